Source: an optimization exercise on an open RTL-to-GDS flow (aim: a short achievable clock period and few clock cycles). Production flows keep margins and buffers that such runs may drop. RTL that was checked went through simulation tests only; none was proved equivalent to the original. Order is by start time. A run may have started before the one above it ended, and the first run may already hold edits. The series may have gaps, and a smaller design here may also do less where the tests do not look. Function not checked in runs 2 and 6: the RTL went through the layout flow alone.

$ cat design/flow/constraint.sdc
create_clock -name core_clock -period 9.0 [get_ports {clock}]
set_input_delay 1.8000 -clock core_clock [delete_from_list [all_inputs] [get_ports {clock}]]
set_output_delay 1.8000 -clock core_clock [all_outputs]
set_load 0.01 [all_outputs]
$ cat design/flow/config.mk
export PLATFORM = sky130hd
export DESIGN_NAME = y86_pipeline
export DESIGN_NICKNAME = y86_pipeline
export VERILOG_FILES = /design/flow/design.v
export SDC_FILE = /design/flow/constraint.sdc
export NUM_CORES = 8
export LEC_CHECK = 0
export CAP_MARGIN = 20
export CORE_MARGIN = 2
export CORE_UTILIZATION = 30
export PLACE_DENSITY = 0.5
export SLEW_MARGIN = 20
$ cat design/flow/run.sh
#!/bin/bash
# synth_recipe.tcl (not shown) runs the flow's synth.tcl, then flattens the netlist and writes it again
# the make line also repeats each setting of config.mk as NAME=value (left out here)
make -C /OpenROAD-flow-scripts/flow DESIGN_CONFIG=/design/flow/config.mk WORK_HOME=/design/flow/orfs CLKGATE_MAP_FILE= SYNTH_SCRIPT=/design/flow/synth_recipe.tcl finish
$ cat design/flow/design.v
package y86_pkg;
    localparam int word_width   = 64;
    localparam int reg_id_width = 4;
    localparam int code_width   = 4;
    typedef logic [word_width-1:0]   word_t;
    typedef logic [reg_id_width-1:0] reg_id_t;
    localparam reg_id_t reg_none = 4'hf;
    typedef enum logic [code_width-1:0] {
        i_halt   = 4'h0,
        i_nop    = 4'h1,
        i_rrmovq = 4'h2,
        i_irmovq = 4'h3,
        i_rmmovq = 4'h4,
        i_mrmovq = 4'h5,
        i_opq    = 4'h6,
        i_jxx    = 4'h7
    } icode_t;
    typedef enum logic [code_width-1:0] {
        alu_add = 4'h0,
        alu_sub = 4'h1,
        alu_and = 4'h2,
        alu_xor = 4'h3
    } alu_fun_t;
    typedef enum logic [code_width-1:0] {
        c_always = 4'h0,
        c_le     = 4'h1,
        c_l      = 4'h2,
        c_e      = 4'h3,
        c_ne     = 4'h4,
        c_ge     = 4'h5,
        c_g      = 4'h6
    } cond_t;
    typedef enum logic [2:0] {
        s_bub = 3'h0,
        s_aok = 3'h1,
        s_hlt = 3'h2,
        s_adr = 3'h3,
        s_ins = 3'h4
    } stat_t;
    typedef struct packed {
        logic zf;
        logic sf;
        logic of;
    } cc_t;
    typedef struct packed {
        stat_t                 stat;
        logic [code_width-1:0] icode;
        logic [code_width-1:0] ifun;
        reg_id_t               ra;
        reg_id_t               rb;
        word_t                 valc;
        word_t                 valp;
    } decode_reg_t;
    typedef struct packed {
        stat_t                 stat;
        logic [code_width-1:0] icode;
        logic [code_width-1:0] ifun;
        word_t                 valc;
        word_t                 vala;
        word_t                 valb;
        reg_id_t               dst_e;
        reg_id_t               dst_m;
    } execute_reg_t;
    typedef struct packed {
        stat_t   stat;
        logic [code_width-1:0] icode;
        logic    cnd;
        word_t   val_e;
        word_t   val_a;
        reg_id_t dst_e;
        reg_id_t dst_m;
    } memory_reg_t;
    typedef struct packed {
        stat_t   stat;
        word_t   val_e;
        word_t   val_m;
        reg_id_t dst_e;
        reg_id_t dst_m;
    } writeback_reg_t;
    typedef struct packed {
        reg_id_t dst_e;
        word_t   val_e;
        reg_id_t dst_m;
        word_t   val_m;
    } reg_write_t;
    localparam int decode_reg_bits    = 147;
    localparam int execute_reg_bits   = 211;
    localparam int memory_reg_bits    = 144;
    localparam int writeback_reg_bits = 139;
    localparam decode_reg_t decode_bubble = {
        s_bub, i_nop, 4'h0, reg_none, reg_none, 64'h0, 64'h0
    };
    localparam execute_reg_t execute_bubble = {
        s_bub, i_nop, 4'h0, 64'h0, 64'h0, 64'h0, reg_none, reg_none
    };
    localparam memory_reg_t memory_bubble = {
        s_bub, i_nop, 1'b0, 64'h0, 64'h0, reg_none, reg_none
    };
    localparam writeback_reg_t writeback_bubble = {
        s_bub, 64'h0, 64'h0, reg_none, reg_none
    };
    function automatic logic stat_is_exception(input logic [2:0] s);
        stat_is_exception = (s == 3'h2) || (s == 3'h3) || (s == 3'h4);
    endfunction
endpackage
module pipe_reg #(
    parameter int width = 1,
    parameter logic [width-1:0] bubble_value = '0
) (
    input  logic             clock,
    input  logic             reset,
    input  logic             stall,
    input  logic             bubble,
    input  logic [width-1:0] d,
    output logic [width-1:0] q
);
    always_ff @(posedge clock) begin
        if (reset || bubble) begin
            q <= bubble_value;
        end else if (!stall) begin
            q <= d;
        end
    end
endmodule
module fetch_stage (
    input  logic                 clock,
    input  logic                 reset,
    input  logic                 f_stall,
    input  logic [79:0]          imem_bytes,
    input  y86_pkg::memory_reg_t m_reg,
    output y86_pkg::word_t       imem_addr,
    output y86_pkg::decode_reg_t f_out
);
    y86_pkg::word_t                 pred_pc;
    y86_pkg::word_t                 f_pc;
    y86_pkg::word_t                 f_pred_next;
    logic [y86_pkg::code_width-1:0] raw_icode;
    logic                  instr_valid;
    logic                  need_regids;
    logic                  need_valc;
    pipe_reg #(
        .width        (y86_pkg::word_width),
        .bubble_value ('0)
    ) u_pred_pc_reg (
        .clock  (clock),
        .reset  (reset),
        .stall  (f_stall),
        .bubble (1'b0),
        .d      (f_pred_next),
        .q      (pred_pc)
    );
    assign f_pc = (m_reg.icode == y86_pkg::i_jxx && !m_reg.cnd) ? m_reg.val_a : pred_pc;
    assign imem_addr = f_pc;
    assign raw_icode   = imem_bytes[7:4];
    assign instr_valid = raw_icode <= 4'h7;
    assign need_regids = (raw_icode == y86_pkg::i_rrmovq || raw_icode == y86_pkg::i_irmovq || raw_icode == y86_pkg::i_rmmovq || raw_icode == y86_pkg::i_mrmovq || raw_icode == y86_pkg::i_opq);
    assign need_valc   = (raw_icode == y86_pkg::i_irmovq || raw_icode == y86_pkg::i_rmmovq || raw_icode == y86_pkg::i_mrmovq || raw_icode == y86_pkg::i_jxx);
    always_comb begin
        f_out.icode = instr_valid ? raw_icode : y86_pkg::i_nop;
        f_out.ifun  = imem_bytes[3:0];
        f_out.ra    = need_regids ? imem_bytes[15:12] : y86_pkg::reg_none;
        f_out.rb    = need_regids ? imem_bytes[11:8] : y86_pkg::reg_none;
        f_out.valc  = need_regids ? imem_bytes[79:16] : imem_bytes[71:8];
        f_out.valp  = f_pc + 64'd1 + (need_regids ? 64'd1 : 64'd0)
                      + (need_valc ? 64'd8 : 64'd0);
        if (!instr_valid) begin
            f_out.stat = y86_pkg::s_ins;
        end else if (raw_icode == y86_pkg::i_halt) begin
            f_out.stat = y86_pkg::s_hlt;
        end else begin
            f_out.stat = y86_pkg::s_aok;
        end
    end
    assign f_pred_next = (f_out.icode == y86_pkg::i_jxx) ? f_out.valc : f_out.valp;
endmodule
module register_file (
    input  logic                clock,
    input  logic                reset,
    input  y86_pkg::reg_write_t write,
    input  y86_pkg::reg_id_t    src_a,
    input  y86_pkg::reg_id_t    src_b,
    output y86_pkg::word_t      val_a,
    output y86_pkg::word_t      val_b
);
    y86_pkg::word_t regs [0:14];
    always_ff @(posedge clock) begin
        if (reset) begin
            for (int i = 0; i < 15; i++) begin
                regs[i] <= '0;
            end
        end else begin
            if (write.dst_e != y86_pkg::reg_none) begin
                regs[write.dst_e] <= write.val_e;
            end
            if (write.dst_m != y86_pkg::reg_none) begin
                regs[write.dst_m] <= write.val_m;
            end
        end
    end
    assign val_a = (src_a == y86_pkg::reg_none) ? '0 : regs[src_a];
    assign val_b = (src_b == y86_pkg::reg_none) ? '0 : regs[src_b];
endmodule
module decode_stage (
    input  logic                    clock,
    input  logic                    reset,
    input  y86_pkg::decode_reg_t    d_reg,
    input  y86_pkg::reg_id_t        e_dst_e,
    input  y86_pkg::word_t          e_val_e,
    input  y86_pkg::memory_reg_t    m_reg,
    input  y86_pkg::word_t          m_val_m,
    input  y86_pkg::writeback_reg_t w_reg,
    output y86_pkg::reg_id_t        d_src_a,
    output y86_pkg::reg_id_t        d_src_b,
    output y86_pkg::execute_reg_t   e_in,
    output y86_pkg::reg_write_t     reg_write
);
    y86_pkg::word_t rf_val_a;
    y86_pkg::word_t rf_val_b;
    logic  w_ok;
    function automatic y86_pkg::word_t forward(input y86_pkg::reg_id_t src, input y86_pkg::word_t rf_val);
        if (src == y86_pkg::reg_none) forward = rf_val;
        else if (src == e_dst_e) forward = e_val_e;
        else if (src == m_reg.dst_m) forward = m_val_m;
        else if (src == m_reg.dst_e) forward = m_reg.val_e;
        else if (src == w_reg.dst_m) forward = w_reg.val_m;
        else if (src == w_reg.dst_e) forward = w_reg.val_e;
        else forward = rf_val;
    endfunction
    assign w_ok = w_reg.stat == y86_pkg::s_aok;
    assign reg_write.dst_e = w_ok ? w_reg.dst_e : y86_pkg::reg_none;
    assign reg_write.val_e = w_reg.val_e;
    assign reg_write.dst_m = w_ok ? w_reg.dst_m : y86_pkg::reg_none;
    assign reg_write.val_m = w_reg.val_m;
    register_file u_register_file (
        .clock (clock),
        .reset (reset),
        .write (reg_write),
        .src_a (d_src_a),
        .src_b (d_src_b),
        .val_a (rf_val_a),
        .val_b (rf_val_b)
    );
    assign d_src_a = (d_reg.icode == y86_pkg::i_rrmovq || d_reg.icode == y86_pkg::i_rmmovq || d_reg.icode == y86_pkg::i_opq) ? d_reg.ra : y86_pkg::reg_none;
    assign d_src_b = (d_reg.icode == y86_pkg::i_opq || d_reg.icode == y86_pkg::i_rmmovq || d_reg.icode == y86_pkg::i_mrmovq) ? d_reg.rb : y86_pkg::reg_none;
    always_comb begin
        e_in.stat  = d_reg.stat;
        e_in.icode = d_reg.icode;
        e_in.ifun  = d_reg.ifun;
        e_in.valc  = d_reg.valc;
        e_in.vala  = (d_reg.icode == y86_pkg::i_jxx) ? d_reg.valp : forward(d_src_a, rf_val_a);
        e_in.valb  = forward(d_src_b, rf_val_b);
        e_in.dst_e = (d_reg.icode == y86_pkg::i_rrmovq || d_reg.icode == y86_pkg::i_irmovq || d_reg.icode == y86_pkg::i_opq) ? d_reg.rb : y86_pkg::reg_none;
        e_in.dst_m = (d_reg.icode == y86_pkg::i_mrmovq) ? d_reg.ra : y86_pkg::reg_none;
    end
endmodule
module execute_stage (
    input  logic                  clock,
    input  logic                  reset,
    input  y86_pkg::execute_reg_t e_reg,
    input  y86_pkg::stat_t        m_stat,
    input  y86_pkg::stat_t        w_stat,
    output logic                  e_cnd,
    output y86_pkg::reg_id_t      e_dst_e,
    output y86_pkg::word_t        e_val_e,
    output y86_pkg::memory_reg_t  m_in
);
    localparam int msb = y86_pkg::word_width - 1;
    y86_pkg::word_t    alu_a;
    y86_pkg::word_t    alu_b;
    logic [y86_pkg::code_width-1:0] alu_fun;
    y86_pkg::cc_t      cc;
    y86_pkg::cc_t      new_cc;
    logic     set_cc;
    logic     lt;
    assign alu_a = (e_reg.icode == y86_pkg::i_rrmovq || e_reg.icode == y86_pkg::i_opq) ? e_reg.vala : e_reg.valc;
    assign alu_b = (e_reg.icode == y86_pkg::i_rrmovq || e_reg.icode == y86_pkg::i_irmovq) ? '0 : e_reg.valb;
    assign alu_fun = (e_reg.icode == y86_pkg::i_opq) ? e_reg.ifun : y86_pkg::alu_add;
    always_comb begin
        new_cc.of = 1'b0;
        case (alu_fun)
            y86_pkg::alu_sub: begin
                e_val_e = alu_b - alu_a;
                new_cc.of = (alu_a[msb] != alu_b[msb]) && (e_val_e[msb] != alu_b[msb]);
            end
            y86_pkg::alu_and: e_val_e = alu_b & alu_a;
            y86_pkg::alu_xor: e_val_e = alu_b ^ alu_a;
            default: begin
                e_val_e = alu_b + alu_a;
                new_cc.of = (alu_a[msb] == alu_b[msb]) && (e_val_e[msb] != alu_a[msb]);
            end
        endcase
        new_cc.zf = e_val_e == '0;
        new_cc.sf = e_val_e[msb];
    end
    assign set_cc = (e_reg.icode == y86_pkg::i_opq) && !y86_pkg::stat_is_exception(m_stat)
                    && !y86_pkg::stat_is_exception(w_stat);
    always_ff @(posedge clock) begin
        if (reset) begin
            cc <= 3'b100;  
        end else if (set_cc) begin
            cc <= new_cc;
        end
    end
    assign lt = cc.sf ^ cc.of;
    always_comb begin
        case (e_reg.ifun)
            y86_pkg::c_always: e_cnd = 1'b1;
            y86_pkg::c_le:     e_cnd = lt || cc.zf;
            y86_pkg::c_l:      e_cnd = lt;
            y86_pkg::c_e:      e_cnd = cc.zf;
            y86_pkg::c_ne:     e_cnd = !cc.zf;
            y86_pkg::c_ge:     e_cnd = !lt;
            y86_pkg::c_g:      e_cnd = !lt && !cc.zf;
            default:  e_cnd = 1'b0;
        endcase
    end
    assign e_dst_e = (e_reg.icode == y86_pkg::i_rrmovq && !e_cnd) ? y86_pkg::reg_none : e_reg.dst_e;
    assign m_in = {
        e_reg.stat, e_reg.icode, e_cnd, e_val_e, e_reg.vala, e_dst_e, e_reg.dst_m
    };
endmodule
module memory_stage #(
    parameter int dmem_words = 64
) (
    input  logic                    clock,
    input  logic                    reset,
    input  y86_pkg::memory_reg_t    m_reg,
    output y86_pkg::stat_t          m_stat,
    output y86_pkg::word_t          m_val_m,
    output y86_pkg::writeback_reg_t w_in
);
    localparam int    index_width = $clog2(dmem_words);
    localparam y86_pkg::word_t mem_bytes   = y86_pkg::word_t'(8 * dmem_words);
    y86_pkg::word_t                  mem [dmem_words];
    logic [index_width-1:0] word_index;
    logic                   mem_read;
    logic                   mem_write;
    logic                   addr_error;
    assign mem_read   = m_reg.icode == y86_pkg::i_mrmovq;
    assign mem_write  = m_reg.icode == y86_pkg::i_rmmovq;
    assign addr_error = (mem_read || mem_write) && (m_reg.val_e >= mem_bytes);
    assign word_index = m_reg.val_e[index_width+2:3];
    always_ff @(posedge clock) begin
        if (!reset && mem_write && !addr_error && m_reg.stat == y86_pkg::s_aok) begin
            mem[word_index] <= m_reg.val_a;
        end
    end
    assign m_val_m = (mem_read && !addr_error) ? mem[word_index] : '0;
    assign m_stat  = addr_error ? y86_pkg::s_adr : m_reg.stat;
    assign w_in = {
        m_stat, m_reg.val_e, m_val_m, m_reg.dst_e, m_reg.dst_m
    };
endmodule
module hazard_control (
    input  y86_pkg::reg_id_t d_src_a,
    input  y86_pkg::reg_id_t d_src_b,
    input  logic [3:0]       e_icode,
    input  y86_pkg::reg_id_t e_dst_m,
    input  logic             e_cnd,
    input  y86_pkg::stat_t   m_stat,
    input  y86_pkg::stat_t   w_stat,
    output logic             f_stall,
    output logic             d_stall,
    output logic             d_bubble,
    output logic             e_bubble,
    output logic             m_bubble,
    output logic             w_stall
);
    logic load_use;
    logic mispredict;
    assign load_use = (e_icode == y86_pkg::i_mrmovq) && (e_dst_m != y86_pkg::reg_none)
                      && (e_dst_m == d_src_a || e_dst_m == d_src_b);
    assign mispredict = (e_icode == y86_pkg::i_jxx) && !e_cnd;
    assign f_stall  = load_use;
    assign d_stall  = load_use;
    assign d_bubble = mispredict;
    assign e_bubble = mispredict || load_use;
    assign m_bubble = y86_pkg::stat_is_exception(m_stat) || y86_pkg::stat_is_exception(w_stat);
    assign w_stall  = y86_pkg::stat_is_exception(w_stat);
endmodule
module y86_pipeline #(
    parameter int dmem_words = 64
) (
    input  logic                clock,
    input  logic                reset,
    output y86_pkg::word_t      imem_addr,
    input  logic [79:0]         imem_bytes,
    output y86_pkg::reg_write_t reg_write,
    output y86_pkg::stat_t      stat
);
    y86_pkg::decode_reg_t    f_out;
    y86_pkg::decode_reg_t    d_reg;
    y86_pkg::execute_reg_t   e_in;
    y86_pkg::execute_reg_t   e_reg;
    y86_pkg::memory_reg_t    m_in;
    y86_pkg::memory_reg_t    m_reg;
    y86_pkg::writeback_reg_t w_in;
    y86_pkg::writeback_reg_t w_reg;
    y86_pkg::reg_id_t        d_src_a;
    y86_pkg::reg_id_t        d_src_b;
    y86_pkg::reg_id_t        e_dst_e;
    y86_pkg::word_t          e_val_e;
    logic           e_cnd;
    y86_pkg::stat_t          m_stat;
    y86_pkg::word_t          m_val_m;
    logic           f_stall;
    logic           d_stall;
    logic           d_bubble;
    logic           e_bubble;
    logic           m_bubble;
    logic           w_stall;
    fetch_stage u_fetch (
        .clock (clock), .reset (reset), .f_stall (f_stall), .imem_bytes (imem_bytes),
        .m_reg (m_reg), .imem_addr (imem_addr), .f_out (f_out)
    );
    pipe_reg #(.width(y86_pkg::decode_reg_bits), .bubble_value(y86_pkg::decode_bubble)) u_d_reg (
        .clock (clock), .reset (reset), .stall (d_stall), .bubble (d_bubble),
        .d (f_out), .q (d_reg)
    );
    decode_stage u_decode (
        .clock (clock), .reset (reset), .d_reg (d_reg), .e_dst_e (e_dst_e),
        .e_val_e (e_val_e), .m_reg (m_reg), .m_val_m (m_val_m), .w_reg (w_reg),
        .d_src_a (d_src_a), .d_src_b (d_src_b), .e_in (e_in), .reg_write (reg_write)
    );
    pipe_reg #(.width(y86_pkg::execute_reg_bits), .bubble_value(y86_pkg::execute_bubble)) u_e_reg (
        .clock (clock), .reset (reset), .stall (1'b0), .bubble (e_bubble),
        .d (e_in), .q (e_reg)
    );
    execute_stage u_execute (
        .clock (clock), .reset (reset), .e_reg (e_reg), .m_stat (m_stat),
        .w_stat (w_reg.stat), .e_cnd (e_cnd), .e_dst_e (e_dst_e),
        .e_val_e (e_val_e), .m_in (m_in)
    );
    pipe_reg #(.width(y86_pkg::memory_reg_bits), .bubble_value(y86_pkg::memory_bubble)) u_m_reg (
        .clock (clock), .reset (reset), .stall (1'b0), .bubble (m_bubble),
        .d (m_in), .q (m_reg)
    );
    memory_stage #(.dmem_words(dmem_words)) u_memory (
        .clock (clock), .reset (reset), .m_reg (m_reg), .m_stat (m_stat),
        .m_val_m (m_val_m), .w_in (w_in)
    );
    pipe_reg #(.width(y86_pkg::writeback_reg_bits), .bubble_value(y86_pkg::writeback_bubble)) u_w_reg (
        .clock (clock), .reset (reset), .stall (w_stall), .bubble (1'b0),
        .d (w_in), .q (w_reg)
    );
    hazard_control u_hazard (
        .d_src_a (d_src_a), .d_src_b (d_src_b), .e_icode (e_reg.icode),
        .e_dst_m (e_reg.dst_m), .e_cnd (e_cnd), .m_stat (m_stat), .w_stat (w_reg.stat),
        .f_stall (f_stall), .d_stall (d_stall), .d_bubble (d_bubble),
        .e_bubble (e_bubble), .m_bubble (m_bubble), .w_stall (w_stall)
    );
    assign stat = (w_reg.stat == y86_pkg::s_bub) ? y86_pkg::s_aok : w_reg.stat;
endmodule
==> impl_results.md, run 1 <==
- Top_reg_cell synth: edfxtp_1
- Largest family of logic cells by synthesized area: compound AO/OA/AOI/OAI gates
- Fmax achieved: 134.2 MHz
- Chip height: 919.9 um
- Initial antenna violation count: 78
- Post-CTS Hold Buffers: 0
- Outcome: finished clean
- Nets: 21290
- Final ANT Viol Nets: 0
- Worst-path clk slew: 0.07 ns
- CORE AREA: 836600 um2
- Port Buf Inserts: 284
- Vias in the first global route: 182500
- Seq/Total Area, Yosys: 66.73%
- XOR/XNOR share of the synthesized area: 0.5464%
- Final Hold Vio Count: 0
- Cell Rows: 336
- Root Buffer: clkbuf_16
- Worst path slowest cell: a2111oi_0
- Origin of the worst setup path: u_e_reg.q[205]
- First-pass GRT wire length: 1591000 um
- Pins over their slew limit: 0
- Post-synth top area share: 61.09%
- R2r startpoint: u_e_reg.q[205]
- Vias post-DR: 196700
- Crit path to: u_execute.cc[2]
- Gr usage total: 26.62%
- Relative slew margins: 10.58%
- Post-cts sizing count: 0
- DRT Pass-1 Iters: 9
- Area growth syn-to-layout: 14.71%
- Via density: 6.008
- Flops & latches, synth: 5828
- Yosys warnings: 11
- Ys async rst share: 0%
- Setup Skew: 0.1080 ns
- Most common cell after layout, fill and taps aside: edfxtp_1
- Final setup fails: 0
- CP required: 10.07 ns
- Complex-gate fraction of the synthesized area: 15.95%
- Synth area leaders: edfxtp_1, dfxtp_1, o22ai_1
- Nature of the critical path endpoint: flop
- Crit-path cells: or3b_4 > and2_1 > ha_1 > a21oi_1 > o21ai_0 > a211oi_2 > xnor2_1 > o22ai_1 > a2111oi_0 > nand4b_1 > or4b_1 > nor4_2 > nand4b_1 > nor4_1 > buf_2 > buf_4 > nand4_1 > o21ai_1
- Detailed Route Iter0 Violations: 30220
- Synth Area per Inst: 11.72 um2
- Initial Util: 30.08%
- Synthesized-area fraction occupied by adder cells: 0.6493%
- Overflow after GRT: 0
- Synthesized cell area: 251700 um2
- RSZ-0062 raised after global routing: false
- Crit path max-delay family: simple AND/OR/NAND/NOR gates
- FILL cells: 82480
- H-Tree Depth: 6
- R2R cell count: 18
- Post-route clock period utilization: 82.78%
- Internal reg-to-reg setup slack: 1.55 ns
- Io pins: 285
- Die W: 919.9 um
- Layout cell share with drive strength beyond 1: 9.144%
- CP max stage delay: 1.02 ns
- Pin count of the biggest net entering global routing: 150
- GPL Wtd Cong: 0.9843
- Detailed placement HPWL: 714600 um
- Distinct cells, synth: 110
- Worst-Margin Slew: 1.327 ns
- Crit path max fanout: 45
- CP Data Arrival Time: 8.52 ns
- Clk buf depth: 4
- Post-synthesis mux area share: 0.7269%
- # DRC: 0
- Yosys top cell by area: edfxtp_1
- Commonest cells after routing, fill and taps aside: edfxtp_1, nand2_1, o22ai_1
- WL/cell: 36.22 um
- R2R Path End: u_execute.cc[2]
- Setup bufs post-CTS: 0
- Clock Latency Late Sink: 1.17 ns
- Most used cell, CP: nand4b_1
- Minimum clock period after layout: 7.450 ns
- CP Launch Type: flop
- CTS tree: done
- DIE AREA: 846200 um2
- Post-Route WL: 1186000 um
- Post-synth EDFFs: 5120
- Syn Inst Count: 21470
- Buf+Inv Stages, Crit Path: 2
- CP Depth: 18
- HP Class: flop to flop
- Sum Neg Setup Slack: 0 ns
- Setup CP Type: flop to flop
- Max-cap violations: 0
- Num CTS Buffers: 617
- Clock Sinks: 5828
- Post-synthesis simple-gate area fraction: 11.68%
## layer usage
layer,wire (um),vias to the layer above,global-route usage [%]
met5,534,-,0
met4,67160,40,12.35
met3,133800,2550,6.815
met2,520900,12790,40.88
met1,463600,100200,35.35
li1,-,81100,-
## layout make-up
type | count | area, um2 | share of cell area (%)
clock inverters | 306 | 3100 | 1.074
well taps | 11150 | 13960 | 4.835
repair buffers | 1054 | 10150 | 3.516
diodes | 34 | 85.08 | 0.02947
flip-flops and latches | 5828 | 168000 | 58.21
clock buffers | 793 | 16420 | 5.689
multi-input cells | 13360 | 76110 | 26.37
inverters | 217 | 814.5 | 0.2822
## sequential cells by signal, summed over array words and instances (netlist names)
signal and count:
u_w_reg.q 139, u_m_reg.q 144, u_d_reg.q 147, u_e_reg.q 211, u_memory.mem 4096, u_decode.u_register_file.regs 1024, u_execute.cc 3, u_fetch.u_pred_pc_reg.q 64
## worst min-delay path by stage
stage                   startpoint             end  slack, ns  cells after the start
floorplan           u_e_reg.q[208]  u_m_reg.q[141]       0.41                      1
global placement    u_e_reg.q[210]  u_m_reg.q[143]       0.41                      1
detailed placement  u_e_reg.q[209]  u_m_reg.q[142]       0.41                      1
CTS                 u_e_reg.q[208]  u_m_reg.q[141]       0.42                      1
global route        u_e_reg.q[208]  u_m_reg.q[141]       0.43                      1
finish              u_e_reg.q[208]  u_m_reg.q[141]       0.42                      1
## synthesized netlist by cell type (142+ instances only)
| master | n |
|---|---|
| dfxtp_1 | 708 |
| nand2_1 | 3589 |
| nor2_1 | 1192 |
| o21ai_0 | 902 |
| a211oi_1 | 376 |
| nor3_1 | 348 |
| mux2i_1 | 167 |
| edfxtp_1 | 5120 |
| nor4_1 | 475 |
| a22o_1 | 446 |
| nand3_1 | 364 |
| xnor2_1 | 142 |
| and3_1 | 239 |
| o22ai_1 | 2237 |
| buf_1 | 273 |
| inv_1 | 212 |
| and2_1 | 188 |
| a221oi_1 | 317 |
| clkbuf_1 | 1703 |
| a21oi_1 | 907 |
## stage by stage
step	instances	cell area [um2]	hold slack (ns)	setup WS, ns	utilization [%]
3_5_place_dp	31610	269000	0.4097	1.739	32.15
6_report	32740	288700	0.4156	1.550	34.50
5_1_grt	32710	288600	0.4279	1.449	34.50
3_3_place_gp	31590	268800	0.4101	0.6992	32.13
4_1_cts	32710	288500	0.4200	1.724	34.49
2_1_floorplan	21530	251900	0.4057	1.453	-
## cell families after synthesis
logic type / after synthesis
DFF: 5828
xor gates and xnor gates: 157
buffers and inverters: 2347
muxes: 177
other: 1
adders and majority gates: 131
and+or+nand+nor: 6716
AOI/OAI and AO/OA: 6110
Testbench counts, summed over its fixed seeds: cycles 46,103.
Power of run 1 is not shown: the default activity estimate is doubtful for this run.
==> inputs of run 2 (changes only) <==
==> design/flow/design.v (replaced) <==
package y86_pkg;
    typedef logic [63:0] word_t;
    typedef logic [3:0]  reg_id_t;
    typedef enum logic [2:0] {
        s_bub = 3'h0,
        s_aok = 3'h1,
        s_hlt = 3'h2,
        s_adr = 3'h3,
        s_ins = 3'h4
    } stat_t;
    typedef struct packed {
        reg_id_t dst_e;
        word_t   val_e;
        reg_id_t dst_m;
        word_t   val_m;
    } reg_write_t;
endpackage
module y86_pipeline (
    input  logic                clock,
    input  logic                reset,
    output y86_pkg::word_t      imem_addr,
    input  logic [79:0]         imem_bytes,
    output y86_pkg::reg_write_t reg_write,
    output y86_pkg::stat_t      stat
);
    localparam logic [3:0] RNONE = 4'hf;
    logic [63:0] pc;             
    logic [63:0] pc_out;         
    logic [63:0] rf [15];        
    logic [63:0] dmem [64];      
    logic        cc_zf;          
    logic        cc_lt;
    logic        x_op;           
    logic        x_sub;
    logic        x_and;
    logic        x_xor;
    logic        x_rr;           
    logic        x_mr;           
    logic        x_rm;           
    logic [3:0]  x_ifun;
    logic [3:0]  x_dst;          
    logic [63:0] x_a;
    logic [63:0] x_b;
    logic [63:0] x_sd;           
    logic [3:0]  o_dst_e;
    logic [63:0] o_val_e;
    logic [3:0]  o_dst_m;
    logic [63:0] o_val_m;
    logic [2:0]  o_stat;
    assign imem_addr       = pc_out;
    assign reg_write.dst_e = o_dst_e;
    assign reg_write.val_e = o_val_e;
    assign reg_write.dst_m = o_dst_m;
    assign reg_write.val_m = o_val_m;
    assign stat            = y86_pkg::stat_t'(o_stat);
    function automatic logic cond(input logic [3:0] fn, input logic zf, input logic lt);
        case (fn)
            4'd0:    cond = 1'b1;
            4'd1:    cond = lt | zf;
            4'd2:    cond = lt;
            4'd3:    cond = zf;
            4'd4:    cond = !zf;
            4'd5:    cond = !lt;
            4'd6:    cond = !lt && !zf;
            default: cond = 1'b0;
        endcase
    endfunction
    logic [63:0] xa_add;         
    logic [64:0] x_sum;
    logic [63:0] x_res;
    logic        x_zf;
    logic        x_lt;
    logic [63:0] x_zero_ok;
    logic [5:0]  x_idx;
    logic        x_adr;
    logic [63:0] x_ld;
    logic        x_cnd;
    logic [3:0]  x_wdst;         
    logic [63:0] x_wval;
    assign xa_add = x_sub ? ~x_a : x_a;
    assign x_sum  = {1'b0, x_b} + {1'b0, xa_add} + {64'h0, x_sub};
    always_comb begin
        if (x_and)      x_res = x_b & x_a;
        else if (x_xor) x_res = x_b ^ x_a;
        else            x_res = x_sum[63:0];
    end
    assign x_zero_ok[0] = (x_b[0] ^ xa_add[0]) == x_sub;
    for (genvar i = 1; i < 64; i++) begin : g_zf
        assign x_zero_ok[i] = (x_b[i] ^ xa_add[i]) == (x_b[i-1] | xa_add[i-1]);
    end
    always_comb begin
        if (x_and) begin
            x_zf = (x_b & x_a) == 64'h0;
            x_lt = x_b[63] & x_a[63];
        end else if (x_xor) begin
            x_zf = x_b == x_a;
            x_lt = x_b[63] ^ x_a[63];
        end else begin
            x_zf = &x_zero_ok;
            x_lt = x_b[63] ^ xa_add[63] ^ x_sum[64];
        end
    end
    logic [8:0] x_lo_sum;
    assign x_lo_sum = x_b[8:0] + x_a[8:0];
    assign x_idx    = x_lo_sum[8:3];
    assign x_adr    = (x_mr || x_rm) && (x_sum[63:9] != 55'h0);
    assign x_ld     = dmem[x_idx];
    assign x_cnd  = cond(x_ifun, cc_zf, cc_lt);
    assign x_wdst = (x_rr && !x_cnd) ? RNONE : x_dst;
    assign x_wval = x_mr ? x_ld : x_res;
    logic [3:0]  f_icode;
    logic [3:0]  f_ifun;
    logic [3:0]  f_ra;
    logic [3:0]  f_rb;
    logic        f_halt, f_nop, f_rr, f_ir, f_rm, f_mr, f_op, f_j, f_bad;
    logic [3:0]  f_srca;
    logic [3:0]  f_srcb;
    logic [63:0] f_vala;
    logic [63:0] f_valb;
    logic [63:0] f_valc;
    logic        f_zf;
    logic        f_lt;
    logic        f_taken;
    logic [63:0] f_seq;
    logic [63:0] f_next;
    assign f_icode = imem_bytes[7:4];
    assign f_ifun  = imem_bytes[3:0];
    assign f_ra    = imem_bytes[15:12];
    assign f_rb    = imem_bytes[11:8];
    assign f_valc  = imem_bytes[79:16];
    assign f_halt = f_icode == 4'h0;
    assign f_nop  = f_icode == 4'h1;
    assign f_rr   = f_icode == 4'h2;
    assign f_ir   = f_icode == 4'h3;
    assign f_rm   = f_icode == 4'h4;
    assign f_mr   = f_icode == 4'h5;
    assign f_op   = f_icode == 4'h6;
    assign f_j    = f_icode == 4'h7;
    assign f_bad  = f_icode[3];
    assign f_srca = (f_rr || f_rm || f_op) ? f_ra : RNONE;
    assign f_srcb = (f_op || f_rm || f_mr) ? f_rb : RNONE;
    always_comb begin
        if (f_srca == RNONE)       f_vala = 64'h0;
        else if (f_srca == x_wdst) f_vala = x_wval;
        else                       f_vala = rf[f_srca];
        if (f_srcb == RNONE)       f_valb = 64'h0;
        else if (f_srcb == x_wdst) f_valb = x_wval;
        else                       f_valb = rf[f_srcb];
    end
    assign f_zf    = x_op ? x_zf : cc_zf;
    assign f_lt    = x_op ? x_lt : cc_lt;
    assign f_taken = f_j && cond(f_ifun, f_zf, f_lt);
    always_comb begin
        if (f_rr || f_op)              f_seq = pc + 64'd2;
        else if (f_ir || f_rm || f_mr) f_seq = pc + 64'd10;
        else if (f_j)                  f_seq = pc + 64'd9;
        else                           f_seq = pc + 64'd1;
    end
    assign f_next = f_taken ? imem_bytes[71:8] : f_seq;
    always_ff @(posedge clock) begin
        if (reset) begin
            pc     <= 64'h0;
            pc_out <= 64'h0;
            cc_zf  <= 1'b1;
            cc_lt  <= 1'b0;
            x_op   <= 1'b0;
            x_sub  <= 1'b0;
            x_and  <= 1'b0;
            x_xor  <= 1'b0;
            x_rr   <= 1'b0;
            x_mr   <= 1'b0;
            x_rm   <= 1'b0;
            x_ifun <= 4'h0;
            x_dst  <= RNONE;
        end else begin
            pc     <= f_next;
            pc_out <= f_next;
            if (x_op) begin
                cc_zf <= x_zf;
                cc_lt <= x_lt;
            end
            x_op   <= f_op;
            x_sub  <= f_op && f_ifun == 4'h1;
            x_and  <= f_op && f_ifun == 4'h2;
            x_xor  <= f_op && f_ifun == 4'h3;
            x_rr   <= f_rr;
            x_mr   <= f_mr;
            x_rm   <= f_rm;
            x_ifun <= f_ifun;
            x_dst  <= (f_rr || f_ir || f_op) ? f_rb : (f_mr ? f_ra : RNONE);
        end
    end
    always_ff @(posedge clock) begin
        x_a  <= (f_rr || f_op) ? f_vala : f_valc;
        x_b  <= (f_op || f_rm || f_mr) ? f_valb : 64'h0;
        x_sd <= f_vala;
    end
    always_ff @(posedge clock) begin
        if (reset) begin
            for (int i = 0; i < 15; i++) rf[i] <= 64'h0;
        end else if (x_wdst != RNONE) begin
            rf[x_wdst] <= x_wval;
        end
    end
    always_ff @(posedge clock) begin
        if (x_rm) dmem[x_idx] <= x_sd;
    end
    always_ff @(posedge clock) begin
        if (reset) begin
            o_stat  <= 3'd1;
            o_dst_e <= RNONE;
            o_dst_m <= RNONE;
        end else if (o_stat != 3'd1) begin
            o_dst_e <= RNONE;
            o_dst_m <= RNONE;
        end else begin
            o_dst_e <= x_mr ? RNONE : x_wdst;
            o_dst_m <= (x_mr && !x_adr) ? x_dst : RNONE;
            if (x_adr)      o_stat <= 3'd3;
            else if (f_bad)  o_stat <= 3'd4;
            else if (f_halt) o_stat <= 3'd2;
        end
    end
    always_ff @(posedge clock) begin
        o_val_e <= x_res;
        o_val_m <= x_ld;
    end
endmodule
==> run 2 against run 1 <==
Cell area down 7.7%; critical path depth is 4 lower; global-route usage is 1.5 points lower; first-iteration DRC count is 14% lower; cell count is 14% lower; synthesized area decreased by 8.7%; fmax increased by 1.7%; hold slack better by 0.17 ns; sequential share of layout area increased by 2.6 points; register-to-register slack better by 0.12 ns; still clean.
==> impl_results.md, run 2 <==
- Outcome: finished clean
- Via density: 5.886 (-2.0%)
- Overflow after GRT: 0 (unchanged)
- Hold Crit Depth: 1 (unchanged)
- R2R cell count: 14 (-4)
- Fin area: 266500 um2 (-7.7%)
- Detailed placement HPWL: 599500 um (-16%)
- RSZ-0062 raised after global routing: false
- GPL Wtd Cong: 0.9685 (-1.6%)
- Vias post-DR: 165000 (-16%)
- Worst-path clk slew: 0.07 ns (about the same)
- Cell Area, Placed: 247000 um2 (-8.2%)
- CTS tree: done
- Final Hold Vio Count: 0 (unchanged)
- Gr usage total: 25.09% (-1.5 points)
- CP required: 9.90 ns (-0.17 ns)
- Cell Rows: 321 (-4.5%)
- Vias in the first global route: 155100 (-15%)
- Initial antenna violation count: 76 (-2.6%)
- Die W: 879.4 um (-4.4%)
- Post-synthesis simple-gate area fraction: 9.169% (-2.5 points)
- Io pins: 285 (unchanged)
- Pin count of the biggest net entering global routing: 132 (-12%)
- Port Buf Inserts: 284 (unchanged)
- Worst-Margin Slew: 1.390 ns (+0.06284 ns)
- Most frequent cell after synthesis: edfxtp_1
- Initial Util: 30.09% (about the same)
- Sum Neg Setup Slack: 0 ns (unchanged)
- Synth area leaders: edfxtp_1, nand2_1, dfxtp_1
- Root Buffer: clkbuf_16
- Final setup fails: 0 (unchanged)
- Post-synth top area share: 66.88% (+5.8 points)
- Top_reg_cell synth: edfxtp_1
- CP Launch Type: flop
- Nature of the critical path endpoint: flop
- Max-cap violations: 0 (unchanged)
- Area growth syn-to-layout: 15.94%
- Minimum clock period after layout: 7.329 ns (-0.1214 ns)
- Final ANT Viol Nets: 0 (unchanged)
- First-pass GRT wire length: 1361000 um (-15%)
- XOR/XNOR share of the synthesized area: 0.8153% (+0.27 points)
- Seq/Total Area, Yosys: 70.47% (+3.7 points)
- Post-cts sizing count: 0 (unchanged)
- Syn Inst Count: 17090 (-20%)
- DRT Pass-1 Iters: 11 (+2)
- Flops & latches, synth: 5532 (-5.1%)
- Max reg flops: 4096 (unchanged)
- Setup bufs post-CTS: 0 (unchanged)
- Clk buf depth: 4 (unchanged)
- Yosys warnings: 1 (-10)
- Layout cell share with drive strength beyond 1: 11.04% (+1.9 points)
- Biggest regs: dmem (4096), rf (1024)
- WL/cell: 36.15 um (-0.21%)
- Detailed Route Iter0 Violations: 25960 (-14%)
- Post-synthesis mux area share: 2.073% (+1.3 points)
- Crit path max fanout: 44 (-2.2%)
- DIE AREA: 773300 um2 (-8.6%)
- Internal reg-to-reg setup slack: 1.67 ns (+0.12 ns)
- Post-CTS Hold Buffers: 0 (unchanged)
- R2R Path End: x_a[41]
- R2r startpoint: x_sub
- Clock Latency Late Sink: 1.17 ns (about the same)
- Relative slew margins: 7.323% (-3.3 points)
- Fmax achieved: 136.5 MHz (+1.7%)
- Hold Path Sink: o_stat[2]
- # DRC: 0 (unchanged)
- Nets: 17540 (-18%)
- Post-Route WL: 1013000 um (-15%)
- Ys async rst share: 0% (unchanged)
- Complex-gate fraction of the synthesized area: 13.45% (-2.5 points)
- Hold path start: o_stat[2]
- H-Tree Depth: 6 (unchanged)
- Largest family of logic cells by synthesized area: compound AO/OA/AOI/OAI gates
- Commonest cells after routing, fill and taps aside: edfxtp_1, nand2_1, nor2_1
- CP Data Arrival Time: 8.23 ns (-0.29 ns)
- CORE AREA: 763900 um2 (-8.7%)
- Post-route clock period utilization: 81.43% (-1.3 points)
- HP Class: flop to flop
- Most common cell after layout, fill and taps aside: edfxtp_1
- Pins over their slew limit: 0 (unchanged)
- Clock Sinks: 5532 (-5.1%)
- Synthesized cell area: 229900 um2 (-8.7%)
- Post-synth EDFFs: 5120 (unchanged)
- Chip height: 879.4 um (-4.4%)
- Register bank with the most flops: dmem
- Distinct cells, synth: 110 (unchanged)
- Setup CP Type: flop to flop
- Yosys top cell by area: edfxtp_1
- Num CTS Buffers: 612 (-0.81%)
- Synth Area per Inst: 13.45 um2 (+15%)
- Synthesized-area fraction occupied by adder cells: 1.054% (+0.40 points)
- Commonest cells in the netlist: edfxtp_1, nand2_1, nor2_1
- Setup Skew: 0.1021 ns (-0.005885 ns)
run 2: changes by cell type after synthesis, moves of 222 or more:
cell | previous run | this run
a22o_1 | 446 | 30
clkbuf_1 | 1703 | 821
a21oi_1 | 907 | 626
o22ai_1 | 2237 | 132
nand2_1 | 3589 | 2209
a22oi_1 | 116 | 634
a222oi_1 | 7 | 346
o21ai_0 | 902 | 515
nor4_1 | 475 | 140
buf_2 | 19 | 329
a211oi_1 | 376 | 154
dfxtp_1 | 708 | 412
run 2: worst max-delay path: stages, from the launching register on:
cell      delay (ns)
dfxtp_4         0.89
buf_4           0.39
xor2_1          0.22
inv_1           0.07
ha_1            0.52
a21oi_1         0.30
o21ai_1         0.22
a221oi_1        0.31
o21bai_1        0.12
a211oi_1        0.76
xor2_1          0.42
o221ai_2        1.06
mux2i_4         0.43
o21a_1          0.37
o31ai_1         0.92
run 2: cell families after synthesis:
logic type      after synthesis
flops                      5532
simple gates               4882
compound gates             4253
buf+inv                    1603
mux                         416
xor+xnor                    214
fa+ha+maj                   193
other cells                   1
run 2: layer usage:
layer  routed length (um)  global-route usage [%]
met5                   66                       0
met4                57020                   12.52
met3                99270                   4.578
met2               454800                   38.83
met1               402300                   33.92
run 2: layout make-up:
type / count / area [um2]
clock buffer: 799 / 16400
fill: 74000 / 497400
sequential: 5532 / 162100
timing repair buffer: 860 / 8592
inverter: 238 / 900.9
tap: 10170 / 12730
clock inverter: 295 / 2761
antenna: 117 / 292.8
multi-input combinational: 10020 / 62720
run 2: worst max path at each step:
stage | start | end | slack (ns)
3_3_place_gp | imem_bytes[6] | x_b[18] | 1.25
5_1_grt | x_b[3] | x_a[44] | 1.76
3_5_place_dp | x_b[3] | x_a[31] | 1.93
4_1_cts | x_b[3] | x_a[31] | 1.89
2_1_floorplan | x_a[4] | dmem[0][0] | 3.04
6_report | x_sub | x_a[41] | 1.67
run 2: stage by stage:
stage	hold slack, ns	cells	setup WS, ns	util (%)
after floorplan	0.5526	17160	3.037	-
final	0.5807	28040	1.671	34.89
after global routing	0.5901	28000	1.756	34.88
after detailed placement	0.5813	26820	1.932	32.33
after global placement	0.5867	26810	1.250	32.29
after CTS	0.6001	27920	1.892	34.84
Power of run 2 is not shown: the default activity estimate is doubtful for this run.
==> inputs of run 3 (changes only) <==
--- a/design/flow/design.v
+++ b/design/flow/design.v
@@ -25,6 +25,6 @@
 );
     localparam logic [3:0] RNONE = 4'hf;
-    logic [63:0] pc;             
     logic [63:0] pc_out;         
+    logic [63:0] pc_p1;          
     logic [63:0] rf [15];        
     logic [63:0] dmem [64];      
@@ -40,6 +40,7 @@
     logic [3:0]  x_ifun;
     logic [3:0]  x_dst;          
-    logic [63:0] x_a;
-    logic [63:0] x_b;
+    logic [63:0] x_a;            
+    logic [63:0] x_aa;           
+    logic [63:0] x_b;            
     logic [63:0] x_sd;           
     logic [3:0]  o_dst_e;
@@ -66,11 +67,9 @@
         endcase
     endfunction
-    logic [63:0] xa_add;         
-    logic [64:0] x_sum;
+    logic [65:0] x_sum;          
     logic [63:0] x_res;
     logic        x_zf;
     logic        x_lt;
     logic [63:0] x_zero_ok;
-    logic [5:0]  x_idx;
     logic        x_adr;
     logic [63:0] x_ld;
@@ -78,14 +77,13 @@
     logic [3:0]  x_wdst;         
     logic [63:0] x_wval;
-    assign xa_add = x_sub ? ~x_a : x_a;
-    assign x_sum  = {1'b0, x_b} + {1'b0, xa_add} + {64'h0, x_sub};
+    assign x_sum = {1'b0, x_b, 1'b1} + {1'b0, x_aa, x_sub};
     always_comb begin
         if (x_and)      x_res = x_b & x_a;
         else if (x_xor) x_res = x_b ^ x_a;
-        else            x_res = x_sum[63:0];
-    end
-    assign x_zero_ok[0] = (x_b[0] ^ xa_add[0]) == x_sub;
+        else            x_res = x_sum[64:1];
+    end
+    assign x_zero_ok[0] = (x_b[0] ^ x_aa[0]) == x_sub;
     for (genvar i = 1; i < 64; i++) begin : g_zf
-        assign x_zero_ok[i] = (x_b[i] ^ xa_add[i]) == (x_b[i-1] | xa_add[i-1]);
+        assign x_zero_ok[i] = (x_b[i] ^ x_aa[i]) == (x_b[i-1] | x_aa[i-1]);
     end
     always_comb begin
@@ -98,12 +96,13 @@
         end else begin
             x_zf = &x_zero_ok;
-            x_lt = x_b[63] ^ xa_add[63] ^ x_sum[64];
-        end
-    end
-    logic [8:0] x_lo_sum;
-    assign x_lo_sum = x_b[8:0] + x_a[8:0];
-    assign x_idx    = x_lo_sum[8:3];
-    assign x_adr    = (x_mr || x_rm) && (x_sum[63:9] != 55'h0);
-    assign x_ld     = dmem[x_idx];
+            x_lt = x_b[63] ^ x_aa[63] ^ x_sum[65];
+        end
+    end
+    logic [8:0]  x_lo;
+    logic [5:0]  x_idx;
+    assign x_lo  = x_a[8:0] + x_b[8:0];
+    assign x_idx = x_lo[8:3];
+    assign x_adr = (x_mr || x_rm) && (x_sum[64:10] != 55'h0);
+    assign x_ld  = dmem[x_idx];
     assign x_cnd  = cond(x_ifun, cc_zf, cc_lt);
     assign x_wdst = (x_rr && !x_cnd) ? RNONE : x_dst;
@@ -113,15 +112,16 @@
     logic [3:0]  f_ra;
     logic [3:0]  f_rb;
-    logic        f_halt, f_nop, f_rr, f_ir, f_rm, f_mr, f_op, f_j, f_bad;
-    logic [3:0]  f_srca;
-    logic [3:0]  f_srcb;
-    logic [63:0] f_vala;
-    logic [63:0] f_valb;
+    logic        f_halt, f_rr, f_ir, f_rm, f_mr, f_op, f_j, f_bad;
+    logic        f_usea;         
+    logic        f_useb;         
+    logic        f_bypa;         
+    logic        f_bypb;
     logic [63:0] f_valc;
+    logic [63:0] f_opa;          
+    logic [63:0] f_opb;          
+    logic [63:0] f_vala;         
     logic        f_zf;
     logic        f_lt;
     logic        f_taken;
-    logic [63:0] f_seq;
-    logic [63:0] f_next;
     assign f_icode = imem_bytes[7:4];
     assign f_ifun  = imem_bytes[3:0];
@@ -130,5 +130,4 @@
     assign f_valc  = imem_bytes[79:16];
     assign f_halt = f_icode == 4'h0;
-    assign f_nop  = f_icode == 4'h1;
     assign f_rr   = f_icode == 4'h2;
     assign f_ir   = f_icode == 4'h3;
@@ -138,28 +137,57 @@
     assign f_j    = f_icode == 4'h7;
     assign f_bad  = f_icode[3];
-    assign f_srca = (f_rr || f_rm || f_op) ? f_ra : RNONE;
-    assign f_srcb = (f_op || f_rm || f_mr) ? f_rb : RNONE;
-    always_comb begin
-        if (f_srca == RNONE)       f_vala = 64'h0;
-        else if (f_srca == x_wdst) f_vala = x_wval;
-        else                       f_vala = rf[f_srca];
-        if (f_srcb == RNONE)       f_valb = 64'h0;
-        else if (f_srcb == x_wdst) f_valb = x_wval;
-        else                       f_valb = rf[f_srcb];
+    assign f_usea = f_rr || f_op;
+    assign f_useb = f_op || f_rm || f_mr;
+    assign f_bypa = f_ra != RNONE && f_ra == x_wdst;
+    assign f_bypb = f_rb != RNONE && f_rb == x_wdst;
+    logic [63:0] f_rfa;
+    logic [63:0] f_rfb;
+    always_comb begin
+        f_rfa   = 64'h0;
+        f_rfb   = 64'h0;
+        for (int i = 0; i < 15; i++) begin
+            if (f_ra == 4'(i)) f_rfa = f_rfa | rf[i];
+            if (f_rb == 4'(i)) f_rfb = f_rfb | rf[i];
+        end
+    end
+    always_comb begin
+        f_vala = f_bypa ? x_wval : f_rfa;
+        f_opa  = !f_usea ? f_valc : f_vala;
+        f_opb  = !f_useb ? 64'h0 : f_bypb ? x_wval : f_rfb;
     end
     assign f_zf    = x_op ? x_zf : cc_zf;
     assign f_lt    = x_op ? x_lt : cc_lt;
     assign f_taken = f_j && cond(f_ifun, f_zf, f_lt);
-    always_comb begin
-        if (f_rr || f_op)              f_seq = pc + 64'd2;
-        else if (f_ir || f_rm || f_mr) f_seq = pc + 64'd10;
-        else if (f_j)                  f_seq = pc + 64'd9;
-        else                           f_seq = pc + 64'd1;
-    end
-    assign f_next = f_taken ? imem_bytes[71:8] : f_seq;
+    logic [63:0] pc_p2;
+    logic [63:0] pc_p3;
+    logic [63:0] pc_p9;
+    logic [63:0] pc_p10;
+    logic [63:0] pc_p11;
+    logic [63:0] f_seq;
+    logic [63:0] f_seq_p1;
+    logic [63:0] f_dest;
+    logic [63:0] f_dest_p1;
+    assign pc_p2  = pc_p1 + 64'd1;
+    assign pc_p3  = pc_p1 + 64'd2;
+    assign pc_p9  = pc_p1 + 64'd8;
+    assign pc_p10 = pc_p1 + 64'd9;
+    assign pc_p11 = pc_p1 + 64'd10;
+    always_comb begin
+        if (f_rr || f_op) begin
+            f_seq = pc_p2;  f_seq_p1 = pc_p3;
+        end else if (f_ir || f_rm || f_mr) begin
+            f_seq = pc_p10; f_seq_p1 = pc_p11;
+        end else if (f_j) begin
+            f_seq = pc_p9;  f_seq_p1 = pc_p10;
+        end else begin
+            f_seq = pc_p1;  f_seq_p1 = pc_p2;
+        end
+    end
+    assign f_dest    = imem_bytes[71:8];
+    assign f_dest_p1 = f_dest + 64'd1;
     always_ff @(posedge clock) begin
         if (reset) begin
-            pc     <= 64'h0;
             pc_out <= 64'h0;
+            pc_p1  <= 64'd1;
             cc_zf  <= 1'b1;
             cc_lt  <= 1'b0;
@@ -174,6 +202,6 @@
             x_dst  <= RNONE;
         end else begin
-            pc     <= f_next;
-            pc_out <= f_next;
+            pc_out <= f_taken ? f_dest : f_seq;
+            pc_p1  <= f_taken ? f_dest_p1 : f_seq_p1;
             if (x_op) begin
                 cc_zf <= x_zf;
@@ -192,7 +220,8 @@
     end
     always_ff @(posedge clock) begin
-        x_a  <= (f_rr || f_op) ? f_vala : f_valc;
-        x_b  <= (f_op || f_rm || f_mr) ? f_valb : 64'h0;
-        x_sd <= f_vala;
+        x_a   <= f_opa;
+        x_aa  <= (f_op && f_ifun == 4'h1) ? ~f_opa : f_opa;
+        x_b   <= f_opb;
+        x_sd  <= f_vala;
     end
     always_ff @(posedge clock) begin
@@ -217,5 +246,5 @@
             o_dst_e <= x_mr ? RNONE : x_wdst;
             o_dst_m <= (x_mr && !x_adr) ? x_dst : RNONE;
-            if (x_adr)      o_stat <= 3'd3;
+            if (x_adr)       o_stat <= 3'd3;
             else if (f_bad)  o_stat <= 3'd4;
             else if (f_halt) o_stat <= 3'd2;
--- a/design/flow/config.mk
+++ b/design/flow/config.mk
@@ -8,5 +8,6 @@
 export CAP_MARGIN = 20
 export CORE_MARGIN = 2
-export CORE_UTILIZATION = 30
-export PLACE_DENSITY = 0.5
+export CORE_UTILIZATION = 40
+export PLACE_DENSITY = 0.6
+export SETUP_SLACK_MARGIN = 5
 export SLEW_MARGIN = 20
==> run 3 against run 2 <==
The layout now fails its checks (max-capacitance violations, max-slew violations); worst setup slack improved by 2.3 ns; register-to-register slack gained 2.3 ns; fmax grew 47%; critical path type unchanged; core utilization up 18 points; global-route usage grew 12 points; clock-buffer cell count fell by 39; first-iteration DRC count up 52%; cell area rose by 10%; sequential cell count rose by 64.
==> impl_results.md, run 3 <==
- Outcome: failed layout checks
- SO Faults: max-capacitance violations, max-slew violations
- Post-route clock period utilization: 55.55% (-26 points)
- H-Tree Depth: 6 (unchanged)
- Overflow after GRT: 0 (unchanged)
- Register bank with the most flops: dmem
- Final setup fails: 0 (unchanged)
- Sum Neg Setup Slack: 0 ns (unchanged)
- Detailed Route Iter0 Violations: 39430 (+52%)
- HP Class: flop to flop
- Crit path max fanout: 49 (+11%)
- Most common cell after layout, fill and taps aside: edfxtp_1
- GPL Wtd Cong: 1.030 (+6.4%)
- CTS tree: done
- CP required: 9.90 ns (about the same)
- Fin area: 293700 um2 (+10%)
- RSZ-0062 raised after global routing: true
- Final ANT Viol Nets: 0 (unchanged)
- Initial antenna violation count: 93 (+22%)
- FILL cells: 44540 (-40%)
- Ys async rst share: 0% (unchanged)
- WL/cell: 44.17 um (+22%)
- Worst-path clk slew: 0.06 ns (about the same)
- First-pass GRT wire length: 1438000 um (+5.7%)
- Commonest cells in the netlist: edfxtp_1, nor2_1, a22oi_1
- Io pins: 285 (unchanged)
- Root Buffer: clkbuf_16
- Max-cap violations: 2 (+2)
- Area growth syn-to-layout: 31.31%
- R2R cell count: 19 (+5)
- Grt peak-use layer: met2
- Synthesized cell area: 223700 um2 (-2.7%)
- Initial Util: 40.15% (+10 points)
- Biggest regs: dmem (4096), rf (960)
- Hold Crit Depth: 1 (unchanged)
- Vias post-DR: 176700 (+7.1%)
- Seq/Total Area, Yosys: 72.70% (+2.2 points)
- Commonest cells after routing, fill and taps aside: edfxtp_1, a22oi_1, nor2_1
- Post-CTS Hold Buffers: 0 (unchanged)
- Via density: 6.989 (+19%)
- Flops & latches, synth: 5596 (+1.2%)
- # DRC: 0 (unchanged)
- Met2 Use GR: 52.97% (+14 points)
- Syn Inst Count: 15520 (-9.2%)
- Pins over their slew limit: 37 (+37)
- Nature of the critical path endpoint: flop
- Distinct cells, synth: 111 (+0.91%)
- GR Layer Usage met3: 13.86% (+9.3 points)
- Gr usage total: 37.38% (+12 points)
- CP Launch Type: flop
- Top_reg_cell synth: edfxtp_1
- Num CTS Buffers: 587 (-4.1%)
- Post-synth top area share: 67.87% (+0.99 points)
- Internal reg-to-reg setup slack: 4.00 ns (+2.33 ns)
- R2r startpoint: x_b[1]
- Layout cell share with drive strength beyond 1: 28.84% (+18 points)
- Port Buf Inserts: 284 (unchanged)
- Hold path start: o_stat[0]
- Setup CP Type: flop to flop
- Yosys warnings: 1 (unchanged)
- Chip height: 751.8 um (-15%)
- Hold Path Sink: o_stat[0]
- Pin count of the biggest net entering global routing: 102 (-23%)
- CP Data Arrival Time: 5.90 ns (-2.33 ns)
- Post-Route WL: 1117000 um (+10%)
- Post-synth EDFFs: 5056 (-1.3%)
- Max reg flops: 4096 (unchanged)
- R2R Path End: x_b[24]
- Cell Area, Placed: 237800 um2 (-3.7%)
- Fin Hold WS: 0.5783 ns (-0.002425 ns)
- DIE AREA: 565200 um2 (-27%)
- Die W: 751.8 um (-15%)
- CORE AREA: 557100 um2 (-27%)
- Synth Area per Inst: 14.41 um2 (+7.2%)
- Relative slew margins: -7.448% (-15 points)
- Vias in the first global route: 159700 (+3.0%)
- Clk buf depth: 4 (unchanged)
- Nets: 17550 (+0.034%)
- Minimum clock period after layout: 4.999 ns (-2.329 ns)
- Fmax achieved: 200.0 MHz (+47%)
- Most frequent cell after synthesis: edfxtp_1
- Worst-Margin Slew: 1.606 ns (+0.2156 ns)
- Clock Latency Late Sink: 1.19 ns (+0.02 ns)
- Cell Rows: 274 (-15%)
- Detailed placement HPWL: 578900 um (-3.4%)
- Synth area leaders: edfxtp_1, dfxtp_1, a22oi_1
- DRT Pass-1 Iters: 13 (+2)
- Setup Skew: 0.08547 ns (-0.01668 ns)
- Yosys top cell by area: edfxtp_1
- Met1 usage: 47.66% (+14 points)
- Clock Sinks: 5596 (+1.2%)
- Final Hold Vio Count: 0 (unchanged)
[run 3: cell types whose count changed in the layout (fill, tap and decap cells not counted), moves of 198 or more]
cell      before   now
buf_6          2   437
nor2_1      1333   847
o21ai_0      498   102
a21oi_1      619   385
a41oi_1      202     0
buf_4        466   807
nor2_4        73   660
nand2_1     2178   795
a222oi_1     346   730
a22oi_1      633  1037
buf_16         5   227
nor2b_1      250    52
buf_12       104   373
[run 3: layout make-up]
| class | instances | area [um2] | area share (%) |
|---|---|---|---|
| inverter | 220 | 859.6 | 0.2926 |
| clock buffer | 760 | 15820 | 5.386 |
| timing repair buffer | 2329 | 31670 | 10.78 |
| sequential | 5596 | 162900 | 55.46 |
| multi-input combinational | 8531 | 69910 | 23.80 |
| antenna | 102 | 255.2 | 0.08689 |
| clock inverter | 292 | 3008 | 1.024 |
| tap | 7452 | 9324 | 3.174 |
[run 3: logic make-up (layout without fill, tap and decap cells)]
group	count (synthesis)	in the layout	share of synthesized area (%)
other cells	0	102	0
xor+xnor	344	344	1.347
flops	5596	5596	72.70
mux	227	227	1.165
fa+ha+maj	200	200	1.122
simple gates	3614	3641	7.152
compound gates	4110	4119	13.95
buf+inv	1430	3601	2.561
[run 3: how the worst max path moves through the flow]
stage                     slack [ns]   endpoint   start
after global routing            4.13    x_b[24]  x_b[1]
after floorplan                 4.84  rf[0][27]  x_b[2]
after detailed placement        1.72   x_aa[37]  x_b[5]
final                           4.00    x_b[24]  x_b[1]
after CTS                       4.44   x_aa[37]  x_a[2]
after global placement          1.43    x_b[31]  x_b[4]
[run 3: critical path, cell delays in order (launching register included)]
cell and delay, ns:
dfxtp_4 0.35, ha_4 0.24, and3_4 0.21, buf_6 0.13, buf_6 0.11, buf_4 0.13
nor3_4 0.21, buf_4 0.20, nand3_4 0.13, nand2_8 0.16, buf_12 0.20, bufbuf_16 0.48
nand2_1 0.11, a31oi_1 0.34, nor4_4 0.09, buf_4 0.17, a21oi_4 0.44, a21oi_4 0.09
buf_6 0.19, a211oi_4 0.76
[run 3: repair_timing]
| action | in CTS | in global routing |
|---|---|---|
| pin swaps | 1124 | 741 |
| resized for setup | 2448 | 1810 |
| setup endpoints to repair | 6168 | 3405 |
| setup buffers | 966 | 303 |
| cloned | 214 | 71 |
[run 3: routing by layer]
metal  wire length (um)  vias up
li1                   -    65950
met2             455000    18180
met3             185100     4374
met1             375700    88160
met4             100300       42
met5                701        -
[run 3: metrics by stage]
stage,setup slack (ns),std cells,util (%)
2_1_floorplan,4.844,15520,-
3_3_place_gp,1.430,22560,42.61
3_5_place_dp,1.717,22570,42.68
4_1_cts,4.441,24800,50.63
5_1_grt,4.128,25220,52.70
6_report,4.001,25280,52.73
Testbench counts for the RTL of run 3, summed over its fixed seeds: cycles 41,216.
Power of run 3 is not shown: the default activity estimate is doubtful for this run.
==> inputs of run 4 (changes only) <==
--- a/design/flow/config.mk
+++ b/design/flow/config.mk
@@ -12,2 +12,3 @@
 export SETUP_SLACK_MARGIN = 5
 export SLEW_MARGIN = 20
+export TNS_END_PERCENT = 0
==> run 4 against run 3 <==
Non-clock buffer count is 1152 lower; synthesized area stayed put; sequential cell count stayed put; highest routed layer unchanged; die area stayed put; register-to-register slack better by 0.33 ns; now clean on timing, DRC and antenna; largest cell class unchanged; synthesized cell count stayed put; routed wire length is 8.3% lower; cell area is 9.3% lower; first-iteration DRC count is 7.4% lower; global-route usage is 2.5 points lower; clock-buffer cell count is 16 higher.
==> impl_results.md, run 4 <==
- Sum Neg Setup Slack: 0 ns (unchanged)
- Worst setup margin: 4.201 ns (+0.2004 ns)
- Via density: 6.868 (-1.7%)
- Synthesized cell area: 223700 um2 (unchanged)
- Fin util: 47.81% (-4.9 points)
- Clock Latency Late Sink: 1.15 ns (-0.04 ns)
- R2r startpoint: x_b[2]
- Max-cap violations: 0 (-2)
- Crit path to: x_b[12]
- Pin count of the biggest net entering global routing: 95 (-6.9%)
- WL/cell: 42.47 um (-3.8%)
- Worst-Margin Slew: 1.341 ns (-0.2652 ns)
- Register bank with the most flops: dmem
- Final Hold Vio Count: 0 (unchanged)
- Max reg flops: 4096 (unchanged)
- Post-Route WL: 1024000 um (-8.3%)
- Setup Skew: 0.08426 ns (-0.001204 ns)
- CP max stage delay: 0.83 ns (+0.07 ns)
- Top_reg_cell synth: edfxtp_1
- Minimum clock period after layout: 4.799 ns (-0.2004 ns)
- Initial Util: 40.15% (unchanged)
- H-Tree Depth: 6 (unchanged)
- Commonest cells after routing, fill and taps aside: edfxtp_1, nor2_1, a22oi_1
- GPL Wtd Cong: 1.031 (about the same)
- Cell Rows: 274 (unchanged)
- Outcome: finished clean
- Post-route clock period utilization: 53.32% (-2.2 points)
- Nets: 16380 (-6.7%)
- Setup CP Type: input pin to flop
- Most common cell after layout, fill and taps aside: edfxtp_1
- Clk buf depth: 4 (unchanged)
- Buf+Inv Stages, Crit Path: 3 (-5)
- Most frequent cell after synthesis: edfxtp_1
- Internal reg-to-reg setup slack: 4.33 ns (+0.33 ns)
- Area growth syn-to-layout: 19.05%
- Post-synth EDFFs: 5056 (unchanged)
- # DRC: 0 (unchanged)
- First-pass GRT wire length: 1351000 um (-6.0%)
- R2R cell count: 19 (unchanged)
- CTS tree: done
- Crit-path cells: clkdlybuf4s15_1 > inv_1 > ha_1 > and2_4 > buf_4 > a222oi_1 > nand3_1 > nor3_1 > a211oi_4
- Clock Sinks: 5596 (unchanged)
- Io pins: 285 (unchanged)
- Final ANT Viol Nets: 0 (unchanged)
- Crit path max-delay family: buffers and inverters
- Hold path start: o_stat[2]
- Distinct cells, synth: 111 (unchanged)
- Cells after DPL: 22570 (-0.027%)
- Worst-path clk slew: 0.06 ns (about the same)
- CP Launch Type: input pin
- Commonest cells in the netlist: edfxtp_1, nor2_1, a22oi_1
- RSZ-0062 raised after global routing: true
- Initial antenna violation count: 110 (+18%)
- Chip height: 751.8 um (unchanged)
- FILL cells: 47580 (+6.8%)
- CP Depth: 9 (-10)
- Ys async rst share: 0% (unchanged)
- HP Class: flop to flop
- Post-CTS Hold Buffers: 0 (unchanged)
- Root Buffer: clkbuf_16
- CP required: 9.93 ns (+0.03 ns)
- Origin of the worst setup path: imem_bytes[8]
- Detailed placement HPWL: 583800 um (+0.83%)
- Layout cell share with drive strength beyond 1: 16.02% (-13 points)
- Flops & latches, synth: 5596 (unchanged)
- CORE AREA: 557100 um2 (unchanged)
- R2R Path End: x_aa[52]
- Nature of the critical path endpoint: flop
- Vias post-DR: 165600 (-6.3%)
- Synth area leaders: edfxtp_1, dfxtp_1, a22oi_1
- Syn Inst Count: 15520 (unchanged)
- Overflow after GRT: 0 (unchanged)
- Fmax achieved: 208.4 MHz (+4.2%)
- Synth Area per Inst: 14.41 um2 (unchanged)
- Crit path max fanout: 35 (-29%)
- CP Data Arrival Time: 5.73 ns (-0.17 ns)
- Yosys top cell by area: edfxtp_1
- Seq/Total Area, Yosys: 72.70% (unchanged)
- Pins over their slew limit: 0 (-100%)
- Final setup fails: 0 (unchanged)
- Num CTS Buffers: 591 (+0.68%)
- Die W: 751.8 um (unchanged)
- DRT Pass-1 Iters: 13 (unchanged)
- Fin cells: 24110 (-4.6%)
- Vias in the first global route: 152000 (-4.8%)
- Setup WS pre-CTS: 2.266 ns (+0.5488 ns)
- Port Buf Inserts: 284 (unchanged)
- Gr usage total: 34.87% (-2.5 points)
- Worst path slowest cell: buf_4
- Post-synth top area share: 67.87% (unchanged)
- Detailed Route Iter0 Violations: 36510 (-7.4%)
- Relative slew margins: 10.29% (+18 points)
- Yosys warnings: 1 (unchanged)
- Biggest regs: dmem (4096), rf (960)
- DIE AREA: 565200 um2 (unchanged)
[run 4: routing by layer]
| metal | part of all wire (%) | vias to the layer above | track usage (%) |
|---|---|---|---|
| li1 | - | 63380 | - |
| met4 | 7.4 | 56 | 21.00 |
| met1 | 36 | 83240 | 46.40 |
| met3 | 15 | 3191 | 11.04 |
| met5 | 0.037 | - | 0 |
| met2 | 42 | 15710 | 49.88 |
[run 4: logic make-up after synthesis]
logic type,Yosys count,synth area share (%)
flip-flops,5596,72.70
AO/OA/AOI/OAI,4110,13.95
AND/OR/NAND/NOR,3614,7.152
buffers and inverters,1430,2.561
XOR/XNOR,344,1.347
multiplexers,227,1.165
adder cells (fa/ha/maj),200,1.122
[run 4: repair_timing]
item                                   in CTS  in global routing
setup endpoints to repair                6195               4615
endpoints found under the hold margin       0                  0
pin swaps                                 191                 47
gates cloned                               49                  2
setup buffers                             316                 22
gates resized for setup                   870                 64
[run 4: final cells by class]
type	instances	area [um2]	share of cell area [%]
clock inverter	303	3187	1.197
sequential	5596	162800	61.14
multi-input combinational	8510	60550	22.73
timing repair buffer	1177	13520	5.075
antenna	74	185.2	0.06953
inverter	220	835.8	0.3138
clock buffer	776	15890	5.966
tap	7452	9324	3.501
[run 4: through the flow]
stage	cell area, um2	hold slack (ns)
2_1_floorplan	224200	0.5129
3_3_place_gp	237400	0.5794
3_5_place_dp	237800	0.5574
4_1_cts	265500	0.5660
5_1_grt	266200	0.6315
6_report	266300	0.5615
[run 4: how the worst min path moves through the flow]
| stage | end | slack, ns | cells after the start |
|---|---|---|---|
| floorplan | pc_out[1] | 0.51 | 2 |
| detailed placement | o_stat[2] | 0.56 | 2 |
| CTS | o_stat[2] | 0.57 | 2 |
| finish | o_stat[2] | 0.56 | 2 |
| global placement | o_stat[2] | 0.58 | 2 |
| global route | pc_out[63] | 0.63 | 2 |
[run 4: worst reg2reg max path: cells and delay by family, from the launching register on]
kind / cells / cell delay, ns
fa+ha+maj: 1 / 0.23
xor+xnor: 1 / 0.16
buf+inv: 6 / 1.30
compound gates: 8 / 1.91
simple gates: 3 / 0.51
flops: 1 / 0.37
Power of run 4 is not shown: the default activity estimate is doubtful for this run.
==> inputs of run 5 (changes only) <==
==> design/flow/design.v (replaced) <==
package y86_pkg;
    typedef logic [63:0] word_t;
    typedef logic [3:0]  reg_id_t;
    typedef enum logic [2:0] {
        s_bub = 3'h0,
        s_aok = 3'h1,
        s_hlt = 3'h2,
        s_adr = 3'h3,
        s_ins = 3'h4
    } stat_t;
    typedef struct packed {
        reg_id_t dst_e;
        word_t   val_e;
        reg_id_t dst_m;
        word_t   val_m;
    } reg_write_t;
endpackage
module y86_lo (
    input  logic [31:0] d1,      
    input  logic [31:0] d1_n,    
    input  logic [31:0] d2,      
    input  logic [31:0] d2_n,
    input  logic [31:0] a,       
    input  logic [31:0] aa,
    input  logic [31:0] b,
    input  logic        a1, a2, b1, b2,
    input  logic        sub, f_and, f_xor, rr,
    output logic [31:0] la,
    output logic [31:0] lb,
    output logic [31:0] lo,      
    output logic        c32,     
    output logic        zlo,     
    output logic        adr_lo,  
    output logic [63:0] sel      
);
    logic [31:0] laa;
    logic [33:0] sumc;
    logic [31:0] zero_ok;
    assign la  = ({32{a1}} & d1) | ({32{a2}} & d2) | ({32{!(a1 || a2)}} & a);
    assign laa = ({32{a1 && !sub}} & d1) | ({32{a1 && sub}} & d1_n) |
                 ({32{a2 && !sub}} & d2) | ({32{a2 && sub}} & d2_n) |
                 ({32{!(a1 || a2)}} & aa);
    assign lb  = ({32{b1}} & d1) | ({32{b2}} & d2) | ({32{!(b1 || b2)}} & b);
    assign sumc   = {1'b0, lb, 1'b1} + {1'b0, laa, sub};
    assign c32    = sumc[33];
    logic [8:0]  lo_c;
    logic [31:9] hi_ok;
    always_comb begin
        lo_c[0] = la[0] & lb[0];
        for (int i = 1; i < 9; i++)
            lo_c[i] = (la[i] & lb[i]) | ((la[i] | lb[i]) & lo_c[i-1]);
    end
    assign hi_ok[9] = (la[9] ^ lb[9]) == lo_c[8];
    for (genvar i = 10; i < 32; i++) begin : g_ah
        assign hi_ok[i] = (la[i] ^ lb[i]) == (la[i-1] | lb[i-1]);
    end
    assign adr_lo = !(&hi_ok);
    always_comb begin
        if (f_and)      lo = lb & la;
        else if (f_xor) lo = lb ^ la;
        else if (rr)    lo = la;
        else            lo = sumc[32:1];
    end
    assign zero_ok[0] = (lb[0] ^ laa[0]) == sub;
    for (genvar i = 1; i < 32; i++) begin : g_z
        assign zero_ok[i] = (lb[i] ^ laa[i]) == (lb[i-1] | laa[i-1]);
    end
    always_comb begin
        if (f_and)      zlo = (lb & la) == 32'h0;
        else if (f_xor) zlo = lb == la;
        else            zlo = &zero_ok;
    end
    logic c3;
    assign c3 = (la[2] & lb[2]) | ((la[2] | lb[2]) &
                ((la[1] & lb[1]) | ((la[1] | lb[1]) & (la[0] & lb[0]))));
    always_comb begin
        for (int k = 0; k < 64; k++) begin
            logic [5:0] kk;
            logic       m;
            kk = 6'(k);
            m  = ((la[3] ^ lb[3] ^ kk[0]) == c3);
            for (int j = 1; j < 6; j++) begin
                m = m & ((la[3+j] ^ lb[3+j] ^ kk[j]) ==
                         ((la[2+j] & lb[2+j]) | ((la[2+j] | lb[2+j]) & !kk[j-1])));
            end
            sel[k] = m;
        end
    end
endmodule
module y86_pipeline (
    input  logic                clock,
    input  logic                reset,
    output y86_pkg::word_t      imem_addr,
    input  logic [79:0]         imem_bytes,
    output y86_pkg::reg_write_t reg_write,
    output y86_pkg::stat_t      stat
);
    localparam logic [3:0] RNONE = 4'hf;
    logic [63:0] pc_out;         
    logic [63:0] pc_p1;          
    logic [63:0] rf [15];        
    logic [14:0] rf_v;           
    logic [3:0]  w_dst;          
    logic [63:0] dmem [64];      
    logic        cc_zf;          
    logic        cc_lt;
    logic        l_valid;
    logic        l_op, l_sub, l_and, l_xor;
    logic        l_rr;           
    logic        l_rrc;          
    logic        l_ir, l_mr, l_rm;
    logic        l_jl;           
    logic        l_jh;           
    logic        l_pred;         
    logic [63:0] l_alt;          
    logic [63:0] l_alt_p1;
    logic        l_halt, l_bad;
    logic [3:0]  l_ifun;
    logic [3:0]  l_dst;          
    logic [63:0] l_a;            
    logic [63:0] l_aa;           
    logic [63:0] l_b;            
    logic [63:0] l_sd;           
    logic        l_a1, l_a2;     
    logic        l_b1, l_b2;
    logic        l_s1, l_s2;     
    logic [31:0] l_last;         
    logic [31:0] l_last_n;       
    logic [31:0] l_last_b;       
    logic [31:0] l_last_bn;
    logic        h_valid;
    logic        h_op, h_sub, h_and, h_xor;
    logic        h_rr, h_rrc;
    logic        h_ir, h_mr, h_rm;
    logic        h_jh;
    logic        h_pred;
    logic [63:0] h_alt;
    logic [63:0] h_alt_p1;
    logic [3:0]  h_ifun;
    logic [3:0]  h_dst;
    logic [31:0] h_lo;           
    logic [31:0] h_lo_b;         
    logic        h_c32;          
    logic        h_zlo;          
    logic        h_adr_lo;       
    logic [63:0] h_sel;          
    logic [31:0] h_a, h_aa, h_b; 
    logic [63:0] h_sd;
    logic        h_a1, h_a2, h_b1, h_b2, h_s1, h_s2;
    logic [63:0] h_res;          
    logic [63:0] h_res2;         
    logic [63:0] h_res_n;        
    logic [63:0] h_res2_n;
    logic        hp_kz, hp_kl;   
    logic        hp_zf, hp_lt;
    logic [3:0]  o_dst_e;
    logic [63:0] o_val_e;
    logic [3:0]  o_dst_m;
    logic [63:0] o_val_m;
    logic [2:0]  o_stat;
    assign imem_addr       = pc_out;
    assign reg_write.dst_e = o_dst_e;
    assign reg_write.val_e = o_val_e;
    assign reg_write.dst_m = o_dst_m;
    assign reg_write.val_m = o_val_m;
    assign stat            = y86_pkg::stat_t'(o_stat);
    function automatic logic cond(input logic [3:0] fn, input logic zf, input logic lt);
        case (fn)
            4'd0:    cond = 1'b1;
            4'd1:    cond = lt | zf;
            4'd2:    cond = lt;
            4'd3:    cond = zf;
            4'd4:    cond = !zf;
            4'd5:    cond = !lt;
            4'd6:    cond = !lt && !zf;
            default: cond = 1'b0;
        endcase
    endfunction
    function automatic logic cond_known(input logic [3:0] fn, input logic kz,
                                        input logic kl, input logic zf);
        case (fn)
            4'd1, 4'd6: cond_known = (kz && kl) || (kz && zf);
            4'd2, 4'd5: cond_known = kl;
            4'd3, 4'd4: cond_known = kz;
            default:    cond_known = 1'b1;
        endcase
    endfunction
    logic        h_cnd;          
    logic [31:0] ha, haa, hb;
    logic [33:0] h_sumc;
    logic [32:0] h_sum;          
    logic [31:0] h_hi;
    logic [31:0] h_lo_v;
    logic [63:0] h_full;
    logic [31:0] h_zero_ok;
    logic        h_zf, h_lt;
    logic        h_adr;
    logic [63:0] h_ld;
    logic [63:0] h_wval;
    logic [63:0] h_sdv;
    logic        h_mis;          
    assign h_cnd = !h_rrc || cond(h_ifun, cc_zf, cc_lt);
    assign ha  = ({32{h_a1}} & h_res[63:32]) | ({32{h_a2}} & h_res2[63:32]) |
                 ({32{!(h_a1 || h_a2)}} & h_a);
    assign haa = ({32{h_a1 && !h_sub}} & h_res[63:32])  | ({32{h_a1 && h_sub}} & h_res_n[63:32]) |
                 ({32{h_a2 && !h_sub}} & h_res2[63:32]) | ({32{h_a2 && h_sub}} & h_res2_n[63:32]) |
                 ({32{!(h_a1 || h_a2)}} & h_aa);
    assign hb  = ({32{h_b1}} & h_res[63:32]) | ({32{h_b2}} & h_res2[63:32]) |
                 ({32{!(h_b1 || h_b2)}} & h_b);
    assign h_sumc = {1'b0, hb, 1'b1} + {1'b0, haa, h_c32};
    assign h_sum  = h_sumc[33:1];
    always_comb begin
        if (h_and)      h_hi = hb & ha;
        else if (h_xor) h_hi = hb ^ ha;
        else if (h_rr)  h_hi = h_cnd ? ha : hb;
        else            h_hi = h_sum[31:0];
    end
    assign h_lo_v = h_cnd ? h_lo : h_lo_b;
    assign h_full = {h_hi, h_lo_v};
    assign h_zero_ok[0] = (hb[0] ^ haa[0]) == h_c32;
    for (genvar i = 1; i < 32; i++) begin : g_hz
        assign h_zero_ok[i] = (hb[i] ^ haa[i]) == (hb[i-1] | haa[i-1]);
    end
    always_comb begin
        if (h_and) begin
            h_zf = h_zlo && (hb & ha) == 32'h0;
            h_lt = hb[31] & ha[31];
        end else if (h_xor) begin
            h_zf = h_zlo && hb == ha;
            h_lt = hb[31] ^ ha[31];
        end else begin
            h_zf = h_zlo && (&h_zero_ok);
            h_lt = hb[31] ^ haa[31] ^ h_sum[32];
        end
    end
    assign h_adr = (h_mr || h_rm) && (h_adr_lo || !(&h_zero_ok));
    always_comb begin
        h_ld = 64'h0;
        for (int k = 0; k < 64; k++) begin
            if (h_sel[k]) h_ld = h_ld | dmem[k];
        end
    end
    assign h_wval = h_mr ? h_ld : h_full;
    assign h_sdv  = h_s1 ? h_res : h_s2 ? h_res2 : h_sd;
    assign h_mis = h_valid && h_jh && (cond(h_ifun, cc_zf, cc_lt) != h_pred);
    logic        l_1b;           
    logic [31:0] la, lb;
    logic [31:0] l_lo;
    logic        l_c32;
    logic        l_zlo;
    logic        l_adr_lo;
    logic [63:0] l_sel;
    logic        l_mis;          
    assign l_1b = !h_cnd;
    logic [31:0] la_v [2], lb_v [2], lo_v [2];
    logic [1:0]  c32_v, zlo_v, adr_lo_v;
    logic [63:0] sel_v [2];
    for (genvar v = 0; v < 2; v++) begin : g_lo
        y86_lo u_lo (
            .d1     (v ? l_last_b : l_last),
            .d1_n   (v ? l_last_bn : l_last_n),
            .d2     (h_res[31:0]),
            .d2_n   (h_res_n[31:0]),
            .a      (l_a[31:0]),
            .aa     (l_aa[31:0]),
            .b      (l_b[31:0]),
            .a1     (l_a1),
            .a2     (l_a2),
            .b1     (l_b1),
            .b2     (l_b2),
            .sub    (l_sub),
            .f_and  (l_and),
            .f_xor  (l_xor),
            .rr     (l_rr),
            .la     (la_v[v]),
            .lb     (lb_v[v]),
            .lo     (lo_v[v]),
            .c32    (c32_v[v]),
            .zlo    (zlo_v[v]),
            .adr_lo (adr_lo_v[v]),
            .sel    (sel_v[v])
        );
    end
    assign la       = la_v[l_1b];
    assign lb       = lb_v[l_1b];
    assign l_lo     = lo_v[l_1b];
    assign l_c32    = c32_v[l_1b];
    assign l_zlo    = zlo_v[l_1b];
    assign l_adr_lo = adr_lo_v[l_1b];
    assign l_sel    = sel_v[l_1b];
    assign l_mis = l_valid && l_jl && (cond(l_ifun, cc_zf, cc_lt) != l_pred) && !h_mis;
    logic [63:0] p_ok;
    logic        p_zf, p_lt, p_kz, p_kl;
    assign p_ok[0] = (l_b[0] ^ l_aa[0]) == l_sub;
    for (genvar i = 1; i < 64; i++) begin : g_pz
        assign p_ok[i] = (l_b[i] ^ l_aa[i]) == (l_b[i-1] | l_aa[i-1]);
    end
    always_comb begin
        if (l_and)      p_zf = (l_b & l_a) == 64'h0;
        else if (l_xor) p_zf = l_b == l_a;
        else            p_zf = &p_ok;
    end
    assign p_kz = !(l_a1 || l_a2 || l_b1 || l_b2);
    assign p_kl = p_kz && (l_and || l_xor || (l_sub && p_zf));
    assign p_lt = l_and ? (l_b[63] & l_a[63]) : l_xor ? (l_b[63] ^ l_a[63]) : 1'b0;
    logic [3:0]  f_icode;
    logic [3:0]  f_ifun;
    logic [3:0]  f_ra;
    logic [3:0]  f_rb;
    logic        f_halt, f_rr, f_rrc, f_ir, f_rm, f_mr, f_op, f_j, f_bad, f_sub;
    logic        f_usea;         
    logic        f_useb;         
    logic [63:0] f_valc;
    logic [63:0] f_rfa;
    logic [63:0] f_rfb;
    logic [63:0] f_opa;
    logic [63:0] f_opb;
    logic        f_a1, f_a2, f_b1, f_b2;
    logic        f_stall;        
    logic        f_go;           
    assign f_icode = imem_bytes[7:4];
    assign f_ifun  = imem_bytes[3:0];
    assign f_ra    = imem_bytes[15:12];
    assign f_rb    = imem_bytes[11:8];
    assign f_valc  = imem_bytes[79:16];
    assign f_halt = f_icode == 4'h0;
    assign f_rr   = f_icode == 4'h2;
    assign f_rrc  = f_rr && f_ifun != 4'h0;
    assign f_ir   = f_icode == 4'h3;
    assign f_rm   = f_icode == 4'h4;
    assign f_mr   = f_icode == 4'h5;
    assign f_op   = f_icode == 4'h6;
    assign f_j    = f_icode == 4'h7;
    assign f_bad  = f_icode[3];
    assign f_sub  = f_op && f_ifun == 4'h1;
    assign f_usea = f_rr || f_op || f_rm;
    assign f_useb = f_op || f_rm || f_mr || f_rrc;
    assign f_a1 = f_ra != RNONE && f_ra == l_dst;
    assign f_a2 = f_ra != RNONE && f_ra == h_dst && !f_a1;
    assign f_b1 = f_rb != RNONE && f_rb == l_dst;
    assign f_b2 = f_rb != RNONE && f_rb == h_dst && !f_b1;
    assign f_stall = l_mr && ((f_usea && f_a1) || (f_useb && f_b1));
    assign f_go    = !f_stall && !l_mis && !h_mis;
    always_comb begin
        f_rfa = 64'h0;
        f_rfb = 64'h0;
        for (int i = 0; i < 15; i++) begin
            if (f_ra == 4'(i) && f_ra != w_dst && rf_v[i]) f_rfa = f_rfa | rf[i];
            if (f_rb == 4'(i) && f_rb != w_dst && rf_v[i]) f_rfb = f_rfb | rf[i];
        end
        if (f_ra != RNONE && f_ra == w_dst) f_rfa = f_rfa | h_res;
        if (f_rb != RNONE && f_rb == w_dst) f_rfb = f_rfb | h_res;
    end
    assign f_opa = (f_rr || f_op) ? f_rfa : f_valc;
    assign f_opb = f_useb ? f_rfb : 64'h0;
    logic f_kz, f_kl, f_zf, f_lt;
    always_comb begin
        if (l_op) begin
            f_kz = p_kz;  f_kl = p_kl;  f_zf = p_zf;  f_lt = p_lt;
        end else if (h_op) begin
            f_kz = hp_kz; f_kl = hp_kl; f_zf = hp_zf; f_lt = hp_lt;
        end else begin
            f_kz = 1'b1;  f_kl = 1'b1;  f_zf = cc_zf; f_lt = cc_lt;
        end
    end
    logic f_taken;
    logic f_pred;                
    assign f_taken = f_j && cond(f_ifun, f_kz && f_zf, f_kl && f_lt);
    assign f_pred  = f_j && !cond_known(f_ifun, f_kz, f_kl, f_zf);
    logic [63:0] pc_p2, pc_p3, pc_p9, pc_p10, pc_p11;
    logic [63:0] f_seq, f_seq_p1;
    logic [63:0] f_dest, f_dest_p1;
    assign pc_p2  = pc_p1 + 64'd1;
    assign pc_p3  = pc_p1 + 64'd2;
    assign pc_p9  = pc_p1 + 64'd8;
    assign pc_p10 = pc_p1 + 64'd9;
    assign pc_p11 = pc_p1 + 64'd10;
    always_comb begin
        if (f_rr || f_op) begin
            f_seq = pc_p2;  f_seq_p1 = pc_p3;
        end else if (f_ir || f_rm || f_mr) begin
            f_seq = pc_p10; f_seq_p1 = pc_p11;
        end else if (f_j) begin
            f_seq = pc_p9;  f_seq_p1 = pc_p10;
        end else begin
            f_seq = pc_p1;  f_seq_p1 = pc_p2;
        end
    end
    assign f_dest    = imem_bytes[71:8];
    assign f_dest_p1 = f_dest + 64'd1;
    always_ff @(posedge clock) begin
        if (reset) begin
            pc_out <= 64'h0;
            pc_p1  <= 64'd1;
        end else if (h_mis) begin
            pc_out <= h_alt;
            pc_p1  <= h_alt_p1;
        end else if (l_mis) begin
            pc_out <= l_alt;
            pc_p1  <= l_alt_p1;
        end else if (!f_stall) begin
            pc_out <= f_taken ? f_dest : f_seq;
            pc_p1  <= f_taken ? f_dest_p1 : f_seq_p1;
        end
    end
    always_ff @(posedge clock) begin
        if (reset || !f_go) begin
            l_valid <= 1'b0;
            l_op    <= 1'b0;
            l_sub   <= 1'b0;
            l_and   <= 1'b0;
            l_xor   <= 1'b0;
            l_rr    <= 1'b0;
            l_rrc   <= 1'b0;
            l_ir    <= 1'b0;
            l_mr    <= 1'b0;
            l_rm    <= 1'b0;
            l_jl    <= 1'b0;
            l_jh    <= 1'b0;
            l_halt  <= 1'b0;
            l_bad   <= 1'b0;
            l_dst   <= RNONE;
            l_a1    <= 1'b0;
            l_a2    <= 1'b0;
            l_b1    <= 1'b0;
            l_b2    <= 1'b0;
            l_s1    <= 1'b0;
            l_s2    <= 1'b0;
        end else begin
            l_valid <= 1'b1;
            l_op    <= f_op;
            l_sub   <= f_sub;
            l_and   <= f_op && f_ifun == 4'h2;
            l_xor   <= f_op && f_ifun == 4'h3;
            l_rr    <= f_rr;
            l_rrc   <= f_rrc;
            l_ir    <= f_ir;
            l_mr    <= f_mr;
            l_rm    <= f_rm;
            l_jl    <= f_pred && !l_op;
            l_jh    <= f_pred && l_op;
            l_halt  <= f_halt;
            l_bad   <= f_bad;
            l_dst   <= (f_rr || f_ir || f_op) ? f_rb : (f_mr ? f_ra : RNONE);
            l_a1    <= (f_rr || f_op) && f_a1;
            l_a2    <= (f_rr || f_op) && f_a2;
            l_b1    <= f_useb && f_b1;
            l_b2    <= f_useb && f_b2;
            l_s1    <= f_rm && f_a1;
            l_s2    <= f_rm && f_a2;
        end
    end
    always_ff @(posedge clock) begin
        l_ifun    <= f_ifun;
        l_pred    <= f_taken;
        l_alt     <= f_taken ? f_seq : f_dest;
        l_alt_p1  <= f_taken ? f_seq_p1 : f_dest_p1;
        l_a       <= f_opa;
        l_aa      <= f_sub ? ~f_opa : f_opa;
        l_b       <= f_opb;
        l_sd      <= f_rfa;
        l_last    <= l_lo;
        l_last_n  <= ~l_lo;
        l_last_b  <= lb;
        l_last_bn <= ~lb;
    end
    always_ff @(posedge clock) begin
        if (reset || !l_valid || h_mis) begin
            h_valid <= 1'b0;
            h_op    <= 1'b0;
            h_sub   <= 1'b0;
            h_and   <= 1'b0;
            h_xor   <= 1'b0;
            h_rr    <= 1'b0;
            h_rrc   <= 1'b0;
            h_ir    <= 1'b0;
            h_mr    <= 1'b0;
            h_rm    <= 1'b0;
            h_jh    <= 1'b0;
            h_dst   <= RNONE;
        end else begin
            h_valid <= 1'b1;
            h_op    <= l_op;
            h_sub   <= l_sub;
            h_and   <= l_and;
            h_xor   <= l_xor;
            h_rr    <= l_rr;
            h_rrc   <= l_rrc;
            h_ir    <= l_ir;
            h_mr    <= l_mr;
            h_rm    <= l_rm;
            h_jh    <= l_jh;
            h_dst   <= l_dst;
        end
    end
    always_ff @(posedge clock) begin
        h_ifun   <= l_ifun;
        h_pred   <= l_pred;
        h_alt    <= l_alt;
        h_alt_p1 <= l_alt_p1;
        h_lo     <= l_lo;
        h_lo_b   <= lb;
        h_c32    <= l_c32;
        h_zlo    <= l_zlo;
        h_adr_lo <= l_adr_lo;
        h_sel    <= l_sel;
        h_a      <= l_a[63:32];
        h_aa     <= l_aa[63:32];
        h_b      <= l_b[63:32];
        h_sd     <= l_sd;
        h_a1     <= l_a1;
        h_a2     <= l_a2;
        h_b1     <= l_b1;
        h_b2     <= l_b2;
        h_s1     <= l_s1;
        h_s2     <= l_s2;
        h_res    <= h_wval;
        h_res2   <= h_res;
        h_res_n  <= ~h_wval;
        h_res2_n <= h_res_n;
        hp_kz    <= p_kz;
        hp_kl    <= p_kl;
        hp_zf    <= p_zf;
        hp_lt    <= p_lt;
    end
    always_ff @(posedge clock) begin
        if (reset) begin
            cc_zf <= 1'b1;
            cc_lt <= 1'b0;
        end else if (h_op) begin
            cc_zf <= h_zf;
            cc_lt <= h_lt;
        end
    end
    always_ff @(posedge clock) begin
        if (reset) begin
            w_dst <= RNONE;
            rf_v  <= 15'h0;
        end else begin
            w_dst <= h_dst;
            if (w_dst != RNONE) rf_v[w_dst] <= 1'b1;
        end
    end
    always_ff @(posedge clock) begin
        if (w_dst != RNONE) rf[w_dst] <= h_res;
    end
    always_ff @(posedge clock) begin
        for (int k = 0; k < 64; k++) begin
            if (h_rm && h_sel[k]) dmem[k] <= h_sdv;
        end
    end
    always_ff @(posedge clock) begin
        if (reset) begin
            o_stat  <= 3'd1;
            o_dst_e <= RNONE;
            o_dst_m <= RNONE;
        end else if (o_stat != 3'd1) begin
            o_dst_e <= RNONE;
            o_dst_m <= RNONE;
        end else begin
            o_dst_e <= (h_ir || h_op || (h_rr && h_cnd)) ? h_dst : RNONE;
            o_dst_m <= (h_mr && !h_adr) ? h_dst : RNONE;
            if (h_adr)                 o_stat <= 3'd3;
            else if (l_bad && !h_mis)  o_stat <= 3'd4;
            else if (l_halt && !h_mis) o_stat <= 3'd2;
        end
    end
    always_ff @(posedge clock) begin
        o_val_e <= h_full;
        o_val_m <= h_ld;
    end
endmodule
==> design/flow/flow/run.sh (new file) <==
#!/bin/bash
# The standard layout, with slow many-input cells (nor3/nor4/or3/or4 and
# the 311/41/2111 and-or gates) added to the platform's don't-use list, for
# synthesis and for timing repair alike.
set -euo pipefail
DU="$(cat flow/dontuse.txt)"
bash standard.sh "DONT_USE_CELLS=$DU" finish > standard.log 2>&1
==> design/flow/flow/dontuse.txt (new file) <==
sky130_fd_sc_hd__probe_p_8 sky130_fd_sc_hd__probec_p_8 sky130_fd_sc_hd__lpflow_bleeder_1 sky130_fd_sc_hd__lpflow_clkbufkapwr_1 sky130_fd_sc_hd__lpflow_clkbufkapwr_16 sky130_fd_sc_hd__lpflow_clkbufkapwr_2 sky130_fd_sc_hd__lpflow_clkbufkapwr_4 sky130_fd_sc_hd__lpflow_clkbufkapwr_8 sky130_fd_sc_hd__lpflow_clkinvkapwr_1 sky130_fd_sc_hd__lpflow_clkinvkapwr_16 sky130_fd_sc_hd__lpflow_clkinvkapwr_2 sky130_fd_sc_hd__lpflow_clkinvkapwr_4 sky130_fd_sc_hd__lpflow_clkinvkapwr_8 sky130_fd_sc_hd__lpflow_decapkapwr_12 sky130_fd_sc_hd__lpflow_decapkapwr_3 sky130_fd_sc_hd__lpflow_decapkapwr_4 sky130_fd_sc_hd__lpflow_decapkapwr_6 sky130_fd_sc_hd__lpflow_decapkapwr_8 sky130_fd_sc_hd__lpflow_inputiso0n_1 sky130_fd_sc_hd__lpflow_inputiso0p_1 sky130_fd_sc_hd__lpflow_inputiso1n_1 sky130_fd_sc_hd__lpflow_inputiso1p_1 sky130_fd_sc_hd__lpflow_inputisolatch_1 sky130_fd_sc_hd__lpflow_isobufsrc_1 sky130_fd_sc_hd__lpflow_isobufsrc_16 sky130_fd_sc_hd__lpflow_isobufsrc_2 sky130_fd_sc_hd__lpflow_isobufsrc_4 sky130_fd_sc_hd__lpflow_isobufsrc_8 sky130_fd_sc_hd__lpflow_isobufsrckapwr_16 sky130_fd_sc_hd__lpflow_lsbuf_lh_hl_isowell_tap_1 sky130_fd_sc_hd__lpflow_lsbuf_lh_hl_isowell_tap_2 sky130_fd_sc_hd__lpflow_lsbuf_lh_hl_isowell_tap_4 sky130_fd_sc_hd__lpflow_lsbuf_lh_isowell_4 sky130_fd_sc_hd__lpflow_lsbuf_lh_isowell_tap_1 sky130_fd_sc_hd__lpflow_lsbuf_lh_isowell_tap_2 sky130_fd_sc_hd__lpflow_lsbuf_lh_isowell_tap_4 sky130_fd_sc_hd__fill_1 sky130_fd_sc_hd__fill_2 sky130_fd_sc_hd__fill_4 sky130_fd_sc_hd__fill_8  sky130_fd_sc_hd__a2111o_1 sky130_fd_sc_hd__a2111o_2 sky130_fd_sc_hd__a2111o_4 sky130_fd_sc_hd__a2111oi_0 sky130_fd_sc_hd__a2111oi_1 sky130_fd_sc_hd__a2111oi_2 sky130_fd_sc_hd__a2111oi_4 sky130_fd_sc_hd__a311o_1 sky130_fd_sc_hd__a311o_2 sky130_fd_sc_hd__a311o_4 sky130_fd_sc_hd__a311oi_1 sky130_fd_sc_hd__a311oi_2 sky130_fd_sc_hd__a311oi_4 sky130_fd_sc_hd__a41o_1 sky130_fd_sc_hd__a41o_2 sky130_fd_sc_hd__a41o_4 sky130_fd_sc_hd__a41oi_1 sky130_fd_sc_hd__a41oi_2 sky130_fd_sc_hd__a41oi_4 sky130_fd_sc_hd__nor3_1 sky130_fd_sc_hd__nor3_2 sky130_fd_sc_hd__nor3_4 sky130_fd_sc_hd__nor3b_1 sky130_fd_sc_hd__nor3b_2 sky130_fd_sc_hd__nor3b_4 sky130_fd_sc_hd__nor4_1 sky130_fd_sc_hd__nor4_2 sky130_fd_sc_hd__nor4_4 sky130_fd_sc_hd__nor4b_1 sky130_fd_sc_hd__nor4b_2 sky130_fd_sc_hd__nor4b_4 sky130_fd_sc_hd__nor4bb_1 sky130_fd_sc_hd__nor4bb_2 sky130_fd_sc_hd__nor4bb_4 sky130_fd_sc_hd__o2111a_1 sky130_fd_sc_hd__o2111a_2 sky130_fd_sc_hd__o2111a_4 sky130_fd_sc_hd__o2111ai_1 sky130_fd_sc_hd__o2111ai_2 sky130_fd_sc_hd__o2111ai_4 sky130_fd_sc_hd__o311a_1 sky130_fd_sc_hd__o311a_2 sky130_fd_sc_hd__o311a_4 sky130_fd_sc_hd__o311ai_0 sky130_fd_sc_hd__o311ai_1 sky130_fd_sc_hd__o311ai_2 sky130_fd_sc_hd__o311ai_4 sky130_fd_sc_hd__o41a_1 sky130_fd_sc_hd__o41a_2 sky130_fd_sc_hd__o41a_4 sky130_fd_sc_hd__o41ai_1 sky130_fd_sc_hd__o41ai_2 sky130_fd_sc_hd__o41ai_4 sky130_fd_sc_hd__or3_1 sky130_fd_sc_hd__or3_2 sky130_fd_sc_hd__or3_4 sky130_fd_sc_hd__or3b_1 sky130_fd_sc_hd__or3b_2 sky130_fd_sc_hd__or3b_4 sky130_fd_sc_hd__or4_1 sky130_fd_sc_hd__or4_2 sky130_fd_sc_hd__or4_4 sky130_fd_sc_hd__or4b_1 sky130_fd_sc_hd__or4b_2 sky130_fd_sc_hd__or4b_4 sky130_fd_sc_hd__or4bb_1 sky130_fd_sc_hd__or4bb_2 sky130_fd_sc_hd__or4bb_4 
==> design/flow/standard.sh (new file) <==
#!/bin/bash
# synth_recipe.tcl (not shown) runs the flow's synth.tcl, then flattens the netlist and writes it again
# the make line also repeats each setting of config.mk as NAME=value (left out here)
make -C /OpenROAD-flow-scripts/flow DESIGN_CONFIG=/design/flow/config.mk WORK_HOME=/design/flow/orfs CLKGATE_MAP_FILE= SYNTH_SCRIPT=/design/flow/synth_recipe.tcl "${@:-finish}"
--- a/design/flow/config.mk
+++ b/design/flow/config.mk
@@ -12,3 +12,3 @@
 export SETUP_SLACK_MARGIN = 5
 export SLEW_MARGIN = 20
-export TNS_END_PERCENT = 0
+export TNS_END_PERCENT = 100
removed: design/flow/run.sh
==> run 5 against run 4 <==
Now fails the layout checks on antenna violations; routed wire length rose by 24%; via count up 21%; clock-buffer cell count is 95 higher; global-route usage grew 1.8 points; register-to-register slack gained 0.34 ns; worst setup slack better by 0.47 ns; cell area grew 15%; first-iteration DRC count grew 16%; cell count up 18%; clock skew rose by 0.031 ns; fmax is 11% higher; critical path depth is 6 higher; critical path type is now flop to flop.
==> impl_results.md, run 5 <==
- Num CTS Buffers: 667 (+13%)
- Max-cap violations: 0 (unchanged)
- Final ANT Viol Nets: 1 (+1)
- Post-Route WL: 1271000 um (+24%)
- Pin count of the biggest net entering global routing: 90 (-5.3%)
- Clk buf depth: 4 (unchanged)
- Post-synth top area share: 58.61% (-9.3 points)
- Commonest cells in the netlist: edfxtp_1, a22oi_1, dfxtp_1
- Vias post-DR: 200400 (+21%)
- Worst-Margin Slew: 1.289 ns (-0.05201 ns)
- Seq/Total Area, Yosys: 69.72% (-3.0 points)
- Sequential Area: 181100 um2 (+11%)
- Worst-path clk slew: 0.06 ns (about the same)
- Initial Util: 40.15% (about the same)
- Multi-input logic area: 77230 um2 (+28%)
- Fmax achieved: 230.8 MHz (+11%)
- Root Buffer: clkbuf_16
- Synthesized cell area: 259100 um2 (+16%)
- Final setup fails: 0 (unchanged)
- Relative slew margins: 14.09% (+3.8 points)
- SO Faults: antenna violations
- Synth area leaders: edfxtp_1, dfxtp_1, a22oi_1
- Post-synthesis simple-gate area fraction: 6.937% (-0.21 points)
- Crit-path cells: buf_12 > buf_16 > a22o_1 > a221o_1 > ha_4 > a21o_1 > a21o_1 > a21o_1 > a21o_1 > a21o_1 > a22oi_2 > a31oi_4 > nand4_1 > nand3_2 > a21boi_4
- Sum Neg Setup Slack: 0 ns (unchanged)
- Cell Rows: 295 (+7.7%)
- Overflow after GRT: 0 (unchanged)
- Complex-gate fraction of the synthesized area: 14.47% (+0.52 points)
- XOR/XNOR share of the synthesized area: 1.988% (+0.64 points)
- GPL Wtd Cong: 1.016 (-1.4%)
- First-pass GRT wire length: 1635000 um (+21%)
- CP max stage delay: 0.69 ns (-0.14 ns)
- Nets: 19790 (+21%)
- Final Hold Vio Count: 0 (unchanged)
- WL/cell: 44.53 um (+4.8%)
- Port Buf Inserts: 284 (unchanged)
- Minimum clock period after layout: 4.334 ns (-0.4654 ns)
- Clock Latency Late Sink: 1.21 ns (+0.06 ns)
- Setup CP Type: flop to flop
- H-Tree Depth: 6 (unchanged)
- Post-route clock period utilization: 48.15% (-5.2 points)
- Worst setup margin: 4.666 ns (+0.4654 ns)
- CP Launch Type: flop
- Yosys top cell by area: edfxtp_1
- DRT Pass-1 Iters: 14 (+1)
- CORE AREA: 645200 um2 (+16%)
- Setup WS pre-CTS: 2.770 ns (+0.5045 ns)
- # DRC: 0 (unchanged)
- FILL cells: 55760 (+17%)
- RSZ-0062 raised after global routing: true
- Max reg flops: 4096 (unchanged)
- HP Class: flop to flop
- Most common cell after layout, fill and taps aside: edfxtp_1
- Die W: 808.8 um (+7.6%)
- Area growth syn-to-layout: 18.38%
- Detailed placement HPWL: 712600 um (+22%)
- Layout cell share with drive strength beyond 1: 16.15% (+0.13 points)
- Yosys warnings: 8 (+7)
- Pins over their slew limit: 0 (unchanged)
- Chip height: 808.8 um (+7.6%)
- Fin util: 47.53% (-0.27 points)
- Post-CTS Hold Buffers: 0 (unchanged)
- Top_reg_cell synth: edfxtp_1
- Commonest cells after routing, fill and taps aside: edfxtp_1, a22oi_1, dfxtp_1
- Setup Skew: 0.1148 ns (+0.03052 ns)
- Distinct cells, synth: 79 (-29%)
- CP Data Arrival Time: 5.29 ns (-0.44 ns)
- Ys async rst share: 0% (unchanged)
- Clock Sinks: 6494 (+16%)
- Post-synthesis mux area share: 1.702% (+0.54 points)
- Syn Inst Count: 18460 (+19%)
- DIE AREA: 654100 um2 (+16%)
- Via density: 7.022 (+2.2%)
- Outcome: failed layout checks
- Most frequent cell after synthesis: edfxtp_1
- Initial antenna violation count: 137 (+25%)
- Largest family of logic cells by synthesized area: compound AO/OA/AOI/OAI gates
- Flops & latches, synth: 6494 (+16%)
- Io pins: 285 (unchanged)
- Biggest regs: dmem (4096), rf (960)
- CTS tree: done
- Synth Area per Inst: 14.03 um2 (-2.6%)
- Worst path slowest cell: a21boi_4
- CP required: 9.95 ns (+0.02 ns)
- Vias in the first global route: 179700 (+18%)
- Gr usage total: 36.62% (+1.8 points)
- Most used cell, CP: a21o_1
- Nature of the critical path endpoint: flop
- Post-synth EDFFs: 5056 (unchanged)
- Synthesized-area fraction occupied by adder cells: 2.420% (+1.3 points)
- Detailed Route Iter0 Violations: 42540 (+16%)
- Crit path max fanout: 12 (-66%)
- Register bank with the most flops: dmem
==> run 5: layout make-up <==
type | count | share of cell area, %
flip-flops and latches | 6494 | 59.05
multi-input cells | 10160 | 25.18
clock buffers | 871 | 5.930
repair buffers | 1259 | 4.209
well taps | 8613 | 3.514
clock inverters | 360 | 1.202
inverters | 630 | 0.7886
diodes | 153 | 0.1248
repair inverters | 1 | 0.002040
==> run 5: critical path: cells and delay by family, from the launching register on <==
family	cells	cell delay (ns)
flip-flops	1	0.44
AND/OR/NAND/NOR	2	0.28
buffers and inverters	2	0.36
adder cells (fa/ha/maj)	1	0.24
AO/OA/AOI/OAI	10	2.75
==> run 5: per-stage QoR <==
step           hold slack [ns]  cells  instance area [um2]
2_1_floorplan           0.3096  18460               259100
3_3_place_gp            0.3102  26680               273900
3_5_place_dp            0.3121  26680               273900
4_1_cts                 0.3087  28170               301600
5_1_grt                 0.2958  28400               306300
6_report                0.2925  28540               306700
==> run 5: kinds of logic after synthesis <==
| kind of cell | Yosys count |
|---|---|
| AO/OA/AOI/OAI | 5049 |
| buffers and inverters | 1848 |
| multiplexers | 400 |
| XOR/XNOR | 588 |
| flip-flops | 6494 |
| AND/OR/NAND/NOR | 3583 |
| adder cells (fa/ha/maj) | 498 |
==> run 5: metal layers <==
| layer | up-vias | wire (um) | global-route usage (%) |
|---|---|---|---|
| li1 | 74360 | - | - |
| met1 | 99940 | 429900 | 46.71 |
| met2 | 20900 | 517800 | 52.33 |
| met3 | 5113 | 217500 | 14.45 |
| met4 | 86 | 104500 | 22.32 |
| met5 | - | 979 | 0 |
==> run 5: worst paths after layout <==
kind                              start          end  slack, ns  cells after the start
worst max register to register     h_a1  o_val_e[63]       4.67                     15
worst max-delay path               h_a1  o_val_e[63]       4.67                     15
worst min register to register  l_sd[7]      h_sd[7]       0.29                      0
worst min-delay path            l_sd[7]      h_sd[7]       0.29                      0
==> run 5: timing repair <==
action                                  in CTS  in global routing
setup buffers                              213                175
resized for setup                          731                537
pin swaps                                  175                260
endpoints found under the setup margin    1152                540
cloned                                      49                 39
Testbench counts for the RTL of run 5, summed over its fixed seeds: cycles 41,812.
Power of run 5 is not shown: the default activity estimate is doubtful for this run.
==> inputs of run 6 (changes only) <==
--- a/design/flow/design.v
+++ b/design/flow/design.v
@@ -24,6 +24,9 @@
     input  logic [31:0] aa,
     input  logic [31:0] b,
-    input  logic        a1, a2, b1, b2,
-    input  logic        sub, f_and, f_xor, rr,
+    input  logic [2:0]  sa,      
+    input  logic [4:0]  saa,     
+    input  logic [2:0]  sb,      
+    input  logic        cin,     
+    input  logic [3:0]  sr,      
     output logic [31:0] la,
     output logic [31:0] lb,
@@ -37,11 +40,18 @@
     logic [33:0] sumc;
     logic [31:0] zero_ok;
-    assign la  = ({32{a1}} & d1) | ({32{a2}} & d2) | ({32{!(a1 || a2)}} & a);
-    assign laa = ({32{a1 && !sub}} & d1) | ({32{a1 && sub}} & d1_n) |
-                 ({32{a2 && !sub}} & d2) | ({32{a2 && sub}} & d2_n) |
-                 ({32{!(a1 || a2)}} & aa);
-    assign lb  = ({32{b1}} & d1) | ({32{b2}} & d2) | ({32{!(b1 || b2)}} & b);
-    assign sumc   = {1'b0, lb, 1'b1} + {1'b0, laa, sub};
-    assign c32    = sumc[33];
+    assign la  = ({32{sa[0]}} & d1) | ({32{sa[1]}} & d2) | ({32{sa[2]}} & a);
+    assign laa = ({32{saa[0]}} & d1) | ({32{saa[1]}} & d1_n) |
+                 ({32{saa[2]}} & d2) | ({32{saa[3]}} & d2_n) | ({32{saa[4]}} & aa);
+    assign lb  = ({32{sb[0]}} & d1) | ({32{sb[1]}} & d2) | ({32{sb[2]}} & b);
+    assign sumc = {1'b0, lb, 1'b1} + {1'b0, laa, cin};
+    assign c32  = sumc[33];
+    assign lo = ({32{sr[0]}} & sumc[32:1]) | ({32{sr[1]}} & (lb & la)) |
+                ({32{sr[2]}} & (lb ^ la))  | ({32{sr[3]}} & la);
+    assign zero_ok[0] = (lb[0] ^ laa[0]) == cin;
+    for (genvar i = 1; i < 32; i++) begin : g_z
+        assign zero_ok[i] = (lb[i] ^ laa[i]) == (lb[i-1] | laa[i-1]);
+    end
+    assign zlo = (sr[1] && (lb & la) == 32'h0) || (sr[2] && lb == la) ||
+                 (sr[0] && (&zero_ok));
     logic [8:0]  lo_c;
     logic [31:9] hi_ok;
@@ -56,19 +66,4 @@
     end
     assign adr_lo = !(&hi_ok);
-    always_comb begin
-        if (f_and)      lo = lb & la;
-        else if (f_xor) lo = lb ^ la;
-        else if (rr)    lo = la;
-        else            lo = sumc[32:1];
-    end
-    assign zero_ok[0] = (lb[0] ^ laa[0]) == sub;
-    for (genvar i = 1; i < 32; i++) begin : g_z
-        assign zero_ok[i] = (lb[i] ^ laa[i]) == (lb[i-1] | laa[i-1]);
-    end
-    always_comb begin
-        if (f_and)      zlo = (lb & la) == 32'h0;
-        else if (f_xor) zlo = lb == la;
-        else            zlo = &zero_ok;
-    end
     logic c3;
     assign c3 = (la[2] & lb[2]) | ((la[2] | lb[2]) &
@@ -97,8 +92,6 @@
 );
     localparam logic [3:0] RNONE = 4'hf;
-    logic [63:0] pc_out;         
-    logic [63:0] pc_p1;          
+    logic [63:0] pc;             
     logic [63:0] rf [15];        
-    logic [14:0] rf_v;           
     logic [3:0]  w_dst;          
     logic [63:0] dmem [64];      
@@ -114,5 +107,4 @@
     logic        l_pred;         
     logic [63:0] l_alt;          
-    logic [63:0] l_alt_p1;
     logic        l_halt, l_bad;
     logic [3:0]  l_ifun;
@@ -125,4 +117,8 @@
     logic        l_b1, l_b2;
     logic        l_s1, l_s2;     
+    logic [2:0]  l_sa;           
+    logic [4:0]  l_saa;
+    logic [2:0]  l_sb;
+    logic [3:0]  l_sr;
     logic [31:0] l_last;         
     logic [31:0] l_last_n;       
@@ -136,5 +132,4 @@
     logic        h_pred;
     logic [63:0] h_alt;
-    logic [63:0] h_alt_p1;
     logic [3:0]  h_ifun;
     logic [3:0]  h_dst;
@@ -147,5 +142,9 @@
     logic [31:0] h_a, h_aa, h_b; 
     logic [63:0] h_sd;
-    logic        h_a1, h_a2, h_b1, h_b2, h_s1, h_s2;
+    logic [2:0]  h_sa;           
+    logic [4:0]  h_saa;
+    logic [2:0]  h_sb;
+    logic [2:0]  h_ss;
+    logic [3:0]  h_sr;
     logic [63:0] h_res;          
     logic [63:0] h_res2;         
@@ -159,5 +158,5 @@
     logic [63:0] o_val_m;
     logic [2:0]  o_stat;
-    assign imem_addr       = pc_out;
+    assign imem_addr       = pc;
     assign reg_write.dst_e = o_dst_e;
     assign reg_write.val_e = o_val_e;
@@ -189,5 +188,4 @@
     logic [31:0] ha, haa, hb;
     logic [33:0] h_sumc;
-    logic [32:0] h_sum;          
     logic [31:0] h_hi;
     logic [31:0] h_lo_v;
@@ -201,19 +199,15 @@
     logic        h_mis;          
     assign h_cnd = !h_rrc || cond(h_ifun, cc_zf, cc_lt);
-    assign ha  = ({32{h_a1}} & h_res[63:32]) | ({32{h_a2}} & h_res2[63:32]) |
-                 ({32{!(h_a1 || h_a2)}} & h_a);
-    assign haa = ({32{h_a1 && !h_sub}} & h_res[63:32])  | ({32{h_a1 && h_sub}} & h_res_n[63:32]) |
-                 ({32{h_a2 && !h_sub}} & h_res2[63:32]) | ({32{h_a2 && h_sub}} & h_res2_n[63:32]) |
-                 ({32{!(h_a1 || h_a2)}} & h_aa);
-    assign hb  = ({32{h_b1}} & h_res[63:32]) | ({32{h_b2}} & h_res2[63:32]) |
-                 ({32{!(h_b1 || h_b2)}} & h_b);
+    assign ha  = ({32{h_sa[0]}} & h_res[63:32]) | ({32{h_sa[1]}} & h_res2[63:32]) |
+                 ({32{h_sa[2]}} & h_a);
+    assign haa = ({32{h_saa[0]}} & h_res[63:32])  | ({32{h_saa[1]}} & h_res_n[63:32]) |
+                 ({32{h_saa[2]}} & h_res2[63:32]) | ({32{h_saa[3]}} & h_res2_n[63:32]) |
+                 ({32{h_saa[4]}} & h_aa);
+    assign hb  = ({32{h_sb[0]}} & h_res[63:32]) | ({32{h_sb[1]}} & h_res2[63:32]) |
+                 ({32{h_sb[2]}} & h_b);
     assign h_sumc = {1'b0, hb, 1'b1} + {1'b0, haa, h_c32};
-    assign h_sum  = h_sumc[33:1];
-    always_comb begin
-        if (h_and)      h_hi = hb & ha;
-        else if (h_xor) h_hi = hb ^ ha;
-        else if (h_rr)  h_hi = h_cnd ? ha : hb;
-        else            h_hi = h_sum[31:0];
-    end
+    assign h_hi = ({32{h_sr[0]}} & h_sumc[32:1]) | ({32{h_sr[1]}} & (hb & ha)) |
+                  ({32{h_sr[2]}} & (hb ^ ha))    |
+                  ({32{h_sr[3] && h_cnd}} & ha)  | ({32{h_sr[3] && !h_cnd}} & hb);
     assign h_lo_v = h_cnd ? h_lo : h_lo_b;
     assign h_full = {h_hi, h_lo_v};
@@ -231,5 +225,5 @@
         end else begin
             h_zf = h_zlo && (&h_zero_ok);
-            h_lt = hb[31] ^ haa[31] ^ h_sum[32];
+            h_lt = hb[31] ^ haa[31] ^ h_sumc[33];
         end
     end
@@ -242,8 +236,8 @@
     end
     assign h_wval = h_mr ? h_ld : h_full;
-    assign h_sdv  = h_s1 ? h_res : h_s2 ? h_res2 : h_sd;
+    assign h_sdv  = ({64{h_ss[0]}} & h_res) | ({64{h_ss[1]}} & h_res2) | ({64{h_ss[2]}} & h_sd);
     assign h_mis = h_valid && h_jh && (cond(h_ifun, cc_zf, cc_lt) != h_pred);
     logic        l_1b;           
-    logic [31:0] la, lb;
+    logic [31:0] lb;
     logic [31:0] l_lo;
     logic        l_c32;
@@ -265,12 +259,9 @@
             .aa     (l_aa[31:0]),
             .b      (l_b[31:0]),
-            .a1     (l_a1),
-            .a2     (l_a2),
-            .b1     (l_b1),
-            .b2     (l_b2),
-            .sub    (l_sub),
-            .f_and  (l_and),
-            .f_xor  (l_xor),
-            .rr     (l_rr),
+            .sa     (l_sa),
+            .saa    (l_saa),
+            .sb     (l_sb),
+            .cin    (l_sub),
+            .sr     (l_sr),
             .la     (la_v[v]),
             .lb     (lb_v[v]),
@@ -282,5 +273,4 @@
         );
     end
-    assign la       = la_v[l_1b];
     assign lb       = lb_v[l_1b];
     assign l_lo     = lo_v[l_1b];
@@ -309,7 +299,11 @@
     logic [3:0]  f_rb;
     logic        f_halt, f_rr, f_rrc, f_ir, f_rm, f_mr, f_op, f_j, f_bad, f_sub;
+    logic        f_and, f_xor;
     logic        f_usea;         
     logic        f_useb;         
+    logic        f_opa_r;        
     logic [63:0] f_valc;
+    logic [63:0] f_rfa_r;
+    logic [63:0] f_rfb_r;
     logic [63:0] f_rfa;
     logic [63:0] f_rfb;
@@ -317,4 +311,5 @@
     logic [63:0] f_opb;
     logic        f_a1, f_a2, f_b1, f_b2;
+    logic        f_sa1, f_sa2, f_sb1, f_sb2;
     logic        f_stall;        
     logic        f_go;           
@@ -334,23 +329,30 @@
     assign f_bad  = f_icode[3];
     assign f_sub  = f_op && f_ifun == 4'h1;
-    assign f_usea = f_rr || f_op || f_rm;
-    assign f_useb = f_op || f_rm || f_mr || f_rrc;
+    assign f_and  = f_op && f_ifun == 4'h2;
+    assign f_xor  = f_op && f_ifun == 4'h3;
+    assign f_opa_r = f_rr || f_op;
+    assign f_usea  = f_rr || f_op || f_rm;
+    assign f_useb  = f_op || f_rm || f_mr || f_rrc;
     assign f_a1 = f_ra != RNONE && f_ra == l_dst;
     assign f_a2 = f_ra != RNONE && f_ra == h_dst && !f_a1;
     assign f_b1 = f_rb != RNONE && f_rb == l_dst;
     assign f_b2 = f_rb != RNONE && f_rb == h_dst && !f_b1;
+    assign f_sa1 = f_opa_r && f_a1;
+    assign f_sa2 = f_opa_r && f_a2;
+    assign f_sb1 = f_useb && f_b1;
+    assign f_sb2 = f_useb && f_b2;
     assign f_stall = l_mr && ((f_usea && f_a1) || (f_useb && f_b1));
     assign f_go    = !f_stall && !l_mis && !h_mis;
     always_comb begin
-        f_rfa = 64'h0;
-        f_rfb = 64'h0;
+        f_rfa_r = 64'h0;
+        f_rfb_r = 64'h0;
         for (int i = 0; i < 15; i++) begin
-            if (f_ra == 4'(i) && f_ra != w_dst && rf_v[i]) f_rfa = f_rfa | rf[i];
-            if (f_rb == 4'(i) && f_rb != w_dst && rf_v[i]) f_rfb = f_rfb | rf[i];
+            if (f_ra == 4'(i)) f_rfa_r = f_rfa_r | rf[i];
+            if (f_rb == 4'(i)) f_rfb_r = f_rfb_r | rf[i];
         end
-        if (f_ra != RNONE && f_ra == w_dst) f_rfa = f_rfa | h_res;
-        if (f_rb != RNONE && f_rb == w_dst) f_rfb = f_rfb | h_res;
     end
-    assign f_opa = (f_rr || f_op) ? f_rfa : f_valc;
+    assign f_rfa = (f_ra != RNONE && f_ra == w_dst) ? h_res : f_rfa_r;
+    assign f_rfb = (f_rb != RNONE && f_rb == w_dst) ? h_res : f_rfb_r;
+    assign f_opa = f_opa_r ? f_rfa : f_valc;
     assign f_opb = f_useb ? f_rfb : 64'h0;
     logic f_kz, f_kl, f_zf, f_lt;
@@ -368,39 +370,18 @@
     assign f_taken = f_j && cond(f_ifun, f_kz && f_zf, f_kl && f_lt);
     assign f_pred  = f_j && !cond_known(f_ifun, f_kz, f_kl, f_zf);
-    logic [63:0] pc_p2, pc_p3, pc_p9, pc_p10, pc_p11;
-    logic [63:0] f_seq, f_seq_p1;
-    logic [63:0] f_dest, f_dest_p1;
-    assign pc_p2  = pc_p1 + 64'd1;
-    assign pc_p3  = pc_p1 + 64'd2;
-    assign pc_p9  = pc_p1 + 64'd8;
-    assign pc_p10 = pc_p1 + 64'd9;
-    assign pc_p11 = pc_p1 + 64'd10;
+    logic [63:0] f_seq;
+    logic [63:0] f_dest;
     always_comb begin
-        if (f_rr || f_op) begin
-            f_seq = pc_p2;  f_seq_p1 = pc_p3;
-        end else if (f_ir || f_rm || f_mr) begin
-            f_seq = pc_p10; f_seq_p1 = pc_p11;
-        end else if (f_j) begin
-            f_seq = pc_p9;  f_seq_p1 = pc_p10;
-        end else begin
-            f_seq = pc_p1;  f_seq_p1 = pc_p2;
-        end
+        if (f_rr || f_op)              f_seq = pc + 64'd2;
+        else if (f_ir || f_rm || f_mr) f_seq = pc + 64'd10;
+        else if (f_j)                  f_seq = pc + 64'd9;
+        else                           f_seq = pc + 64'd1;
     end
-    assign f_dest    = imem_bytes[71:8];
-    assign f_dest_p1 = f_dest + 64'd1;
+    assign f_dest = imem_bytes[71:8];
     always_ff @(posedge clock) begin
-        if (reset) begin
-            pc_out <= 64'h0;
-            pc_p1  <= 64'd1;
-        end else if (h_mis) begin
-            pc_out <= h_alt;
-            pc_p1  <= h_alt_p1;
-        end else if (l_mis) begin
-            pc_out <= l_alt;
-            pc_p1  <= l_alt_p1;
-        end else if (!f_stall) begin
-            pc_out <= f_taken ? f_dest : f_seq;
-            pc_p1  <= f_taken ? f_dest_p1 : f_seq_p1;
-        end
+        if (reset)          pc <= 64'h0;
+        else if (h_mis)     pc <= h_alt;
+        else if (l_mis)     pc <= l_alt;
+        else if (!f_stall)  pc <= f_taken ? f_dest : f_seq;
     end
     always_ff @(posedge clock) begin
@@ -431,6 +412,6 @@
             l_op    <= f_op;
             l_sub   <= f_sub;
-            l_and   <= f_op && f_ifun == 4'h2;
-            l_xor   <= f_op && f_ifun == 4'h3;
+            l_and   <= f_and;
+            l_xor   <= f_xor;
             l_rr    <= f_rr;
             l_rrc   <= f_rrc;
@@ -443,8 +424,8 @@
             l_bad   <= f_bad;
             l_dst   <= (f_rr || f_ir || f_op) ? f_rb : (f_mr ? f_ra : RNONE);
-            l_a1    <= (f_rr || f_op) && f_a1;
-            l_a2    <= (f_rr || f_op) && f_a2;
-            l_b1    <= f_useb && f_b1;
-            l_b2    <= f_useb && f_b2;
+            l_a1    <= f_sa1;
+            l_a2    <= f_sa2;
+            l_b1    <= f_sb1;
+            l_b2    <= f_sb2;
             l_s1    <= f_rm && f_a1;
             l_s2    <= f_rm && f_a2;
@@ -452,8 +433,12 @@
     end
     always_ff @(posedge clock) begin
+        l_sa      <= {!(f_sa1 || f_sa2), f_sa2, f_sa1};
+        l_saa     <= {!(f_sa1 || f_sa2), f_sa2 && f_sub, f_sa2 && !f_sub,
+                      f_sa1 && f_sub, f_sa1 && !f_sub};
+        l_sb      <= {!(f_sb1 || f_sb2), f_sb2, f_sb1};
+        l_sr      <= {f_rr, f_xor, f_and, !(f_rr || f_and || f_xor)};
         l_ifun    <= f_ifun;
         l_pred    <= f_taken;
         l_alt     <= f_taken ? f_seq : f_dest;
-        l_alt_p1  <= f_taken ? f_seq_p1 : f_dest_p1;
         l_a       <= f_opa;
         l_aa      <= f_sub ? ~f_opa : f_opa;
@@ -495,8 +480,13 @@
     end
     always_ff @(posedge clock) begin
+        h_sa     <= {!(l_a1 || l_a2), l_a2, l_a1};
+        h_saa    <= {!(l_a1 || l_a2), l_a2 && l_sub, l_a2 && !l_sub,
+                     l_a1 && l_sub, l_a1 && !l_sub};
+        h_sb     <= {!(l_b1 || l_b2), l_b2, l_b1};
+        h_ss     <= {!(l_s1 || l_s2), l_s2, l_s1};
+        h_sr     <= l_sr;
         h_ifun   <= l_ifun;
         h_pred   <= l_pred;
         h_alt    <= l_alt;
-        h_alt_p1 <= l_alt_p1;
         h_lo     <= l_lo;
         h_lo_b   <= lb;
@@ -509,10 +499,4 @@
         h_b      <= l_b[63:32];
         h_sd     <= l_sd;
-        h_a1     <= l_a1;
-        h_a2     <= l_a2;
-        h_b1     <= l_b1;
-        h_b2     <= l_b2;
-        h_s1     <= l_s1;
-        h_s2     <= l_s2;
         h_res    <= h_wval;
         h_res2   <= h_res;
@@ -536,14 +520,11 @@
         if (reset) begin
             w_dst <= RNONE;
-            rf_v  <= 15'h0;
+            for (int i = 0; i < 15; i++) rf[i] <= 64'h0;
         end else begin
             w_dst <= h_dst;
-            if (w_dst != RNONE) rf_v[w_dst] <= 1'b1;
+            if (w_dst != RNONE) rf[w_dst] <= h_res;
         end
     end
     always_ff @(posedge clock) begin
-        if (w_dst != RNONE) rf[w_dst] <= h_res;
-    end
-    always_ff @(posedge clock) begin
         for (int k = 0; k < 64; k++) begin
             if (h_rm && h_sel[k]) dmem[k] <= h_sdv;
--- a/design/flow/config.mk
+++ b/design/flow/config.mk
@@ -12,3 +12,3 @@
 export SETUP_SLACK_MARGIN = 5
 export SLEW_MARGIN = 20
-export TNS_END_PERCENT = 100
+export TNS_END_PERCENT = 0
==> run 6 against run 5 <==
The run now finishes clean; core utilization decreased by 1.5 points; synthesized area down 2.6%; first-iteration DRC count down 5.7%; sequential cell count down 183; sequential share of layout area is 2.2 points higher; clock-buffer cell count shrank 7; largest cell class unchanged; via count down 5.5%; global-route usage down 0.41 points.
==> impl_results.md, run 6 <==
- CORE AREA: 628100 um2 (-2.7%)
- Area growth syn-to-layout: 14.69%
- Hold path start: l_sd[61]
- DRT Pass-1 Iters: 14 (unchanged)
- Crit path max fanout: 38 (+26)
- Die W: 798.2 um (-1.3%)
- Most common cell after layout, fill and taps aside: edfxtp_1
- Nature of the critical path endpoint: flop
- Max reg flops: 4096 (unchanged)
- Layout cell share with drive strength beyond 1: 10.53% (-5.6 points)
- Flops & latches, synth: 6311 (-2.8%)
- H-Tree Depth: 6 (unchanged)
- Most frequent cell after synthesis: edfxtp_1
- WL/cell: 43.54 um (-2.2%)
- Gr usage total: 36.22% (-0.41 points)
- Post-synth EDFFs: 5056 (unchanged)
- CP required: 9.82 ns (-0.13 ns)
- Worst-Margin Slew: 1.406 ns (+0.1172 ns)
- Fmax achieved: 209.1 MHz (-9.4%)
- Outcome: finished clean
- Commonest cells in the netlist: edfxtp_1, a22oi_1, dfxtp_1
- Setup CP Type: flop to flop
- Synth Area per Inst: 13.84 um2 (-1.4%)
- Pin count of the biggest net entering global routing: 142 (+58%)
- Biggest regs: dmem (4096), rf (960)
- Worst setup margin: 4.218 ns (-0.4488 ns)
- Final setup fails: 0 (unchanged)
- Pins over their slew limit: 0 (unchanged)
- Fin Hold WS: 0.3186 ns (+0.02610 ns)
- Setup Skew: 0.1329 ns (+0.01810 ns)
- Ys async rst share: 0% (unchanged)
- CP Launch Type: flop
- Minimum clock period after layout: 4.782 ns (+0.4488 ns)
- Chip height: 798.2 um (-1.3%)
- Final Hold Vio Count: 0 (unchanged)
- R2R Path End: dmem[1][6]
- Yosys warnings: 8 (unchanged)
- Synthesized cell area: 252300 um2 (-2.6%)
- First-pass GRT wire length: 1564000 um (-4.3%)
- Register bank with the most flops: dmem
- Post-synth top area share: 60.18% (+1.6 points)
- Clk buf depth: 4 (unchanged)
- Max-cap violations: 0 (unchanged)
- Synth area leaders: edfxtp_1, dfxtp_1, a22oi_1
- Yosys top cell by area: edfxtp_1
- Commonest cells after routing, fill and taps aside: edfxtp_1, a22oi_1, dfxtp_1
- Syn Inst Count: 18230 (-1.2%)
- Clock Latency Late Sink: 1.24 ns (+0.03 ns)
- Io pins: 285 (unchanged)
- CP Data Arrival Time: 5.60 ns (+0.31 ns)
- Detailed Route Iter0 Violations: 40120 (-5.7%)
- Distinct cells, synth: 76 (-3.8%)
- Vias in the first global route: 171100 (-4.8%)
- Num CTS Buffers: 651 (-2.4%)
- Hold Crit Depth: 0 (unchanged)
- Relative slew margins: 6.179% (-7.9 points)
- GPL Wtd Cong: 0.9872 (-2.8%)
- Initial antenna violation count: 135 (-1.5%)
- Port Buf Inserts: 284 (unchanged)
- CTS tree: done
- Detailed placement HPWL: 698700 um (-1.9%)
- R2R cell count: 5 (-10)
- Post-route clock period utilization: 53.14% (+5.0 points)
- Initial Util: 40.17% (about the same)
- # DRC: 0 (unchanged)
- Vias post-DR: 189400 (-5.5%)
- Via density: 6.868 (-2.2%)
- Cell Area, Placed: 267000 um2 (-2.5%)
- Internal reg-to-reg setup slack: 4.22 ns (-0.45 ns)
- Clock Sinks: 6311 (-2.8%)
- Root Buffer: clkbuf_16
- DIE AREA: 637100 um2 (-2.6%)
- HP Class: flop to flop
- Post-Route WL: 1201000 um (-5.5%)
- Hold Path Sink: h_sd[61]
- Nets: 19140 (-3.3%)
- Top_reg_cell synth: edfxtp_1
- Worst-path clk slew: 0.07 ns (about the same)
- Setup WS pre-CTS: 3.140 ns (+0.3691 ns)
- Cell Rows: 291 (-1.4%)
- Sum Neg Setup Slack: 0 ns (unchanged)
- Final ANT Viol Nets: 0 (-1)
- Fin area: 289400 um2 (-5.7%)
- RSZ-0062 raised after global routing: true
- Seq/Total Area, Yosys: 70.14% (+0.42 points)
- R2r startpoint: h_rm
- Overflow after GRT: 0 (unchanged)
## run 6: cell count changes in the layout (fill, tap and decap cells not counted), moves of 116 or more
cell	change
and2_1	+928
a22oi_1	+498
a22o_1	-261
a221oi_1	-167
and4_1	-145
a222oi_1	+143
buf_4	-141
mux2_2	-124
xor2_1	-116
## run 6: cells by family after synthesis
group / share of synthesized area [%]
mux: 0.5153
xor+xnor: 1.545
fa+ha+maj: 2.439
flops: 70.14
simple gates: 8.724
compound gates: 13.66
buf+inv: 2.978
## run 6: area by class of cell
class,instances,area (um2)
inverters,716,2693
clock inverters,350,3400
repair buffers,948,8568
well taps,8350,10450
flip-flops and latches,6311,177200
clock buffers,864,17700
diodes,92,230.2
fillers,55090,338700
multi-input cells,9946,69080
## run 6: how the worst max path moves through the flow
stage | from | end | slack, ns | cells past startpoint
6_report | h_rm | dmem[1][6] | 4.22 | 5
5_1_grt | h_sb[2] | o_val_e[58] | 4.59 | 15
4_1_cts | l_b[41] | pc[16] | 4.46 | 13
3_5_place_dp | imem_bytes[0] | pc[56] | 3.14 | 13
3_3_place_gp | imem_bytes[0] | pc[56] | 2.97 | 13
2_1_floorplan | w_dst[3] | rf[10][0] | 3.21 | 3
## run 6: per-layer routing
metal / vias to the layer above / routed length [um] / GRT usage [%]
met4: 87 / 105000 / 24.62
met1: 94380 / 402200 / 45.74
li1: 71360 / - / -
met2: 19040 / 491800 / 51.79
met5: - / 828 / 0.3299
met3: 4537 / 201000 / 13.35
## run 6: per-stage QoR
step	util, %	std cells
after CTS	45.91	27460
after global placement	42.49	26230
after global routing	46.04	27510
after detailed placement	42.51	26230
final	46.07	27580
after floorplan	-	18230
## run 6: repair_timing
| action | CTS | global route |
|---|---|---|
| resized for setup | 36 | 153 |
| setup buffers | 12 | 20 |
| pin swaps | 8 | 23 |
| setup endpoints to repair | 1248 | 1468 |
| hold buffers | 0 | 0 |
| cloned | 0 | 3 |
## run 6: worst max-delay path, stage by stage, from the launching register on
cell and delay [ns]:
dfxtp_2 0.32, buf_4 0.59, buf_4 0.91, and2_4 0.59
buf_4 0.84, buf_4 0.82
Power of run 6 is not shown: the default activity estimate is doubtful for this run.
==> inputs of run 7 (changes only) <==
==> design/flow/design.v: back to that of run 5 <==
==> run 7 against run 6 <==
Still clean on timing, DRC and antenna; die area grew 2.7%; cell count grew 2.6%; first-iteration DRC count up 4.9%.
==> impl_results.md, run 7 <==
- Outcome: finished clean
- Max-cap violations: 0 (unchanged)
- CP Launch Type: flop
- Post-CTS Hold Buffers: 0 (unchanged)
- Num CTS Buffers: 672 (+3.2%)
- Nets: 19530 (+2.0%)
- Vias post-DR: 197100 (+4.1%)
- DIE AREA: 654100 um2 (+2.7%)
- Pin count of the biggest net entering global routing: 92 (-35%)
- Origin of the worst setup path: l_a2
- CORE AREA: 645200 um2 (+2.7%)
- CP required: 10.03 ns (+0.21 ns)
- CP Data Arrival Time: 5.51 ns (-0.09 ns)
- WL/cell: 44.36 um (+1.9%)
- Vias in the first global route: 177700 (+3.9%)
- Worst-path clk slew: 0.07 ns (about the same)
- # DRC: 0 (unchanged)
- Synth Area per Inst: 14.03 um2 (+1.4%)
- GPL Wtd Cong: 0.9855 (-0.17%)
- Io pins: 285 (unchanged)
- Commonest cells after routing, fill and taps aside: edfxtp_1, a22oi_1, dfxtp_1
- R2r startpoint: l_a2
- Port Buf Inserts: 284 (unchanged)
- Fin cells: 28280 (+2.6%)
- Syn Inst Count: 18460 (+1.3%)
- RSZ-0062 raised after global routing: true
- Detailed Route Iter0 Violations: 42080 (+4.9%)
- Worst-Margin Slew: 1.395 ns (-0.01033 ns)
- Post-synth top area share: 58.61% (-1.6 points)
- Nature of the critical path endpoint: flop
- Biggest regs: dmem (4096), rf (960)
- Top_reg_cell synth: edfxtp_1
- Gr usage total: 36.60% (+0.38 points)
- Final ANT Viol Nets: 0 (unchanged)
- Via density: 6.970 (+1.5%)
- Synthesized cell area: 259100 um2 (+2.7%)
- Sum Neg Setup Slack: 0 ns (unchanged)
- First-pass GRT wire length: 1631000 um (+4.3%)
- Minimum clock period after layout: 4.476 ns (-0.3062 ns)
- Crit path max fanout: 22 (-42%)
- Final setup fails: 0 (unchanged)
- Post-route clock period utilization: 49.74% (-3.4 points)
- Initial Util: 40.15% (about the same)
- Post-Route WL: 1255000 um (+4.5%)
- Setup CP Type: flop to flop
- Setup Skew: 0.1337 ns (+0.0008080 ns)
- Cell Rows: 295 (+1.4%)
- Yosys top cell by area: edfxtp_1
- Commonest cells in the netlist: edfxtp_1, a22oi_1, dfxtp_1
- Chip height: 808.8 um (+1.3%)
- Synth area leaders: edfxtp_1, dfxtp_1, a22oi_1
- Area growth syn-to-layout: 16.15%
- Cells after DPL: 26670 (+1.7%)
- Post-synth EDFFs: 5056 (unchanged)
- Most common cell after layout, fill and taps aside: edfxtp_1
- Clock Sinks: 6494 (+2.9%)
- Relative slew margins: 6.968% (+0.79 points)
- Initial antenna violation count: 152 (+13%)
- Hold path start: l_sd[20]
- Overflow after GRT: 0 (unchanged)
- Distinct cells, synth: 79 (+3.9%)
- Flops & latches, synth: 6494 (+2.9%)
- H-Tree Depth: 6 (unchanged)
- Root Buffer: clkbuf_16
- Final Hold Vio Count: 0 (unchanged)
- Seq/Total Area, Yosys: 69.72% (-0.42 points)
- Clk buf depth: 4 (unchanged)
- HP Class: flop to flop
- Fmax achieved: 223.4 MHz (+6.8%)
- Pins over their slew limit: 0 (unchanged)
- Detailed placement HPWL: 714800 um (+2.3%)
- CTS tree: done
- Fin Hold WS: 0.3222 ns (+0.003646 ns)
- Max reg flops: 4096 (unchanged)
- Clock Latency Late Sink: 1.22 ns (-0.02 ns)
- DRT Pass-1 Iters: 12 (-2)
- Layout cell share with drive strength beyond 1: 13.68% (+3.2 points)
- Register bank with the most flops: dmem
- Most frequent cell after synthesis: edfxtp_1
- Die W: 808.8 um (+1.3%)
- Ys async rst share: 0% (unchanged)
- Yosys warnings: 8 (unchanged)
-- run 7: cell types whose count changed after synthesis, sizes merged, moves of 156 or more --
cell,delta
and2,-901
a22oi,-461
a22o,+269
clkbuf,-244
buf,+202
dfxtp,+183
a221oi,+181
mux2,+156
-- run 7: cells by family (layout without fill, tap and decap cells) --
logic type               after synthesis  in the layout  synth area share (%)
AND/OR/NAND/NOR                     3583           3608                 6.937
XOR/XNOR                             588            588                 1.988
other                                  0            150                     0
adder cells (fa/ha/maj)              498            498                 2.420
flip-flops                          6494           6494                 69.72
AO/OA/AOI/OAI                       5049           5049                 14.47
multiplexers                         400            400                 1.702
buffers and inverters               1848           2882                 2.766
-- run 7: repair_timing --
item | 4_1_cts | 5_1_grt
setup buffers | 114 | 62
endpoints found under the setup margin | 783 | 633
pin swaps | 78 | 73
gates cloned | 34 | 11
hold endpoints to repair | 0 | 0
gates resized for setup | 463 | 212
-- run 7: stage by stage --
stage               util (%)  cell area (um2)  setup WS [ns]
finish                 46.64           300900          4.524
global route           46.60           300700          4.675
CTS                    46.31           298800          4.793
detailed placement     42.42           273700          2.664
global placement       42.41           273600          2.636
floorplan                  -           259100          4.519
-- run 7: worst paths after layout --
kind | end | slack, ns | cells after the start
setup / recovery | h_adr_lo | 4.52 | 10
hold / removal | h_sd[20] | 0.32 | 0
setup reg to reg | h_adr_lo | 4.52 | 10
hold reg to reg | h_sd[20] | 0.32 | 0
-- run 7: worst max-delay path: stages, from the launching register on --
cell and delay [ns]:
dfxtp_4 0.58, nor2_4 0.16, buf_4 0.28, a22oi_1 0.86
nand2_1 0.26, ha_1 0.56, xor2_1 0.52, nand4_1 0.37
nor2_1 0.22, nand4_1 0.15, o32a_2 0.34
-- run 7: layer usage --
layer | vias to the layer above | GRT usage, % | share of wire [%]
met3 | 4740 | 14.26 | 17
met2 | 19740 | 51.88 | 41
met5 | - | 0.6794 | 0.11
met1 | 98730 | 47.48 | 35
met4 | 110 | 21.31 | 7.6
li1 | 73810 | - | -
-- run 7: area by class of cell --
cell class              instances  area, um2
fillers                     56470     344300
flip-flops and latches       6494     181100
multi-input cells           10140      74640
clock buffers                 884      18160
well taps                    8613      10780
repair buffers               1007       9779
clock inverters               360       3659
inverters                     630       2425
diodes                        150      375.4
repair inverters                1      11.26
Testbench counts for the RTL of run 7, summed over its fixed seeds: cycles 41,812.
Power of run 7 is not shown: the default activity estimate is doubtful for this run.
==> inputs of run 8 (changes only) <==
--- a/design/flow/design.v
+++ b/design/flow/design.v
@@ -24,6 +24,9 @@
     input  logic [31:0] aa,
     input  logic [31:0] b,
-    input  logic        a1, a2, b1, b2,
-    input  logic        sub, f_and, f_xor, rr,
+    input  logic [2:0]  sa,      
+    input  logic [4:0]  saa,     
+    input  logic [2:0]  sb,      
+    input  logic        cin,     
+    input  logic [3:0]  sr,      
     output logic [31:0] la,
     output logic [31:0] lb,
@@ -37,11 +40,18 @@
     logic [33:0] sumc;
     logic [31:0] zero_ok;
-    assign la  = ({32{a1}} & d1) | ({32{a2}} & d2) | ({32{!(a1 || a2)}} & a);
-    assign laa = ({32{a1 && !sub}} & d1) | ({32{a1 && sub}} & d1_n) |
-                 ({32{a2 && !sub}} & d2) | ({32{a2 && sub}} & d2_n) |
-                 ({32{!(a1 || a2)}} & aa);
-    assign lb  = ({32{b1}} & d1) | ({32{b2}} & d2) | ({32{!(b1 || b2)}} & b);
-    assign sumc   = {1'b0, lb, 1'b1} + {1'b0, laa, sub};
-    assign c32    = sumc[33];
+    assign la  = ({32{sa[0]}} & d1) | ({32{sa[1]}} & d2) | ({32{sa[2]}} & a);
+    assign laa = ({32{saa[0]}} & d1) | ({32{saa[1]}} & d1_n) |
+                 ({32{saa[2]}} & d2) | ({32{saa[3]}} & d2_n) | ({32{saa[4]}} & aa);
+    assign lb  = ({32{sb[0]}} & d1) | ({32{sb[1]}} & d2) | ({32{sb[2]}} & b);
+    assign sumc = {1'b0, lb, 1'b1} + {1'b0, laa, cin};
+    assign c32  = sumc[33];
+    assign lo = ({32{sr[0]}} & sumc[32:1]) | ({32{sr[1]}} & (lb & la)) |
+                ({32{sr[2]}} & (lb ^ la))  | ({32{sr[3]}} & la);
+    assign zero_ok[0] = (lb[0] ^ laa[0]) == cin;
+    for (genvar i = 1; i < 32; i++) begin : g_z
+        assign zero_ok[i] = (lb[i] ^ laa[i]) == (lb[i-1] | laa[i-1]);
+    end
+    assign zlo = (sr[1] && (lb & la) == 32'h0) || (sr[2] && lb == la) ||
+                 (sr[0] && (&zero_ok));
     logic [8:0]  lo_c;
     logic [31:9] hi_ok;
@@ -56,19 +66,4 @@
     end
     assign adr_lo = !(&hi_ok);
-    always_comb begin
-        if (f_and)      lo = lb & la;
-        else if (f_xor) lo = lb ^ la;
-        else if (rr)    lo = la;
-        else            lo = sumc[32:1];
-    end
-    assign zero_ok[0] = (lb[0] ^ laa[0]) == sub;
-    for (genvar i = 1; i < 32; i++) begin : g_z
-        assign zero_ok[i] = (lb[i] ^ laa[i]) == (lb[i-1] | laa[i-1]);
-    end
-    always_comb begin
-        if (f_and)      zlo = (lb & la) == 32'h0;
-        else if (f_xor) zlo = lb == la;
-        else            zlo = &zero_ok;
-    end
     logic c3;
     assign c3 = (la[2] & lb[2]) | ((la[2] | lb[2]) &
@@ -97,8 +92,6 @@
 );
     localparam logic [3:0] RNONE = 4'hf;
-    logic [63:0] pc_out;         
-    logic [63:0] pc_p1;          
+    logic [63:0] pc;             
     logic [63:0] rf [15];        
-    logic [14:0] rf_v;           
     logic [3:0]  w_dst;          
     logic [63:0] dmem [64];      
@@ -114,5 +107,4 @@
     logic        l_pred;         
     logic [63:0] l_alt;          
-    logic [63:0] l_alt_p1;
     logic        l_halt, l_bad;
     logic [3:0]  l_ifun;
@@ -125,4 +117,8 @@
     logic        l_b1, l_b2;
     logic        l_s1, l_s2;     
+    logic [2:0]  l_sa;           
+    logic [4:0]  l_saa;
+    logic [2:0]  l_sb;
+    logic [3:0]  l_sr;
     logic [31:0] l_last;         
     logic [31:0] l_last_n;       
@@ -136,5 +132,4 @@
     logic        h_pred;
     logic [63:0] h_alt;
-    logic [63:0] h_alt_p1;
     logic [3:0]  h_ifun;
     logic [3:0]  h_dst;
@@ -145,7 +140,12 @@
     logic        h_adr_lo;       
     logic [63:0] h_sel;          
+    logic [63:0] h_wsel;         
     logic [31:0] h_a, h_aa, h_b; 
     logic [63:0] h_sd;
-    logic        h_a1, h_a2, h_b1, h_b2, h_s1, h_s2;
+    logic [2:0]  h_sa;           
+    logic [4:0]  h_saa;
+    logic [2:0]  h_sb;
+    logic [2:0]  h_ss;
+    logic [3:0]  h_sr;
     logic [63:0] h_res;          
     logic [63:0] h_res2;         
@@ -159,5 +159,5 @@
     logic [63:0] o_val_m;
     logic [2:0]  o_stat;
-    assign imem_addr       = pc_out;
+    assign imem_addr       = pc;
     assign reg_write.dst_e = o_dst_e;
     assign reg_write.val_e = o_val_e;
@@ -189,5 +189,4 @@
     logic [31:0] ha, haa, hb;
     logic [33:0] h_sumc;
-    logic [32:0] h_sum;          
     logic [31:0] h_hi;
     logic [31:0] h_lo_v;
@@ -201,19 +200,15 @@
     logic        h_mis;          
     assign h_cnd = !h_rrc || cond(h_ifun, cc_zf, cc_lt);
-    assign ha  = ({32{h_a1}} & h_res[63:32]) | ({32{h_a2}} & h_res2[63:32]) |
-                 ({32{!(h_a1 || h_a2)}} & h_a);
-    assign haa = ({32{h_a1 && !h_sub}} & h_res[63:32])  | ({32{h_a1 && h_sub}} & h_res_n[63:32]) |
-                 ({32{h_a2 && !h_sub}} & h_res2[63:32]) | ({32{h_a2 && h_sub}} & h_res2_n[63:32]) |
-                 ({32{!(h_a1 || h_a2)}} & h_aa);
-    assign hb  = ({32{h_b1}} & h_res[63:32]) | ({32{h_b2}} & h_res2[63:32]) |
-                 ({32{!(h_b1 || h_b2)}} & h_b);
+    assign ha  = ({32{h_sa[0]}} & h_res[63:32]) | ({32{h_sa[1]}} & h_res2[63:32]) |
+                 ({32{h_sa[2]}} & h_a);
+    assign haa = ({32{h_saa[0]}} & h_res[63:32])  | ({32{h_saa[1]}} & h_res_n[63:32]) |
+                 ({32{h_saa[2]}} & h_res2[63:32]) | ({32{h_saa[3]}} & h_res2_n[63:32]) |
+                 ({32{h_saa[4]}} & h_aa);
+    assign hb  = ({32{h_sb[0]}} & h_res[63:32]) | ({32{h_sb[1]}} & h_res2[63:32]) |
+                 ({32{h_sb[2]}} & h_b);
     assign h_sumc = {1'b0, hb, 1'b1} + {1'b0, haa, h_c32};
-    assign h_sum  = h_sumc[33:1];
-    always_comb begin
-        if (h_and)      h_hi = hb & ha;
-        else if (h_xor) h_hi = hb ^ ha;
-        else if (h_rr)  h_hi = h_cnd ? ha : hb;
-        else            h_hi = h_sum[31:0];
-    end
+    assign h_hi = ({32{h_sr[0]}} & h_sumc[32:1]) | ({32{h_sr[1]}} & (hb & ha)) |
+                  ({32{h_sr[2]}} & (hb ^ ha))    |
+                  ({32{h_sr[3] && h_cnd}} & ha)  | ({32{h_sr[3] && !h_cnd}} & hb);
     assign h_lo_v = h_cnd ? h_lo : h_lo_b;
     assign h_full = {h_hi, h_lo_v};
@@ -231,5 +226,5 @@
         end else begin
             h_zf = h_zlo && (&h_zero_ok);
-            h_lt = hb[31] ^ haa[31] ^ h_sum[32];
+            h_lt = hb[31] ^ haa[31] ^ h_sumc[33];
         end
     end
@@ -242,8 +237,8 @@
     end
     assign h_wval = h_mr ? h_ld : h_full;
-    assign h_sdv  = h_s1 ? h_res : h_s2 ? h_res2 : h_sd;
+    assign h_sdv  = ({64{h_ss[0]}} & h_res) | ({64{h_ss[1]}} & h_res2) | ({64{h_ss[2]}} & h_sd);
     assign h_mis = h_valid && h_jh && (cond(h_ifun, cc_zf, cc_lt) != h_pred);
     logic        l_1b;           
-    logic [31:0] la, lb;
+    logic [31:0] lb;
     logic [31:0] l_lo;
     logic        l_c32;
@@ -265,12 +260,9 @@
             .aa     (l_aa[31:0]),
             .b      (l_b[31:0]),
-            .a1     (l_a1),
-            .a2     (l_a2),
-            .b1     (l_b1),
-            .b2     (l_b2),
-            .sub    (l_sub),
-            .f_and  (l_and),
-            .f_xor  (l_xor),
-            .rr     (l_rr),
+            .sa     (l_sa),
+            .saa    (l_saa),
+            .sb     (l_sb),
+            .cin    (l_sub),
+            .sr     (l_sr),
             .la     (la_v[v]),
             .lb     (lb_v[v]),
@@ -282,5 +274,4 @@
         );
     end
-    assign la       = la_v[l_1b];
     assign lb       = lb_v[l_1b];
     assign l_lo     = lo_v[l_1b];
@@ -309,7 +300,11 @@
     logic [3:0]  f_rb;
     logic        f_halt, f_rr, f_rrc, f_ir, f_rm, f_mr, f_op, f_j, f_bad, f_sub;
+    logic        f_and, f_xor;
     logic        f_usea;         
     logic        f_useb;         
+    logic        f_opa_r;        
     logic [63:0] f_valc;
+    logic [63:0] f_rfa_r;
+    logic [63:0] f_rfb_r;
     logic [63:0] f_rfa;
     logic [63:0] f_rfb;
@@ -317,4 +312,5 @@
     logic [63:0] f_opb;
     logic        f_a1, f_a2, f_b1, f_b2;
+    logic        f_sa1, f_sa2, f_sb1, f_sb2;
     logic        f_stall;        
     logic        f_go;           
@@ -334,23 +330,30 @@
     assign f_bad  = f_icode[3];
     assign f_sub  = f_op && f_ifun == 4'h1;
-    assign f_usea = f_rr || f_op || f_rm;
-    assign f_useb = f_op || f_rm || f_mr || f_rrc;
+    assign f_and  = f_op && f_ifun == 4'h2;
+    assign f_xor  = f_op && f_ifun == 4'h3;
+    assign f_opa_r = f_rr || f_op;
+    assign f_usea  = f_rr || f_op || f_rm;
+    assign f_useb  = f_op || f_rm || f_mr || f_rrc;
     assign f_a1 = f_ra != RNONE && f_ra == l_dst;
     assign f_a2 = f_ra != RNONE && f_ra == h_dst && !f_a1;
     assign f_b1 = f_rb != RNONE && f_rb == l_dst;
     assign f_b2 = f_rb != RNONE && f_rb == h_dst && !f_b1;
+    assign f_sa1 = f_opa_r && f_a1;
+    assign f_sa2 = f_opa_r && f_a2;
+    assign f_sb1 = f_useb && f_b1;
+    assign f_sb2 = f_useb && f_b2;
     assign f_stall = l_mr && ((f_usea && f_a1) || (f_useb && f_b1));
     assign f_go    = !f_stall && !l_mis && !h_mis;
     always_comb begin
-        f_rfa = 64'h0;
-        f_rfb = 64'h0;
+        f_rfa_r = 64'h0;
+        f_rfb_r = 64'h0;
         for (int i = 0; i < 15; i++) begin
-            if (f_ra == 4'(i) && f_ra != w_dst && rf_v[i]) f_rfa = f_rfa | rf[i];
-            if (f_rb == 4'(i) && f_rb != w_dst && rf_v[i]) f_rfb = f_rfb | rf[i];
+            if (f_ra == 4'(i)) f_rfa_r = f_rfa_r | rf[i];
+            if (f_rb == 4'(i)) f_rfb_r = f_rfb_r | rf[i];
         end
-        if (f_ra != RNONE && f_ra == w_dst) f_rfa = f_rfa | h_res;
-        if (f_rb != RNONE && f_rb == w_dst) f_rfb = f_rfb | h_res;
     end
-    assign f_opa = (f_rr || f_op) ? f_rfa : f_valc;
+    assign f_rfa = (f_ra != RNONE && f_ra == w_dst) ? h_res : f_rfa_r;
+    assign f_rfb = (f_rb != RNONE && f_rb == w_dst) ? h_res : f_rfb_r;
+    assign f_opa = f_opa_r ? f_rfa : f_valc;
     assign f_opb = f_useb ? f_rfb : 64'h0;
     logic f_kz, f_kl, f_zf, f_lt;
@@ -368,39 +371,18 @@
     assign f_taken = f_j && cond(f_ifun, f_kz && f_zf, f_kl && f_lt);
     assign f_pred  = f_j && !cond_known(f_ifun, f_kz, f_kl, f_zf);
-    logic [63:0] pc_p2, pc_p3, pc_p9, pc_p10, pc_p11;
-    logic [63:0] f_seq, f_seq_p1;
-    logic [63:0] f_dest, f_dest_p1;
-    assign pc_p2  = pc_p1 + 64'd1;
-    assign pc_p3  = pc_p1 + 64'd2;
-    assign pc_p9  = pc_p1 + 64'd8;
-    assign pc_p10 = pc_p1 + 64'd9;
-    assign pc_p11 = pc_p1 + 64'd10;
+    logic [63:0] f_seq;
+    logic [63:0] f_dest;
     always_comb begin
-        if (f_rr || f_op) begin
-            f_seq = pc_p2;  f_seq_p1 = pc_p3;
-        end else if (f_ir || f_rm || f_mr) begin
-            f_seq = pc_p10; f_seq_p1 = pc_p11;
-        end else if (f_j) begin
-            f_seq = pc_p9;  f_seq_p1 = pc_p10;
-        end else begin
-            f_seq = pc_p1;  f_seq_p1 = pc_p2;
-        end
+        if (f_rr || f_op)              f_seq = pc + 64'd2;
+        else if (f_ir || f_rm || f_mr) f_seq = pc + 64'd10;
+        else if (f_j)                  f_seq = pc + 64'd9;
+        else                           f_seq = pc + 64'd1;
     end
-    assign f_dest    = imem_bytes[71:8];
-    assign f_dest_p1 = f_dest + 64'd1;
+    assign f_dest = imem_bytes[71:8];
     always_ff @(posedge clock) begin
-        if (reset) begin
-            pc_out <= 64'h0;
-            pc_p1  <= 64'd1;
-        end else if (h_mis) begin
-            pc_out <= h_alt;
-            pc_p1  <= h_alt_p1;
-        end else if (l_mis) begin
-            pc_out <= l_alt;
-            pc_p1  <= l_alt_p1;
-        end else if (!f_stall) begin
-            pc_out <= f_taken ? f_dest : f_seq;
-            pc_p1  <= f_taken ? f_dest_p1 : f_seq_p1;
-        end
+        if (reset)          pc <= 64'h0;
+        else if (h_mis)     pc <= h_alt;
+        else if (l_mis)     pc <= l_alt;
+        else if (!f_stall)  pc <= f_taken ? f_dest : f_seq;
     end
     always_ff @(posedge clock) begin
@@ -431,6 +413,6 @@
             l_op    <= f_op;
             l_sub   <= f_sub;
-            l_and   <= f_op && f_ifun == 4'h2;
-            l_xor   <= f_op && f_ifun == 4'h3;
+            l_and   <= f_and;
+            l_xor   <= f_xor;
             l_rr    <= f_rr;
             l_rrc   <= f_rrc;
@@ -443,8 +425,8 @@
             l_bad   <= f_bad;
             l_dst   <= (f_rr || f_ir || f_op) ? f_rb : (f_mr ? f_ra : RNONE);
-            l_a1    <= (f_rr || f_op) && f_a1;
-            l_a2    <= (f_rr || f_op) && f_a2;
-            l_b1    <= f_useb && f_b1;
-            l_b2    <= f_useb && f_b2;
+            l_a1    <= f_sa1;
+            l_a2    <= f_sa2;
+            l_b1    <= f_sb1;
+            l_b2    <= f_sb2;
             l_s1    <= f_rm && f_a1;
             l_s2    <= f_rm && f_a2;
@@ -452,8 +434,12 @@
     end
     always_ff @(posedge clock) begin
+        l_sa      <= {!(f_sa1 || f_sa2), f_sa2, f_sa1};
+        l_saa     <= {!(f_sa1 || f_sa2), f_sa2 && f_sub, f_sa2 && !f_sub,
+                      f_sa1 && f_sub, f_sa1 && !f_sub};
+        l_sb      <= {!(f_sb1 || f_sb2), f_sb2, f_sb1};
+        l_sr      <= {f_rr, f_xor, f_and, !(f_rr || f_and || f_xor)};
         l_ifun    <= f_ifun;
         l_pred    <= f_taken;
         l_alt     <= f_taken ? f_seq : f_dest;
-        l_alt_p1  <= f_taken ? f_seq_p1 : f_dest_p1;
         l_a       <= f_opa;
         l_aa      <= f_sub ? ~f_opa : f_opa;
@@ -495,8 +481,13 @@
     end
     always_ff @(posedge clock) begin
+        h_sa     <= {!(l_a1 || l_a2), l_a2, l_a1};
+        h_saa    <= {!(l_a1 || l_a2), l_a2 && l_sub, l_a2 && !l_sub,
+                     l_a1 && l_sub, l_a1 && !l_sub};
+        h_sb     <= {!(l_b1 || l_b2), l_b2, l_b1};
+        h_ss     <= {!(l_s1 || l_s2), l_s2, l_s1};
+        h_sr     <= l_sr;
         h_ifun   <= l_ifun;
         h_pred   <= l_pred;
         h_alt    <= l_alt;
-        h_alt_p1 <= l_alt_p1;
         h_lo     <= l_lo;
         h_lo_b   <= lb;
@@ -505,14 +496,9 @@
         h_adr_lo <= l_adr_lo;
         h_sel    <= l_sel;
+        h_wsel   <= (l_valid && l_rm && !h_mis && !reset) ? l_sel : 64'h0;
         h_a      <= l_a[63:32];
         h_aa     <= l_aa[63:32];
         h_b      <= l_b[63:32];
         h_sd     <= l_sd;
-        h_a1     <= l_a1;
-        h_a2     <= l_a2;
-        h_b1     <= l_b1;
-        h_b2     <= l_b2;
-        h_s1     <= l_s1;
-        h_s2     <= l_s2;
         h_res    <= h_wval;
         h_res2   <= h_res;
@@ -536,16 +522,13 @@
         if (reset) begin
             w_dst <= RNONE;
-            rf_v  <= 15'h0;
+            for (int i = 0; i < 15; i++) rf[i] <= 64'h0;
         end else begin
             w_dst <= h_dst;
-            if (w_dst != RNONE) rf_v[w_dst] <= 1'b1;
+            if (w_dst != RNONE) rf[w_dst] <= h_res;
         end
     end
     always_ff @(posedge clock) begin
-        if (w_dst != RNONE) rf[w_dst] <= h_res;
-    end
-    always_ff @(posedge clock) begin
         for (int k = 0; k < 64; k++) begin
-            if (h_rm && h_sel[k]) dmem[k] <= h_sdv;
+            if (h_wsel[k]) dmem[k] <= h_sdv;
         end
     end
==> run 8 against run 7 <==
Clock-buffer cell count increased by 28; die area down 2.4%; clock skew decreased by 0.0027 ns.
==> impl_results.md, run 8 <==
- Outcome: finished clean
- Post-Route WL: 1209000 um (-3.6%)
- HP Class: flop to flop
- CP required: 7.20 ns (-2.83 ns)
- Post-synth top area share: 60.04% (+1.4 points)
- Ys async rst share: 0% (unchanged)
- Yosys top cell by area: edfxtp_1
- Final ANT Viol Nets: 0 (unchanged)
- Syn Inst Count: 18100 (-2.0%)
- # DRC: 0 (unchanged)
- Io pins: 285 (unchanged)
- H-Tree Depth: 6 (unchanged)
- Crit path max fanout: 1 (-95%)
- Gr usage total: 36.39% (-0.20 points)
- Synth area leaders: edfxtp_1, dfxtp_1, a22oi_1
- RSZ-0062 raised after global routing: true
- Vias post-DR: 188400 (-4.4%)
- DRT Pass-1 Iters: 13 (+1)
- CTS tree: done
- GPL Wtd Cong: 1.017 (+3.2%)
- Sequential Area: 178800 um2 (-1.3%)
- Final setup fails: 0 (unchanged)
- Most frequent cell after synthesis: edfxtp_1
- Worst-path clk slew: 0.06 ns (about the same)
- Commonest cells in the netlist: edfxtp_1, a22oi_1, dfxtp_1
- Fin Hold WS: 0.3285 ns (+0.006244 ns)
- Setup Skew: 0.1310 ns (-0.002730 ns)
- Num CTS Buffers: 656 (-2.4%)
- Setup CP Type: flop to output pin
- Initial Util: 40.08% (-0.075 points)
- Synth Area per Inst: 13.97 um2 (-0.45%)
- Clock Latency Late Sink: 1.21 ns (about the same)
- DIE AREA: 638600 um2 (-2.4%)
- Clock Sinks: 6375 (-1.8%)
- Cell Rows: 292 (-1.0%)
- Post-CTS Hold Buffers: 0 (unchanged)
- Crit path max-delay family: buffers and inverters
- Vias in the first global route: 171000 (-3.8%)
- Port Buf Inserts: 284 (unchanged)
- Pins over their slew limit: 0 (unchanged)
- WL/cell: 43.98 um (-0.86%)
- Layout cell share with drive strength beyond 1: 11.13% (-2.5 points)
- CP Launch Type: flop
- Yosys warnings: 8 (unchanged)
- Worst path slowest cell: clkdlybuf4s50_1
- CP max stage delay: 1.13 ns (+0.27 ns)
- Overflow after GRT: 0 (unchanged)
- Setup WS pre-CTS: 3.022 ns (+0.3580 ns)
- Cell Area, Placed: 267200 um2 (-2.4%)
- Post-synth EDFFs: 5056 (unchanged)
- CORE AREA: 631000 um2 (-2.2%)
- Commonest cells after routing, fill and taps aside: edfxtp_1, a22oi_1, dfxtp_1
- Chip height: 799.1 um (-1.2%)
- Detailed Route Iter0 Violations: 40140 (-4.6%)
- Detailed placement HPWL: 701900 um (-1.8%)
- Pin count of the biggest net entering global routing: 129 (+40%)
- Minimum clock period after layout: 4.376 ns (-0.09976 ns)
- Worst setup margin: 4.624 ns (+0.09976 ns)
- Multi-input logic area: 68700 um2 (-8.0%)
- Sum Neg Setup Slack: 0 ns (unchanged)
- Max-cap violations: 0 (unchanged)
- Flops & latches, synth: 6375 (-1.8%)
- Via density: 6.855 (-1.7%)
- Buf+Inv Stages, Crit Path: 1 (unchanged)
- Biggest regs: dmem (4096), rf (960)
- First-pass GRT wire length: 1573000 um (-3.6%)
- Worst-Margin Slew: 1.377 ns (-0.01816 ns)
- FILL cells: 55250 (-2.2%)
- Post-route clock period utilization: 48.63% (-1.1 points)
- Fmax achieved: 228.5 MHz (+2.3%)
- Nets: 19020 (-2.6%)
- Clk buf depth: 4 (unchanged)
- Seq/Total Area, Yosys: 70.48% (+0.76 points)
- Area growth syn-to-layout: 14.77%
- Initial antenna violation count: 120 (-21%)
- Distinct cells, synth: 79 (unchanged)
- CP Data Arrival Time: 2.58 ns (-2.93 ns)
- Synthesized cell area: 252900 um2 (-2.4%)
- Fin area: 290200 um2 (-3.5%)
- Most common cell after layout, fill and taps aside: edfxtp_1
- Max reg flops: 4096 (unchanged)
- Register bank with the most flops: dmem
- Top_reg_cell synth: edfxtp_1
- Nature of the critical path endpoint: output pin
- Root Buffer: clkbuf_16
- Die W: 799.1 um (-1.2%)
- Final Hold Vio Count: 0 (unchanged)
- Crit-path cells: clkdlybuf4s50_1
- Relative slew margins: 7.627% (+0.66 points)
==> run 8: cell types whose count changed after synthesis, moves of 87 or more <==
cell,delta
o221ai_1,-87
dfxtp_1,-119
a221oi_1,-259
a222oi_1,+134
and2_1,+898
and4_1,-125
clkbuf_1,+190
nand2_1,-233
a22oi_1,+581
and3_1,-96
mux2i_1,-134
a22o_1,-341
xor2_1,-151
buf_1,-99
==> run 8: worst paths after layout <==
| path | slack, ns | from | endpoint | depth (start not counted) |
|---|---|---|---|---|
| min reg2reg | 0.33 | l_sd[23] | h_sd[23] | 0 |
| max | 4.62 | o_val_m[56] | reg_write[56] | 1 |
| max reg2reg | 4.72 | l_b[10] | pc[7] | 15 |
| min | 0.33 | l_sd[23] | h_sd[23] | 0 |
==> run 8: layer usage <==
layer	GRT usage [%]	vias up	routed length (um)
li1	-	71070	-
met2	52.87	18360	503100
met1	45.07	94310	404500
met3	13.55	4652	193700
met5	0.6223	-	914
met4	24.83	46	106800
==> run 8: kinds of logic after synthesis <==
logic type | count (synthesis) | share of synthesized area, %
flip-flops | 6375 | 70.48
AO/OA/AOI/OAI | 4662 | 13.59
AND/OR/NAND/NOR | 4020 | 8.318
buffers and inverters | 1950 | 2.947
adder cells (fa/ha/maj) | 488 | 2.429
XOR/XNOR | 436 | 1.510
multiplexers | 169 | 0.7199
==> run 8: worst reg2reg max path, cell delays in order (launching register included) <==
cell	delay [ns]
dfxtp_1	0.39
inv_1	0.07
ha_1	0.33
xor2_1	0.62
and4_1	0.33
and3_1	0.15
nand4_1	0.21
o211ai_4	0.27
buf_12	0.16
a22o_4	0.29
nand3_4	0.22
clkinvlp_4	0.20
buf_4	0.39
o21ai_0	0.18
a32oi_1	0.24
a211oi_1	0.11
==> run 8: cell type report <==
type                    count  area share, %
clock buffers             912          6.249
clock inverters           301         0.9980
diodes                    110        0.09485
multi-input cells        9790          23.67
repair buffers            912          2.849
well taps                8379          3.612
inverters                 712         0.9226
flip-flops and latches   6375          61.60
==> run 8: timing repair <==
| item | in CTS | in global routing |
|---|---|---|
| endpoints found under the setup margin | 852 | 877 |
| resized for setup | 141 | 136 |
| gates cloned | 12 | 4 |
| pin swaps | 26 | 42 |
| setup buffers | 23 | 45 |
==> run 8: through the flow <==
stage | utilization (%) | instances
detailed placement | 42.35 | 26080
floorplan | - | 18100
finish | 46.00 | 27490
global route | 45.98 | 27440
CTS | 45.81 | 27330
global placement | 42.35 | 26080
Testbench counts for the RTL of run 8, summed over its fixed seeds: cycles 41,812.
Power of run 8 is not shown: the default activity estimate is doubtful for this run.
==> inputs of run 9 (changes only) <==
--- a/design/flow/config.mk
+++ b/design/flow/config.mk
@@ -6,9 +6,9 @@
 export NUM_CORES = 8
 export LEC_CHECK = 0
-export CAP_MARGIN = 20
+export CAP_MARGIN = 50
 export CORE_MARGIN = 2
 export CORE_UTILIZATION = 40
 export PLACE_DENSITY = 0.6
 export SETUP_SLACK_MARGIN = 5
-export SLEW_MARGIN = 20
+export SLEW_MARGIN = 50
 export TNS_END_PERCENT = 0
==> run 9 against run 8 <==
Still clean; via count grew 0.29%; synthesized cell count is the same; register-to-register slack gained 0.04 ns; cell count grew 0.38%; critical path depth is the same; cell area grew 1.2%; sequential cell count is the same; largest cell class unchanged; highest routed layer unchanged.
==> impl_results.md, run 9 <==
- Outcome: finished clean
- Commonest cells after routing, fill and taps aside: edfxtp_1, a22oi_1, dfxtp_1
- Cell Rows: 292 (unchanged)
- Most frequent cell after synthesis: edfxtp_1
- Top_reg_cell synth: edfxtp_1
- Register bank with the most flops: dmem
- Worst-Margin Slew: 0.9525 ns (-0.4248 ns)
- Clock Latency Late Sink: 1.19 ns (-0.02 ns)
- Chip height: 799.1 um (unchanged)
- Fmax achieved: 231.9 MHz (+1.5%)
- Clk buf depth: 4 (unchanged)
- Post-synth top area share: 60.04% (unchanged)
- Commonest cells in the netlist: edfxtp_1, a22oi_1, dfxtp_1
- Fin area: 293600 um2 (+1.2%)
- Post-route clock period utilization: 47.91% (-0.72 points)
- Root Buffer: clkbuf_16
- Port Buf Inserts: 284 (unchanged)
- Max-cap violations: 0 (unchanged)
- Worst path slowest cell: dfxtp_1
- Seq/Total Area, Yosys: 70.48% (unchanged)
- FILL cells: 54730 (-0.93%)
- Relative slew margins: 36.50% (+29 points)
- Minimum clock period after layout: 4.312 ns (-0.06479 ns)
- Setup Skew: 0.1035 ns (-0.02750 ns)
- Max reg flops: 4096 (unchanged)
- Io pins: 285 (unchanged)
- Multi-input logic area: 68860 um2 (+0.24%)
- Internal reg-to-reg setup slack: 4.76 ns (+0.04 ns)
- Vias in the first global route: 171100 (+0.068%)
- CP Data Arrival Time: 2.51 ns (-0.07 ns)
- R2R cell count: 16 (+1)
- Detailed placement HPWL: 719200 um (+2.5%)
- Fin cells: 27600 (+0.38%)
- # DRC: 0 (unchanged)
- Area growth syn-to-layout: 16.12%
- CP required: 7.20 ns (about the same)
- Origin of the worst setup path: o_val_e[63]
- Clock Sinks: 6375 (unchanged)
- Yosys warnings: 8 (unchanged)
- Sequential Area: 178800 um2 (about the same)
- Setup CP Type: flop to output pin
- Hold path start: l_sd[14]
- Hold Crit Depth: 0 (unchanged)
- Layout cell share with drive strength beyond 1: 12.37% (+1.2 points)
- Vias post-DR: 189000 (+0.29%)
- Pin count of the biggest net entering global routing: 92 (-29%)
- HP Class: flop to flop
- Die W: 799.1 um (unchanged)
- Nets: 19100 (+0.46%)
- CTS tree: done
- Initial antenna violation count: 136 (+13%)
- Detailed Route Iter0 Violations: 40420 (+0.68%)
- RSZ-0062 raised after global routing: true
- Syn Inst Count: 18100 (unchanged)
- Nature of the critical path endpoint: output pin
- WL/cell: 43.74 um (-0.56%)
- CP Launch Type: flop
- Gr usage total: 36.34% (-0.059 points)
- Overflow after GRT: 0 (unchanged)
- CORE AREA: 631000 um2 (unchanged)
- Flops & latches, synth: 6375 (unchanged)
- Worst-path clk slew: 0.06 ns (about the same)
- Final ANT Viol Nets: 0 (unchanged)
- Final setup fails: 0 (unchanged)
- Crit path max fanout: 1 (unchanged)
- Crit path max-delay family: flip-flops
- R2r startpoint: l_aa[55]
- Post-synth EDFFs: 5056 (unchanged)
- Sum Neg Setup Slack: 0 ns (unchanged)
- DRT Pass-1 Iters: 13 (unchanged)
- R2R Path End: pc[49]
- CP max stage delay: 0.75 ns (-0.38 ns)
- Yosys top cell by area: edfxtp_1
- Ys async rst share: 0% (unchanged)
- Initial Util: 40.08% (unchanged)
- Buf+Inv Stages, Crit Path: 1 (unchanged)
- Distinct cells, synth: 79 (unchanged)
- Post-Route WL: 1207000 um (-0.18%)
- Cells after DPL: 26190 (+0.39%)
- Synth area leaders: edfxtp_1, dfxtp_1, a22oi_1
- DIE AREA: 638600 um2 (unchanged)
- Crit-path cells: clkdlybuf4s50_1
- H-Tree Depth: 6 (unchanged)
- Cell Area, Placed: 269700 um2 (+0.91%)
- First-pass GRT wire length: 1572000 um (about the same)
- Post-CTS Hold Buffers: 0 (unchanged)
- Biggest regs: dmem (4096), rf (960)
- Pins over their slew limit: 0 (unchanged)
- Final Hold Vio Count: 0 (unchanged)
- Num CTS Buffers: 661 (+0.76%)
- Most common cell after layout, fill and taps aside: edfxtp_1
- Via density: 6.849 (about the same)
- Synthesized cell area: 252900 um2 (unchanged)
- GPL Wtd Cong: 1.017 (unchanged)
- Hold Path Sink: h_sd[14]
- Synth Area per Inst: 13.97 um2 (unchanged)
[run 9: cell counts after synthesis]
Identical to the previous run, type by type.
[run 9: worst max-delay path by stage]
stage                      to  slack (ns)  cells after the start
2_1_floorplan        rf[4][0]        4.11                      4
3_3_place_gp         l_aa[58]        3.10                     11
3_5_place_dp         l_aa[60]        3.18                     11
4_1_cts                 h_c32        4.75                     15
5_1_grt            l_last[31]        4.70                     17
6_report       reg_write[131]        4.69                      1
[run 9: area by class of cell]
class,instances,share of cell area (%)
Timing Repair Buffer,1007,3.622
Antenna cell,128,0.1091
Sequential cell,6375,60.90
Clock inverter,334,1.277
Tap cell,8379,3.570
Clock buffer,883,6.154
Multi-Input combinational cell,9777,23.45
Inverter,712,0.9123
[run 9: through the flow]
stage          hold slack, ns  setup slack (ns)  util (%)
6_report               0.3174             4.688     46.54
3_3_place_gp           0.3118             3.096     42.35
4_1_cts                0.3147             4.751     46.31
5_1_grt                0.3315             4.699     46.51
3_5_place_dp           0.3121             3.184     42.74
2_1_floorplan          0.3096             4.106         -
[run 9: kinds of logic after synthesis]
group / synth area share [%]
buffers and inverters: 2.947
adder cells (fa/ha/maj): 2.429
XOR/XNOR: 1.510
AND/OR/NAND/NOR: 8.318
multiplexers: 0.7199
AO/OA/AOI/OAI: 13.59
flip-flops: 70.48
[run 9: repair_timing]
action / in CTS / in global routing
setup buffers: 23 / 19
gates resized for setup: 135 / 149
cloned: 2 / 1
pin swaps: 20 / 38
endpoints found under the setup margin: 541 / 468
[run 9: routing by layer]
| metal | part of all wire (%) | global-route usage [%] |
|---|---|---|
| met1 | 33 | 45.18 |
| met2 | 42 | 52.76 |
| met3 | 16 | 13.46 |
| met4 | 8.7 | 24.56 |
| met5 | 0.087 | 0.3149 |
Power of run 9 is not shown: the default activity estimate is doubtful for this run.
==> inputs of run 10 (changes only) <==
==> design/flow/flow/run.sh (replaced) <==
#!/bin/bash
# The standard layout, with slow many-input cells (nor3/nor4/or3/or4 and
# the 311/41/2111 and-or gates) added to the platform's don't-use list, for
# synthesis and for timing repair alike, and more rounds of antenna repair
# after detailed routing.
set -euo pipefail
DU="$(cat flow/dontuse.txt)"
bash standard.sh "DONT_USE_CELLS=$DU" "MAX_REPAIR_ANTENNAS_ITER_DRT=12" finish > standard.log 2>&1
--- a/design/flow/config.mk
+++ b/design/flow/config.mk
@@ -6,9 +6,9 @@
 export NUM_CORES = 8
 export LEC_CHECK = 0
-export CAP_MARGIN = 50
+export CAP_MARGIN = 20
 export CORE_MARGIN = 2
 export CORE_UTILIZATION = 40
 export PLACE_DENSITY = 0.6
 export SETUP_SLACK_MARGIN = 5
-export SLEW_MARGIN = 50
-export TNS_END_PERCENT = 0
+export SLEW_MARGIN = 20
+export TNS_END_PERCENT = 100
==> run 10 against run 9 <==
Hold slack lost 0.0095 ns; non-clock buffer count shrank 24; cell count shrank 0.22%; fmax grew 3.4%; via count shrank 0.86%; worst setup slack gained 0.14 ns; clock-buffer cell count grew 16; critical path depth grew 6; critical endpoint is now h_res_n[60].
==> impl_results.md, run 10 <==
- Commonest cells in the netlist: edfxtp_1, a22oi_1, dfxtp_1
- Vias post-DR: 187400 (-0.86%)
- Top_reg_cell synth: edfxtp_1
- GR Layer Usage met3: 13.33% (-0.12 points)
- GPL Wtd Cong: 0.9857 (-3.0%)
- CP max stage delay: 0.87 ns (+0.12 ns)
- H-Tree Depth: 6 (unchanged)
- Register bank with the most flops: dmem
- Outcome: finished clean
- Ys async rst share: 0% (unchanged)
- Max reg flops: 4096 (unchanged)
- Commonest cells after routing, fill and taps aside: edfxtp_1, a22oi_1, dfxtp_1
- Worst-Margin Slew: 1.325 ns (+0.3729 ns)
- Post-synth top area share: 60.04% (unchanged)
- CP required: 10.00 ns (+2.80 ns)
- Nature of the critical path endpoint: flop
- Crit path max-delay family: buffers and inverters
- Chip height: 799.1 um (unchanged)
- CP Launch Type: flop
- Yosys warnings: 8 (unchanged)
- Setup WS pre-CTS: 3.134 ns (-0.04915 ns)
- Io pins: 285 (unchanged)
- Flops & latches, synth: 6375 (unchanged)
- CORE AREA: 631000 um2 (unchanged)
- CTS tree: done
- Most common cell after layout, fill and taps aside: edfxtp_1
- CP Data Arrival Time: 5.18 ns (+2.67 ns)
- Synth area leaders: edfxtp_1, dfxtp_1, a22oi_1
- Final ANT Viol Nets: 0 (unchanged)
- Detailed Route Iter0 Violations: 38300 (-5.2%)
- HP Class: flop to flop
- Sequential Area: 178900 um2 (about the same)
- Crit-path cells: buf_4 > buf_4 > a22oi_1 > nand4_1 > nor2_1 > and4_1 > mux2_2
- Worst-path clk slew: 0.06 ns (about the same)
- Grt peak-use layer: met2
- Cell Rows: 292 (unchanged)
- Distinct cells, synth: 79 (unchanged)
- Clk buf depth: 4 (unchanged)
- Multi-input logic area: 69580 um2 (+1.0%)
- Via density: 6.805 (-0.65%)
- Setup CP Type: flop to flop
- Final Hold Vio Count: 0 (unchanged)
- Detailed placement HPWL: 700400 um (-2.6%)
- Nets: 19090 (-0.063%)
- Pin count of the biggest net entering global routing: 129 (+40%)
- Yosys top cell by area: edfxtp_1
- Relative slew margins: 11.64% (-25 points)
- Setup Skew: 0.1134 ns (+0.009923 ns)
- Buf+Inv Stages, Crit Path: 2 (+1)
- Initial antenna violation count: 106 (-22%)
- Met2 Use GR: 52.46% (-0.30 points)
- Clock Sinks: 6375 (unchanged)
- Most used cell, CP: buf_4
- Minimum clock period after layout: 4.171 ns (-0.1406 ns)
- Layout cell share with drive strength beyond 1: 12.62% (+0.25 points)
- Port Buf Inserts: 284 (unchanged)
- Biggest regs: dmem (4096), rf (960)
- Most frequent cell after synthesis: edfxtp_1
- DIE AREA: 638600 um2 (unchanged)
- # DRC: 0 (unchanged)
- Syn Inst Count: 18100 (unchanged)
- Worst setup margin: 4.829 ns (+0.1406 ns)
- Initial Util: 40.08% (unchanged)
- Root Buffer: clkbuf_16
- Post-synth EDFFs: 5056 (unchanged)
- Vias in the first global route: 171200 (+0.043%)
- Post-route clock period utilization: 46.35% (-1.6 points)
- Fmax achieved: 239.7 MHz (+3.4%)
- Die W: 799.1 um (unchanged)
- RSZ-0062 raised after global routing: true
- Final setup fails: 0 (unchanged)
- Sum Neg Setup Slack: 0 ns (unchanged)
- Post-Route WL: 1199000 um (-0.66%)
- Pins over their slew limit: 0 (unchanged)
- WL/cell: 43.54 um (-0.44%)
- Synthesized cell area: 252900 um2 (unchanged)
- FILL cells: 55020 (+0.51%)
- Crit path max fanout: 26 (+25)
- Worst path slowest cell: buf_4
- Clock Latency Late Sink: 1.21 ns (+0.02 ns)
- Met1 usage: 44.81% (-0.37 points)
- Seq/Total Area, Yosys: 70.48% (unchanged)
- Synth Area per Inst: 13.97 um2 (unchanged)
- Area growth syn-to-layout: 15.60%
- DRT Pass-1 Iters: 12 (-1)
- Num CTS Buffers: 665 (+0.61%)
- Overflow after GRT: 0 (unchanged)
- Gr usage total: 36.12% (-0.21 points)
- Max-cap violations: 0 (unchanged)
- First-pass GRT wire length: 1562000 um (-0.61%)
==> run 10: cell counts after synthesis <==
No cell type changed its count.
==> run 10: final cells by class <==
type / instances / area share, %
multi-input combinational: 9785 / 23.80
sequential: 6375 / 61.20
tap: 8379 / 3.586
inverter: 712 / 0.9160
antenna: 86 / 0.07362
clock buffer: 899 / 6.271
clock inverter: 316 / 1.062
timing repair buffer: 983 / 3.088
==> run 10: timing repair <==
action	in CTS	in global routing
hold buffers	0	0
pin swaps	68	82
setup buffers	69	60
gates resized for setup	454	164
endpoints found under the setup margin	768	269
cloned	12	2
==> run 10: cells by family (layout without fill, tap and decap cells) <==
group	Yosys count	after routing	share of synthesized area, %
adders and majority gates	488	488	2.429
AOI/OAI and AO/OA	4662	4662	13.59
other	0	86	0
buffers and inverters	1950	2910	2.947
xor gates and xnor gates	436	436	1.510
and+or+nand+nor	4020	4030	8.318
DFF	6375	6375	70.48
muxes	169	169	0.7199
==> run 10: worst paths after layout <==
check,from,to,slack [ns],cells past startpoint
max,h_sel[55],h_res_n[60],4.83,7
min reg2reg,l_sd[24],h_sd[24],0.31,0
min,l_sd[24],h_sd[24],0.31,0
max reg2reg,h_sel[55],h_res_n[60],4.83,7
==> run 10: per-stage QoR <==
step                cells  util (%)  cell area [um2]  hold slack (ns)
global placement    26080     42.36           267200           0.3113
detailed placement  26090     42.37           267400           0.3143
global route        27470     46.30           292200           0.3088
finish              27540     46.33           292300           0.3079
CTS                 27390     46.11           291000           0.2948
floorplan           18100         -           253000           0.3096
==> run 10: metal layers <==
metal  share of wire [%]  vias up
li1                    -    71140
met4                 8.7       68
met5               0.068        -
met3                  16     4361
met2                  42    18060
met1                  34    93740
Power of run 10 is not shown: the default activity estimate is doubtful for this run.
==> inputs of run 11 (changes only) <==
--- a/design/flow/design.v
+++ b/design/flow/design.v
@@ -106,7 +106,11 @@
     logic        l_jh;           
     logic        l_pred;         
+    logic [63:0] l_seq;          
+    logic [63:0] l_dest;
     logic [63:0] l_alt;          
     logic        l_halt, l_bad;
     logic [3:0]  l_ifun;
+    logic [3:0]  l_cj;           
+    logic [3:0]  l_cc;           
     logic [3:0]  l_dst;          
     logic [63:0] l_a;            
@@ -131,6 +135,10 @@
     logic        h_jh;
     logic        h_pred;
+    logic [63:0] h_seq;
+    logic [63:0] h_dest;
     logic [63:0] h_alt;
     logic [3:0]  h_ifun;
+    logic [3:0]  h_cj;
+    logic [3:0]  h_cc;
     logic [3:0]  h_dst;
     logic [31:0] h_lo;           
@@ -177,4 +185,7 @@
         endcase
     endfunction
+    function automatic logic [3:0] cmask(input logic [3:0] fn);
+        for (int i = 0; i < 4; i++) cmask[i] = cond(fn, i[1], i[0]);
+    endfunction
     function automatic logic cond_known(input logic [3:0] fn, input logic kz,
                                         input logic kl, input logic zf);
@@ -199,5 +210,5 @@
     logic [63:0] h_sdv;
     logic        h_mis;          
-    assign h_cnd = !h_rrc || cond(h_ifun, cc_zf, cc_lt);
+    assign h_cnd = h_cc[{cc_zf, cc_lt}];
     assign ha  = ({32{h_sa[0]}} & h_res[63:32]) | ({32{h_sa[1]}} & h_res2[63:32]) |
                  ({32{h_sa[2]}} & h_a);
@@ -238,5 +249,5 @@
     assign h_wval = h_mr ? h_ld : h_full;
     assign h_sdv  = ({64{h_ss[0]}} & h_res) | ({64{h_ss[1]}} & h_res2) | ({64{h_ss[2]}} & h_sd);
-    assign h_mis = h_valid && h_jh && (cond(h_ifun, cc_zf, cc_lt) != h_pred);
+    assign h_mis = h_valid && h_jh && h_cj[{cc_zf, cc_lt}];
     logic        l_1b;           
     logic [31:0] lb;
@@ -280,5 +291,7 @@
     assign l_adr_lo = adr_lo_v[l_1b];
     assign l_sel    = sel_v[l_1b];
-    assign l_mis = l_valid && l_jl && (cond(l_ifun, cc_zf, cc_lt) != l_pred) && !h_mis;
+    assign l_alt = l_pred ? l_seq : l_dest;
+    assign h_alt = h_pred ? h_seq : h_dest;
+    assign l_mis = l_valid && l_jl && l_cj[{cc_zf, cc_lt}] && !h_mis;
     logic [63:0] p_ok;
     logic        p_zf, p_lt, p_kz, p_kl;
@@ -440,6 +453,9 @@
         l_sr      <= {f_rr, f_xor, f_and, !(f_rr || f_and || f_xor)};
         l_ifun    <= f_ifun;
+        l_cj      <= cmask(f_ifun) ^ {4{f_taken}};
+        l_cc      <= f_rrc ? cmask(f_ifun) : 4'hf;
         l_pred    <= f_taken;
-        l_alt     <= f_taken ? f_seq : f_dest;
+        l_seq     <= f_seq;
+        l_dest    <= f_dest;
         l_a       <= f_opa;
         l_aa      <= f_sub ? ~f_opa : f_opa;
@@ -488,6 +504,9 @@
         h_sr     <= l_sr;
         h_ifun   <= l_ifun;
+        h_cj     <= l_cj;
+        h_cc     <= l_cc;
         h_pred   <= l_pred;
-        h_alt    <= l_alt;
+        h_seq    <= l_seq;
+        h_dest   <= l_dest;
         h_lo     <= l_lo;
         h_lo_b   <= lb;
==> run 11 against run 10 <==
First-iteration DRC count grew 5.0%; synthesized area increased by 1.6%; global-route usage is 1.2 points higher; cell area increased by 1.3%; non-clock buffer count increased by 19; synthesized cell count is 1.3% higher; worst setup slack worse by 0.11 ns; core utilization fell by 0.12 points; critical endpoint is now h_res_n[31]; sequential cell count increased by 134; clock-buffer cell count is 20 lower.
==> impl_results.md, run 11 <==
- Outcome: finished clean
- Post-route clock period utilization: 47.57% (+1.2 points)
- Pins over their slew limit: 0 (unchanged)
- # DRC: 0 (unchanged)
- CP Data Arrival Time: 5.28 ns (+0.10 ns)
- Commonest cells in the netlist: edfxtp_1, a22oi_1, dfxtp_1
- Crit path max fanout: 20 (-23%)
- Crit path max-delay family: simple AND/OR/NAND/NOR gates
- R2R cell count: 8 (+1)
- Via density: 6.854 (+0.73%)
- CP Depth: 8 (+1)
- Chip height: 805.6 um (+0.82%)
- CTS tree: done
- Synthesized cell area: 257000 um2 (+1.6%)
- Most common cell after layout, fill and taps aside: edfxtp_1
- Io pins: 285 (unchanged)
- Num CTS Buffers: 672 (+1.1%)
- Distinct cells, synth: 93 (+18%)
- Nature of the critical path endpoint: flop
- Biggest regs: dmem (4096), rf (960)
- Relative slew margins: 8.572% (-3.1 points)
- Synth Area per Inst: 14.02 um2 (+0.38%)
- Minimum clock period after layout: 4.281 ns (+0.1101 ns)
- Port Buf Inserts: 284 (unchanged)
- Buf+Inv Stages, Crit Path: 2 (unchanged)
- Ys async rst share: 0% (unchanged)
- Hold Path Sink: h_sd[62]
- Setup CP Type: flop to flop
- Yosys warnings: 8 (unchanged)
- Vias post-DR: 192000 (+2.5%)
- Die W: 805.6 um (+0.82%)
- H-Tree Depth: 6 (unchanged)
- Post-Route WL: 1259000 um (+5.0%)
- Max-cap violations: 0 (unchanged)
- CP Launch Type: flop
- Setup Skew: 0.1501 ns (+0.03675 ns)
- Fmax achieved: 233.6 MHz (-2.6%)
- Worst path slowest cell: dfxtp_4
- Overflow after GRT: 0 (unchanged)
- Commonest cells after routing, fill and taps aside: edfxtp_1, a22oi_1, dfxtp_1
- Most used cell, CP: buf_4
- Sum Neg Setup Slack: 0 ns (unchanged)
- Worst-Margin Slew: 1.371 ns (+0.04596 ns)
- Cell Rows: 294 (+0.68%)
- Pin count of the biggest net entering global routing: 129 (unchanged)
- Hold Crit Depth: 0 (unchanged)
- Root Buffer: clkbuf_16
- Post-CTS Hold Buffers: 0 (unchanged)
- Clock Sinks: 6509 (+2.1%)
- Vias in the first global route: 173600 (+1.5%)
- Max reg flops: 4096 (unchanged)
- Final setup fails: 0 (unchanged)
- Yosys top cell by area: edfxtp_1
- First-pass GRT wire length: 1635000 um (+4.7%)
- GPL Wtd Cong: 0.9928 (+0.72%)
- CP max stage delay: 0.81 ns (-0.06 ns)
- Detailed Route Iter0 Violations: 40210 (+5.0%)
- Internal reg-to-reg setup slack: 4.72 ns (-0.11 ns)
- RSZ-0062 raised after global routing: true
- Clk buf depth: 4 (unchanged)
- Hold path start: l_sd[62]
- Post-synth EDFFs: 5056 (unchanged)
- Fin util: 46.21% (-0.12 points)
- CP required: 10.00 ns (about the same)
- Worst setup margin: 4.719 ns (-0.1101 ns)
- R2r startpoint: h_sel[52]
- HP Class: flop to flop
- Synth area leaders: edfxtp_1, dfxtp_1, a22oi_1
- Final Hold Vio Count: 0 (unchanged)
- Register bank with the most flops: dmem
- CORE AREA: 640800 um2 (+1.6%)
- DIE AREA: 649000 um2 (+1.6%)
- Syn Inst Count: 18330 (+1.3%)
- Initial antenna violation count: 120 (+13%)
- Clock Latency Late Sink: 1.22 ns (about the same)
- Final ANT Viol Nets: 0 (unchanged)
- WL/cell: 44.92 um (+3.2%)
- Most frequent cell after synthesis: edfxtp_1
- Initial Util: 40.11% (about the same)
- Flops & latches, synth: 6509 (+2.1%)
- Setup WS pre-CTS: 2.934 ns (-0.2004 ns)
- R2R Path End: h_res_n[31]
- Layout cell share with drive strength beyond 1: 11.60% (-1.0 points)
- Nets: 19330 (+1.3%)
- Seq/Total Area, Yosys: 70.38% (-0.10 points)
- Post-synth top area share: 59.07% (-0.97 points)
- Top_reg_cell synth: edfxtp_1
- Worst-path clk slew: 0.06 ns (about the same)
- Gr usage total: 37.35% (+1.2 points)
- DRT Pass-1 Iters: 12 (unchanged)
- Detailed placement HPWL: 747100 um (+6.7%)
- Area growth syn-to-layout: 15.20%
- Crit-path cells: buf_4 > buf_4 > a22oi_1 > nand4_1 > nor2_1 > and4_1 > nand2_1 > o21ai_0
[run 11: changes by cell type after synthesis, moves of 71 or more]
cell	before	now
a21oi_1	378	263
dfxtp_1	1319	1453
mux2_2	102	31
mux2i_1	66	223
nand2_1	652	828
nand3_1	218	133
nor2_1	1007	870
[run 11: cells by family after synthesis]
family                     after synthesis  synth area share (%)
DFF                                   6509                 70.38
adders and majority gates              488                 2.390
xor gates and xnor gates               452                 1.555
and+or+nand+nor                       4082                 8.445
muxes                                  256                 1.016
AOI/OAI and AO/OA                     4605                 13.31
buffers and inverters                 1936                 2.904
[run 11: worst max-delay path by stage]
stage | from | to | slack [ns]
2_1_floorplan | reset | rf[11][0] | 4.02
3_3_place_gp | imem_bytes[15] | l_aa[0] | 2.96
3_5_place_dp | imem_bytes[15] | l_aa[0] | 2.93
4_1_cts | reset | rf[6][53] | 4.99
5_1_grt | l_sb[0] | h_adr_lo | 4.98
6_report | h_sel[52] | h_res_n[31] | 4.72
[run 11: layer usage]
layer / global-route usage (%) / wire, um / vias up
li1: - / - / 72000
met1: 46.55 / 421900 / 96370
met2: 53.89 / 521100 / 18910
met3: 12.68 / 195000 / 4704
met4: 27.68 / 120000 / 60
met5: 0.4457 / 618 / -
[run 11: timing repair]
action	CTS	global route
endpoints found under the setup margin	567	359
gates cloned	10	3
resized for setup	249	147
setup buffers	44	45
pin swaps	33	44
[run 11: stage by stage]
stage	cells	cell area [um2]	hold WS [ns]
floorplan	18330	257200	0.3096
global placement	26560	272100	0.3106
detailed placement	26570	272200	0.3121
CTS	27860	294700	0.3077
global route	27940	295900	0.3006
finish	28020	296100	0.2974
[run 11: final cells by class]
| type | count | area (um2) |
|---|---|---|
| Antenna cell | 109 | 272.8 |
| Clock buffer | 879 | 18120 |
| Clock inverter | 357 | 3411 |
| Fill cell | 56380 | 344700 |
| Inverter | 683 | 2575 |
| Multi-Input combinational cell | 9894 | 70160 |
| Sequential cell | 6509 | 181600 |
| Tap cell | 8584 | 10740 |
| Timing Repair Buffer | 1002 | 9233 |
[run 11: worst reg2reg max path: cells and delay by family (launching register included)]
family                 cells  cell delay, ns
buffers and inverters      2            1.36
and+or+nand+nor            4            1.42
DFF                        1            0.81
AOI/OAI and AO/OA          2            0.48
Testbench counts for the RTL of run 11, summed over its fixed seeds: cycles 41,812.
Power of run 11 is not shown: the default activity estimate is doubtful for this run.
==> inputs of run 12 (changes only) <==
--- a/design/flow/config.mk
+++ b/design/flow/config.mk
@@ -6,9 +6,9 @@
 export NUM_CORES = 8
 export LEC_CHECK = 0
-export CAP_MARGIN = 20
+export CAP_MARGIN = 50
 export CORE_MARGIN = 2
 export CORE_UTILIZATION = 40
 export PLACE_DENSITY = 0.6
 export SETUP_SLACK_MARGIN = 5
-export SLEW_MARGIN = 20
+export SLEW_MARGIN = 50
 export TNS_END_PERCENT = 100
==> run 12 against run 11 <==
First-iteration DRC count is 2.4% higher; cell area is 0.96% higher; register-to-register slack better by 0.20 ns; synthesized area stayed put; cell count is 0.34% higher; still clean on timing, DRC and antenna; clock-buffer cell count is 14 higher; worst setup slack better by 0.20 ns; fmax is 5.0% higher; clock skew is 0.010 ns lower; global-route usage is 0.063 points lower; sequential cell count stayed put; via count hardly changed.
==> impl_results.md, run 12 <==
- R2R Path End: pc[1]
- Hold path start: l_dest[5]
- Internal reg-to-reg setup slack: 4.92 ns (+0.20 ns)
- Detailed Route Iter0 Violations: 41170 (+2.4%)
- Initial antenna violation count: 129 (+7.5%)
- Pin count of the biggest net entering global routing: 105 (-19%)
- R2R cell count: 12 (+4)
- Gr usage total: 37.29% (-0.063 points)
- Syn Inst Count: 18330 (unchanged)
- Layout cell share with drive strength beyond 1: 12.42% (+0.82 points)
- Pins over their slew limit: 0 (unchanged)
- Nature of the critical path endpoint: flop
- Biggest regs: dmem (4096), rf (960)
- Commonest cells in the netlist: edfxtp_1, a22oi_1, dfxtp_1
- HP Class: flop to flop
- Post-route clock period utilization: 45.32% (-2.2 points)
- Sum Neg Setup Slack: 0 ns (unchanged)
- Crit path max fanout: 22 (+10%)
- Post-synth top area share: 59.07% (unchanged)
- Multi-input logic area: 70110 um2 (about the same)
- Root Buffer: clkbuf_16
- Cell Rows: 294 (unchanged)
- H-Tree Depth: 6 (unchanged)
- Clk buf depth: 4 (unchanged)
- Area growth syn-to-layout: 16.31%
- CP Launch Type: input pin
- # DRC: 0 (unchanged)
- Chip height: 805.6 um (unchanged)
- Origin of the worst setup path: imem_bytes[14]
- Nets: 19430 (+0.52%)
- R2r startpoint: l_aa[62]
- DIE AREA: 649000 um2 (unchanged)
- CP Data Arrival Time: 5.06 ns (-0.22 ns)
- Die W: 805.6 um (unchanged)
- Worst-Margin Slew: 0.8751 ns (-0.4963 ns)
- Io pins: 285 (unchanged)
- Via density: 6.837 (-0.26%)
- Fmax achieved: 245.2 MHz (+5.0%)
- Final Hold Vio Count: 0 (unchanged)
- Num CTS Buffers: 672 (unchanged)
- Fin util: 46.66% (+0.44 points)
- Register bank with the most flops: dmem
- Complex-gate fraction of the synthesized area: 13.31% (unchanged)
- Final setup fails: 0 (unchanged)
- Hold Crit Depth: 0 (unchanged)
- Top_reg_cell synth: edfxtp_1
- Worst-path clk slew: 0.06 ns (about the same)
- Vias in the first global route: 173900 (+0.15%)
- Outcome: finished clean
- Clock Latency Late Sink: 1.23 ns (about the same)
- WL/cell: 44.74 um (-0.42%)
- Synth area leaders: edfxtp_1, dfxtp_1, a22oi_1
- Most common cell after layout, fill and taps aside: edfxtp_1
- First-pass GRT wire length: 1634000 um (about the same)
- XOR/XNOR share of the synthesized area: 1.555% (unchanged)
- Cell Area, Placed: 274900 um2 (+1.0%)
- Minimum clock period after layout: 4.079 ns (-0.2025 ns)
- Post-synthesis simple-gate area fraction: 8.445% (unchanged)
- Yosys warnings: 8 (unchanged)
- Post-CTS Hold Buffers: 0 (unchanged)
- Final ANT Viol Nets: 0 (unchanged)
- Synth Area per Inst: 14.02 um2 (unchanged)
- Synthesized-area fraction occupied by adder cells: 2.390% (unchanged)
- Vias post-DR: 192200 (+0.075%)
- Post-synthesis mux area share: 1.016% (unchanged)
- RSZ-0062 raised after global routing: true
- FILL cells: 56050 (-0.58%)
- CTS tree: done
- Detailed placement HPWL: 767700 um (+2.8%)
- Distinct cells, synth: 93 (unchanged)
- Port Buf Inserts: 284 (unchanged)
- Largest family of logic cells by synthesized area: compound AO/OA/AOI/OAI gates
- DRT Pass-1 Iters: 14 (+2)
- Initial Util: 40.11% (unchanged)
- Overflow after GRT: 0 (unchanged)
- CP required: 9.98 ns (-0.02 ns)
- Max reg flops: 4096 (unchanged)
- Post-synth EDFFs: 5056 (unchanged)
- Synthesized cell area: 257000 um2 (unchanged)
- Setup CP Type: input pin to flop
- Sequential Area: 181600 um2 (about the same)
- CORE AREA: 640800 um2 (unchanged)
- Most frequent cell after synthesis: edfxtp_1
- Post-Route WL: 1258000 um (about the same)
- Seq/Total Area, Yosys: 70.38% (unchanged)
- Hold Path Sink: h_dest[5]
- Ys async rst share: 0% (unchanged)
- Clock Sinks: 6509 (unchanged)
- Max-cap violations: 0 (unchanged)
- Yosys top cell by area: edfxtp_1
- Commonest cells after routing, fill and taps aside: edfxtp_1, a22oi_1, dfxtp_1
- Flops & latches, synth: 6509 (unchanged)
- Relative slew margins: 41.66% (+33 points)
- Setup Skew: 0.1397 ns (-0.01038 ns)
- Fin area: 299000 um2 (+0.96%)
- GPL Wtd Cong: 0.9928 (unchanged)
[run 12: cell counts after synthesis]
No cell type changed its count.
[run 12: worst max-delay path, cell delays in order]
cell and delay [ns]:
clkdlybuf4s50_1 0.41, buf_4 0.23, nor2_2 0.35, and2_4 0.25, buf_12 0.21, buf_4 0.38, buf_6 0.32, a22oi_1 0.12
and4_1 0.20, a31oi_1 0.40, nand2_1 0.10, nand2_1 0.13, xnor2_1 0.07
[run 12: area by class of cell]
class,count,share of cell area [%]
diodes,108,0.09040
clock buffers,893,6.132
clock inverters,338,1.127
inverters,683,0.8604
multi-input cells,9888,23.45
flip-flops and latches,6509,60.75
well taps,8584,3.592
repair buffers,1108,3.997
[run 12: per-layer routing]
metal  vias up  share of wire [%]  GRT usage (%)
li1      72190                  -              -
met1     96220                 34          46.35
met2     19030                 41          54.12
met3      4660                 15          12.48
met4        80                9.6          27.62
met5         -              0.047        0.01461
[run 12: worst max-delay path by stage]
stage | depth (start not counted) | endpoint
floorplan | 4 | rf[11][0]
CTS | 16 | l_last_n[30]
detailed placement | 12 | l_aa[1]
finish | 13 | l_aa[50]
global placement | 10 | l_aa[0]
global route | 15 | h_res[44]
[run 12: repair_timing]
item / 4_1_cts / 5_1_grt
setup buffers: 45 / 22
setup endpoints to repair: 342 / 163
pin swaps: 29 / 30
gates cloned: 5 / 3
gates resized for setup: 226 / 139
[run 12: cell families (layout without fill, tap and decap cells)]
kind of cell	after synthesis	count (layout)
buffers and inverters	1936	3022
and+or+nand+nor	4082	4087
other	0	108
xor gates and xnor gates	452	452
muxes	256	256
AOI/OAI and AO/OA	4605	4605
adders and majority gates	488	488
DFF	6509	6509
[run 12: per-stage QoR]
stage	worst slack, ns	hold slack [ns]	instances
finish	4.921	0.3036	28110
floorplan	4.025	0.3096	18330
detailed placement	3.339	0.3121	26680
global route	4.934	0.3171	28040
global placement	2.957	0.3106	26560
CTS	4.998	0.2971	27960
Power of run 12 is not shown: the default activity estimate is doubtful for this run.
==> inputs of run 13 (changes only) <==
--- a/design/flow/design.v
+++ b/design/flow/design.v
@@ -95,4 +95,5 @@
     logic [63:0] rf [15];        
     logic [3:0]  w_dst;          
+    logic [14:0] rf_v;           
     logic [63:0] dmem [64];      
     logic        cc_zf;          
@@ -362,6 +363,6 @@
         f_rfb_r = 64'h0;
         for (int i = 0; i < 15; i++) begin
-            if (f_ra == 4'(i)) f_rfa_r = f_rfa_r | rf[i];
-            if (f_rb == 4'(i)) f_rfb_r = f_rfb_r | rf[i];
+            if (f_ra == 4'(i) && rf_v[i]) f_rfa_r = f_rfa_r | rf[i];
+            if (f_rb == 4'(i) && rf_v[i]) f_rfb_r = f_rfb_r | rf[i];
         end
     end
@@ -541,11 +542,14 @@
         if (reset) begin
             w_dst <= RNONE;
-            for (int i = 0; i < 15; i++) rf[i] <= 64'h0;
+            rf_v  <= 15'h0;
         end else begin
             w_dst <= h_dst;
-            if (w_dst != RNONE) rf[w_dst] <= h_res;
+            if (w_dst != RNONE) rf_v[w_dst] <= 1'b1;
         end
     end
     always_ff @(posedge clock) begin
+        if (w_dst != RNONE) rf[w_dst] <= h_res;
+    end
+    always_ff @(posedge clock) begin
         for (int k = 0; k < 64; k++) begin
             if (h_wsel[k]) dmem[k] <= h_sdv;
==> run 13 against run 12 <==
Worst setup slack got worse by 0.070 ns; via count fell by 4.4%; global-route usage fell by 2.1 points; sequential cell count rose by 15; largest cell class unchanged; clock-buffer cell count fell by 15; highest routed layer unchanged; register-to-register slack got worse by 0.07 ns; hold slack improved by 0.011 ns; critical path type is now flop to flop; routed wire length fell by 7.8%.
==> impl_results.md, run 13 <==
- Minimum clock period after layout: 4.149 ns (+0.06996 ns)
- Outcome: finished clean
- Fmax achieved: 241.0 MHz (-1.7%)
- RSZ-0062 raised after global routing: true
- CORE AREA: 624100 um2 (-2.6%)
- Distinct cells, synth: 85 (-8.6%)
- Synthesized cell area: 250700 um2 (-2.5%)
- Area growth syn-to-layout: 16.27% (about the same)
- Synth area leaders: edfxtp_1, dfxtp_1, a22oi_1
- Synth Area per Inst: 14.47 um2 (+3.1%)
- CP Data Arrival Time: 5.18 ns (+0.12 ns)
- DRT Pass-1 Iters: 13 (-1)
- Clock Sinks: 6524 (+0.23%)
- Io pins: 285 (unchanged)
- Nets: 18490 (-4.9%)
- CP required: 10.03 ns (+0.05 ns)
- Via density: 6.818 (-0.27%)
- Max reg flops: 4096 (unchanged)
- Final ANT Viol Nets: 0 (unchanged)
- WL/cell: 43.04 um (-3.8%)
- Vias post-DR: 183700 (-4.4%)
- Final setup fails: 0 (unchanged)
- Yosys warnings: 8 (unchanged)
- Overflow after GRT: 0 (unchanged)
- Root Buffer: clkbuf_16
- Initial Util: 40.17% (+0.062 points)
- Seq/Total Area, Yosys: 72.27% (+1.9 points)
- Pin count of the biggest net entering global routing: 129 (+23%)
- Setup CP Type: flop to flop
- Nature of the critical path endpoint: flop
- Worst-Margin Slew: 0.8897 ns (+0.01454 ns)
- HP Class: flop to flop
- Chip height: 795.7 um (-1.2%)
- Gr usage total: 35.18% (-2.1 points)
- GPL Wtd Cong: 0.9859 (-0.70%)
- Internal reg-to-reg setup slack: 4.85 ns (-0.07 ns)
- # DRC: 0 (unchanged)
- Ys async rst share: 0% (unchanged)
- H-Tree Depth: 6 (unchanged)
- Post-synth EDFFs: 5056 (unchanged)
- FILL cells: 54350 (-3.0%)
- Relative slew margins: 40.69% (-0.97 points)
- Setup Skew: 0.1102 ns (-0.02959 ns)
- Port Buf Inserts: 284 (unchanged)
- Detailed placement HPWL: 682400 um (-11%)
- Cell Rows: 290 (-1.4%)
- Top_reg_cell synth: edfxtp_1
- Yosys top cell by area: edfxtp_1
- Sum Neg Setup Slack: 0 ns (unchanged)
- CTS tree: done
- Crit path max fanout: 32 (+45%)
- Detailed Route Iter0 Violations: 37260 (-9.5%)
- Post-Route WL: 1160000 um (-7.8%)
- Die W: 795.7 um (-1.2%)
- Pins over their slew limit: 0 (unchanged)
- Post-synth top area share: 60.55% (+1.5 points)
- CP Launch Type: flop
- Vias in the first global route: 167900 (-3.4%)
- Clk buf depth: 4 (unchanged)
- Num CTS Buffers: 668 (-0.60%)
- Biggest regs: dmem (4096), rf (960)
- Final Hold Vio Count: 0 (unchanged)
- Layout cell share with drive strength beyond 1: 12.38% (-0.038 points)
- Worst-path clk slew: 0.07 ns (about the same)
- Post-CTS Hold Buffers: 0 (unchanged)
- Register bank with the most flops: dmem
- Max-cap violations: 0 (unchanged)
- First-pass GRT wire length: 1521000 um (-6.9%)
- Syn Inst Count: 17330 (-5.4%)
- Most frequent cell after synthesis: edfxtp_1
- Most common cell after layout, fill and taps aside: edfxtp_1
- Commonest cells in the netlist: edfxtp_1, a22oi_1, dfxtp_1
- Post-route clock period utilization: 46.10% (+0.78 points)
- Clock Latency Late Sink: 1.23 ns (about the same)
- Initial antenna violation count: 89 (-31%)
- Flops & latches, synth: 6524 (+0.23%)
- DIE AREA: 633200 um2 (-2.4%)
- Commonest cells after routing, fill and taps aside: edfxtp_1, a22oi_1, dfxtp_1
run 13: changes by cell type after synthesis, moves of 36 or more:
cell,change
and2_1,-947
a31oi_1,-61
nand4_1,+61
and4_1,-53
buf_1,+64
and3_1,-36
clkbuf_1,-243
a22oi_1,-43
nor2_1,+81
nand3_1,+96
mux2i_1,-37
a21oi_1,+128
run 13: worst paths after layout:
| kind | from | endpoint | cells past startpoint |
|---|---|---|---|
| min reg2reg | l_sd[41] | h_sd[41] | 0 |
| min | l_sd[41] | h_sd[41] | 0 |
| max reg2reg | l_saa[2] | l_last_n[31] | 14 |
| max | l_saa[2] | l_last_n[31] | 14 |
run 13: layout make-up:
type                            instances  area (um2)  share of cell area [%]
Clock inverter                        357        3782                   1.297
Tap cell                             8322       10410                   3.572
Inverter                              715        2700                  0.9262
Antenna cell                          150       375.4                  0.1288
Multi-Input combinational cell       9045       64140                   22.00
Clock buffer                          878       18030                   6.184
Timing Repair Buffer                  958       10140                   3.478
Sequential cell                      6524      182000                   62.41
run 13: routing by layer:
| layer | track usage, % | vias to the layer above | part of all wire (%) |
|---|---|---|---|
| met5 | 0 | - | 0.029 |
| met4 | 23.85 | 46 | 8.7 |
| met3 | 12.20 | 4370 | 16 |
| met2 | 51.80 | 17700 | 42 |
| met1 | 43.71 | 91990 | 34 |
| li1 | - | 69630 | - |
run 13: cell families (layout without fill, tap and decap cells):
logic type	Yosys count	count (layout)	share of synthesized area, %
other cells	0	150	0
mux	220	221	0.8967
buf+inv	1773	2908	2.715
simple gates	3240	3248	6.380
flops	6524	6524	72.27
fa+ha+maj	493	493	2.475
xor+xnor	447	447	1.561
compound gates	4636	4636	13.70
run 13: repair_timing:
action                                  4_1_cts  5_1_grt
pin swaps                                    40       43
gates resized for setup                     263      138
gates cloned                                  8        2
endpoints found under the setup margin      420      199
setup buffers                                40       29
run 13: metrics by stage:
step	std cells	utilization (%)	area (um2)	hold WS [ns]	setup slack, ns
after CTS	26750	46.47	290000	0.3166	4.968
after global routing	26890	46.69	291400	0.3262	4.858
final	26950	46.71	291500	0.3151	4.851
after floorplan	17330	-	250800	0.3096	4.982
after global placement	25370	42.39	264600	0.3114	3.229
after detailed placement	25470	42.80	267100	0.3121	3.149
run 13: critical path, cell delays in order (launching register included):
cell	delay (ns)
dfxtp_1	0.33
buf_12	0.18
a22oi_2	0.36
nand2_1	0.14
a221o_1	0.31
ha_1	0.39
a21oi_1	0.25
o21ba_2	0.17
o21a_1	0.30
a211oi_4	0.13
nand4b_1	0.26
a211o_1	0.42
o31ai_2	0.24
mux2i_1	0.34
o22ai_1	0.14
Testbench counts for the RTL of run 13, summed over its fixed seeds: cycles 41,812.
Power of run 13 is not shown: the default activity estimate is doubtful for this run.
==> inputs of run 14 (changes only) <==
==> design/flow/flow/run.sh (replaced) <==
#!/bin/bash
# The standard layout, with slow many-input cells (nor3/nor4/or3/or4 and
# the 311/41/2111 and-or gates) added to the platform's don't-use list, for
# synthesis and for timing repair alike; timing repair aiming at 5.5 ns of
# setup slack; and more rounds of antenna repair after detailed routing.
set -euo pipefail
DU="$(cat flow/dontuse.txt)"
bash standard.sh "DONT_USE_CELLS=$DU" "SETUP_SLACK_MARGIN=5.5" "MAX_REPAIR_ANTENNAS_ITER_DRT=12" finish > standard.log 2>&1
--- a/design/flow/config.mk
+++ b/design/flow/config.mk
@@ -10,5 +10,4 @@
 export CORE_UTILIZATION = 40
 export PLACE_DENSITY = 0.6
-export SETUP_SLACK_MARGIN = 5
 export SLEW_MARGIN = 50
 export TNS_END_PERCENT = 100
==> run 14 against run 13 <==
Still clean; core utilization rose by 0.89 points; sequential share of layout area shrank 1.1 points; critical path depth is 3 higher; fmax grew 7.0%; hold slack better by 0.0012 ns; cell area grew 1.9%; clock-buffer cell count is 2 higher; first-iteration DRC count grew 0.49%; cell count up 0.99%.
==> impl_results.md, run 14 <==
- Io pins: 285 (unchanged)
- Final ANT Viol Nets: 0 (unchanged)
- Final setup fails: 0 (unchanged)
- Fmax achieved: 257.8 MHz (+7.0%)
- Outcome: finished clean
- Most frequent cell after synthesis: edfxtp_1
- Post-synthesis mux area share: 0.8967% (unchanged)
- Yosys top cell by area: edfxtp_1
- First-pass GRT wire length: 1535000 um (+0.90%)
- H-Tree Depth: 6 (unchanged)
- Clock Latency Late Sink: 1.18 ns (-0.05 ns)
- Worst-path clk slew: 0.07 ns (about the same)
- Cell Rows: 290 (unchanged)
- Port Buf Inserts: 284 (unchanged)
- Clk buf depth: 4 (unchanged)
- WL/cell: 43.13 um (+0.21%)
- Chip height: 795.7 um (unchanged)
- Setup Skew: 0.09422 ns (-0.01594 ns)
- Post-synth EDFFs: 5056 (unchanged)
- # DRC: 0 (unchanged)
- Overflow after GRT: 0 (unchanged)
- Max reg flops: 4096 (unchanged)
- Most common cell after layout, fill and taps aside: edfxtp_1
- Post-Route WL: 1174000 um (+1.2%)
- Initial Util: 40.17% (unchanged)
- CP Launch Type: flop
- Detailed Route Iter0 Violations: 37440 (+0.49%)
- Root Buffer: clkbuf_16
- Post-synth top area share: 60.55% (unchanged)
- XOR/XNOR share of the synthesized area: 1.561% (unchanged)
- Detailed placement HPWL: 688300 um (+0.86%)
- Pin count of the biggest net entering global routing: 81 (-37%)
- Via density: 6.849 (+0.46%)
- Setup CP Type: flop to flop
- Synth area leaders: edfxtp_1, dfxtp_1, a22oi_1
- CP required: 9.99 ns (-0.04 ns)
- Synthesized-area fraction occupied by adder cells: 2.475% (unchanged)
- CTS tree: done
- Commonest cells after routing, fill and taps aside: edfxtp_1, a22oi_1, dfxtp_1
- Final Hold Vio Count: 0 (unchanged)
- Syn Inst Count: 17330 (unchanged)
- Worst-Margin Slew: 0.9218 ns (+0.03211 ns)
- Die W: 795.7 um (unchanged)
- Area growth syn-to-layout: 18.48%
- Post-synthesis simple-gate area fraction: 6.380% (unchanged)
- Register bank with the most flops: dmem
- Seq/Total Area, Yosys: 72.27% (unchanged)
- Complex-gate fraction of the synthesized area: 13.70% (unchanged)
- Ys async rst share: 0% (unchanged)
- Flops & latches, synth: 6524 (unchanged)
- Minimum clock period after layout: 3.879 ns (-0.2696 ns)
- Layout cell share with drive strength beyond 1: 16.90% (+4.5 points)
- Gr usage total: 35.46% (+0.27 points)
- Num CTS Buffers: 669 (+0.15%)
- Pins over their slew limit: 0 (unchanged)
- Relative slew margins: 38.55% (-2.1 points)
- Nets: 18800 (+1.7%)
- Top_reg_cell synth: edfxtp_1
- CORE AREA: 624100 um2 (unchanged)
- Max-cap violations: 0 (unchanged)
- Synthesized cell area: 250700 um2 (unchanged)
- Distinct cells, synth: 85 (unchanged)
- DRT Pass-1 Iters: 13 (unchanged)
- Commonest cells in the netlist: edfxtp_1, a22oi_1, dfxtp_1
- Biggest regs: dmem (4096), rf (960)
- Synth Area per Inst: 14.47 um2 (unchanged)
- Largest family of logic cells by synthesized area: compound AO/OA/AOI/OAI gates
- HP Class: flop to flop
- Vias in the first global route: 169800 (+1.1%)
- Vias post-DR: 186400 (+1.5%)
- DIE AREA: 633200 um2 (unchanged)
- CP Data Arrival Time: 4.87 ns (-0.31 ns)
- Clock Sinks: 6524 (unchanged)
- Post-CTS Hold Buffers: 0 (unchanged)
- Post-route clock period utilization: 43.10% (-3.0 points)
- Sum Neg Setup Slack: 0 ns (unchanged)
- FILL cells: 53810 (-1.0%)
- GPL Wtd Cong: 1.017 (+3.2%)
- Nature of the critical path endpoint: flop
- RSZ-0062 raised after global routing: true
- Crit path max fanout: 7 (-78%)
- Initial antenna violation count: 114 (+28%)
- Yosys warnings: 8 (unchanged)
-- run 14: cell counts after synthesis --
Identical to the previous run, type by type.
-- run 14: final timing paths --
| kind | start | endpoint | slack, ns | cells after the start |
|---|---|---|---|---|
| max | l_saa[2] | l_last[31] | 5.12 | 17 |
| min | l_sd[56] | h_sd[56] | 0.32 | 0 |
| max reg2reg | l_saa[2] | l_last[31] | 5.12 | 17 |
| min reg2reg | l_sd[56] | h_sd[56] | 0.32 | 0 |
-- run 14: layout make-up --
type | count | area [um2] | area share, %
antenna | 118 | 295.3 | 0.09940
inverter | 715 | 2719 | 0.9152
sequential | 6524 | 182200 | 61.33
clock inverter | 339 | 3430 | 1.154
tap | 8322 | 10410 | 3.505
timing repair buffer | 1268 | 13350 | 4.494
multi-input combinational | 9050 | 66530 | 22.39
clock buffer | 880 | 18140 | 6.107
-- run 14: metrics by stage --
step                hold WS, ns  util (%)  instance area [um2]  std cells  setup slack [ns]
CTS                      0.2884     47.18               294400      26980             5.165
detailed placement       0.3121     42.95               268000      25510             3.058
finish                   0.3162     47.60               297100      27220             5.121
global placement         0.3100     42.43               264800      25370             3.060
floorplan                0.3096         -               251100      17330             4.991
global route             0.3048     47.58               296900      27150             5.069
-- run 14: critical path: stages, from the launching register on --
cell	delay (ns)
dfxtp_4	0.40
buf_12	0.16
buf_12	0.12
buf_6	0.10
a22oi_2	0.18
nand2_2	0.10
a221o_1	0.35
ha_4	0.25
a211o_1	0.34
nor2_4	0.19
a221oi_4	0.10
buf_6	0.14
o221ai_4	0.29
a21oi_4	0.11
o32ai_4	0.34
o21ai_2	0.14
mux2i_2	0.18
o22a_1	0.22
-- run 14: timing repair --
item | 4_1_cts | 5_1_grt
gates cloned | 23 | 6
setup endpoints to repair | 812 | 340
setup buffers | 228 | 100
pin swaps | 178 | 165
gates resized for setup | 1613 | 285
-- run 14: cells by family (layout without fill, tap and decap cells) --
| group | Yosys count | in the layout |
|---|---|---|
| DFF | 6524 | 6524 |
| xor gates and xnor gates | 447 | 447 |
| other | 0 | 118 |
| AOI/OAI and AO/OA | 4636 | 4636 |
| buffers and inverters | 1773 | 3202 |
| and+or+nand+nor | 3240 | 3252 |
| adders and majority gates | 493 | 493 |
| muxes | 220 | 222 |
-- run 14: per-layer routing --
metal / vias to the layer above / routed length [um] / global-route usage, %
li1: 70210 / - / -
met1: 93060 / 387500 / 44.00
met2: 18450 / 498400 / 52.75
met3: 4644 / 184300 / 11.84
met4: 52 / 103200 / 23.69
met5: - / 477 / 0.2042
Power of run 14 is not shown: the default activity estimate is doubtful for this run.
==> inputs of run 15 (changes only) <==
--- a/design/flow/config.mk
+++ b/design/flow/config.mk
@@ -8,6 +8,6 @@
 export CAP_MARGIN = 50
 export CORE_MARGIN = 2
-export CORE_UTILIZATION = 40
-export PLACE_DENSITY = 0.6
+export CORE_UTILIZATION = 45
+export PLACE_DENSITY = 0.65
 export SLEW_MARGIN = 50
 export TNS_END_PERCENT = 100
==> run 15 against run 14 <==
Critical path depth decreased by 2; register-to-register slack worse by 0.21 ns; synthesized cell count is the same; non-clock buffer count is 21 higher; worst setup slack worse by 0.21 ns; global-route usage is 3.6 points higher; cell area is 0.19% lower; clock skew is 0.042 ns higher; highest routed layer unchanged.
==> impl_results.md, run 15 <==
- Fmax achieved: 244.5 MHz (-5.2%)
- Overflow after GRT: 0 (unchanged)
- Chip height: 750.4 um (-5.7%)
- Crit path max fanout: 6 (-1)
- Via density: 7.128 (+4.1%)
- Pin count of the biggest net entering global routing: 129 (+59%)
- Max reg flops: 4096 (unchanged)
- Final ANT Viol Nets: 0 (unchanged)
- Syn Inst Count: 17330 (unchanged)
- Nature of the critical path endpoint: flop
- Final setup fails: 0 (unchanged)
- DRT Pass-1 Iters: 10 (-3)
- Commonest cells in the netlist: edfxtp_1, a22oi_1, dfxtp_1
- Sum Neg Setup Slack: 0 ns (unchanged)
- Cell Area, Placed: 266600 um2 (-0.53%)
- Gr usage total: 39.07% (+3.6 points)
- Layout cell share with drive strength beyond 1: 16.76% (-0.15 points)
- Biggest regs: dmem (4096), rf (960)
- Detailed Route Iter0 Violations: 40880 (+9.2%)
- CP Data Arrival Time: 5.13 ns (+0.26 ns)
- Post-CTS Hold Buffers: 0 (unchanged)
- Buf+Inv Stages, Crit Path: 2 (-2)
- Flops & latches, synth: 6524 (unchanged)
- GPL Wtd Cong: 1.029 (+1.2%)
- Most frequent cell after synthesis: edfxtp_1
- Post-synth EDFFs: 5056 (unchanged)
- CP required: 10.04 ns (+0.05 ns)
- Crit path max-delay family: compound AO/OA/AOI/OAI gates
- Crit-path cells: buf_6 > buf_16 > a22oi_2 > nand2_2 > a221o_1 > ha_2 > a21oi_4 > o31ai_4 > a211oi_4 > a211oi_4 > nand4b_1 > a211o_1 > o31ai_4 > mux2i_1 > o22ai_1
- Vias in the first global route: 170200 (+0.26%)
- Area growth syn-to-layout: 18.26%
- Worst path slowest cell: dfxtp_4
- Detailed placement HPWL: 659000 um (-4.3%)
- First-pass GRT wire length: 1499000 um (-2.3%)
- Post-Route WL: 1145000 um (-2.4%)
- Commonest cells after routing, fill and taps aside: edfxtp_1, a22oi_1, dfxtp_1
- Worst-Margin Slew: 0.8770 ns (-0.04475 ns)
- CORE AREA: 556100 um2 (-11%)
- Synth area leaders: edfxtp_1, dfxtp_1, a22oi_1
- H-Tree Depth: 6 (unchanged)
- DIE AREA: 563200 um2 (-11%)
- Yosys top cell by area: edfxtp_1
- Nets: 18810 (+0.048%)
- Relative slew margins: 41.53% (+3.0 points)
- Ys async rst share: 0% (unchanged)
- Initial Util: 45.09% (+4.9 points)
- Max-cap violations: 0 (unchanged)
- Initial antenna violation count: 101 (-11%)
- Seq/Total Area, Yosys: 72.27% (unchanged)
- Clock Latency Late Sink: 1.22 ns (+0.04 ns)
- CP Launch Type: flop
- Fin area: 296500 um2 (-0.19%)
- Die W: 750.4 um (-5.7%)
- Port Buf Inserts: 284 (unchanged)
- Clk buf depth: 4 (unchanged)
- # DRC: 0 (unchanged)
- Worst-path clk slew: 0.06 ns (about the same)
- Post-synth top area share: 60.55% (unchanged)
- Root Buffer: clkbuf_16
- Cell Rows: 274 (-5.5%)
- Minimum clock period after layout: 4.090 ns (+0.2110 ns)
- Outcome: finished clean
- HP Class: flop to flop
- Synth Area per Inst: 14.47 um2 (unchanged)
- Clock Sinks: 6524 (unchanged)
- Setup Skew: 0.1360 ns (+0.04179 ns)
- CTS tree: done
- Post-route clock period utilization: 45.45% (+2.3 points)
- Most common cell after layout, fill and taps aside: edfxtp_1
- Distinct cells, synth: 85 (unchanged)
- WL/cell: 43.38 um (+0.59%)
- Vias post-DR: 188200 (+0.93%)
- FILL cells: 45050 (-16%)
- Synthesized cell area: 250700 um2 (unchanged)
- Top_reg_cell synth: edfxtp_1
- CP max stage delay: 0.40 ns (about the same)
- Num CTS Buffers: 653 (-2.4%)
- Io pins: 285 (unchanged)
- RSZ-0062 raised after global routing: true
- Sequential Area: 182100 um2 (about the same)
- Pins over their slew limit: 0 (unchanged)
- Setup CP Type: flop to flop
- Final Hold Vio Count: 0 (unchanged)
- Multi-input logic area: 66660 um2 (+0.19%)
- Register bank with the most flops: dmem
- Yosys warnings: 8 (unchanged)
-- run 15: repair_timing --
item,in CTS,in global routing
setup buffers,280,73
endpoints found under the setup margin,843,358
gates resized for setup,1658,306
pin swaps,213,145
hold endpoints to repair,0,0
cloned,30,8
-- run 15: final timing paths --
path	slack (ns)	endpoint	start	depth (start not counted)
worst max-delay path	4.91	l_last_n[31]	l_saa[2]	15
worst min-delay path	0.26	h_sd[59]	l_sd[59]	0
worst max register to register	4.91	l_last_n[31]	l_saa[2]	15
worst min register to register	0.26	h_sd[59]	l_sd[59]	0
-- run 15: final cells by class --
class / instances / share of cell area [%]
Tap cell: 7452 / 3.144
Sequential cell: 6524 / 61.41
Inverter: 715 / 0.9207
Multi-Input combinational cell: 9054 / 22.48
Antenna cell: 152 / 0.1283
Clock inverter: 357 / 1.269
Timing Repair Buffer: 1289 / 4.652
Clock buffer: 853 / 5.992
-- run 15: cell families after synthesis --
logic type      Yosys count  share of synthesized area [%]
compound gates         4636                          13.70
xor+xnor                447                          1.561
fa+ha+maj               493                          2.475
buf+inv                1773                          2.715
flops                  6524                          72.27
mux                     220                         0.8967
simple gates           3240                          6.380
-- run 15: worst reg2reg max path, cell delays in order, from the launching register on --
cell	delay (ns)
dfxtp_4	0.40
buf_6	0.14
buf_16	0.14
a22oi_2	0.39
nand2_2	0.18
a221o_1	0.32
ha_2	0.35
a21oi_4	0.19
o31ai_4	0.11
a211oi_4	0.23
a211oi_4	0.13
nand4b_1	0.29
a211o_1	0.39
o31ai_4	0.30
mux2i_1	0.29
o22ai_1	0.11
-- run 15: stage by stage --
| step | utilization [%] | setup WS (ns) | instances | hold WS [ns] |
|---|---|---|---|---|
| floorplan | - | 4.991 | 17330 | 0.3096 |
| global placement | 47.39 | 2.380 | 24480 | 0.3100 |
| detailed placement | 47.95 | 2.949 | 24620 | 0.3121 |
| CTS | 52.80 | 4.955 | 26140 | 0.2648 |
| global route | 53.29 | 4.949 | 26320 | 0.2770 |
| finish | 53.33 | 4.910 | 26400 | 0.2631 |
-- run 15: per-layer routing --
metal,vias up,routed length (um),track usage [%]
li1,70270,-,-
met1,92540,364300,48.14
met2,20090,473300,56.52
met3,5176,200000,14.94
met4,72,107000,27.41
met5,-,634,0.6712
Power of run 15 is not shown: the default activity estimate is doubtful for this run.
==> inputs of run 16 (changes only) <==
--- a/design/flow/config.mk
+++ b/design/flow/config.mk
@@ -8,6 +8,6 @@
 export CAP_MARGIN = 50
 export CORE_MARGIN = 2
-export CORE_UTILIZATION = 45
-export PLACE_DENSITY = 0.65
+export CORE_UTILIZATION = 35
+export PLACE_DENSITY = 0.55
 export SLEW_MARGIN = 50
 export TNS_END_PERCENT = 100
==> run 16 against run 15 <==
Still clean; synthesized area unchanged; cell area increased by 1.4%; synthesized cell count unchanged; non-clock buffer count is 25 higher; core utilization fell by 11 points; sequential cell count unchanged; critical path type unchanged.
==> impl_results.md, run 16 <==
- Outcome: finished clean
- Fin Hold WS: 0.3029 ns (+0.03981 ns)
- Post-synth EDFFs: 5056 (unchanged)
- Chip height: 850.4 um (+13%)
- Crit path max fanout: 7 (+1)
- Syn Inst Count: 17330 (unchanged)
- WL/cell: 42.17 um (-2.8%)
- Die W: 850.4 um (+13%)
- Ys async rst share: 0% (unchanged)
- Most frequent cell after synthesis: edfxtp_1
- CP required: 10.00 ns (-0.04 ns)
- Post-route clock period utilization: 46.46% (+1.0 points)
- CTS tree: done
- Final ANT Viol Nets: 0 (unchanged)
- Synth area leaders: edfxtp_1, dfxtp_1, a22oi_1
- First-pass GRT wire length: 1562000 um (+4.2%)
- Layout cell share with drive strength beyond 1: 17.58% (+0.82 points)
- Yosys top cell by area: edfxtp_1
- R2R Path End: l_last_n[28]
- Biggest regs: dmem (4096), rf (960)
- Minimum clock period after layout: 4.181 ns (+0.09088 ns)
- Commonest cells in the netlist: edfxtp_1, a22oi_1, dfxtp_1
- Seq/Total Area, Yosys: 72.27% (unchanged)
- Worst-path clk slew: 0.06 ns (about the same)
- Worst-Margin Slew: 0.9221 ns (+0.04510 ns)
- Vias in the first global route: 168300 (-1.1%)
- Overflow after GRT: 0 (unchanged)
- Pins over their slew limit: 0 (unchanged)
- Sum Neg Setup Slack: 0 ns (unchanged)
- Detailed Route Iter0 Violations: 35810 (-12%)
- Hold Path Sink: h_sd[56]
- Clock Sinks: 6524 (unchanged)
- RSZ-0062 raised after global routing: true
- Post-Route WL: 1203000 um (+5.1%)
- Yosys warnings: 8 (unchanged)
- # DRC: 0 (unchanged)
- Post-synth top area share: 60.55% (unchanged)
- CORE AREA: 713300 um2 (+28%)
- Clk buf depth: 4 (unchanged)
- Detailed placement HPWL: 709300 um (+7.6%)
- Root Buffer: clkbuf_16
- Hold path start: l_sd[56]
- Fin area: 300600 um2 (+1.4%)
- Top_reg_cell synth: edfxtp_1
- Cell Area, Placed: 269500 um2 (+1.1%)
- Clock Latency Late Sink: 1.21 ns (about the same)
- Num CTS Buffers: 682 (+4.4%)
- Hold Crit Depth: 0 (unchanged)
- Internal reg-to-reg setup slack: 4.82 ns (-0.09 ns)
- Setup Skew: 0.1486 ns (+0.01261 ns)
- Via density: 6.514 (-8.6%)
- Commonest cells after routing, fill and taps aside: edfxtp_1, a22oi_1, dfxtp_1
- Relative slew margins: 38.53% (-3.0 points)
- Initial antenna violation count: 99 (-2.0%)
- Synth Area per Inst: 14.47 um2 (unchanged)
- Gr usage total: 31.62% (-7.4 points)
- CP Launch Type: flop
- Initial Util: 35.15% (-9.9 points)
- Nature of the critical path endpoint: flop
- Vias post-DR: 185800 (-1.2%)
- H-Tree Depth: 6 (unchanged)
- CP Data Arrival Time: 5.18 ns (+0.05 ns)
- Register bank with the most flops: dmem
- Synthesized cell area: 250700 um2 (unchanged)
- Final Hold Vio Count: 0 (unchanged)
- HP Class: flop to flop
- Pin count of the biggest net entering global routing: 129 (unchanged)
- Max-cap violations: 0 (unchanged)
- DRT Pass-1 Iters: 14 (+4)
- Fin util: 42.14% (-11 points)
- Nets: 18860 (+0.27%)
- GPL Wtd Cong: 0.9750 (-5.2%)
- DIE AREA: 723200 um2 (+28%)
- Io pins: 285 (unchanged)
- Max reg flops: 4096 (unchanged)
- Setup CP Type: flop to flop
- R2R cell count: 19 (+4)
- Final setup fails: 0 (unchanged)
- Flops & latches, synth: 6524 (unchanged)
- Fmax achieved: 239.2 MHz (-2.2%)
- Distinct cells, synth: 85 (unchanged)
- Most common cell after layout, fill and taps aside: edfxtp_1
- Cell Rows: 310 (+13%)
- Area growth syn-to-layout: 19.87%
- Port Buf Inserts: 284 (unchanged)
- R2r startpoint: l_sa[2]
==> run 16: cell counts after synthesis <==
No cell type changed its count.
==> run 16: worst max-delay path by stage <==
stage	slack, ns	from	cells after the start	end
after floorplan	4.99	imem_bytes[5]	13	pc[53]
after global placement	2.83	imem_bytes[5]	10	pc[22]
after detailed placement	2.95	imem_bytes[12]	13	l_and
after CTS	4.83	l_saa[3]	15	l_last_n[31]
after global routing	4.80	l_sa[2]	19	l_last_n[28]
final	4.82	l_sa[2]	19	l_last_n[28]
==> run 16: critical path, cell delays in order (launching register included) <==
cell and delay [ns]:
dfxtp_4 0.36, buf_12 0.15, buf_4 0.15, a22oi_2 0.39
nand2_1 0.15, buf_4 0.16, buf_4 0.12, buf_4 0.12
a221o_1 0.32, ha_4 0.27, inv_1 0.13, a31oi_2 0.07
o21bai_1 0.23, o211ai_2 0.14, buf_4 0.16, a221o_1 0.36
o21ai_2 0.18, mux2i_2 0.26, a21oi_2 0.11, or2_1 0.23
==> run 16: layout make-up <==
| cell class | count | area [um2] |
|---|---|---|
| clock buffer | 920 | 18750 |
| timing repair buffer | 1314 | 13870 |
| antenna | 155 | 387.9 |
| multi-input combinational | 9051 | 67060 |
| fill | 64710 | 412700 |
| clock inverter | 332 | 3710 |
| inverter | 715 | 2729 |
| sequential | 6524 | 182100 |
| tap | 9516 | 11910 |
==> run 16: stage by stage <==
stage / setup slack (ns) / cells
final: 4.819 / 28530
after global routing: 4.798 / 28440
after CTS: 4.827 / 28220
after detailed placement: 2.951 / 26710
after global placement: 2.827 / 26580
after floorplan: 4.991 / 17330
==> run 16: logic make-up after synthesis <==
family,after synthesis,share of synthesized area (%)
muxes,220,0.8967
buffers and inverters,1773,2.715
adders and majority gates,493,2.475
AOI/OAI and AO/OA,4636,13.70
xor gates and xnor gates,447,1.561
DFF,6524,72.27
and+or+nand+nor,3240,6.380
==> run 16: what timing repair did <==
action	CTS	global route
setup buffers	229	126
cloned	26	14
setup endpoints to repair	853	381
resized for setup	1625	411
hold buffers	0	0
pin swaps	159	181
==> run 16: per-layer routing <==
metal	routed length, um	global-route usage (%)	part of all wire, %
met1	419100	40.27	35
met2	518500	47.53	43
met3	172200	9.579	14
met4	92980	19.00	7.7
met5	324	0	0.027
Power of run 16 is not shown: the default activity estimate is doubtful for this run.

what the ideal ports hide:
In the flow no input, the clock included, has a driving cell. The finished layouts below were timed again as built, in two steps.
Step 1: set_driving_cell puts a clkbuf_16 on clock and a buf_2 on each other input, an assumption about the parent block.
Step 2 adds t to the input delays and takes it off the output delays; t is the mean of the earliest and latest rising clock arrival at the registers after step 1. Input paths then give back, and output paths get back, about the clock's delay inside the block.
Three values: ideal, step 1, step 2; two values: the first two.
run | t, ns | setup WS [ns] | worst register clock-pin slew, ns | worst slew at a driven data input, ns
run 1 | 1.242 | 1.550 / 1.550 / 1.550 | 0.08 / 0.08 | 0.07
run 2 | 1.284 | 1.671 / 1.671 / 1.671 | 0.07 / 0.07 | 0.43
run 3 | 1.266 | 4.001 / 4.001 / 2.942 | 0.07 / 0.07 | 0.11
run 4 | 1.240 | 4.201 / 4.294 / 3.054 | 0.07 / 0.07 | 0.12
run 5 | 1.293 | 4.666 / 4.666 / 3.650 | 0.08 / 0.08 | 0.16
run 6 | 1.305 | 4.218 / 4.218 / 3.256 | 0.07 / 0.07 | 0.17
run 7 | 1.287 | 4.524 / 4.524 / 3.429 | 0.08 / 0.08 | 0.13
run 8 | 1.270 | 4.624 / 4.499 / 3.432 | 0.07 / 0.07 | 0.18
run 9 | 1.258 | 4.688 / 4.566 / 3.579 | 0.08 / 0.08 | 0.21
run 10 | 1.264 | 4.829 / 4.829 / 3.677 | 0.07 / 0.07 | 0.22
run 11 | 1.292 | 4.719 / 4.719 / 3.657 | 0.07 / 0.07 | 0.18
run 12 | 1.310 | 4.921 / 4.875 / 3.719 | 0.07 / 0.07 | 0.18
run 13 | 1.301 | 4.851 / 4.851 / 3.699 | 0.07 / 0.07 | 0.20
run 14 | 1.255 | 5.121 / 5.121 / 4.220 | 0.07 / 0.07 | 0.19
run 15 | 1.285 | 4.910 / 4.910 / 4.164 | 0.07 / 0.07 | 0.18
run 16 | 1.284 | 4.819 / 4.819 / 4.195 | 0.08 / 0.08 | 0.13
The setup slack of run 12, which loses most, moves by -0.046 ns with the drivers and by -1.202 ns with both steps.
